Context: an optimization exercise on an open-source flow, tuned for small area, a short achievable clock period and few clock cycles per item. The choices shown serve that exercise and are no tape-out recipe.
Where RTL was checked, it was by simulation tests only, not by an equivalence proof against the original.
The runs stand in the order in which they began. Some may have run side by side, so a run need not build on the results above it, and the first need not be the original design.
The series may have gaps, and a smaller design here may also do less where the tests do not look.
For runs 2, 3, 9 and 14 to 20, only the layout was checked, not whether the RTL still works.
Power and IR drop assume default switching activity.

### run.sh
#!/bin/bash
# synth_recipe.tcl (not shown) runs the flow's synth.tcl, then flattens the netlist and writes it again
# the make line also repeats each setting of config.mk as NAME=value (left out here)
make -C /OpenROAD-flow-scripts/flow DESIGN_CONFIG=/design/flow/config.mk WORK_HOME=/design/flow/orfs CLKGATE_MAP_FILE= SYNTH_SCRIPT=/design/flow/synth_recipe.tcl finish
### design.v
package msd_pkg;
   localparam int CSR_INDEX_BITS = 3;
   localparam int CSR_DATA_BITS  = 32;
   localparam int CFG_TIME_BITS  = 32;
   localparam int THRESH_BITS    = 18;
   typedef enum logic [CSR_INDEX_BITS-1:0] {
      CSR_IDLE_TIMEOUT  = 3'd0,
      CSR_WAKE_GRACE    = 3'd1,
      CSR_LIFT_STABLE   = 3'd2,
      CSR_SET_DOWN_HOLD = 3'd3,
      CSR_STILL_THRESH  = 3'd4
   } csr_index_type;
   typedef enum logic [1:0] {
      KIND_TIME   = 2'd0,
      KIND_SAMPLE = 2'd1,
      KIND_ENTER  = 2'd2,
      KIND_WAKE   = 2'd3
   } kind_type;
   typedef enum logic [1:0] {
      CTX_PLAYING = 2'd0,
      CTX_PAUSED  = 2'd1,
      CTX_MENU    = 2'd2,
      CTX_OTHER   = 2'd3
   } context_type;
   typedef enum logic [1:0] {
      FLAT_NONE = 2'd0,
      FLAT_UP   = 2'd1,
      FLAT_DOWN = 2'd2,
      FLAT_BAD  = 2'd3
   } flat_type;
   typedef enum logic [1:0] {
      VERDICT_NONE  = 2'd0,
      VERDICT_ENTER = 2'd1,
      VERDICT_WAKE  = 2'd2,
      VERDICT_RSVD  = 2'd3
   } verdict_type;
endpackage
module motion_standby_decider #(
   parameter int TIME_BITS  = 32,
   parameter int ACCEL_BITS = 16
) (
   input  logic                                 clock,
   input  logic                                 reset,
   input  logic                                 csr_wr_en,
   input  logic [msd_pkg::CSR_INDEX_BITS-1:0]   csr_index,
   input  logic [msd_pkg::CSR_DATA_BITS-1:0]    csr_wr_data,
   input  logic                                 req_valid,
   output logic                                 req_stall,
   input  logic [1:0]                           req_kind,
   input  logic [TIME_BITS-1:0]                 req_now_ms,
   input  logic [1:0]                           req_screen_context,
   input  logic [1:0]                           req_flat_class,
   input  logic signed [ACCEL_BITS-1:0]         req_accel_x,
   input  logic signed [ACCEL_BITS-1:0]         req_accel_y,
   input  logic signed [ACCEL_BITS-1:0]         req_accel_z,
   output logic                                 rsp_valid,
   input  logic                                 rsp_stall,
   output logic [1:0]                           rsp_verdict,
   output logic                                 rsp_screen_off,
   output logic                                 rsp_standby_now,
   output logic                                 rsp_wake_allowed
);
   localparam int CMP_BITS   = (TIME_BITS > msd_pkg::CFG_TIME_BITS) ? TIME_BITS : msd_pkg::CFG_TIME_BITS;
   localparam int DRIFT_BITS = ACCEL_BITS + 2;
   localparam int DCMP_BITS  = (DRIFT_BITS > msd_pkg::THRESH_BITS) ? DRIFT_BITS : msd_pkg::THRESH_BITS;
   function automatic logic time_reached(input logic [TIME_BITS-1:0] now,
                                         input logic [TIME_BITS-1:0] since,
                                         input logic [msd_pkg::CFG_TIME_BITS-1:0] limit);
      logic [TIME_BITS-1:0] diff;
      diff = now - since;
      time_reached = CMP_BITS'(diff) >= CMP_BITS'(limit);
   endfunction
   function automatic logic [ACCEL_BITS-1:0] abs_diff(input logic [ACCEL_BITS-1:0] a,
                                                      input logic [ACCEL_BITS-1:0] b);
      logic [ACCEL_BITS:0] d;
      d = {a[ACCEL_BITS-1], a} - {b[ACCEL_BITS-1], b};
      if (d[ACCEL_BITS]) begin
         d = -d;
      end
      abs_diff = d[ACCEL_BITS-1:0];
   endfunction
   logic [msd_pkg::CFG_TIME_BITS-1:0] idle_timeout_ff, wake_grace_ff, lift_stable_ff, hold_time_ff;
   logic [msd_pkg::THRESH_BITS-1:0]   still_thresh_ff;
   logic                   in_valid_ff, in_valid_in;
   msd_pkg::kind_type               kind_ff;
   logic [TIME_BITS-1:0]   now_ff;
   logic [1:0]             ctx_ff;
   msd_pkg::flat_type               flat_ff;
   logic [ACCEL_BITS-1:0]  ax_ff, ay_ff, az_ff;
   logic                   standby_ff, standby_in;
   logic [TIME_BITS-1:0]   entered_ff, entered_in;
   logic [TIME_BITS-1:0]   activity_ff, activity_in;
   logic                   armed_ff, armed_in;
   logic                   rested_ff, rested_in;
   logic                   lift_pend_ff, lift_pend_in;
   logic                   ctx_seen_ff, ctx_seen_in;
   logic [1:0]             prev_ctx_ff, prev_ctx_in;
   msd_pkg::flat_type               hold_face_ff, hold_face_in;
   logic [TIME_BITS-1:0]   hold_start_ff, hold_start_in;
   logic [TIME_BITS-1:0]   lift_start_ff, lift_start_in;
   logic [ACCEL_BITS-1:0]  ref_x_ff, ref_x_in, ref_y_ff, ref_y_in, ref_z_ff, ref_z_in;
   logic                   out_valid_ff, out_valid_in;
   msd_pkg::verdict_type            verdict_ff, verdict_in;
   logic                   screen_off_ff, screen_off_in;
   logic                   standby_now_ff, standby_now_in;
   logic                   wake_ok_ff, wake_ok_in;
   logic                   advance;
   logic                   req_take;
   msd_pkg::flat_type               flat;
   logic                   reading_ctx;
   logic                   idle_ctx;
   logic [DRIFT_BITS-1:0]  drift;
   logic                   drift_big;
   logic                   idle_check;
   assign advance   = in_valid_ff && (!out_valid_ff || !rsp_stall);
   assign req_stall = in_valid_ff && !advance;
   assign req_take  = req_valid && !req_stall;
   assign flat        = (flat_ff == msd_pkg::FLAT_BAD) ? msd_pkg::FLAT_NONE : flat_ff;
   assign reading_ctx = (ctx_ff == msd_pkg::CTX_PLAYING) || (ctx_ff == msd_pkg::CTX_PAUSED);
   assign idle_ctx    = (ctx_ff == msd_pkg::CTX_PAUSED) || (ctx_ff == msd_pkg::CTX_MENU);
   assign drift       = DRIFT_BITS'(abs_diff(ax_ff, ref_x_ff))
                      + DRIFT_BITS'(abs_diff(ay_ff, ref_y_ff))
                      + DRIFT_BITS'(abs_diff(az_ff, ref_z_ff));
   assign drift_big   = DCMP_BITS'(drift) > DCMP_BITS'(still_thresh_ff);
   always_comb begin
      standby_in    = standby_ff;
      entered_in    = entered_ff;
      activity_in   = activity_ff;
      armed_in      = armed_ff;
      rested_in     = rested_ff;
      lift_pend_in  = lift_pend_ff;
      ctx_seen_in   = ctx_seen_ff;
      prev_ctx_in   = prev_ctx_ff;
      hold_face_in  = hold_face_ff;
      hold_start_in = hold_start_ff;
      lift_start_in = lift_start_ff;
      ref_x_in      = ref_x_ff;
      ref_y_in      = ref_y_ff;
      ref_z_in      = ref_z_ff;
      verdict_in    = msd_pkg::VERDICT_NONE;
      screen_off_in = 1'b0;
      idle_check    = 1'b0;
      if ((kind_ff == msd_pkg::KIND_TIME || kind_ff == msd_pkg::KIND_SAMPLE)
          && (!ctx_seen_ff || ctx_ff != prev_ctx_ff)) begin
         ctx_seen_in = 1'b1;
         prev_ctx_in = ctx_ff;
         activity_in = now_ff;
      end
      unique case (kind_ff)
         msd_pkg::KIND_TIME: begin
            idle_check = !standby_ff;
         end
         msd_pkg::KIND_SAMPLE: begin
            if (standby_ff) begin
               if (flat != msd_pkg::FLAT_NONE) begin
                  rested_in    = 1'b1;
                  lift_pend_in = 1'b0;
               end else if (rested_ff) begin
                  if (!lift_pend_ff) begin
                     lift_pend_in  = 1'b1;
                     lift_start_in = now_ff;
                  end else if (time_reached(now_ff, lift_start_ff, lift_stable_ff)
                               && time_reached(now_ff, entered_ff, wake_grace_ff)) begin
                     standby_in   = 1'b0;
                     activity_in  = now_ff;
                     lift_pend_in = 1'b0;
                     armed_in     = 1'b1;
                     hold_face_in = msd_pkg::FLAT_NONE;
                     verdict_in   = msd_pkg::VERDICT_WAKE;
                  end
               end
            end else if (flat == msd_pkg::FLAT_NONE) begin
               armed_in     = 1'b1;
               hold_face_in = msd_pkg::FLAT_NONE;
               idle_check   = 1'b1;
            end else if (!reading_ctx || !armed_ff) begin
               hold_face_in = msd_pkg::FLAT_NONE;
               idle_check   = 1'b1;
            end else if (flat != hold_face_ff || drift_big) begin
               hold_face_in  = flat;
               hold_start_in = now_ff;
               ref_x_in      = ax_ff;
               ref_y_in      = ay_ff;
               ref_z_in      = az_ff;
               idle_check    = 1'b1;
            end else if (time_reached(now_ff, hold_start_ff, hold_time_ff)) begin
               standby_in    = 1'b1;
               entered_in    = now_ff;
               rested_in     = 1'b1;
               lift_pend_in  = 1'b0;
               hold_face_in  = msd_pkg::FLAT_NONE;
               verdict_in    = msd_pkg::VERDICT_ENTER;
               screen_off_in = (flat == msd_pkg::FLAT_DOWN);
            end else begin
               idle_check = 1'b1;
            end
         end
         msd_pkg::KIND_ENTER: begin
            if (!standby_ff) begin
               standby_in   = 1'b1;
               entered_in   = now_ff;
               rested_in    = 1'b0;
               lift_pend_in = 1'b0;
               hold_face_in = msd_pkg::FLAT_NONE;
            end
         end
         msd_pkg::KIND_WAKE: begin
            if (standby_ff) begin
               standby_in   = 1'b0;
               activity_in  = now_ff;
               armed_in     = 1'b0;
               lift_pend_in = 1'b0;
               hold_face_in = msd_pkg::FLAT_NONE;
            end
         end
         default: begin
         end
      endcase
      if (idle_check && idle_timeout_ff != '0 && idle_ctx
          && time_reached(now_ff, activity_in, idle_timeout_ff)) begin
         standby_in   = 1'b1;
         entered_in   = now_ff;
         rested_in    = (hold_face_in != msd_pkg::FLAT_NONE);
         lift_pend_in = 1'b0;
         hold_face_in = msd_pkg::FLAT_NONE;
         verdict_in   = msd_pkg::VERDICT_ENTER;
      end
      standby_now_in = standby_in;
      wake_ok_in     = !standby_in || time_reached(now_ff, entered_in, wake_grace_ff);
   end
   always_comb begin
      if (req_take) begin
         in_valid_in = 1'b1;
      end else if (advance) begin
         in_valid_in = 1'b0;
      end else begin
         in_valid_in = in_valid_ff;
      end
      if (advance) begin
         out_valid_in = 1'b1;
      end else if (rsp_valid && !rsp_stall) begin
         out_valid_in = 1'b0;
      end else begin
         out_valid_in = out_valid_ff;
      end
   end
   always_ff @(posedge clock) begin
      if (reset) begin
         idle_timeout_ff <= '0;
         wake_grace_ff   <= '0;
         lift_stable_ff  <= '0;
         hold_time_ff    <= '0;
         still_thresh_ff <= '0;
      end else if (csr_wr_en) begin
         unique case (csr_index)
            msd_pkg::CSR_IDLE_TIMEOUT:  idle_timeout_ff <= csr_wr_data;
            msd_pkg::CSR_WAKE_GRACE:    wake_grace_ff   <= csr_wr_data;
            msd_pkg::CSR_LIFT_STABLE:   lift_stable_ff  <= csr_wr_data;
            msd_pkg::CSR_SET_DOWN_HOLD: hold_time_ff    <= csr_wr_data;
            msd_pkg::CSR_STILL_THRESH:  still_thresh_ff <= csr_wr_data[msd_pkg::THRESH_BITS-1:0];
            default: begin
            end
         endcase
      end
   end
   always_ff @(posedge clock) begin
      if (reset) begin
         in_valid_ff   <= 1'b0;
         out_valid_ff  <= 1'b0;
         standby_ff    <= 1'b0;
         entered_ff    <= '0;
         activity_ff   <= '0;
         armed_ff      <= 1'b1;
         rested_ff     <= 1'b0;
         lift_pend_ff  <= 1'b0;
         ctx_seen_ff   <= 1'b0;
         prev_ctx_ff   <= '0;
         hold_face_ff  <= msd_pkg::FLAT_NONE;
         hold_start_ff <= '0;
         lift_start_ff <= '0;
         ref_x_ff      <= '0;
         ref_y_ff      <= '0;
         ref_z_ff      <= '0;
      end else begin
         in_valid_ff  <= in_valid_in;
         out_valid_ff <= out_valid_in;
         if (advance) begin
            standby_ff    <= standby_in;
            entered_ff    <= entered_in;
            activity_ff   <= activity_in;
            armed_ff      <= armed_in;
            rested_ff     <= rested_in;
            lift_pend_ff  <= lift_pend_in;
            ctx_seen_ff   <= ctx_seen_in;
            prev_ctx_ff   <= prev_ctx_in;
            hold_face_ff  <= hold_face_in;
            hold_start_ff <= hold_start_in;
            lift_start_ff <= lift_start_in;
            ref_x_ff      <= ref_x_in;
            ref_y_ff      <= ref_y_in;
            ref_z_ff      <= ref_z_in;
         end
      end
   end
   always_ff @(posedge clock) begin
      if (req_take) begin
         kind_ff <= msd_pkg::kind_type'(req_kind);
         now_ff  <= req_now_ms;
         ctx_ff  <= req_screen_context;
         flat_ff <= msd_pkg::flat_type'(req_flat_class);
         ax_ff   <= req_accel_x;
         ay_ff   <= req_accel_y;
         az_ff   <= req_accel_z;
      end
      if (advance) begin
         verdict_ff     <= verdict_in;
         screen_off_ff  <= screen_off_in;
         standby_now_ff <= standby_now_in;
         wake_ok_ff     <= wake_ok_in;
      end
   end
   assign rsp_valid        = out_valid_ff;
   assign rsp_verdict      = verdict_ff;
   assign rsp_screen_off   = screen_off_ff;
   assign rsp_standby_now  = standby_now_ff;
   assign rsp_wake_allowed = wake_ok_ff;
endmodule
### config.mk
export PLATFORM = sky130hd
export DESIGN_NAME = motion_standby_decider
export DESIGN_NICKNAME = motion_standby_decider
export VERILOG_FILES = /design/flow/design.v
export SDC_FILE = /design/flow/constraint.sdc
export NUM_CORES = 4
export LEC_CHECK = 0
export CAP_MARGIN = 20
export CORE_MARGIN = 2
export CORE_UTILIZATION = 40
export SLEW_MARGIN = 20
### constraint.sdc
create_clock -name core_clock -period 16.0 [get_ports {clock}]
set_input_delay 3.2000 -clock core_clock [delete_from_list [all_inputs] [get_ports {clock}]]
set_output_delay 3.2000 -clock core_clock [all_outputs]
set_load 0.01 [all_outputs]
==> results.txt, run 1 <==
path depth of the worst reg2reg path 87; status no timing/DRC/antenna violations; drt total wl 93.2 mm; CP arrival 15.45 ns; worst hold path class reg2reg; Clock power frac 31.8%; Pre-antenna DRT Iters 7; crit path kind reg2reg; Worst-Margin Slew 1.07 ns; Initial DRC Count 1852; Worst path top cell family by delay compound AO/OA/AOI/OAI gates; FP Rows roughly 100; Post-synth ARST share 0%; sw frac 35.4%; CTS sink count 424; CP Capture Type register; core outline area 77500 um2; period utilisation layout 94.4%; GP Congestion ~0.94; r2r setup slk between 0.9 and 1 ns; CTS root buf clkbuf_16; Clk pin slew, worst setup/hold paths about 0.060 ns; reg2reg start now_ff[0]; Synth cell types 83; # DRC 0; wire per inst approximately 18 um; GR Overflow Total 0; instance count on the critical path 87; sequential share of power 29.1%; FMAX 66.2 MHz; Leak 13.6 nW; half-perimeter wire length after placement 69.4 mm; crit path time final 15.10 ns; I/O Buffers ~130; Post-synth EDFFs 91; TritonCTS buffer count 52; hold depth 2; die outline width ~280 um; H-tree depth 2; vias 27600; Total Routing Usage GR 22.7%; final setup TNS 0 ns; Top cell by count, worst path a21o_1; WP buf/inv 6; dominant synthesized flop cell dfxtp_1; ANT nets after route 0; CTS tree built; Clock Path Buffers 3; R2R Path End wake_ok_ff; layout cell share with drive strength beyond 1 6.83%; final hold viol count 0; synthesis-stage register bit count between 400 and 500; number of buffers inserted by hold repair at cts 0; final setup fails 0; Comb pwr share 39.2%; peak supply drop 0.0000879 V; Via density 5.28; cell-internal power between 2 and 3 mW; starting density of the core 40.4%; Switching Power 1.41 mW; register area share after synthesis 30.0%; Rel. slew slack ~28%; Die Y 284 um; die area 80600 um2; post-route cell area 36300 um2; CP Data Required Time between 15 and 20 ns; Mapped Area around 31000 um2; Critical Path Source Type register; slowest cell on the critical path edfxtp_1; CP max stage delay 0.39 ns; cell count after synthesis 3995; fill count 7737; nets around 4700; Clock Skews 0.0295 ns; syn avg cell area 7.84 um2; vias in the first global route 26100; Cell Count, Final, Fillers Out 5228; placed insts between 5000 and 6000; Final Core Density 46.9%; worst hold endpoint ref_x_ff[6]; first-pass GRT wire length 146 mm; Hold Crit Start ref_x_ff[6]; final max-slew violation count 0; power per cell area 110 nW/um2; IO Count 133; syn_nets between 4000 and 5000; largest net degree at the start of global routing approximately 130; Crit Path Max Fanout 5; max cap viols 0; placed cell area 34200 um2; Ys Warns 1; Worst-Skew Late Latency 0.63 ns; initial antenna violation count 5; area grow syn2layout 15.9%
## metrics by stage
stage	worst slack [ns]	power [mW]	hold slack, ns
after floorplan	0.608	2.31	0.436
after global routing	-0.0473	4.27	0.467
after detailed placement	-0.183	2.72	0.446
after global placement	0.0329	2.70	0.442
final	0.902	3.99	0.451
after CTS	0.0149	4.01	0.455
## timing repair
action,4_1_cts,5_1_grt
pin swaps,0,18
gates resized for setup,5,52
setup buffers,0,2
setup endpoints to repair,1,1
## Yosys cell counts (all sizes together), types with 7 or more instances
library cell	n	area (um2)
a221oi	8	76.3
nor4	18	113
a211oi	42	315
nor2b	43	269
a22oi	64	480
xnor2	159	1390
nor2	257	965
and3	29	186
o21a	28	210
nor3	51	255
o31ai	14	119
and2	38	238
inv	392	1470
o22ai	27	169
or3	21	131
xor2	60	526
fa	25	500
clkbuf	138	518
a31o	7	61.3
a21boi	12	90.1
ha	409	5120
a31oi	19	119
nand3	50	250
o211ai	11	82.6
dfxtp	333	6670
nand2b	42	263
a21o	110	826
o21ai	151	767
or2	9	56.3
nand4	25	156
mux2i	7	70.1
edfxtp	91	2730
o21bai	28	210
a21oi	507	2540
nand2	679	2550
## worst max path at each step
| stage | slack [ns] | to | start |
|---|---|---|---|
| finish | 0.90 | wake_ok_ff | now_ff[0] |
| global route | -0.05 | wake_ok_ff | now_ff[0] |
| CTS | 0.01 | wake_ok_ff | now_ff[0] |
| detailed placement | -0.18 | wake_ok_ff | now_ff[0] |
| global placement | 0.03 | wake_ok_ff | now_ff[0] |
| floorplan | 0.61 | wake_ok_ff | now_ff[0] |
## cell type report
| cell class | count | area [um2] | share of cell area [%] |
|---|---|---|---|
| Inverter | 392 | 1470 | 4.05 |
| Clock inverter | 31 | 365 | 1.01 |
| Sequential cell | 424 | 9400 | 25.9 |
| Timing Repair Buffer | 236 | 2100 | 5.80 |
| Antenna cell | 1 | 2.50 | 0.00689 |
| Tap cell | 1040 | 1300 | 3.58 |
| Clock buffer | 67 | 1460 | 4.02 |
| Multi-Input combinational cell | 3037 | 20200 | 55.6 |
## power groups by stage
stage | Sequential, mW | Clock, mW | Combinational, mW
finish | 1.16 | 1.27 | 1.56
global route | 1.16 | 1.34 | 1.77
CTS | 1.16 | 1.30 | 1.55
detailed placement | 1.18 | 0 | 1.54
global placement | 1.18 | 0 | 1.52
floorplan | 1.18 | 0 | 1.13
## worst register-to-register path, delay by kind of cell, from the launching register on
kind	cells	cell delay [ns]
xor gates and xnor gates	3	0.36
buffers and inverters	6	0.64
adders and majority gates	8	2.03
AOI/OAI and AO/OA	52	8.99
DFF	1	0.39
and+or+nand+nor	18	2.41
## cell usage in the layout, fill, tap and decap left out, drive strengths merged, types with 25 or more instances in the layout
cell type      count
nand2            679
a21oi            507
ha               409
inv              394
dfxtp            333
nor2             257
xnor2            159
o21ai            151
clkdlybuf4s50    131
a21o             110
buf              105
edfxtp            91
clkbuf            67
a22oi             64
xor2              60
nor3              51
nand3             50
nor2b             43
nand2b            42
a211oi            42
and2              38
and3              29
o21a              28
o21bai            28
o22ai             27
nand4             25
fa                25
## metal layers
metal / global-route usage [%] / routed length, um
met3: 2.81 / 5340
met1: 30.2 / 41800
met4: 7.06 / 2830
met2: 38.0 / 43200
met5: 0 / 41
## cell families (layout without fill, tap and decap cells)
logic type	Yosys count	in the layout	synth area share, %
muxes	10	10	0.332
other	0	1	0
and+or+nand+nor	1291	1291	18.1
xor gates and xnor gates	219	219	6.12
AOI/OAI and AO/OA	1083	1083	21.1
DFF	424	424	30.0
adders and majority gates	434	434	17.9
buffers and inverters	534	726	6.43
## flip-flops by register name, summed over array words and instances, names as in the netlist, 18 cells and up
name,cells
activity_ff,32
entered_ff,32
hold_start_ff,32
hold_time_ff,32
idle_timeout_ff,32
lift_stable_ff,32
lift_start_ff,32
now_ff,32
wake_grace_ff,32
still_thresh_ff,18
Testbench counts, summed over its fixed seeds: cycles 24,016, items 24,000.
==> run 2: changes to the inputs <==
==> design.v (replaced) <==
package msd_pkg;
   localparam int CSR_INDEX_BITS = 3;
   localparam int CSR_DATA_BITS  = 32;
   localparam int CFG_TIME_BITS  = 32;
   localparam int THRESH_BITS    = 18;
   typedef enum logic [CSR_INDEX_BITS-1:0] {
      CSR_IDLE_TIMEOUT  = 3'd0,
      CSR_WAKE_GRACE    = 3'd1,
      CSR_LIFT_STABLE   = 3'd2,
      CSR_SET_DOWN_HOLD = 3'd3,
      CSR_STILL_THRESH  = 3'd4
   } csr_index_type;
   typedef enum logic [1:0] {
      KIND_TIME   = 2'd0,
      KIND_SAMPLE = 2'd1,
      KIND_ENTER  = 2'd2,
      KIND_WAKE   = 2'd3
   } kind_type;
   typedef enum logic [1:0] {
      CTX_PLAYING = 2'd0,
      CTX_PAUSED  = 2'd1,
      CTX_MENU    = 2'd2,
      CTX_OTHER   = 2'd3
   } context_type;
   typedef enum logic [1:0] {
      FLAT_NONE = 2'd0,
      FLAT_UP   = 2'd1,
      FLAT_DOWN = 2'd2,
      FLAT_BAD  = 2'd3
   } flat_type;
   typedef enum logic [1:0] {
      VERDICT_NONE  = 2'd0,
      VERDICT_ENTER = 2'd1,
      VERDICT_WAKE  = 2'd2,
      VERDICT_RSVD  = 2'd3
   } verdict_type;
endpackage
module motion_standby_decider #(
   parameter int TIME_BITS  = 32,
   parameter int ACCEL_BITS = 16
) (
   input  logic                                 clock,
   input  logic                                 reset,
   input  logic                                 csr_wr_en,
   input  logic [msd_pkg::CSR_INDEX_BITS-1:0]   csr_index,
   input  logic [msd_pkg::CSR_DATA_BITS-1:0]    csr_wr_data,
   input  logic                                 req_valid,
   output logic                                 req_stall,
   input  logic [1:0]                           req_kind,
   input  logic [TIME_BITS-1:0]                 req_now_ms,
   input  logic [1:0]                           req_screen_context,
   input  logic [1:0]                           req_flat_class,
   input  logic signed [ACCEL_BITS-1:0]         req_accel_x,
   input  logic signed [ACCEL_BITS-1:0]         req_accel_y,
   input  logic signed [ACCEL_BITS-1:0]         req_accel_z,
   output logic                                 rsp_valid,
   input  logic                                 rsp_stall,
   output logic [1:0]                           rsp_verdict,
   output logic                                 rsp_screen_off,
   output logic                                 rsp_standby_now,
   output logic                                 rsp_wake_allowed
);
   localparam int DRIFT_BITS = ACCEL_BITS + 2;
   function automatic logic time_reached(input logic [TIME_BITS-1:0] now,
                                         input logic [TIME_BITS-1:0] since,
                                         input logic [TIME_BITS-1:0] limit);
      logic [TIME_BITS-1:0] diff;
      diff = now - since;
      time_reached = diff >= limit;
   endfunction
   function automatic logic [ACCEL_BITS:0] abs_diff(input logic [ACCEL_BITS-1:0] a,
                                                    input logic [ACCEL_BITS-1:0] b);
      logic [ACCEL_BITS:0] d;
      d = {a[ACCEL_BITS-1], a} - {b[ACCEL_BITS-1], b};
      abs_diff = d[ACCEL_BITS] ? -d : d;
   endfunction
   logic [TIME_BITS-1:0]             idle_timeout_ff, wake_grace_ff, lift_stable_ff, hold_time_ff;
   logic [msd_pkg::THRESH_BITS-1:0]  still_thresh_ff;
   logic [msd_pkg::CSR_DATA_BITS-1:0] csr_data;
   assign csr_data = reset ? '0 : csr_wr_data;
   always_ff @(posedge clock) begin
      if (reset || (csr_wr_en && csr_index == msd_pkg::CSR_IDLE_TIMEOUT))  idle_timeout_ff <= csr_data;
      if (reset || (csr_wr_en && csr_index == msd_pkg::CSR_WAKE_GRACE))    wake_grace_ff   <= csr_data;
      if (reset || (csr_wr_en && csr_index == msd_pkg::CSR_LIFT_STABLE))   lift_stable_ff  <= csr_data;
      if (reset || (csr_wr_en && csr_index == msd_pkg::CSR_SET_DOWN_HOLD)) hold_time_ff    <= csr_data;
      if (reset || (csr_wr_en && csr_index == msd_pkg::CSR_STILL_THRESH))
         still_thresh_ff <= csr_data[msd_pkg::THRESH_BITS-1:0];
   end
   logic                   in_valid_ff;
   logic [1:0]             kind_ff;
   logic [TIME_BITS-1:0]   now_ff;
   logic [1:0]             ctx_ff;
   logic [1:0]             flat_ff;
   logic [ACCEL_BITS-1:0]  ax_ff, ay_ff, az_ff;
   logic                   stall_ff;
   always_ff @(posedge clock) begin
      in_valid_ff <= req_valid && !stall_ff && !reset;
      kind_ff     <= req_kind;
      now_ff      <= req_now_ms;
      ctx_ff      <= req_screen_context;
      flat_ff     <= req_flat_class;
      ax_ff       <= req_accel_x;
      ay_ff       <= req_accel_y;
      az_ff       <= req_accel_z;
   end
   logic                   standby_ff;
   logic                   mode_ff;        
   logic                   ctx_seen_ff;
   logic [1:0]             prev_ctx_ff;
   logic [1:0]             hold_face_ff;   
   logic [TIME_BITS-1:0]   ta_ff, tb_ff;
   logic [ACCEL_BITS-1:0]  ref_x_ff, ref_y_ff, ref_z_ff;
   logic        is_time, is_sample, is_enter, is_wake;
   logic        is_flat, face_down, reading_ctx, idle_ctx, ctx_new;
   logic        same_face, lift_pend;
   logic [DRIFT_BITS-1:0] drift;
   logic        drift_big;
   logic        reach_a, reach_b, grace_zero, idle_on;
   assign is_time   = kind_ff == msd_pkg::KIND_TIME;
   assign is_sample = kind_ff == msd_pkg::KIND_SAMPLE;
   assign is_enter  = kind_ff == msd_pkg::KIND_ENTER;
   assign is_wake   = kind_ff == msd_pkg::KIND_WAKE;
   assign is_flat     = flat_ff[0] ^ flat_ff[1];
   assign face_down   = flat_ff == msd_pkg::FLAT_DOWN;
   assign reading_ctx = !ctx_ff[1];
   assign idle_ctx    = ctx_ff[0] ^ ctx_ff[1];
   assign ctx_new     = !kind_ff[1] && (!ctx_seen_ff || ctx_ff != prev_ctx_ff);
   assign same_face   = flat_ff == hold_face_ff;
   assign lift_pend   = hold_face_ff[0];
   assign drift = DRIFT_BITS'(abs_diff(ax_ff, ref_x_ff))
                + DRIFT_BITS'(abs_diff(ay_ff, ref_y_ff))
                + DRIFT_BITS'(abs_diff(az_ff, ref_z_ff));
   assign drift_big = drift > DRIFT_BITS'(still_thresh_ff);
   assign reach_a    = time_reached(now_ff, ta_ff, standby_ff ? wake_grace_ff : idle_timeout_ff);
   assign reach_b    = time_reached(now_ff, tb_ff, standby_ff ? lift_stable_ff : hold_time_ff);
   assign grace_zero = wake_grace_ff == '0;
   assign idle_on    = idle_timeout_ff != '0;
   logic        standby_in, mode_in;
   logic [1:0]  hold_face_in;
   logic        load_ta, load_tb;
   logic [1:0]  verdict_in;
   logic        screen_off_in, wake_ok_in;
   logic        idle_check, hold_enter, restart;
   always_comb begin
      standby_in    = standby_ff;
      mode_in       = mode_ff;
      hold_face_in  = hold_face_ff;
      load_ta       = 1'b0;
      load_tb       = 1'b0;
      verdict_in    = msd_pkg::VERDICT_NONE;
      screen_off_in = 1'b0;
      idle_check    = 1'b0;
      hold_enter    = 1'b0;
      restart       = 1'b0;
      if (standby_ff) begin
         if (is_sample) begin
            if (is_flat) begin
               mode_in      = 1'b1;             
               hold_face_in = 2'b00;            
            end else if (mode_ff) begin
               if (!lift_pend) begin
                  hold_face_in = 2'b01;         
                  load_tb      = 1'b1;
               end else if (reach_b && reach_a) begin
                  standby_in   = 1'b0;
                  load_ta      = 1'b1;
                  mode_in      = 1'b1;          
                  hold_face_in = 2'b00;
                  verdict_in   = msd_pkg::VERDICT_WAKE;
               end
            end
         end else if (is_wake) begin
            standby_in   = 1'b0;
            load_ta      = 1'b1;
            mode_in      = 1'b0;                
            hold_face_in = 2'b00;
         end
      end else begin
         if (is_time) begin
            idle_check = 1'b1;
         end else if (is_sample) begin
            idle_check = 1'b1;
            if (!is_flat) begin
               mode_in      = 1'b1;
               hold_face_in = 2'b00;
            end else if (!reading_ctx || !mode_ff) begin
               hold_face_in = 2'b00;
            end else if (!same_face || drift_big) begin
               hold_face_in = flat_ff;
               restart      = 1'b1;
               load_tb      = 1'b1;
            end else if (reach_b) begin
               idle_check    = 1'b0;
               hold_enter    = 1'b1;
               standby_in    = 1'b1;
               load_ta       = 1'b1;
               mode_in       = 1'b1;            
               hold_face_in  = 2'b00;
               verdict_in    = msd_pkg::VERDICT_ENTER;
               screen_off_in = face_down;
            end
         end else if (is_enter) begin
            standby_in   = 1'b1;
            load_ta      = 1'b1;
            mode_in      = 1'b0;                
            hold_face_in = 2'b00;
         end
         if (ctx_new) begin
            load_ta = 1'b1;
         end
         if (idle_check && idle_on && idle_ctx && !ctx_new && reach_a) begin
            standby_in   = 1'b1;
            load_ta      = 1'b1;
            mode_in      = hold_face_in != 2'b00;
            hold_face_in = 2'b00;
            verdict_in   = msd_pkg::VERDICT_ENTER;
         end
      end
      wake_ok_in = !standby_in || (standby_ff ? reach_a : grace_zero);
   end
   always_ff @(posedge clock) begin
      if (reset) begin
         standby_ff   <= 1'b0;
         mode_ff      <= 1'b1;
         ctx_seen_ff  <= 1'b0;
         hold_face_ff <= 2'b00;
      end else if (in_valid_ff) begin
         standby_ff   <= standby_in;
         mode_ff      <= mode_in;
         hold_face_ff <= hold_face_in;
         if (!kind_ff[1]) begin
            ctx_seen_ff <= 1'b1;
         end
      end
   end
   always_ff @(posedge clock) begin
      if (in_valid_ff) begin
         if (!kind_ff[1]) prev_ctx_ff <= ctx_ff;
         if (load_ta) ta_ff <= now_ff;
         if (load_tb) tb_ff <= now_ff;
         if (restart) begin
            ref_x_ff <= ax_ff;
            ref_y_ff <= ay_ff;
            ref_z_ff <= az_ff;
         end
      end
   end
   logic [4:0] res;
   logic [4:0] q0_ff, q1_ff, q2_ff;
   logic       v0_ff, v1_ff, v2_ff;
   logic       pop, push;
   logic       s0, s1, s2;    
   logic       v1_next, v2_next;
   assign res  = {verdict_in, screen_off_in, standby_in, wake_ok_in};
   assign pop  = v0_ff && !rsp_stall;
   assign push = in_valid_ff;
   assign s0   = pop ? v1_ff : v0_ff;
   assign s1   = pop ? v2_ff : v1_ff;
   assign s2   = !pop && v2_ff;
   assign v1_next = s1 || (s0 && push);
   assign v2_next = s2 || (s1 && push);
   always_ff @(posedge clock) begin
      if (reset) begin
         v0_ff <= 1'b0;
         v1_ff <= 1'b0;
         v2_ff <= 1'b0;
      end else begin
         v0_ff <= s0 || push;
         v1_ff <= v1_next;
         v2_ff <= v2_next;
      end
      q0_ff <= s0 ? (pop ? q1_ff : q0_ff) : res;
      q1_ff <= s1 ? (pop ? q2_ff : q1_ff) : res;
      q2_ff <= s2 ? q2_ff : res;
   end
   always_ff @(posedge clock) begin
      if (reset) begin
         stall_ff <= 1'b0;
      end else begin
         stall_ff <= v2_next || (v1_next && req_valid && !stall_ff);
      end
   end
   assign req_stall        = stall_ff;
   assign rsp_valid        = v0_ff;
   assign rsp_verdict      = q0_ff[4:3];
   assign rsp_screen_off   = q0_ff[2];
   assign rsp_standby_now  = q0_ff[1];
   assign rsp_wake_allowed = q0_ff[0];
endmodule
==> run 2 against run 1 <==
  * Clock power shrank 19%
  * Cell count is 46% lower
  * First-iteration DRC count fell by 58%
  * Combinational power is 46% lower
  * Die area decreased by 32%
  * Worst hold slack worse by 0.020 ns
  * Power down 25%
  * Setup slack improved by 6.3 ns
  * Critical path depth decreased by 50
  * Clock skew down 0.0072 ns
  * Highest routed layer is now met4
  * Sequential power hardly changed
==> results.txt, run 2 <==
peak supply drop 0.0000722 V (-18%); cell count after synthesis 1923 (-52%); GR Overflow Total 0 (unchanged); die outline width 234 um (-18%); core outline area 52400 um2 (-32%); number of buffers inserted by hold repair at cts 0 (unchanged); first-pass GRT wire length 75.8 mm (-48%); CTS sink count 371 (-13%); synthesis-stage register bit count 371 (-13%); H-tree depth 2 (unchanged); pre-CTS WS 6.96 ns (+7.14 ns); Post-synth ARST share 0% (unchanged); half-perimeter wire length after placement 36.1 mm (-48%); CP arrival 9.08 ns (-6.37 ns); # diodes 0 (-1); Total Routing Usage GR 17.7% (-5.0 points); Ys Warns 1 (unchanged); period utilisation layout 55.1% (-39 points); FF/Latch Area 10200 um2 (+8.3%); Clock Path Buffers 3 (unchanged); dominant synthesized flop cell edfxtp_1; synth top area cells edfxtp_1 (39%), ha_1 (13%), dfxtp_1 (9.1%); Setup Fix Bufs, Post-CTS 0 (unchanged); syn_nets 2284 (-50%); Die Y 234 um (-18%); Crit Path Max Fanout 22 (+17); FP Rows 84 (-18%); FMAX 114 MHz (+71%); top cell type's share of synthesized area 39.0% (+18 points); initial antenna violation count 0 (-5); Via density 5.15 (-2.6%); RSZ-0062 raised after global routing false; Clock Skews 0.0223 ns (-0.00717 ns); max cap viols 0 (unchanged); CP max stage delay 0.57 ns (+0.18 ns); Leak 10.2 nW (-25%); sequential share of power 37.6% (+8.5 points); CP Capture Type register; Synth area leader edfxtp_1; GP Congestion 0.858 (-9.0%); Critical Path Source Type register; fin worst setup slack 7.19 ns (+6.29 ns); syn avg cell area 11.0 um2 (+40%); wire per inst 16.9 um (-5.0%); area grow syn2layout 17.6%; Clk pin slew, worst setup/hold paths 0.06 ns (about the same); Pre-antenna DRT Iters 5 (-2); CTS tree built; cell-internal power 2.08 mW (-19%); # DRC 0 (unchanged); most frequent cells in the layout edfxtp_1 (275), ha_1 (212), inv_1 (203), clkdlybuf4s50_1 (131), a21oi_1 (128); Switching Power 0.913 mW (-35%); slowest cell on the critical path nor3_1; sw frac 30.5% (-4.9 points); Mapped Area 21200 um2 (-32%); Comb pwr share 28.0% (-11 points); Worst path top cell family by delay compound AO/OA/AOI/OAI gates; Initial DRC Count 785 (-58%); Rel. slew slack 40.5% (+12 points); Post-synth EDFFs 275 (+200%); die area 54700 um2 (-32%); Worst-Margin Slew 0.892 ns (-0.176 ns); crit path time final 8.81 ns (-6.29 ns); placed cell area 23300 um2 (-32%); I/O Buffers 132 (unchanged); vias in the first global route 14400 (-45%); Post-CTS Resized 0 (-5); register area share after synthesis 48.1% (+18 points); Post-synth top cells edfxtp_1 (275), ha_1 (212), inv_1 (203); CP Data Required Time 16.27 ns (-0.09 ns); final hold viol count 0 (unchanged); final setup TNS 0 ns (unchanged); layout cell share with drive strength beyond 1 5.28% (-1.6 points); Worst-Skew Late Latency 0.58 ns (-0.05 ns); Clock power frac 34.4% (+2.6 points); final setup fails 0 (unchanged); nets 2449 (-48%); worst hold path class reg2reg; CTS root buf clkbuf_16; WP buf/inv 3 (-3); starting density of the core 40.3% (-0.10 points); drt total wl 47.6 mm (-49%); largest net degree at the start of global routing 50 (-61%); vias 14500 (-48%); crit path kind reg2reg; fill count 4797 (-38%); TritonCTS buffer count 44 (-15%); footprint of the multi-input gates 10100 um2 (-50%); post-route cell area 24900 um2 (-31%); IO Count 133 (unchanged); final max-slew violation count 0 (unchanged); power per cell area 120 nW/um2 (+9.6%); status no timing/DRC/antenna violations; Synth cell types 75 (-9.6%); Final Hold Slack 0.431 ns (-0.0201 ns); Top cell by count, worst path a21oi_1; commonest non-fill, non-tap cell in the layout edfxtp_1; ANT nets after route 0 (unchanged); count leader, synth edfxtp_1
## run 2: through the flow
stage	power [mW]	util (%)	instances
after floorplan	1.75	-	1923
after global placement	1.96	44.5	2729
after detailed placement	1.98	44.5	2729
after CTS	3.03	47.4	2810
after global routing	3.19	47.4	2811
final	2.99	47.4	2811
## run 2: worst paths after layout
kind | start | end | slack (ns) | cells after the start
worst min register to register | ay_ff[0] | ref_y_ff[0] | 0.43 | 0
worst min-delay path | ay_ff[0] | ref_y_ff[0] | 0.43 | 0
worst max-delay path | ref_x_ff[0] | ta_ff[30] | 7.19 | 37
worst max register to register | ref_x_ff[0] | ta_ff[30] | 7.19 | 37
## run 2: cell type report
class | count | share of cell area [%]
Timing Repair Buffer | 143 | 5.70
Clock inverter | 23 | 1.09
Tap cell | 688 | 3.46
Inverter | 204 | 3.08
Sequential cell | 371 | 40.9
Clock buffer | 58 | 5.01
Multi-Input combinational cell | 1324 | 40.7
## run 2: logic make-up after synthesis
group | after synthesis | synth area share [%]
AND/OR/NAND/NOR | 464 | 11.2
AO/OA/AOI/OAI | 410 | 12.6
flip-flops | 371 | 48.1
adder cells (fa/ha/maj) | 235 | 14.7
buffers and inverters | 228 | 4.05
XOR/XNOR | 147 | 6.09
multiplexers | 68 | 3.24
## run 2: power by group through the flow
stage	sequential [mW]	combinational, mW	clock [mW]
finish	1.13	0.837	1.03
global route	1.13	0.958	1.10
CTS	1.13	0.841	1.06
detailed placement	1.15	0.834	0
global placement	1.14	0.812	0
floorplan	1.13	0.613	0
## run 2: metal layers
metal  track usage [%]  up-vias  wire (um)
li1                  -     7297          -
met1              23.7     6828      22200
met2              28.8      262      21900
met3              3.56       77       2290
met4              5.56        0       1250
met5                 0        -          0
==> run 3: changes to the inputs <==
--- a/config.mk
+++ b/config.mk
@@ -6,4 +6,5 @@
 export NUM_CORES = 4
 export LEC_CHECK = 0
+export ABC_CLOCK_PERIOD_IN_PS = 3000
 export CAP_MARGIN = 20
 export CORE_MARGIN = 2
==> run 3 against run 2 <==
  * Critical path type unchanged
  * Via count unchanged
  * Highest routed layer unchanged
  * Clock power about the same
  * Flip-flop and latch count unchanged
==> results.txt, run 3 <==
Post-synth top cells edfxtp_1 (275), ha_1 (212), inv_1 (203); nets 2449 (unchanged); initial antenna violation count 0 (unchanged); Top cell by count, worst path a21oi_1; Ys Warns 1 (unchanged); footprint of the multi-input gates 10100 um2 (unchanged); post-synthesis xor/xnor area fraction 6.09% (unchanged); placed insts 2729 (unchanged); Post-synth ARST share 0% (unchanged); wire per inst 16.9 um (unchanged); final setup TNS 0 ns (unchanged); layout cell share with drive strength beyond 1 5.28% (unchanged); Pre-antenna DRT Iters 5 (unchanged); commonest non-fill, non-tap cell in the layout edfxtp_1; syn avg cell area 11.0 um2 (unchanged); Clock Path Buffers 3 (unchanged); FMAX 114 MHz (unchanged); RSZ-0062 raised after global routing false; area grow syn2layout 17.6% (unchanged); number of buffers inserted by hold repair at cts 0 (unchanged); pre-CTS WS 6.96 ns (unchanged); fraction of the mapped netlist area in simple logic gates 11.2% (unchanged); Final Core Density 47.4% (unchanged); Total Routing Usage GR 17.7% (unchanged); Mapped Area 21200 um2 (unchanged); fill count 4797 (unchanged); synth top area cells edfxtp_1 (39%), ha_1 (13%), dfxtp_1 (9.1%); Die Y 234 um (unchanged); Critical Path Source Type register; largest family of logic cells by synthesized area adder cells; final hold viol count 0 (unchanged); Post-synth EDFFs 275 (unchanged); CP Capture Type register; Hold Crit Start ay_ff[0]; Leak 10.2 nW (unchanged); Worst-Margin Slew 0.892 ns (unchanged); vias 14500 (unchanged); FF/Latch Area 10200 um2 (unchanged); cell count after synthesis 1923 (unchanged); power per cell area 120 nW/um2 (unchanged); first-pass GRT wire length 75.8 mm (unchanged); Setup Fix Bufs, Post-CTS 0 (unchanged); core outline area 52400 um2 (unchanged); TritonCTS buffer count 44 (unchanged); CP max stage delay 0.57 ns (about the same); CTS root buf clkbuf_16; CTS sink count 371 (unchanged); Crit Path Max Fanout 22 (unchanged); peak supply drop 0.0000722 V (unchanged); CP arrival 9.08 ns (about the same); vias in the first global route 14400 (unchanged); Rel. slew slack 40.5% (unchanged); ANT nets after route 0 (unchanged); Clock Skews 0.0223 ns (unchanged); crit path from ref_x_ff[0]; slowest cell on the critical path nor3_1; post-synthesis compound-gate area fraction 12.6% (unchanged); Via density 5.15 (unchanged); syn_nets 2284 (unchanged); Final Hold Slack 0.431 ns (unchanged); die outline width 234 um (unchanged); post-synthesis mux area share 3.24% (unchanged); period utilisation layout 55.1% (unchanged); half-perimeter wire length after placement 36.1 mm (unchanged); fin worst setup slack 7.19 ns (unchanged); largest net degree at the start of global routing 50 (unchanged); Adder-Cell Fraction of Synth Area 14.7% (unchanged); Synth area leader edfxtp_1; register area share after synthesis 48.1% (unchanged); top cell type's share of synthesized area 39.0% (unchanged); # diodes 0 (unchanged); max cap viols 0 (unchanged); synthesis-stage register bit count 371 (unchanged); starting density of the core 40.3% (unchanged); H-tree depth 2 (unchanged); I/O Buffers 132 (unchanged); Initial DRC Count 785 (unchanged); crit path kind reg2reg; IO Count 133 (unchanged); Clk pin slew, worst setup/hold paths 0.06 ns (about the same); status no timing/DRC/antenna violations; reg2reg start ref_x_ff[0]; Worst-Skew Late Latency 0.58 ns (about the same); Post-CTS Resized 0 (unchanged); CP Data Required Time 16.27 ns (about the same); post-route cell area 24900 um2 (unchanged); Synth cell types 75 (unchanged); Cell Count, Final, Fillers Out 2811 (unchanged); placed cell area 23300 um2 (unchanged); crit path time final 8.81 ns (unchanged); count leader, synth edfxtp_1; GR Overflow Total 0 (unchanged); final max-slew violation count 0 (unchanged); worst hold path class reg2reg; final setup fails 0 (unchanged); GP Congestion 0.858 (unchanged); CTS tree built; FP Rows 84 (unchanged); dominant synthesized flop cell edfxtp_1; die area 54700 um2 (unchanged); Final Total Pwr 2.99 mW (unchanged); # DRC 0 (unchanged); most frequent cells in the layout edfxtp_1 (275), ha_1 (212), inv_1 (203), clkdlybuf4s50_1 (131), a21oi_1 (128); drt total wl 47.6 mm (unchanged)
==> run 3: worst paths after layout <==
kind	to	slack [ns]	depth (start not counted)
max reg2reg	ta_ff[30]	7.19	37
min	ref_y_ff[0]	0.43	0
max	ta_ff[30]	7.19	37
min reg2reg	ref_y_ff[0]	0.43	0
==> run 3: power breakdown <==
group	internal [mW]	switching [mW]	total (mW)
registers	1.09	0.0316	1.13
logic	0.366	0.472	0.837
clock network	0.621	0.409	1.03
total	2.08	0.913	2.99
==> run 3: logic make-up after synthesis <==
kind of cell             count (synthesis)
AND/OR/NAND/NOR                        464
AO/OA/AOI/OAI                          410
flip-flops                             371
adder cells (fa/ha/maj)                235
buffers and inverters                  228
XOR/XNOR                               147
multiplexers                            68
==> run 3: per-layer routing <==
layer | track usage (%) | part of all wire, %
met5 | 0 | 0
met4 | 5.56 | 2.6
met3 | 3.56 | 4.8
met2 | 28.8 | 46
met1 | 23.7 | 47
==> run 3: critical path, delay by kind of cell, from the launching register on <==
kind,cells,cell delay [ns]
AOI/OAI and AO/OA,18,3.75
DFF,1,0.38
adders and majority gates,6,2.08
xor gates and xnor gates,1,0.09
buffers and inverters,3,0.35
and+or+nand+nor,9,1.82
==> run 3: cell type report <==
cell class	count	share of cell area, %
tap	688	3.46
timing repair buffer	143	5.70
clock buffer	58	5.01
clock inverter	23	1.09
sequential	371	40.9
inverter	204	3.08
multi-input combinational	1324	40.7
==> run 4: changes to the inputs <==
--- a/design.v
+++ b/design.v
@@ -65,13 +65,14 @@
                                          input logic [TIME_BITS-1:0] since,
                                          input logic [TIME_BITS-1:0] limit);
-      logic [TIME_BITS-1:0] diff;
-      diff = now - since;
-      time_reached = diff >= limit;
-   endfunction
-   function automatic logic [ACCEL_BITS:0] abs_diff(input logic [ACCEL_BITS-1:0] a,
-                                                    input logic [ACCEL_BITS-1:0] b);
-      logic [ACCEL_BITS:0] d;
-      d = {a[ACCEL_BITS-1], a} - {b[ACCEL_BITS-1], b};
-      abs_diff = d[ACCEL_BITS] ? -d : d;
+      logic [TIME_BITS-1:0] x, y, cs, cc;
+      logic [TIME_BITS+1:0] w;
+      logic                 k;
+      x  = since;
+      y  = ~now;
+      cs = x ^ y ^ limit;
+      cc = (x & y) | (x & limit) | (y & limit);
+      w  = {2'b00, cs} + {1'b0, cc, 1'b0};
+      k  = since > now;
+      time_reached = k ? !w[TIME_BITS+1] : !(w[TIME_BITS+1] || w[TIME_BITS]);
    endfunction
    logic [TIME_BITS-1:0]             idle_timeout_ff, wake_grace_ff, lift_stable_ff, hold_time_ff;
@@ -114,5 +115,4 @@
    logic        is_flat, face_down, reading_ctx, idle_ctx, ctx_new;
    logic        same_face, lift_pend;
-   logic [DRIFT_BITS-1:0] drift;
    logic        drift_big;
    logic        reach_a, reach_b, grace_zero, idle_on;
@@ -128,8 +128,26 @@
    assign same_face   = flat_ff == hold_face_ff;
    assign lift_pend   = hold_face_ff[0];
-   assign drift = DRIFT_BITS'(abs_diff(ax_ff, ref_x_ff))
-                + DRIFT_BITS'(abs_diff(ay_ff, ref_y_ff))
-                + DRIFT_BITS'(abs_diff(az_ff, ref_z_ff));
-   assign drift_big = drift > DRIFT_BITS'(still_thresh_ff);
+   logic [ACCEL_BITS:0]   dx, dy, dz;
+   logic [ACCEL_BITS-1:0] mx, my, mz, ds1, dc1;
+   logic [DRIFT_BITS:0]   ds2, dc2;
+   logic [DRIFT_BITS+1:0] psum;
+   logic [DRIFT_BITS:0]   p;
+   assign dx = {ax_ff[ACCEL_BITS-1], ax_ff} - {ref_x_ff[ACCEL_BITS-1], ref_x_ff};
+   assign dy = {ay_ff[ACCEL_BITS-1], ay_ff} - {ref_y_ff[ACCEL_BITS-1], ref_y_ff};
+   assign dz = {az_ff[ACCEL_BITS-1], az_ff} - {ref_z_ff[ACCEL_BITS-1], ref_z_ff};
+   assign mx = dx[ACCEL_BITS-1:0] ^ {ACCEL_BITS{!dx[ACCEL_BITS]}};
+   assign my = dy[ACCEL_BITS-1:0] ^ {ACCEL_BITS{!dy[ACCEL_BITS]}};
+   assign mz = dz[ACCEL_BITS-1:0] ^ {ACCEL_BITS{!dz[ACCEL_BITS]}};
+   assign ds1 = mx ^ my ^ mz;
+   assign dc1 = (mx & my) | (mx & mz) | (my & mz);
+   logic [DRIFT_BITS:0] o1, o2, o3;
+   assign o1 = {3'b000, ds1};
+   assign o2 = {2'b00, dc1, !dx[ACCEL_BITS]};
+   assign o3 = {1'b0, still_thresh_ff};
+   assign ds2 = o1 ^ o2 ^ o3;
+   assign dc2 = (o1 & o2) | (o1 & o3) | (o2 & o3);
+   assign psum = {ds2, 1'b1} + {dc2[DRIFT_BITS-1:0], !dy[ACCEL_BITS], !dz[ACCEL_BITS]};
+   assign p = psum[DRIFT_BITS+1:1];
+   assign drift_big = !(p[DRIFT_BITS] || (p[DRIFT_BITS-1] && p[DRIFT_BITS-2]));
    assign reach_a    = time_reached(now_ff, ta_ff, standby_ff ? wake_grace_ff : idle_timeout_ff);
    assign reach_b    = time_reached(now_ff, tb_ff, standby_ff ? lift_stable_ff : hold_time_ff);
@@ -141,81 +159,61 @@
    logic [1:0]  verdict_in;
    logic        screen_off_in, wake_ok_in;
-   logic        idle_check, hold_enter, restart;
+   logic        awake, a_sample, a_held, restart, hold_enter, idle_base, idle_fire;
+   logic        enter_ext, wake_ext, s_sample, lift_start, wake_v, hold_kept;
+   assign awake      = !standby_ff;
+   assign a_sample   = awake && is_sample;
+   assign a_held     = a_sample && is_flat && reading_ctx && mode_ff;
+   assign restart    = a_held && (!same_face || drift_big);
+   assign hold_enter = a_held && same_face && !drift_big && reach_b;
+   assign idle_base  = awake && !kind_ff[1] && idle_on && idle_ctx && !ctx_new && reach_a;
+   assign idle_fire  = idle_base && !hold_enter;
+   assign enter_ext  = awake && is_enter;
+   assign s_sample   = standby_ff && is_sample && !is_flat && mode_ff;
+   assign lift_start = s_sample && !lift_pend;
+   assign wake_v     = s_sample && lift_pend && reach_b && reach_a;
+   assign wake_ext   = standby_ff && is_wake;
+   assign hold_kept  = is_sample ? a_held : (hold_face_ff != 2'b00);
+   assign standby_in = standby_ff ? !(wake_v || wake_ext) : (enter_ext || hold_enter || idle_base);
+   assign load_ta    = (awake && (ctx_new || enter_ext || hold_enter || idle_base)) || wake_v || wake_ext;
+   assign load_tb    = restart || lift_start;
+   assign verdict_in = {wake_v, hold_enter || idle_fire};
+   assign screen_off_in = hold_enter && face_down;
+   assign wake_ok_in = standby_ff ? (wake_v || wake_ext || reach_a)
+                                  : (!(enter_ext || hold_enter || idle_base) || grace_zero);
    always_comb begin
-      standby_in    = standby_ff;
-      mode_in       = mode_ff;
-      hold_face_in  = hold_face_ff;
-      load_ta       = 1'b0;
-      load_tb       = 1'b0;
-      verdict_in    = msd_pkg::VERDICT_NONE;
-      screen_off_in = 1'b0;
-      idle_check    = 1'b0;
-      hold_enter    = 1'b0;
-      restart       = 1'b0;
+      mode_in      = mode_ff;
+      hold_face_in = hold_face_ff;
       if (standby_ff) begin
-         if (is_sample) begin
-            if (is_flat) begin
-               mode_in      = 1'b1;             
-               hold_face_in = 2'b00;            
-            end else if (mode_ff) begin
-               if (!lift_pend) begin
-                  hold_face_in = 2'b01;         
-                  load_tb      = 1'b1;
-               end else if (reach_b && reach_a) begin
-                  standby_in   = 1'b0;
-                  load_ta      = 1'b1;
-                  mode_in      = 1'b1;          
-                  hold_face_in = 2'b00;
-                  verdict_in   = msd_pkg::VERDICT_WAKE;
-               end
-            end
-         end else if (is_wake) begin
-            standby_in   = 1'b0;
-            load_ta      = 1'b1;
+         if (is_sample && is_flat) begin
+            mode_in      = 1'b1;                
+            hold_face_in = 2'b00;               
+         end else if (lift_start) begin
+            hold_face_in = 2'b01;               
+         end else if (wake_v) begin
+            mode_in      = 1'b1;                
+            hold_face_in = 2'b00;
+         end else if (wake_ext) begin
             mode_in      = 1'b0;                
             hold_face_in = 2'b00;
          end
       end else begin
-         if (is_time) begin
-            idle_check = 1'b1;
-         end else if (is_sample) begin
-            idle_check = 1'b1;
-            if (!is_flat) begin
-               mode_in      = 1'b1;
-               hold_face_in = 2'b00;
-            end else if (!reading_ctx || !mode_ff) begin
-               hold_face_in = 2'b00;
-            end else if (!same_face || drift_big) begin
-               hold_face_in = flat_ff;
-               restart      = 1'b1;
-               load_tb      = 1'b1;
-            end else if (reach_b) begin
-               idle_check    = 1'b0;
-               hold_enter    = 1'b1;
-               standby_in    = 1'b1;
-               load_ta       = 1'b1;
-               mode_in       = 1'b1;            
-               hold_face_in  = 2'b00;
-               verdict_in    = msd_pkg::VERDICT_ENTER;
-               screen_off_in = face_down;
-            end
-         end else if (is_enter) begin
-            standby_in   = 1'b1;
-            load_ta      = 1'b1;
-            mode_in      = 1'b0;                
-            hold_face_in = 2'b00;
-         end
-         if (ctx_new) begin
-            load_ta = 1'b1;
-         end
-         if (idle_check && idle_on && idle_ctx && !ctx_new && reach_a) begin
-            standby_in   = 1'b1;
-            load_ta      = 1'b1;
-            mode_in      = hold_face_in != 2'b00;
-            hold_face_in = 2'b00;
-            verdict_in   = msd_pkg::VERDICT_ENTER;
-         end
-      end
-      wake_ok_in = !standby_in || (standby_ff ? reach_a : grace_zero);
+         if (a_sample && !is_flat) begin
+            mode_in = 1'b1;
+         end
+         if (a_sample && !a_held) begin
+            hold_face_in = 2'b00;
+         end
+         if (restart) begin
+            hold_face_in = flat_ff;
+         end
+         if (hold_enter || enter_ext) begin
+            mode_in      = hold_enter;          
+            hold_face_in = 2'b00;
+         end
+         if (idle_fire) begin
+            mode_in      = hold_kept;           
+            hold_face_in = 2'b00;
+         end
+      end
    end
    always_ff @(posedge clock) begin
--- a/config.mk
+++ b/config.mk
@@ -6,5 +6,4 @@
 export NUM_CORES = 4
 export LEC_CHECK = 0
-export ABC_CLOCK_PERIOD_IN_PS = 3000
 export CAP_MARGIN = 20
 export CORE_MARGIN = 2
==> run 4 against run 3 <==
  * Power fell by 8.3%
  * Combinational power fell by 26%
  * Largest power group unchanged
  * Worst hold slack improved by 0.011 ns
==> results.txt, run 4 <==
IO Count 133 (unchanged); power per cell area 113 nW/um2 (-6.3%); worst hold path class reg2reg; fin worst setup slack 8.57 ns (+1.38 ns); CTS tree built; Die Y 232 um (-1.0%); Final Core Density 47.5% (+0.097 points); Post-CTS Resized 0 (unchanged); final hold viol count 0 (unchanged); post-synthesis compound-gate area fraction 8.31% (-4.3 points); register area share after synthesis 49.2% (+1.0 points); ANT nets after route 0 (unchanged); CP Capture Type register; Post-synth EDFFs 275 (unchanged); vias 13100 (-9.3%); fraction of the mapped netlist area in simple logic gates 8.14% (-3.0 points); Setup Fix Bufs, Post-CTS 0 (unchanged); Total Routing Usage GR 17.8% (+0.081 points); r2r setup slk 8.57 ns (+1.38 ns); Post-synth top cells inv_1 (335), edfxtp_1 (275), ha_1 (193); Via density 4.98 (-3.1%); TritonCTS buffer count 43 (-2.3%); CP Data Required Time 16.19 ns (-0.08 ns); half-perimeter wire length after placement 35.9 mm (-0.79%); Mapped Area 20700 um2 (-2.1%); commonest non-fill, non-tap cell in the layout inv_1; CP arrival 7.62 ns (-1.46 ns); Critical Path Source Type register; Top cell by count, worst path fa_1; final setup fails 0 (unchanged); initial antenna violation count 0 (unchanged); Worst-Margin Slew 1.13 ns (+0.233 ns); fill count 4605 (-4.0%); Clock Skews 0.0220 ns (-0.000339 ns); Worst-Skew Late Latency 0.57 ns (about the same); peak supply drop 0.0000678 V (-6.1%); CTS root buf clkbuf_16; die area 53600 um2 (-2.1%); die outline width 232 um (-1.0%); Initial DRC Count 765 (-2.5%); synth top area cells edfxtp_1 (40%), ha_1 (12%), dfxtp_1 (9.3%); Ys Warns 1 (unchanged); largest net degree at the start of global routing 49 (-2.0%); Post-synth ARST share 0% (unchanged); CTS sink count 371 (unchanged); area grow syn2layout 17.5% (about the same); layout cell share with drive strength beyond 1 5.13% (-0.15 points); nets 2331 (-4.8%); # diodes 0 (unchanged); syn_nets 2162 (-5.3%); starting density of the core 40.4% (+0.11 points); Pre-antenna DRT Iters 5 (unchanged); Rel. slew slack 24.3% (-16 points); period utilisation layout 46.4% (-8.6 points); GP Congestion 0.877 (+2.2%); RSZ-0062 raised after global routing false; crit path kind reg2reg; CP max stage delay 0.52 ns (-0.05 ns); Synth area leader edfxtp_1; FMAX 135 MHz (+19%); top cell type's share of synthesized area 39.9% (+0.84 points); post-synthesis mux area share 3.34% (+0.10 points); crit path time final 7.43 ns (-1.38 ns); dominant synthesized flop cell edfxtp_1; count leader, synth inv_1; I/O Buffers 132 (unchanged); status no timing/DRC/antenna violations; max cap viols 0 (unchanged); vias in the first global route 13300 (-7.3%); core outline area 51200 um2 (-2.4%); GR Overflow Total 0 (unchanged); post-synthesis xor/xnor area fraction 3.68% (-2.4 points); number of buffers inserted by hold repair at cts 0 (unchanged); first-pass GRT wire length 73.1 mm (-3.6%); final max-slew violation count 0 (unchanged); most frequent cells in the layout inv_1 (335), edfxtp_1 (275), ha_1 (193), clkdlybuf4s50_1 (131), fa_1 (96); drt total wl 46.7 mm (-1.8%); synthesis-stage register bit count 371 (unchanged); H-tree depth 2 (unchanged); FP Rows 83 (-1.2%); cell count after synthesis 1747 (-9.2%); slowest cell on the critical path fa_1; pre-CTS WS 8.41 ns (+1.46 ns); hold depth 0 (unchanged); reg2reg start ay_ff[0]; Synth cell types 69 (-8.0%); Crit Path Max Fanout 32 (+45%); largest family of logic cells by synthesized area adder cells; worst hold endpoint ref_z_ff[13]; R2R Path End ta_ff[28]; syn avg cell area 11.9 um2 (+7.8%); wire per inst 17.8 um (+4.9%); Leak 10.3 nW (+0.72%); Worst path top cell family by delay compound AO/OA/AOI/OAI gates; # DRC 0 (unchanged); Hold Crit Start az_ff[13]; Adder-Cell Fraction of Synth Area 21.0% (+6.3 points); WP buf/inv 3 (unchanged); Clk pin slew, worst setup/hold paths 0.06 ns (about the same); path depth of the worst reg2reg path 25 (-32%); final setup TNS 0 ns (unchanged); Clock Path Buffers 3 (unchanged)
## run 4: worst max-delay path by stage
stage | endpoint | startpoint | cells past startpoint
global route | ta_ff[0] | ref_x_ff[1] | 23
finish | ta_ff[28] | ay_ff[0] | 25
CTS | ref_z_ff[11] | ay_ff[0] | 25
detailed placement | ref_x_ff[14] | ay_ff[0] | 25
global placement | ref_x_ff[14] | az_ff[0] | 22
floorplan | ta_ff[0] | ay_ff[0] | 24
## run 4: cell type report
cell class,count,area (um2),share of cell area [%]
Tap cell,680,851,3.50
Inverter,335,1260,5.17
Multi-Input combinational cell,1025,9230,37.9
Clock buffer,63,1250,5.16
Timing Repair Buffer,140,1380,5.66
Clock inverter,17,176,0.725
Sequential cell,371,10200,41.9
## run 4: through the flow
| step | hold slack (ns) | std cells | power [mW] | cell area, um2 |
|---|---|---|---|---|
| 4_1_cts | 0.442 | 2631 | 2.78 | 24300 |
| 3_5_place_dp | 0.427 | 2551 | 1.78 | 22900 |
| 3_3_place_gp | 0.416 | 2551 | 1.76 | 22900 |
| 2_1_floorplan | 0.408 | 1747 | 1.58 | 20700 |
| 5_1_grt | 0.445 | 2631 | 2.91 | 24300 |
| 6_report | 0.442 | 2631 | 2.74 | 24300 |
## run 4: logic make-up (layout without fill, tap and decap cells)
logic type / Yosys count / in the layout
buf+inv: 351 / 555
flops: 371 / 371
fa+ha+maj: 290 / 290
simple gates: 321 / 321
mux: 69 / 69
compound gates: 258 / 258
xor+xnor: 87 / 87
## run 4: worst register-to-register path, cell delays in order (launching register included)
cell       delay, ns
dfxtp_1         0.31
inv_1           0.06
ha_1            0.16
inv_1           0.06
fa_1            0.42
a211oi_1        0.33
o211a_1         0.26
nor3b_1         0.07
o21a_1          0.19
o21a_1          0.17
o21ai_0         0.22
o2bb2ai_1       0.23
or3_1           0.16
mux2i_1         0.06
nor4b_1         0.46
fa_1            0.52
fa_1            0.50
ha_1            0.32
nand2_1         0.08
nor4_1          0.45
nand3_1         0.18
o311a_1         0.42
a221oi_1        0.35
o211ai_1        0.30
a31oi_4         0.28
buf_4           0.46
## run 4: report_power, final
part	switching (mW)	total [mW]	leakage, nW	internal, mW
clock network	0.393	0.988	0.711	0.595
registers	0.0389	1.14	3.44	1.10
logic	0.345	0.620	6.12	0.275
total	0.777	2.74	10.3	1.97
## run 4: routing by layer
layer  wire length [um]  part of all wire [%]  track usage (%)  vias up
li1                   -                     -                -     6404
met1              22200                    48             25.2     6381
met2              21400                    46             28.2      278
met3               2330                   5.0             2.98       50
met4                821                   1.8             4.60        0
met5                  0                     0                0        -
Testbench counts for the RTL of run 4, summed over its fixed seeds: cycles 24,016, items 24,000.
==> run 5: changes to the inputs <==
==> flow/run.sh (new file) <==
#!/bin/bash
# Standard layout with the port buffers as plain buf_1 cells and timing repair aimed
# at a setup margin (slack to keep in reserve) of 10 ns.
set -euo pipefail
export BUFFER_PORTS_ARGS="-buffer_cell sky130_fd_sc_hd__buf_1"
bash standard.sh SETUP_SLACK_MARGIN=10 finish > make_finish.log 2>&1
==> standard.sh (new file) <==
#!/bin/bash
# synth_recipe.tcl (not shown) runs the flow's synth.tcl, then flattens the netlist and writes it again
# the make line also repeats each setting of config.mk as NAME=value (left out here)
make -C /OpenROAD-flow-scripts/flow DESIGN_CONFIG=/design/flow/config.mk WORK_HOME=/design/flow/orfs CLKGATE_MAP_FILE= SYNTH_SCRIPT=/design/flow/synth_recipe.tcl "${@:-finish}"
removed: run.sh
==> run 5 against run 4 <==
  * Synthesized area is the same
  * Setup slack better by 1.2 ns
  * Critical path type unchanged
  * Still clean on timing, DRC and antenna
  * Non-clock buffer count grew 44
  * Largest power group unchanged
==> results.txt, run 5 <==
status no timing/DRC/antenna violations; Post-synth ARST share 0% (unchanged); global routing's busiest layer met2; GP Congestion 0.887 (+1.1%); largest net degree at the start of global routing 44 (-10%); # DRC 0 (unchanged); Ys Warns 1 (unchanged); FMAX 159 MHz (+18%); first-pass GRT wire length 77.5 mm (+6.1%); H-tree depth 2 (unchanged); synth top area cells edfxtp_1 (40%), ha_1 (12%), dfxtp_1 (9.3%); crit path time final 6.27 ns (-1.16 ns); dominant synthesized flop cell edfxtp_1; CTS tree built; number of buffers inserted by hold repair at cts 0 (unchanged); synthesis-stage register bit count 371 (unchanged); layout cell share with drive strength beyond 1 10.4% (+5.3 points); die area 53600 um2 (unchanged); initial antenna violation count 0 (unchanged); Critical Path Source Type register; cell count after synthesis 1747 (unchanged); final hold viol count 0 (unchanged); worst hold path class reg2reg; Via density 5.05 (+1.2%); # diodes 0 (unchanged); CP Data Required Time 16.27 ns (+0.08 ns); met3 GRT Util 3.43% (+0.46 points); CTS root buf clkbuf_16; half-perimeter wire length after placement 36.7 mm (+2.3%); CTS sink count 371 (unchanged); Post-synth top cells inv_1 (335), edfxtp_1 (275), ha_1 (193); GRT met1 Usage 26.2% (+1.1 points); area grow syn2layout 18.6%; final max-slew violation count 0 (unchanged); drt total wl 50.6 mm (+8.3%); Final Total Pwr 2.80 mW (+2.0%); final setup fails 0 (unchanged); most frequent cells in the layout inv_1 (331), edfxtp_1 (275), ha_1 (189), buf_1 (131), fa_1 (95); Leak 10.3 nW (+0.28%); TritonCTS buffer count 43 (unchanged); die outline width 232 um (unchanged); Worst-Skew Late Latency 0.58 ns (about the same); starting density of the core 40.4% (unchanged); syn_nets 2162 (unchanged); GR Overflow Total 0 (unchanged); CP arrival 6.54 ns (-1.08 ns); Pre-antenna DRT Iters 5 (unchanged); Post-synth EDFFs 275 (unchanged); wire per inst 18.9 um (+6.3%); Cell Count, Final, Fillers Out 2680 (+1.9%); Rel. slew slack 34.3% (+10 points); period utilisation layout 39.2% (-7.2 points); placed insts 2550 (-0.039%); nets 2382 (+2.2%); post-route cell area 24500 um2 (+0.89%); count leader, synth inv_1; RSZ-0062 raised after global routing true; I/O Buffers 132 (unchanged); Synth cell types 69 (unchanged); register area share after synthesis 49.2% (unchanged); Clock Skews 0.0324 ns (+0.0104 ns); Crit Path Max Fanout 4 (-88%); Total Routing Usage GR 19.0% (+1.2 points); FP Rows 83 (unchanged); max cap viols 0 (unchanged); final setup TNS 0 ns (unchanged); Clock Path Buffers 3 (unchanged); crit path kind reg2reg; vias in the first global route 13800 (+3.4%); power per cell area 114 nW/um2 (+1.1%); ANT nets after route 0 (unchanged); Initial DRC Count 756 (-1.2%); CP Capture Type register; placed cell area 22100 um2 (-3.4%); Clk pin slew, worst setup/hold paths 0.06 ns (about the same); slowest cell on the critical path fa_1; Mapped Area 20700 um2 (unchanged); vias 13500 (+3.1%); core outline area 51200 um2 (unchanged); syn avg cell area 11.9 um2 (unchanged); Die Y 232 um (unchanged); IO Count 133 (unchanged); GR Layer Usage met2 30.8% (+2.5 points); peak supply drop 0.0000810 V (+19%); top cell type's share of synthesized area 39.9% (unchanged); commonest non-fill, non-tap cell in the layout inv_1; Synth area leader edfxtp_1; Worst-Margin Slew 0.985 ns (-0.141 ns); CP max stage delay 0.59 ns (+0.07 ns)
## run 5: cell counts after synthesis
No cell type changed its count.
## run 5: routing by layer
metal	vias to the layer above	share of wire, %
met2	326	46
li1	6527	-
met5	-	0
met3	65	5.7
met1	6604	47
met4	0	2.0
## run 5: worst paths after layout
path                             startpoint           to  slack, ns  cells past startpoint
worst min-delay path               ax_ff[0]  ref_x_ff[0]       0.43                      0
worst max register to register  ref_y_ff[0]     q1_ff[1]       9.73                     29
worst min register to register     ax_ff[0]  ref_x_ff[0]       0.43                      0
worst max-delay path            ref_y_ff[0]     q1_ff[1]       9.73                     29
## run 5: kinds of logic (layout without fill, tap and decap cells)
logic type,count (synthesis),in the layout,share of synthesized area (%)
simple gates,321,327,8.14
xor+xnor,87,87,3.68
flops,371,371,49.2
fa+ha+maj,290,290,21.0
buf+inv,351,597,6.36
mux,69,69,3.34
compound gates,258,259,8.31
## run 5: worst max-delay path: cells and delay by family (launching register included)
family	cells	cell delay, ns
AO/OA/AOI/OAI	14	2.66
adder cells (fa/ha/maj)	5	1.85
buffers and inverters	4	0.56
flip-flops	1	0.37
AND/OR/NAND/NOR	5	0.32
multiplexers	1	0.19
## run 5: power by group
part           switching (mW)  internal, mW  leakage, nW
clock                   0.396         0.562        0.679
sequential             0.0408          1.10         3.44
combinational           0.392         0.310         6.18
total                   0.829          1.97         10.3
## run 5: area by class of cell
cell class / instances / area (um2)
Sequential cell: 371 / 10200
Multi-Input combinational cell: 1032 / 9720
Clock inverter: 15 / 87.6
Tap cell: 680 / 851
Inverter: 335 / 1260
Fill cell: 4567 / 26600
Timing Repair Buffer: 184 / 1160
Clock buffer: 63 / 1300
## run 5: metrics by stage
step	hold slack (ns)	worst slack (ns)	utilization, %
detailed placement	0.427	8.75	43.2
finish	0.425	9.73	48.0
global route	0.448	9.51	48.0
global placement	0.415	8.97	43.2
floorplan	0.408	10.00	-
CTS	0.430	9.74	47.4
## run 5: repair_timing
action | 4_1_cts | 5_1_grt
cloned | 7 | 4
setup buffers | 32 | 9
pin swaps | 32 | 34
setup endpoints to repair | 128 | 128
gates resized for setup | 59 | 39
==> run 6: changes to the inputs <==
==> flow/run.sh (replaced) <==
#!/bin/bash
# Standard layout with the port buffers as plain buf_1 cells and timing repair aimed
# at a setup margin (slack to keep in reserve) of 11.5 ns.
set -euo pipefail
export BUFFER_PORTS_ARGS="-buffer_cell sky130_fd_sc_hd__buf_1"
bash standard.sh SETUP_SLACK_MARGIN=11.5 finish > make_finish.log 2>&1
--- a/config.mk
+++ b/config.mk
@@ -9,3 +9,6 @@
 export CORE_MARGIN = 2
 export CORE_UTILIZATION = 40
+export CTS_BUF_LIST = sky130_fd_sc_hd__clkbuf_8
+export CTS_CLUSTER_DIAMETER = 60
+export CTS_CLUSTER_SIZE = 30
 export SLEW_MARGIN = 20
==> run 6 against run 5 <==
  * Still clean on timing, DRC and antenna
  * Non-clock buffer count rose by 1
  * Synthesized area unchanged
  * Synthesized cell count did not move
  * Register-to-register slack lost 0.23 ns
  * Setup slack got worse by 0.23 ns
  * Via count shrank 0.26%
  * Maximum frequency shrank 3.5%
  * Sequential share of layout area is 1.1 points higher
  * Combinational power is 0.6% lower
  * Cell count shrank 0.34%
  * Power is 11% lower
  * Wire length down 0.68%
  * Critical path type unchanged
  * Critical endpoint is now ta_ff[30]
  * Largest cell class unchanged
==> results.txt, run 6 <==
final hold viol count 0 (unchanged); TritonCTS buffer count 36 (-16%); CTS root buf clkbuf_8; Pre-antenna DRT Iters 5 (unchanged); count leader, synth inv_1; RSZ-0062 raised after global routing true; Clock Skews 0.0506 ns (+0.0182 ns); vias in the first global route 13800 (-0.072%); met3 WL 2.31 mm (-19%); Cell Count, Final, Fillers Out 2671 (-0.34%); status no timing/DRC/antenna violations; peak supply drop 0.0000600 V (-26%); layout cell share with drive strength beyond 1 10.6% (+0.20 points); slowest cell on the critical path fa_1; GP Congestion 0.829 (-6.5%); Rel. slew slack 35.6% (+1.3 points); Initial DRC Count 915 (+21%); first-pass GRT wire length 77.6 mm (+0.14%); crit path time final 6.50 ns (+0.230 ns); Post-synth EDFFs 275 (unchanged); CP max stage delay 0.51 ns (-0.08 ns); Post-synth ARST share 0% (unchanged); largest net degree at the start of global routing 44 (unchanged); dominant synthesized flop cell edfxtp_1; CP arrival 6.86 ns (+0.32 ns); I/O Buffers 132 (unchanged); half-perimeter wire length after placement 36.2 mm (-1.2%); Worst-Margin Slew 0.965 ns (-0.0199 ns); ANT nets after route 0 (unchanged); Crit Path Max Fanout 8 (+4); drt total wl 50.3 mm (-0.68%); path depth of the worst reg2reg path 30 (+3.4%); routed wl met2 23.2 mm (about the same); Clk pin slew, worst setup/hold paths 0.10 ns (+0.04 ns); final setup fails 0 (unchanged); Via density 5.05 (about the same); placed insts 2546 (-0.16%); Synth cell types 69 (unchanged); cell count after synthesis 1747 (unchanged); Worst-Skew Late Latency 0.65 ns (+0.07 ns); Leak 10.0 nW (-2.8%); CTS sink count 371 (unchanged); initial antenna violation count 0 (unchanged); nets 2377 (-0.21%); syn_nets 2162 (unchanged); Total Routing Usage GR 18.9% (-0.062 points); r2r setup slk 9.50 ns (-0.23 ns); die outline width 232 um (unchanged); commonest non-fill, non-tap cell in the layout inv_1; syn avg cell area 11.9 um2 (unchanged); top cell type's share of synthesized area 39.9% (unchanged); M1 WL 24.0 mm (+1.8%); final setup TNS 0 ns (unchanged); GR Overflow Total 0 (unchanged); IO Count 133 (unchanged); reg2reg start ref_y_ff[0]; Clock Path Buffers 3 (unchanged); FMAX 154 MHz (-3.5%); die area 53600 um2 (unchanged); power per cell area 104 nW/um2 (-8.8%); H-tree depth 2 (unchanged); wire per inst 18.8 um (-0.35%); Synth area leader edfxtp_1; Worst path top cell family by delay compound AO/OA/AOI/OAI gates; worst hold path class reg2reg; CP Data Required Time 16.36 ns (+0.09 ns); Hold Crit Start ay_ff[0]; most frequent cells in the layout inv_1 (332), edfxtp_1 (275), ha_1 (190), buf_1 (131), fa_1 (95); crit path kind reg2reg; Mapped Area 20700 um2 (unchanged); max cap viols 0 (unchanged); Ys Warns 1 (unchanged); R2R Path End ta_ff[30]; Setup crit end ta_ff[30]; synthesis-stage register bit count 371 (unchanged); CTS tree built; final max-slew violation count 0 (unchanged); vias 13500 (-0.26%); WP buf/inv 6 (+2); FP Rows 83 (unchanged); Die Y 232 um (unchanged); # DRC 0 (unchanged); period utilisation layout 40.6% (+1.4 points); register area share after synthesis 49.2% (unchanged); synth top area cells edfxtp_1 (40%), ha_1 (12%), dfxtp_1 (9.3%); starting density of the core 40.4% (unchanged); area grow syn2layout 15.5%; instance count on the critical path 30 (+3.4%); fill count 4697 (+2.8%); core outline area 51200 um2 (unchanged); Critical Path Source Type register; highest metal used met4; crit path from ref_y_ff[0]; CP Capture Type register; Post-synth top cells inv_1 (335), edfxtp_1 (275), ha_1 (193)
==> run 6: cell count changes in the layout (fill, tap and decap cells not counted), moves of 3 or more <==
cell | previous run | this run
clkbuf_1 | 10 | 0
clkinv_2 | 7 | 2
clkbuf_16 | 48 | 1
inv_8 | 0 | 4
buf_4 | 27 | 37
nand2_8 | 0 | 4
inv_6 | 1 | 4
buf_6 | 8 | 3
buf_12 | 13 | 8
clkinv_8 | 0 | 5
clkbuf_8 | 6 | 38
clkinv_4 | 2 | 5
nand2_1 | 59 | 56
clkinv_1 | 3 | 0
==> run 6: how the worst min path moves through the flow <==
stage | to | depth (start not counted)
floorplan | ref_x_ff[0] | 0
finish | ref_y_ff[0] | 0
global placement | ref_z_ff[0] | 0
global route | ref_y_ff[0] | 0
CTS | ref_y_ff[0] | 0
detailed placement | ref_y_ff[0] | 0
==> run 6: kinds of logic after synthesis <==
group                      synth area share [%]
DFF                                        49.2
muxes                                      3.34
xor gates and xnor gates                   3.68
adders and majority gates                  21.0
buffers and inverters                      6.36
AOI/OAI and AO/OA                          8.31
and+or+nand+nor                            8.14
==> run 6: per-layer routing <==
metal | global-route usage, % | vias to the layer above
li1 | - | 6509
met1 | 27.1 | 6644
met2 | 30.5 | 284
met3 | 2.58 | 50
met4 | 4.38 | 0
met5 | 0 | -
==> run 6: metrics by stage <==
| step | util (%) | setup slack, ns | power [mW] | hold WS [ns] | instance area [um2] |
|---|---|---|---|---|---|
| final | 46.7 | 9.50 | 2.49 | 0.446 | 23900 |
| after global routing | 46.7 | 9.27 | 2.64 | 0.455 | 23900 |
| after global placement | 43.2 | 9.41 | 1.75 | 0.416 | 22100 |
| after CTS | 46.3 | 9.80 | 2.49 | 0.446 | 23700 |
| after floorplan | - | 10.12 | 1.60 | 0.408 | 20800 |
| after detailed placement | 43.2 | 9.26 | 1.77 | 0.418 | 22100 |
==> run 6: where the power goes <==
group / switching [mW] / internal [mW]
combinational: 0.393 / 0.305
sequential: 0.0377 / 1.09
clock: 0.391 / 0.266
total: 0.822 / 1.67
==> run 6: what timing repair did <==
item	in CTS	in global routing
hold buffers	0	0
gates cloned	10	1
endpoints found under the setup margin	259	228
pin swaps	29	25
setup buffers	33	14
gates resized for setup	64	16
==> run 6: area by class of cell <==
type                            count  area [um2]  area share (%)
Multi-Input combinational cell   1033        9710            40.6
Antenna cell                        1        2.50          0.0105
Sequential cell                   371       10200            42.6
Clock buffer                       38         523            2.19
Inverter                          335        1260            5.26
Tap cell                          680         851            3.56
Timing Repair Buffer              185        1090            4.56
Clock inverter                     28         298            1.25
==> run 7: changes to the inputs <==
--- a/config.mk
+++ b/config.mk
@@ -9,6 +9,4 @@
 export CORE_MARGIN = 2
 export CORE_UTILIZATION = 40
-export CTS_BUF_LIST = sky130_fd_sc_hd__clkbuf_8
-export CTS_CLUSTER_DIAMETER = 60
-export CTS_CLUSTER_SIZE = 30
+export CTS_BUF_LIST = sky130_fd_sc_hd__clkbuf_4
 export SLEW_MARGIN = 20
==> run 7 against run 6 <==
  * Via count grew 3.5%
  * Worst hold slack lost 0.014 ns
  * Final area grew 2.6%
  * Cell count grew 4.8%
  * Synthesized cell count is the same
  * Clock-buffer cell count grew 117
  * Combinational power grew 3%
  * Sequential power is essentially flat
  * Core utilization grew 1.2 points
  * Flip-flop and latch count is the same
  * Global-route usage grew 0.43 points
  * Power grew 8.8%
  * Critical endpoint is now ta_ff[25]
  * Largest cell class unchanged
==> results.txt, run 7 <==
final setup TNS 0 ns (unchanged); CP Capture Type register; Post-synth top cells inv_1 (335), edfxtp_1 (275), ha_1 (193); status no timing/DRC/antenna violations; Via density 4.99 (-1.2%); IO Count 133 (unchanged); first-pass GRT wire length 78.9 mm (+1.7%); Post-synth EDFFs 275 (unchanged); cell count after synthesis 1747 (unchanged); period utilisation layout 39.5% (-1.2 points); Mapped Area 20700 um2 (unchanged); crit path time final 6.31 ns (-0.188 ns); Pre-antenna DRT Iters 5 (unchanged); CP max stage delay 0.54 ns (+0.03 ns); CTS root buf clkbuf_4; slowest cell on the critical path fa_1; Rel. slew slack 32.8% (-2.8 points); Initial DRC Count 900 (-1.6%); Synth area leader edfxtp_1; FMAX 158 MHz (+3.0%); footprint of the multi-input gates 9770 um2 (+0.61%); Clk pin slew, worst setup/hold paths 0.07 ns (-0.03 ns); Die Y 232 um (unchanged); wire per inst 18.5 um (-1.8%); dominant synthesized flop cell edfxtp_1; GP Congestion 0.829 (unchanged); CTS tree built; top cell type's share of synthesized area 39.9% (unchanged); post-route cell area 24500 um2 (+2.6%); largest net degree at the start of global routing 44 (unchanged); CP Data Required Time 16.56 ns (+0.20 ns); register area share after synthesis 49.2% (unchanged); synthesis-stage register bit count 371 (unchanged); Clock Skews 0.0794 ns (+0.0289 ns); final hold viol count 0 (unchanged); vias in the first global route 14400 (+4.6%); crit path from ax_ff[0]; final setup fails 0 (unchanged); Leak 10.5 nW (+4.5%); Worst-Skew Late Latency 0.87 ns (+0.22 ns); I/O Buffers 132 (unchanged); Top cell by count, worst path buf_4; Worst path top cell family by delay compound AO/OA/AOI/OAI gates; peak supply drop 0.0000582 V (-2.9%); placed cell area 22100 um2 (unchanged); worst hold path class reg2reg; Crit Path Max Fanout 8 (unchanged); area grow syn2layout 18.5%; syn avg cell area 11.9 um2 (unchanged); CTS sink count 371 (unchanged); reg2reg start ax_ff[0]; number of buffers inserted by hold repair at cts 0 (unchanged); syn_nets 2162 (unchanged); Ys Warns 1 (unchanged); final max-slew violation count 0 (unchanged); count leader, synth inv_1; crit path kind reg2reg; starting density of the core 40.4% (unchanged); die outline width 232 um (unchanged); Cell Count, Final, Fillers Out 2799 (+4.8%); RSZ-0062 raised after global routing true; H-tree depth 3 (+1); Clock Path Buffers 3 (unchanged); power per cell area 110 nW/um2 (+6.0%); Critical Path Source Type register; initial antenna violation count 2 (+2); layout cell share with drive strength beyond 1 15.8% (+5.2 points); FF/Latch Area 10200 um2 (about the same); synth top area cells edfxtp_1 (40%), ha_1 (12%), dfxtp_1 (9.3%); die area 53600 um2 (unchanged); CP arrival 6.87 ns (about the same); GR Overflow Total 0 (unchanged); Final Total Pwr 2.71 mW (+8.8%); Synth cell types 69 (unchanged); half-perimeter wire length after placement 36.2 mm (unchanged); ANT nets after route 0 (unchanged); # DRC 0 (unchanged); Post-synth ARST share 0% (unchanged); FP Rows 83 (unchanged); commonest non-fill, non-tap cell in the layout inv_1; WP buf/inv 8 (+2); drt total wl 51.7 mm (+2.9%); nets 2449 (+3.0%); vias 14000 (+3.5%); Total Routing Usage GR 19.4% (+0.43 points); max cap viols 0 (unchanged); fill count 4715 (+0.38%); TritonCTS buffer count 98 (+170%); Hold Crit Start az_ff[14]; placed insts 2546 (unchanged); core outline area 51200 um2 (unchanged); Worst-Margin Slew 1.01 ns (+0.0419 ns); most frequent cells in the layout inv_1 (330), edfxtp_1 (275), ha_1 (189), clkbuf_4 (155), buf_1 (126)
-- run 7: cell counts after synthesis --
Identical to the previous run, type by type.
-- run 7: timing repair --
action	CTS	global route
cloned	8	3
resized for setup	74	27
setup buffers	45	12
pin swaps	34	7
setup endpoints to repair	138	208
-- run 7: layout make-up --
class	instances	area share, %
Antenna cell	4	0.0408
Clock buffer	155	4.74
Clock inverter	26	0.530
Inverter	335	5.12
Multi-Input combinational cell	1033	39.8
Sequential cell	371	41.5
Tap cell	680	3.47
Timing Repair Buffer	195	4.79
-- run 7: cells by family (layout without fill, tap and decap cells) --
family | count (synthesis) | in the layout | synth area share [%]
xor gates and xnor gates | 87 | 87 | 3.68
other | 0 | 4 | 0
DFF | 371 | 371 | 49.2
and+or+nand+nor | 321 | 328 | 8.14
muxes | 69 | 69 | 3.34
adders and majority gates | 290 | 290 | 21.0
buffers and inverters | 351 | 711 | 6.36
AOI/OAI and AO/OA | 258 | 259 | 8.31
-- run 7: report_power, final --
group / total (mW) / switching, mW / internal, mW
clock network: 0.855 / 0.401 / 0.454
registers: 1.13 / 0.0377 / 1.10
logic: 0.717 / 0.402 / 0.315
-- run 7: worst register-to-register path: cells and delay by family (launching register included) --
family	cells	cell delay [ns]
simple gates	4	0.63
flops	1	0.31
buf+inv	8	1.07
compound gates	12	2.19
fa+ha+maj	5	1.82
-- run 7: final timing paths --
path	endpoint	slack (ns)	cells past startpoint
hold reg to reg	ref_z_ff[14]	0.43	0
setup reg to reg	ta_ff[25]	9.69	29
hold / removal	ref_z_ff[14]	0.43	0
setup / recovery	ta_ff[25]	9.69	29
-- run 7: metal layers --
layer	part of all wire (%)	track usage (%)
met1	46	26.5
met2	46	30.9
met3	5.5	4.11
met4	2.1	5.95
met5	0	0
-- run 7: per-stage QoR --
step                hold slack [ns]  utilization, %  worst slack [ns]
finish                        0.432            47.9              9.69
floorplan                     0.408               -             10.12
global route                  0.441            47.9              9.49
CTS                           0.440            47.4              9.92
detailed placement            0.418            43.2              9.26
global placement              0.416            43.2              9.41
==> run 8: changes to the inputs <==
--- a/config.mk
+++ b/config.mk
@@ -9,4 +9,3 @@
 export CORE_MARGIN = 2
 export CORE_UTILIZATION = 40
-export CTS_BUF_LIST = sky130_fd_sc_hd__clkbuf_4
 export SLEW_MARGIN = 20
==> run 8 against run 7 <==
  * Critical endpoint is now ta_ff[30]
  * Via count decreased by 2.6%
  * Clock power increased by 17%
  * Critical path depth increased by 1
==> results.txt, run 8 <==
initial antenna violation count 0 (-2); Post-synth EDFFs 275 (unchanged); CP Capture Type register; Worst-Margin Slew 1.02 ns (+0.0182 ns); synth top area cells edfxtp_1 (40%), ha_1 (12%), dfxtp_1 (9.3%); crit path time final 6.15 ns (-0.162 ns); pre-CTS WS 9.26 ns (unchanged); CTS tree built; Post-synth ARST share 0% (unchanged); Cell Count, Final, Fillers Out 2693 (-3.8%); core outline area 51200 um2 (unchanged); CP max stage delay 0.57 ns (+0.03 ns); final hold viol count 0 (unchanged); I/O Buffers 132 (unchanged); worst hold path class reg2reg; Clock Skews 0.0237 ns (-0.0557 ns); Final Core Density 48.1% (+0.19 points); Initial DRC Count 964 (+7.1%); layout cell share with drive strength beyond 1 11.4% (-4.5 points); crit path from ay_ff[0]; Hold Crit Start ay_ff[0]; status no timing/DRC/antenna violations; IO Count 133 (unchanged); largest net degree at the start of global routing 44 (unchanged); half-perimeter wire length after placement 36.2 mm (unchanged); most frequent cells in the layout inv_1 (329), edfxtp_1 (275), ha_1 (190), buf_1 (131); wire per inst 18.7 um (+1.3%); fin worst setup slack 9.85 ns (+0.162 ns); drt total wl 50.4 mm (-2.6%); Pre-antenna DRT Iters 5 (unchanged); Post-synth top cells inv_1 (335), edfxtp_1 (275), ha_1 (193); Rel. slew slack 31.6% (-1.2 points); final setup TNS 0 ns (unchanged); RSZ-0062 raised after global routing true; cell count after synthesis 1747 (unchanged); period utilisation layout 38.4% (-1.0 points); Clk pin slew, worst setup/hold paths 0.06 ns (about the same); fill count 4621 (-2.0%); first-pass GRT wire length 77.6 mm (-1.6%); GP Congestion 0.829 (unchanged); Clock Path Buffers 3 (unchanged); slowest cell on the critical path fa_1; reg2reg start ay_ff[0]; CP Data Required Time 16.27 ns (-0.29 ns); # DRC 0 (unchanged); Via density 5.05 (+1.2%); Critical Path Source Type register; Ys Warns 1 (unchanged); area grow syn2layout 19.0%; vias 13600 (-2.6%); Mapped Area 20700 um2 (unchanged); CTS root buf clkbuf_16; crit path kind reg2reg; die area 53600 um2 (unchanged); top cell type's share of synthesized area 39.9% (unchanged); commonest non-fill, non-tap cell in the layout inv_1; starting density of the core 40.4% (unchanged); Synth cell types 69 (unchanged); power per cell area 115 nW/um2 (+4.6%); FP Rows 83 (unchanged); dominant synthesized flop cell edfxtp_1; TritonCTS buffer count 43 (-56%); Worst-Skew Late Latency 0.57 ns (-0.30 ns); CP arrival 6.42 ns (-0.45 ns); Final Total Pwr 2.84 mW (+5.0%); FMAX 163 MHz (+2.6%); register area share after synthesis 49.2% (unchanged); # diodes 0 (-4); H-tree depth 2 (-1); Die Y 232 um (unchanged); Synth area leader edfxtp_1; die outline width 232 um (unchanged); count leader, synth inv_1; vias in the first global route 13900 (-3.8%); number of buffers inserted by hold repair at cts 0 (unchanged); CTS sink count 371 (unchanged); syn_nets 2162 (unchanged); peak supply drop 0.0000732 V (+26%); Crit Path Max Fanout 8 (unchanged); GR Overflow Total 0 (unchanged); Leak 10.4 nW (-1.0%); final max-slew violation count 0 (unchanged); final setup fails 0 (unchanged); synthesis-stage register bit count 371 (unchanged); Total Routing Usage GR 18.9% (-0.45 points); nets 2394 (-2.2%); max cap viols 0 (unchanged); syn avg cell area 11.9 um2 (unchanged); ANT nets after route 0 (unchanged); placed insts 2546 (unchanged)
## run 8: cell types whose count changed in the layout (fill, tap and decap cells not counted), moves of 7 or more
cell | before | now
clkinv_1 | 19 | 5
clkbuf_1 | 0 | 7
clkbuf_4 | 155 | 0
clkbuf_8 | 0 | 8
clkbuf_16 | 2 | 48
## run 8: routing by layer
metal	wire (um)	up-vias	GRT usage, %
li1	-	6552	-
met1	23700	6669	26.7
met2	23400	315	30.7
met3	2380	58	2.57
met4	916	0	4.84
met5	0	-	0
## run 8: cell families after synthesis
logic type,synth area share [%]
AO/OA/AOI/OAI,8.31
XOR/XNOR,3.68
adder cells (fa/ha/maj),21.0
buffers and inverters,6.36
flip-flops,49.2
multiplexers,3.34
AND/OR/NAND/NOR,8.14
## run 8: worst paths after layout
kind | cells after the start | endpoint | slack, ns
min | 0 | ref_y_ff[0] | 0.43
min reg2reg | 0 | ref_y_ff[0] | 0.43
max | 30 | ta_ff[30] | 9.85
max reg2reg | 30 | ta_ff[30] | 9.85
## run 8: timing repair
item                                    CTS  global route
endpoints found under the setup margin  259           258
gates resized for setup                  66            22
cloned                                    8             3
pin swaps                                31            22
setup buffers                            39            18
## run 8: area by class of cell
| cell class | instances | area (um2) | area share [%] |
|---|---|---|---|
| inverter | 335 | 1260 | 5.12 |
| sequential | 371 | 10200 | 41.3 |
| clock inverter | 18 | 166 | 0.675 |
| timing repair buffer | 195 | 1160 | 4.71 |
| tap | 680 | 851 | 3.45 |
| multi-input combinational | 1033 | 9730 | 39.5 |
| clock buffer | 61 | 1290 | 5.23 |
## run 8: per-stage QoR
step / cell area (um2) / hold slack, ns
detailed placement: 22100 / 0.418
global placement: 22100 / 0.416
finish: 24600 / 0.433
floorplan: 20800 / 0.408
global route: 24600 / 0.442
CTS: 24300 / 0.433
## run 8: power breakdown
group / internal [mW] / switching [mW]
sequential: 1.10 / 0.0381
combinational: 0.312 / 0.395
clock: 0.607 / 0.391
## run 8: critical path: cells and delay by family, from the launching register on
family	cells	cell delay (ns)
compound gates	12	2.11
fa+ha+maj	5	1.77
buf+inv	6	0.75
flops	1	0.32
mux	1	0.07
simple gates	6	0.82
==> run 9: changes to the inputs <==
--- a/design.v
+++ b/design.v
@@ -76,4 +76,32 @@
       time_reached = k ? !w[TIME_BITS+1] : !(w[TIME_BITS+1] || w[TIME_BITS]);
    endfunction
+   function automatic logic drift_over(input logic [ACCEL_BITS-1:0] ax,
+                                       input logic [ACCEL_BITS-1:0] ay,
+                                       input logic [ACCEL_BITS-1:0] az,
+                                       input logic [ACCEL_BITS-1:0] rx,
+                                       input logic [ACCEL_BITS-1:0] ry,
+                                       input logic [ACCEL_BITS-1:0] rz,
+                                       input logic [msd_pkg::THRESH_BITS-1:0] thr);
+      logic [ACCEL_BITS:0]   dx, dy, dz;
+      logic [ACCEL_BITS-1:0] mx, my, mz, s1, c1;
+      logic [DRIFT_BITS:0]   o1, o2, o3, s2, c2, p;
+      logic [DRIFT_BITS+1:0] psum;
+      dx = {ax[ACCEL_BITS-1], ax} - {rx[ACCEL_BITS-1], rx};
+      dy = {ay[ACCEL_BITS-1], ay} - {ry[ACCEL_BITS-1], ry};
+      dz = {az[ACCEL_BITS-1], az} - {rz[ACCEL_BITS-1], rz};
+      mx = dx[ACCEL_BITS-1:0] ^ {ACCEL_BITS{!dx[ACCEL_BITS]}};
+      my = dy[ACCEL_BITS-1:0] ^ {ACCEL_BITS{!dy[ACCEL_BITS]}};
+      mz = dz[ACCEL_BITS-1:0] ^ {ACCEL_BITS{!dz[ACCEL_BITS]}};
+      s1 = mx ^ my ^ mz;
+      c1 = (mx & my) | (mx & mz) | (my & mz);
+      o1 = {3'b000, s1};
+      o2 = {2'b00, c1, !dx[ACCEL_BITS]};
+      o3 = {1'b0, thr};
+      s2 = o1 ^ o2 ^ o3;
+      c2 = (o1 & o2) | (o1 & o3) | (o2 & o3);
+      psum = {s2, 1'b1} + {c2[DRIFT_BITS-1:0], !dy[ACCEL_BITS], !dz[ACCEL_BITS]};
+      p = psum[DRIFT_BITS+1:1];
+      drift_over = !(p[DRIFT_BITS] || (p[DRIFT_BITS-1] && p[DRIFT_BITS-2]));
+   endfunction
    logic [TIME_BITS-1:0]             idle_timeout_ff, wake_grace_ff, lift_stable_ff, hold_time_ff;
    logic [msd_pkg::THRESH_BITS-1:0]  still_thresh_ff;
@@ -105,4 +133,25 @@
       az_ff       <= req_accel_z;
    end
+   logic                   ev_valid_ff;
+   logic [1:0]             ev_kind_ff;
+   logic [TIME_BITS-1:0]   ev_now_ff;
+   logic [1:0]             ev_ctx_ff;
+   logic [1:0]             ev_flat_ff;
+   logic [ACCEL_BITS-1:0]  ev_ax_ff, ev_ay_ff, ev_az_ff;
+   logic                   ev_drift_ref_ff;    
+   logic                   ev_drift_prev_ff;   
+   logic [ACCEL_BITS-1:0]  ref_x_ff, ref_y_ff, ref_z_ff;
+   always_ff @(posedge clock) begin
+      ev_valid_ff      <= in_valid_ff && !reset;
+      ev_kind_ff       <= kind_ff;
+      ev_now_ff        <= now_ff;
+      ev_ctx_ff        <= ctx_ff;
+      ev_flat_ff       <= flat_ff;
+      ev_ax_ff         <= ax_ff;
+      ev_ay_ff         <= ay_ff;
+      ev_az_ff         <= az_ff;
+      ev_drift_ref_ff  <= drift_over(ax_ff, ay_ff, az_ff, ref_x_ff, ref_y_ff, ref_z_ff, still_thresh_ff);
+      ev_drift_prev_ff <= drift_over(ax_ff, ay_ff, az_ff, ev_ax_ff, ev_ay_ff, ev_az_ff, still_thresh_ff);
+   end
    logic                   standby_ff;
    logic                   mode_ff;        
@@ -111,5 +160,5 @@
    logic [1:0]             hold_face_ff;   
    logic [TIME_BITS-1:0]   ta_ff, tb_ff;
-   logic [ACCEL_BITS-1:0]  ref_x_ff, ref_y_ff, ref_z_ff;
+   logic                   restart_ff;     
    logic        is_time, is_sample, is_enter, is_wake;
    logic        is_flat, face_down, reading_ctx, idle_ctx, ctx_new;
@@ -117,39 +166,18 @@
    logic        drift_big;
    logic        reach_a, reach_b, grace_zero, idle_on;
-   assign is_time   = kind_ff == msd_pkg::KIND_TIME;
-   assign is_sample = kind_ff == msd_pkg::KIND_SAMPLE;
-   assign is_enter  = kind_ff == msd_pkg::KIND_ENTER;
-   assign is_wake   = kind_ff == msd_pkg::KIND_WAKE;
-   assign is_flat     = flat_ff[0] ^ flat_ff[1];
-   assign face_down   = flat_ff == msd_pkg::FLAT_DOWN;
-   assign reading_ctx = !ctx_ff[1];
-   assign idle_ctx    = ctx_ff[0] ^ ctx_ff[1];
-   assign ctx_new     = !kind_ff[1] && (!ctx_seen_ff || ctx_ff != prev_ctx_ff);
-   assign same_face   = flat_ff == hold_face_ff;
+   assign is_time   = ev_kind_ff == msd_pkg::KIND_TIME;
+   assign is_sample = ev_kind_ff == msd_pkg::KIND_SAMPLE;
+   assign is_enter  = ev_kind_ff == msd_pkg::KIND_ENTER;
+   assign is_wake   = ev_kind_ff == msd_pkg::KIND_WAKE;
+   assign is_flat     = ev_flat_ff[0] ^ ev_flat_ff[1];
+   assign face_down   = ev_flat_ff == msd_pkg::FLAT_DOWN;
+   assign reading_ctx = !ev_ctx_ff[1];
+   assign idle_ctx    = ev_ctx_ff[0] ^ ev_ctx_ff[1];
+   assign ctx_new     = !ev_kind_ff[1] && (!ctx_seen_ff || ev_ctx_ff != prev_ctx_ff);
+   assign same_face   = ev_flat_ff == hold_face_ff;
    assign lift_pend   = hold_face_ff[0];
-   logic [ACCEL_BITS:0]   dx, dy, dz;
-   logic [ACCEL_BITS-1:0] mx, my, mz, ds1, dc1;
-   logic [DRIFT_BITS:0]   ds2, dc2;
-   logic [DRIFT_BITS+1:0] psum;
-   logic [DRIFT_BITS:0]   p;
-   assign dx = {ax_ff[ACCEL_BITS-1], ax_ff} - {ref_x_ff[ACCEL_BITS-1], ref_x_ff};
-   assign dy = {ay_ff[ACCEL_BITS-1], ay_ff} - {ref_y_ff[ACCEL_BITS-1], ref_y_ff};
-   assign dz = {az_ff[ACCEL_BITS-1], az_ff} - {ref_z_ff[ACCEL_BITS-1], ref_z_ff};
-   assign mx = dx[ACCEL_BITS-1:0] ^ {ACCEL_BITS{!dx[ACCEL_BITS]}};
-   assign my = dy[ACCEL_BITS-1:0] ^ {ACCEL_BITS{!dy[ACCEL_BITS]}};
-   assign mz = dz[ACCEL_BITS-1:0] ^ {ACCEL_BITS{!dz[ACCEL_BITS]}};
-   assign ds1 = mx ^ my ^ mz;
-   assign dc1 = (mx & my) | (mx & mz) | (my & mz);
-   logic [DRIFT_BITS:0] o1, o2, o3;
-   assign o1 = {3'b000, ds1};
-   assign o2 = {2'b00, dc1, !dx[ACCEL_BITS]};
-   assign o3 = {1'b0, still_thresh_ff};
-   assign ds2 = o1 ^ o2 ^ o3;
-   assign dc2 = (o1 & o2) | (o1 & o3) | (o2 & o3);
-   assign psum = {ds2, 1'b1} + {dc2[DRIFT_BITS-1:0], !dy[ACCEL_BITS], !dz[ACCEL_BITS]};
-   assign p = psum[DRIFT_BITS+1:1];
-   assign drift_big = !(p[DRIFT_BITS] || (p[DRIFT_BITS-1] && p[DRIFT_BITS-2]));
-   assign reach_a    = time_reached(now_ff, ta_ff, standby_ff ? wake_grace_ff : idle_timeout_ff);
-   assign reach_b    = time_reached(now_ff, tb_ff, standby_ff ? lift_stable_ff : hold_time_ff);
+   assign drift_big = restart_ff ? ev_drift_prev_ff : ev_drift_ref_ff;
+   assign reach_a    = time_reached(ev_now_ff, ta_ff, standby_ff ? wake_grace_ff : idle_timeout_ff);
+   assign reach_b    = time_reached(ev_now_ff, tb_ff, standby_ff ? lift_stable_ff : hold_time_ff);
    assign grace_zero = wake_grace_ff == '0;
    assign idle_on    = idle_timeout_ff != '0;
@@ -166,5 +194,5 @@
    assign restart    = a_held && (!same_face || drift_big);
    assign hold_enter = a_held && same_face && !drift_big && reach_b;
-   assign idle_base  = awake && !kind_ff[1] && idle_on && idle_ctx && !ctx_new && reach_a;
+   assign idle_base  = awake && !ev_kind_ff[1] && idle_on && idle_ctx && !ctx_new && reach_a;
    assign idle_fire  = idle_base && !hold_enter;
    assign enter_ext  = awake && is_enter;
@@ -205,5 +233,5 @@
          end
          if (restart) begin
-            hold_face_in = flat_ff;
+            hold_face_in = ev_flat_ff;
          end
          if (hold_enter || enter_ext) begin
@@ -223,65 +251,77 @@
          ctx_seen_ff  <= 1'b0;
          hold_face_ff <= 2'b00;
-      end else if (in_valid_ff) begin
-         standby_ff   <= standby_in;
-         mode_ff      <= mode_in;
-         hold_face_ff <= hold_face_in;
-         if (!kind_ff[1]) begin
-            ctx_seen_ff <= 1'b1;
+         restart_ff   <= 1'b0;
+      end else begin
+         restart_ff <= ev_valid_ff && restart;
+         if (ev_valid_ff) begin
+            standby_ff   <= standby_in;
+            mode_ff      <= mode_in;
+            hold_face_ff <= hold_face_in;
+            if (!ev_kind_ff[1]) begin
+               ctx_seen_ff <= 1'b1;
+            end
          end
       end
    end
    always_ff @(posedge clock) begin
-      if (in_valid_ff) begin
-         if (!kind_ff[1]) prev_ctx_ff <= ctx_ff;
-         if (load_ta) ta_ff <= now_ff;
-         if (load_tb) tb_ff <= now_ff;
+      if (ev_valid_ff) begin
+         if (!ev_kind_ff[1]) prev_ctx_ff <= ev_ctx_ff;
+         if (load_ta) ta_ff <= ev_now_ff;
+         if (load_tb) tb_ff <= ev_now_ff;
          if (restart) begin
-            ref_x_ff <= ax_ff;
-            ref_y_ff <= ay_ff;
-            ref_z_ff <= az_ff;
+            ref_x_ff <= ev_ax_ff;
+            ref_y_ff <= ev_ay_ff;
+            ref_z_ff <= ev_az_ff;
          end
       end
    end
-   logic [4:0] res;
-   logic [4:0] q0_ff, q1_ff, q2_ff;
-   logic       v0_ff, v1_ff, v2_ff;
-   logic       pop, push;
-   logic       s0, s1, s2;    
-   logic       v1_next, v2_next;
+   localparam int DEPTH = 4;
+   logic [4:0]       res;
+   logic [DEPTH-1:0][4:0] q_ff;
+   logic [DEPTH-1:0] v_ff;
+   logic [DEPTH:0]   s;         
+   logic [DEPTH-1:0] v_next;
+   logic             pop, push;
    assign res  = {verdict_in, screen_off_in, standby_in, wake_ok_in};
-   assign pop  = v0_ff && !rsp_stall;
-   assign push = in_valid_ff;
-   assign s0   = pop ? v1_ff : v0_ff;
-   assign s1   = pop ? v2_ff : v1_ff;
-   assign s2   = !pop && v2_ff;
-   assign v1_next = s1 || (s0 && push);
-   assign v2_next = s2 || (s1 && push);
+   assign pop  = v_ff[0] && !rsp_stall;
+   assign push = ev_valid_ff;
+   always_comb begin
+      s[DEPTH] = 1'b0;
+      for (int i = 0; i < DEPTH; i++) begin
+         s[i] = pop ? ((i + 1 < DEPTH) ? v_ff[(i + 1) % DEPTH] : 1'b0) : v_ff[i];
+      end
+      for (int i = 0; i < DEPTH; i++) begin
+         v_next[i] = s[i] || (push && (i == 0 || s[(i + DEPTH - 1) % DEPTH]));
+      end
+   end
    always_ff @(posedge clock) begin
       if (reset) begin
-         v0_ff <= 1'b0;
-         v1_ff <= 1'b0;
-         v2_ff <= 1'b0;
+         v_ff <= '0;
       end else begin
-         v0_ff <= s0 || push;
-         v1_ff <= v1_next;
-         v2_ff <= v2_next;
-      end
-      q0_ff <= s0 ? (pop ? q1_ff : q0_ff) : res;
-      q1_ff <= s1 ? (pop ? q2_ff : q1_ff) : res;
-      q2_ff <= s2 ? q2_ff : res;
+         v_ff <= v_next;
+      end
+      for (int i = 0; i < DEPTH; i++) begin
+         if (!s[i]) begin
+            q_ff[i] <= res;
+         end else if (pop && i + 1 < DEPTH) begin
+            q_ff[i] <= q_ff[(i + 1) % DEPTH];
+         end
+      end
    end
+   logic accept;
+   assign accept = req_valid && !stall_ff;
    always_ff @(posedge clock) begin
       if (reset) begin
          stall_ff <= 1'b0;
       end else begin
-         stall_ff <= v2_next || (v1_next && req_valid && !stall_ff);
+         stall_ff <= v_next[3] || (v_next[2] && (in_valid_ff || accept))
+                     || (v_next[1] && in_valid_ff && accept);
       end
    end
    assign req_stall        = stall_ff;
-   assign rsp_valid        = v0_ff;
-   assign rsp_verdict      = q0_ff[4:3];
-   assign rsp_screen_off   = q0_ff[2];
-   assign rsp_standby_now  = q0_ff[1];
-   assign rsp_wake_allowed = q0_ff[0];
+   assign rsp_valid        = v_ff[0];
+   assign rsp_verdict      = q_ff[0][4:3];
+   assign rsp_screen_off   = q_ff[0][2];
+   assign rsp_standby_now  = q_ff[0][1];
+   assign rsp_wake_allowed = q_ff[0][0];
 endmodule
==> run 9 against run 8 <==
  * Core utilization down 0.41 points
  * Flip-flop and latch count is 96 higher
  * Maximum frequency grew 12%
  * Die area up 28%
  * Critical endpoint is now ev_drift_prev_ff
  * Highest routed layer unchanged
==> results.txt, run 9 <==
Total Routing Usage GR 19.4% (+0.50 points); Mapped Area 26500 um2 (+28%); CTS root buf clkbuf_16; Synth cell types 86 (+25%); Rel. slew slack 39.2% (+7.6 points); Post-synth ARST share 0% (unchanged); Die Y 262 um (+13%); initial antenna violation count 0 (unchanged); Post-synth top cells inv_1 (414), edfxtp_1 (280), ha_1 (259); fin worst setup slack 10.52 ns (+0.667 ns); cell count after synthesis 2353 (+35%); post-route cell area 31400 um2 (+27%); RSZ-0062 raised after global routing true; syn_nets 2868 (+33%); GP Congestion 0.871 (+5.0%); max cap viols 0 (unchanged); CP Capture Type register; vias in the first global route 18200 (+31%); dominant synthesized flop cell edfxtp_1; H-tree depth 2 (unchanged); worst hold path class reg2reg; ANT nets after route 0 (unchanged); Pre-antenna DRT Iters 5 (unchanged); Final Total Pwr 3.84 mW (+35%); Clock Path Buffers 3 (unchanged); Worst-Skew Late Latency 0.63 ns (+0.06 ns); TritonCTS buffer count 52 (+21%); vias 17600 (+29%); commonest non-fill, non-tap cell in the layout inv_1; final hold viol count 0 (unchanged); top cell type's share of synthesized area 31.7% (-8.2 points); Ys Warns 1 (unchanged); wire per inst 18.8 um (+0.25%); die outline width 262 um (+13%); final setup TNS 0 ns (unchanged); Leak 13.3 nW (+29%); final setup fails 0 (unchanged); FP Rows 94 (+13%); period utilisation layout 34.3% (-4.2 points); register area share after synthesis 45.8% (-3.4 points); FMAX 182 MHz (+12%); FF/Latch Area 12200 um2 (+19%); # DRC 0 (unchanged); Worst-Margin Slew 0.912 ns (-0.112 ns); peak supply drop 0.0000862 V (+18%); largest net degree at the start of global routing 51 (+16%); synth top area cells edfxtp_1 (32%), dfxtp_1 (14%), ha_1 (12%); placed insts 3328 (+31%); Initial DRC Count 987 (+2.4%); power per cell area 122 nW/um2 (+6.1%); crit path time final 5.48 ns (-0.667 ns); crit path kind reg2reg; most frequent cells in the layout inv_1 (403), edfxtp_1 (280), ha_1 (248), dfxtp_1 (181), buf_1 (131); GR Overflow Total 0 (unchanged); synthesis-stage register bit count 467 (+26%); CTS tree built; IO Count 133 (unchanged); Cell Count, Final, Fillers Out 3491 (+30%); final max-slew violation count 0 (unchanged); CTS sink count 467 (+26%); # diodes 0 (unchanged); CP Data Required Time 16.48 ns (+0.21 ns); pre-CTS WS 9.76 ns (+0.497 ns); count leader, synth inv_1; half-perimeter wire length after placement 48.3 mm (+33%); CP arrival 5.97 ns (-0.45 ns); first-pass GRT wire length 102 mm (+31%); drt total wl 65.5 mm (+30%); Clk pin slew, worst setup/hold paths 0.06 ns (about the same); Clock Skews 0.0353 ns (+0.0115 ns); status no timing/DRC/antenna violations; area grow syn2layout 18.3%; footprint of the multi-input gates 13600 um2 (+40%); core outline area 65700 um2 (+28%); nets 3099 (+29%); Crit Path Max Fanout 5 (-3); starting density of the core 40.4% (-0.090 points); Synth area leader edfxtp_1; die area 68400 um2 (+28%); fill count 5926 (+28%); Post-synth EDFFs 280 (+1.8%); Via density 5.03 (-0.33%); syn avg cell area 11.3 um2 (-4.9%); Critical Path Source Type register; I/O Buffers 132 (unchanged); placed cell area 28200 um2 (+27%); layout cell share with drive strength beyond 1 12.6% (+1.2 points)
[run 9: changes by cell type in the layout (fill, tap and decap cells not counted), sizes merged, moves of 27 or more]
cell	before	now
o21ai	45	85
nor2	56	112
a21oi	78	105
xnor2	69	122
ha	193	259
nand2	62	107
fa	96	130
dfxtp	96	187
inv	335	415
[run 9: logic make-up (layout without fill, tap and decap cells)]
kind of cell | count (synthesis) | count (layout) | share of synthesized area, %
flops | 467 | 467 | 45.8
simple gates | 452 | 453 | 8.49
buf+inv | 443 | 712 | 6.37
fa+ha+maj | 393 | 393 | 22.2
compound gates | 371 | 375 | 9.35
xor+xnor | 161 | 161 | 5.32
mux | 66 | 66 | 2.49
[run 9: final timing paths]
kind	start	cells after the start	slack (ns)	end
worst min register to register	now_ff[18]	0	0.32	ev_now_ff[18]
worst max-delay path	az_ff[0]	26	10.52	ev_drift_prev_ff
worst max register to register	az_ff[0]	26	10.52	ev_drift_prev_ff
worst min-delay path	now_ff[18]	0	0.32	ev_now_ff[18]
[run 9: critical path, cell delays in order, from the launching register on]
cell and delay [ns]:
dfxtp_2 0.32, inv_2 0.07, ha_2 0.18, inv_1 0.06
fa_2 0.36, nand2_2 0.09, a21oi_2 0.07, o31a_1 0.27
o21ai_2 0.16, a311oi_2 0.15, a41o_1 0.34, o31a_4 0.36
xnor2_2 0.17, fa_1 0.54, inv_1 0.05, fa_1 0.45
ha_1 0.31, a21o_1 0.19, a21o_1 0.18, a21oi_2 0.14
o21ai_1 0.07, nand2_1 0.06, o211ai_1 0.09, a41o_1 0.23
a31oi_2 0.17, mux2i_1 0.20, o31ai_1 0.08
[run 9: metrics by stage]
| stage | utilization, % | hold WS [ns] |
|---|---|---|
| after floorplan | - | 0.310 |
| after global placement | 42.9 | 0.312 |
| after detailed placement | 42.9 | 0.312 |
| after CTS | 47.3 | 0.325 |
| after global routing | 47.7 | 0.329 |
| final | 47.7 | 0.320 |
[run 9: per-layer routing]
layer,part of all wire [%],global-route usage (%)
met2,44,30.2
met5,0,0
met4,3.1,5.93
met3,5.4,3.75
met1,47,27.4
[run 9: area by class of cell]
type                       instances  area share (%)
timing repair buffer             201            3.82
clock buffer                      65            4.43
multi-input combinational       1448            43.4
sequential                       467            38.8
tap                              864            3.45
clock inverter                    32            1.16
inverter                         414            4.97
[run 9: repair_timing]
action,4_1_cts,5_1_grt
pin swaps,74,32
gates cloned,6,0
setup endpoints to repair,59,46
gates resized for setup,131,36
setup buffers,47,13
hold buffers,0,0
[run 9: power breakdown]
group / total, mW / switching, mW / internal [mW]
registers: 1.40 / 0.0518 / 1.35
logic: 1.23 / 0.665 / 0.560
clock network: 1.21 / 0.509 / 0.704
total: 3.84 / 1.23 / 2.61
==> run 10: changes to the inputs <==
==> design.v: back to that of run 4 <==
==> flow/run.sh (replaced) <==
#!/bin/bash
# Standard layout with: port buffers as plain buf_1 cells; timing repair aimed at a
# setup margin (slack to keep in reserve) of 10.5 ns; a clock tree of clkbuf_8 cells
# over clusters of up to 12 registers, without dummy loads; adders left to ABC (no full-adder cell extraction).
set -euo pipefail
export BUFFER_PORTS_ARGS="-buffer_cell sky130_fd_sc_hd__buf_1"
export CTS_ARGS="-sink_clustering_enable -repair_clock_nets -dont_use_dummy_load -buf_list sky130_fd_sc_hd__clkbuf_8 -sink_clustering_size 12 -sink_clustering_max_diameter 50"
bash standard.sh SETUP_SLACK_MARGIN=10.5 ADDER_MAP_FILE= finish > make_finish.log 2>&1
==> run 10 against run 9 <==
  * Still clean
  * Cell count fell by 11%
  * Non-clock buffer count is 33 higher
  * Flip-flop and latch count fell by 96
  * Register-to-register slack worse by 0.52 ns
  * Clock-buffer cell count decreased by 15
  * Synthesized cell count decreased by 8.6%
  * Final area down 17%
  * Sequential share of layout area grew 0.39 points
  * Critical path type unchanged
  * Largest power group unchanged
==> results.txt, run 10 <==
drt total wl 59.3 mm (-9.5%); status no timing/DRC/antenna violations; area grow syn2layout 17.6%; final max-slew violation count 0 (unchanged); top cell type's share of synthesized area 37.3% (+5.6 points); worst hold path class reg2reg; commonest non-fill, non-tap cell in the layout edfxtp_1; # DRC 0 (unchanged); post-route cell area 26000 um2 (-17%); wire per inst 19.1 um (+1.6%); Worst-Margin Slew 0.895 ns (-0.0177 ns); GP Congestion 0.876 (+0.59%); Clock power frac 21.7% (-9.9 points); Clk pin slew, worst setup/hold paths 0.08 ns (+0.02 ns); final hold viol count 0 (unchanged); vias in the first global route 16900 (-7.1%); power per cell area 108 nW/um2 (-12%); Leak 9.39 nW (-30%); fin worst setup slack 9.99 ns (-0.522 ns); sequential share of power 40.9% (+4.4 points); Pre-antenna DRT Iters 6 (+1); R2R Path End ta_ff[5]; final setup fails 0 (unchanged); cell count after synthesis 2150 (-8.6%); Synth area leader edfxtp_1; CTS tree built; hold depth 0 (unchanged); count leader, synth edfxtp_1; sw frac 33.5% (+1.6 points); Via density 5.45 (+8.3%); IO Count 133 (unchanged); FP Rows 86 (-8.5%); crit path from ay_ff[0]; initial antenna violation count 1 (+1); Rel. slew slack 40.0% (+0.86 points); core outline area 54900 um2 (-17%); Die Y 239 um (-8.5%); CTS root buf clkbuf_8; syn avg cell area 10.3 um2 (-8.7%); CP arrival 6.34 ns (+0.37 ns); placed cell area 23500 um2 (-17%); half-perimeter wire length after placement 41.4 mm (-14%); worst hold endpoint ref_x_ff[0]; Hold Crit Start ax_ff[0]; Ys Warns 1 (unchanged); starting density of the core 40.3% (about the same); peak supply drop 0.0000550 V (-36%); die area 57200 um2 (-16%); FMAX 167 MHz (-8.7%); layout cell share with drive strength beyond 1 15.3% (+2.7 points); cell-internal power 1.87 mW (-29%); CP Data Required Time 16.33 ns (-0.15 ns); Clock Path Buffers 3 (unchanged); Synth cell types 98 (+14%); final setup TNS 0 ns (unchanged); dominant synthesized flop cell edfxtp_1; RSZ-0062 raised after global routing true; Comb pwr share 37.4% (+5.5 points); Clock Skews 0.110 ns (+0.0752 ns); nets 2531 (-18%); crit path kind reg2reg; first-pass GRT wire length 91.9 mm (-9.6%); H-tree depth 2 (unchanged); max cap viols 0 (unchanged); crit path time final 6.01 ns (+0.522 ns); Post-synth top cells edfxtp_1 (275), xnor2_1 (193), nor2_1 (171); Initial DRC Count 1180 (+20%); pre-CTS WS 9.16 ns (-0.597 ns); r2r setup slk 9.99 ns (-0.52 ns); Post-synth ARST share 0% (unchanged); Worst-Skew Late Latency 0.68 ns (+0.05 ns); synth top area cells edfxtp_1 (37%), dfxtp_1 (8.7%), xnor2_1 (7.6%); largest net degree at the start of global routing 48 (-5.9%); synthesis-stage register bit count 371 (-21%); period utilisation layout 37.5% (+3.3 points); Final Total Pwr 2.81 mW (-27%); Post-synth EDFFs 275 (-1.8%); CP Capture Type register; die outline width 239 um (-8.5%); ANT nets after route 0 (unchanged); I/O Buffers 132 (unchanged); vias 16900 (-3.6%); most frequent cells in the layout edfxtp_1 (275), nor2_1 (169), xnor2_1 (161), nand2_1 (145), buf_1 (131); path depth of the worst reg2reg path 22 (-15%); CTS sink count 371 (-21%); Critical Path Source Type register; GR Overflow Total 0 (unchanged); Total Routing Usage GR 20.5% (+1.1 points); fill count 5073 (-14%); Crit Path Max Fanout 8 (+3); Switching Power 0.939 mW (-23%); Final Core Density 47.4% (-0.29 points); TritonCTS buffer count 50 (-3.8%); Mapped Area 22100 um2 (-17%); register area share after synthesis 46.0% (+0.21 points); reg2reg start ay_ff[0]; syn_nets 2276 (-21%)
==> run 10: cell types whose count changed after synthesis, moves of 32 or more <==
cell and delta:
inv_1 -297, ha_1 -259, fa_1 -130, maj3_1 +93, dfxtp_1 -91, xnor2_1 +71, nor2_1 +61, xor2_1 +53
nor2b_1 +45, nand2_1 +41, o21ai_0 +39, nand2b_1 +32
==> run 10: metrics by stage <==
step	instances	hold WS [ns]
detailed placement	2952	0.461
CTS	3083	0.477
global placement	2952	0.451
global route	3108	0.488
finish	3108	0.476
floorplan	2150	0.406
==> run 10: timing repair <==
action                     in CTS  in global routing
resized for setup             124                 49
setup buffers                  73                 20
pin swaps                      52                 30
gates cloned                    8                  4
hold buffers                    0                  0
setup endpoints to repair     131                131
==> run 10: how the worst max path moves through the flow <==
stage               endpoint  slack, ns  cells past startpoint
floorplan           ta_ff[0]      10.50                     20
global placement    tb_ff[8]       9.35                     20
detailed placement  tb_ff[1]       9.16                     20
CTS                 ta_ff[5]      10.25                     21
global route        q1_ff[1]       9.81                     22
finish              ta_ff[5]       9.99                     22
==> run 10: layout make-up <==
type / instances / area, um2 / share of cell area, %
Antenna cell: 1 / 2.50 / 0.00961
Clock buffer: 50 / 688 / 2.64
Inverter: 120 / 450 / 1.73
Multi-Input combinational cell: 1628 / 12300 / 47.4
Sequential cell: 371 / 10200 / 39.2
Tap cell: 704 / 881 / 3.38
Timing Repair Buffer: 234 / 1480 / 5.70
==> run 10: logic make-up (layout without fill, tap and decap cells) <==
family	after synthesis	after routing	synth area share, %
multiplexers	75	75	3.50
XOR/XNOR	314	314	14.2
AO/OA/AOI/OAI	476	479	14.0
buffers and inverters	160	404	2.88
other	0	1	0
AND/OR/NAND/NOR	651	657	14.7
flip-flops	371	371	46.0
adder cells (fa/ha/maj)	103	103	4.71
==> run 10: power by group through the flow <==
stage,clock (mW),sequential (mW),combinational (mW)
final,0.607,1.15,1.05
after global routing,0.663,1.16,1.14
after CTS,0.632,1.15,0.994
after detailed placement,0,1.17,0.872
after global placement,0,1.16,0.857
after floorplan,0,1.14,0.707
==> run 10: critical path: stages, from the launching register on <==
cell and delay [ns]:
dfxtp_2 0.32, nand2b_4 0.13, maj3_2 0.34, a21o_1 0.24
a21o_1 0.20, maj3_2 0.33, maj3_2 0.36, xor2_4 0.18
buf_4 0.17, xnor2_4 0.17, xnor3_1 0.38, xnor2_2 0.23
mux2i_1 0.25, a32oi_2 0.09, or3_1 0.42, a31o_1 0.25
and3_4 0.16, xor2_1 0.16, or3b_4 0.44, a21oi_4 0.19
a311o_2 0.29, o31a_4 0.21, buf_12 0.16
==> run 10: routing by layer <==
layer  wire (um)  global-route usage [%]  part of all wire [%]
met2       28400                    35.0                    48
met4        1880                    6.89                   3.2
met1       26500                    26.7                    45
met3        2540                    2.86                   4.3
met5           0                       0                     0
Testbench counts for the RTL of run 10, summed over its fixed seeds: cycles 24,016, items 24,000.
==> run 11: changes to the inputs <==
==> flow/run.sh (replaced) <==
#!/bin/bash
# Standard layout with: port buffers as plain buf_1 cells; timing repair aimed at a
# setup margin (slack to keep in reserve) of 11.5 ns; a clock tree of clkbuf_8 cells
# over clusters of up to 12 registers, without dummy loads.
set -euo pipefail
export BUFFER_PORTS_ARGS="-buffer_cell sky130_fd_sc_hd__buf_1"
export CTS_ARGS="-sink_clustering_enable -repair_clock_nets -dont_use_dummy_load -buf_list sky130_fd_sc_hd__clkbuf_8 -sink_clustering_size 12 -sink_clustering_max_diameter 50"
bash standard.sh SETUP_SLACK_MARGIN=11.5 finish > make_finish.log 2>&1
==> run 11 against run 10 <==
  * Cell count fell by 14%
  * Clock power fell by 5.8%
  * Critical endpoint is now ta_ff[21]
  * Sequential power barely moved
==> results.txt, run 11 <==
reg2reg start az_ff[0]; die area 53600 um2 (-6.3%); Initial DRC Count 835 (-29%); Critical Path Source Type register; period utilisation layout 38.3% (+0.73 points); final setup fails 0 (unchanged); vias in the first global route 13900 (-18%); synthesis-stage register bit count 371 (unchanged); number of buffers inserted by hold repair at cts 0 (unchanged); Via density 5.08 (-6.8%); crit path kind reg2reg; count leader, synth inv_1; fin worst setup slack 9.88 ns (-0.117 ns); fraction of the mapped netlist area in simple logic gates 8.14% (-6.5 points); post-synthesis compound-gate area fraction 8.31% (-5.7 points); Synth area leader edfxtp_1; Post-synth EDFFs 275 (unchanged); Clock Skews 0.0503 ns (-0.0602 ns); worst hold path class reg2reg; CTS sink count 371 (unchanged); CP Capture Type register; area grow syn2layout 15.2%; IO Count 133 (unchanged); syn_nets 2162 (-5.0%); starting density of the core 40.4% (+0.13 points); crit path time final 6.12 ns (+0.117 ns); dominant synthesized flop cell edfxtp_1; GR Overflow Total 0 (unchanged); CP Data Required Time 16.35 ns (+0.02 ns); Crit Path Max Fanout 9 (+1); Clk pin slew, worst setup/hold paths 0.08 ns (about the same); Die Y 232 um (-3.2%); commonest non-fill, non-tap cell in the layout inv_1; Final Core Density 46.6% (-0.82 points); final max-slew violation count 0 (unchanged); Worst-Margin Slew 1.03 ns (+0.136 ns); cell count after synthesis 1747 (-19%); Cell Count, Final, Fillers Out 2660 (-14%); syn avg cell area 11.9 um2 (+15%); post-synthesis xor/xnor area fraction 3.68% (-10 points); Leak 9.97 nW (+6.2%); first-pass GRT wire length 78.1 mm (-15%); TritonCTS buffer count 45 (-10%); Rel. slew slack 31.2% (-8.8 points); wire per inst 19.1 um (about the same); ANT nets after route 0 (unchanged); register area share after synthesis 49.2% (+3.2 points); max cap viols 0 (unchanged); Synth cell types 69 (-30%); die outline width 232 um (-3.2%); half-perimeter wire length after placement 36.2 mm (-13%); CTS root buf clkbuf_8; hold depth 0 (unchanged); Pre-antenna DRT Iters 5 (-1); top cell type's share of synthesized area 39.9% (+2.6 points); CP arrival 6.48 ns (+0.14 ns); synth top area cells edfxtp_1 (40%), ha_1 (12%), dfxtp_1 (9.3%); status no timing/DRC/antenna violations; core outline area 51200 um2 (-6.7%); largest family of logic cells by synthesized area adder cells; post-synthesis mux area share 3.34% (-0.16 points); peak supply drop 0.0000534 V (-3.0%); placed insts 2546 (-14%); FMAX 163 MHz (-1.9%); CTS tree built; final hold viol count 0 (unchanged); GP Congestion 0.829 (-5.3%); drt total wl 50.8 mm (-14%); Worst-Skew Late Latency 0.64 ns (-0.04 ns); nets 2396 (-5.3%); Adder-Cell Fraction of Synth Area 21.0% (+16 points); Post-synth top cells inv_1 (335), edfxtp_1 (275), ha_1 (193); Clock Path Buffers 3 (unchanged); power per cell area 101 nW/um2 (-6.1%); initial antenna violation count 1 (unchanged); path depth of the worst reg2reg path 23 (+4.5%); Ys Warns 1 (unchanged); Hold Crit Start ay_ff[0]; Post-synth ARST share 0% (unchanged); H-tree depth 2 (unchanged); largest net degree at the start of global routing 44 (-8.3%); Mapped Area 20700 um2 (-6.4%); # DRC 0 (unchanged); Total Routing Usage GR 19.1% (-1.4 points); pre-CTS WS 9.26 ns (+0.101 ns); I/O Buffers 132 (unchanged); most frequent cells in the layout inv_1 (328), edfxtp_1 (275), ha_1 (190), buf_1 (131); crit path from az_ff[0]; FP Rows 83 (-3.5%); layout cell share with drive strength beyond 1 10.8% (-4.5 points); vias 13500 (-20%); final setup TNS 0 ns (unchanged); RSZ-0062 raised after global routing true
==> run 11: cell types whose count changed in the layout (fill, tap and decap cells not counted), sizes merged, moves of 58 or more <==
cell / previous run / this run
xor2: 92 / 18
fa: 0 / 96
o21ai: 129 / 45
xnor2: 198 / 69
ha: 0 / 193
nor2b: 104 / 46
maj3: 103 / 1
nor2: 172 / 56
nand2: 147 / 62
inv: 120 / 334
==> run 11: layout make-up <==
| class | instances | area [um2] |
|---|---|---|
| Fill cell | 4707 | 27300 |
| Tap cell | 680 | 851 |
| Antenna cell | 1 | 2.50 |
| Clock buffer | 45 | 619 |
| Sequential cell | 371 | 10200 |
| Inverter | 335 | 1260 |
| Multi-Input combinational cell | 1033 | 9770 |
| Timing Repair Buffer | 195 | 1170 |
==> run 11: cell families after synthesis <==
family	Yosys count
flip-flops	371
XOR/XNOR	87
multiplexers	69
adder cells (fa/ha/maj)	290
AND/OR/NAND/NOR	321
buffers and inverters	351
AO/OA/AOI/OAI	258
==> run 11: stage by stage <==
| stage | area (um2) | total power [mW] | hold slack [ns] |
|---|---|---|---|
| after floorplan | 20800 | 1.60 | 0.408 |
| after global placement | 22100 | 1.75 | 0.416 |
| after detailed placement | 22100 | 1.77 | 0.418 |
| after CTS | 23600 | 2.41 | 0.437 |
| after global routing | 23900 | 2.57 | 0.445 |
| final | 23900 | 2.41 | 0.435 |
==> run 11: repair_timing <==
item	CTS	global route
endpoints found under the setup margin	259	258
setup buffers	40	18
resized for setup	73	22
pin swaps	32	26
cloned	7	3
==> run 11: worst paths after layout <==
kind,endpoint,slack (ns)
worst max-delay path,ta_ff[21],9.88
worst min-delay path,ref_y_ff[0],0.44
worst max register to register,ta_ff[21],9.88
worst min register to register,ref_y_ff[0],0.44
==> run 11: metal layers <==
layer	global-route usage, %	vias to the layer above	share of wire, %
li1	-	6506	-
met1	27.1	6651	48
met2	30.7	289	46
met3	2.83	62	4.9
met4	4.66	0	1.6
met5	0	-	0
==> run 11: where the power goes <==
part	leakage (nW)	internal, mW	switching [mW]	total, mW
combinational	6.21	0.314	0.394	0.709
clock	0.324	0.249	0.323	0.572
sequential	3.44	1.10	0.0379	1.13
==> run 11: worst max-delay path, cell delays in order (launching register included) <==
cell,delay [ns]
dfxtp_1,0.32
inv_1,0.05
ha_1,0.15
inv_1,0.06
fa_1,0.44
a211oi_2,0.26
o211ai_1,0.22
a31o_2,0.34
a21oi_4,0.25
buf_4,0.26
xnor2_1,0.10
fa_1,0.49
inv_1,0.05
fa_1,0.45
ha_1,0.31
nand2_1,0.10
nor4_4,0.29
nand3_1,0.14
o311a_1,0.40
a221oi_2,0.31
o211ai_1,0.23
a31oi_4,0.33
buf_12,0.16
clkbuf_16,0.16
==> run 12: changes to the inputs <==
==> flow/run.sh (replaced) <==
#!/bin/bash
# Standard layout with these changes:
# - synthesis maps the logic with flow/abc_delay.script (ABC delay target 4500 ps) through
#   flow/my_synth.tcl, and leaves adders to ABC (no full-adder cell extraction), so ABC
#   sees whole arithmetic paths; registers are untouched;
# - port buffers are plain buf_1 cells;
# - timing repair aims at a setup margin (slack to keep in reserve) of 11 ns;
# - the clock tree uses clkbuf_8 cells over clusters of up to 12 registers, without dummy loads.
set -euo pipefail
export MY_ABC_SCRIPT=$PWD/flow/abc_delay.script
export BUFFER_PORTS_ARGS="-buffer_cell sky130_fd_sc_hd__buf_1"
export CTS_ARGS="-sink_clustering_enable -repair_clock_nets -dont_use_dummy_load -buf_list sky130_fd_sc_hd__clkbuf_8 -sink_clustering_size 12 -sink_clustering_max_diameter 50"
bash standard.sh SYNTH_SCRIPT=$PWD/flow/my_synth.tcl ADDER_MAP_FILE= SETUP_SLACK_MARGIN=11 finish > make_finish.log 2>&1
==> flow/abc_delay.script (new file) <==
strash
dch
map -D 4500 -B 0.9
topo
stime -c
buffer -c
upsize -c -D 4500
dnsize -c -D 4500
==> flow/my_synth.tcl (new file) <==
proc synth {args} { yosys synth -nofsm -noshare {*}$args }
# technology mapping with this flow's own ABC script (MY_ABC_SCRIPT) in place of ORFS's
proc abc {args} {
  set i [lsearch -exact $args -script]
  if {$i >= 0 && [info exists ::env(MY_ABC_SCRIPT)]} {
    set args [lreplace $args [expr {$i + 1}] [expr {$i + 1}] $::env(MY_ABC_SCRIPT)]
  }
  yosys abc {*}$args
}
source $::env(SCRIPTS_DIR)/synth.tcl
# left out here: clear keep_hierarchy, flatten, clean up, hide names made inside functions, write 1_2_yosys.v
==> run 12 against run 11 <==
  * Flip-flop and latch count stayed put
  * Power down 1.1%
  * Sequential share of layout area decreased by 3.6 points
  * Setup slack gained 1.4 ns
  * Worst hold slack better by 0.0059 ns
  * Via count up 53%
  * Synthesized area rose by 11%
  * Clock skew grew 0.026 ns
  * Critical path type unchanged
  * Critical endpoint is now ta_ff[12]
==> results.txt, run 12 <==
FP Rows 87 (+4.8%); largest net degree at the start of global routing 73 (+66%); worst hold endpoint ref_x_ff[9]; final setup TNS 0 ns (unchanged); Ys Warns 1 (unchanged); r2r setup slk 11.30 ns (+1.42 ns); CTS tree built; nets 3653 (+52%); final setup fails 0 (unchanged); Post-synth ARST share 0% (unchanged); reg2reg start standby_ff; GP Congestion 0.889 (+7.2%); drt total wl 61.3 mm (+21%); Worst path top cell family by delay simple AND/OR/NAND/NOR gates; placed insts 4191 (+65%); Synth cell types 41 (-41%); post-route cell area 26100 um2 (+9.3%); Hold Crit Start ax_ff[9]; final hold viol count 0 (unchanged); ANT nets after route 0 (unchanged); FF/Latch Area 10200 um2 (unchanged); CP Data Required Time 16.33 ns (-0.02 ns); fill count 5804 (+23%); hold depth 0 (unchanged); H-tree depth 2 (unchanged); vias 20700 (+53%); Mapped Area 22900 um2 (+11%); WP buf/inv 4 (-2); Post-synth top cells nand2_1 (1322), inv_1 (489), nor2_1 (364); FMAX 213 MHz (+30%); footprint of the multi-input gates 11400 um2 (+17%); Crit Path Max Fanout 68 (+59); CP arrival 5.03 ns (-1.45 ns); # DRC 0 (unchanged); status no timing/DRC/antenna violations; commonest non-fill, non-tap cell in the layout nand2_1; Cell Count, Final, Fillers Out 4282 (+61%); placed cell area 24400 um2 (+10%); R2R Path End ta_ff[12]; Clock Skews 0.0760 ns (+0.0258 ns); synthesis-stage register bit count 371 (unchanged); core outline area 56500 um2 (+10%); pre-CTS WS 10.01 ns (+0.752 ns); peak supply drop 0.0000612 V (+15%); slowest cell on the critical path buf_6; CP max stage delay 0.43 ns (-0.06 ns); fin worst setup slack 11.30 ns (+1.42 ns); final max-slew violation count 0 (unchanged); path depth of the worst reg2reg path 25 (+8.7%); Clock Path Buffers 3 (unchanged); period utilisation layout 29.4% (-8.9 points); number of buffers inserted by hold repair at cts 0 (unchanged); CTS sink count 371 (unchanged); crit path kind reg2reg; power per cell area 91.6 nW/um2 (-9.5%); CTS root buf clkbuf_8; max cap viols 0 (unchanged); Rel. slew slack 40.9% (+9.7 points); Initial DRC Count 1386 (+66%); IO Count 133 (unchanged); die area 59200 um2 (+11%); Worst-Skew Late Latency 0.65 ns (about the same); top cell type's share of synthesized area 36.0% (-3.9 points); Leak 12.9 nW (+29%); wire per inst 14.3 um (-25%); area grow syn2layout 13.8%; GR Overflow Total 0 (unchanged); syn_nets 3452 (+60%); layout cell share with drive strength beyond 1 7.86% (-2.9 points); RSZ-0062 raised after global routing false; Final Hold Slack 0.441 ns (+0.00590 ns); Total Routing Usage GR 19.8% (+0.70 points); dominant synthesized flop cell edfxtp_1; Top cell by count, worst path nand2_1; half-perimeter wire length after placement 45.1 mm (+25%); most frequent cells in the layout nand2_1 (1260), inv_1 (486), nor2_1 (344), edfxtp_1 (275), nand3_1 (244); Clk pin slew, worst setup/hold paths 0.07 ns (about the same); I/O Buffers 132 (unchanged); Pre-antenna DRT Iters 5 (unchanged); starting density of the core 40.6% (+0.13 points); first-pass GRT wire length 94.0 mm (+20%); crit path time final 4.70 ns (-1.42 ns); Synth area leader edfxtp_1; worst hold path class reg2reg; die outline width 243 um (+5.1%); CP Capture Type register; initial antenna violation count 1 (unchanged); count leader, synth nand2_1; Die Y 243 um (+5.1%); TritonCTS buffer count 51 (+13%); syn avg cell area 6.89 um2 (-42%); Worst-Margin Slew 0.878 ns (-0.152 ns); synth top area cells edfxtp_1 (36%), nand2_1 (22%), dfxtp_1 (8.4%); Critical Path Source Type register; vias in the first global route 18600 (+34%); Post-synth EDFFs 275 (unchanged); Via density 4.82 (-5.0%); cell count after synthesis 3326 (+90%); register area share after synthesis 44.4% (-4.8 points)
==> run 12: cell families (layout without fill, tap and decap cells) <==
group	after synthesis	count (layout)	share of synthesized area, %
compound gates	234	234	6.02
xor+xnor	89	89	3.40
buf+inv	525	716	8.60
simple gates	2107	2115	37.6
other cells	0	1	0
flops	371	371	44.4
==> run 12: worst max-delay path by stage <==
stage	startpoint	endpoint	slack [ns]	cells after the start
floorplan	csr_index[2]	idle_timeout_ff[0]	10.74	3
global placement	ref_z_ff[0]	ref_y_ff[7]	10.07	32
detailed placement	ref_z_ff[0]	ref_y_ff[5]	10.01	32
CTS	ref_y_ff[2]	tb_ff[3]	11.04	32
global route	ref_y_ff[6]	ta_ff[28]	10.97	39
finish	standby_ff	ta_ff[12]	11.30	25
==> run 12: timing repair <==
action	in CTS	in global routing
setup buffers	5	19
gates resized for setup	24	140
setup endpoints to repair	128	127
pin swaps	2	20
cloned	1	14
==> run 12: final cells by class <==
| type | count | area share [%] |
|---|---|---|
| multi-input cells | 2438 | 43.9 |
| flip-flops and latches | 371 | 39.1 |
| inverters | 492 | 7.11 |
| repair buffers | 173 | 3.63 |
| well taps | 756 | 3.63 |
| clock buffers | 51 | 2.69 |
| diodes | 1 | 0.00960 |
==> run 12: routing by layer <==
layer	global-route usage, %	vias to the layer above	part of all wire, %
li1	-	11000	-
met1	28.0	9134	48
met2	31.3	488	43
met3	3.19	81	6.2
met4	5.34	0	2.1
met5	0	-	0
==> run 12: power by group <==
| part | total (mW) | internal, mW | switching, mW |
|---|---|---|---|
| sequential | 1.13 | 1.10 | 0.0336 |
| clock | 0.607 | 0.279 | 0.328 |
| combinational | 0.650 | 0.220 | 0.430 |
| total | 2.39 | 1.60 | 0.792 |
==> run 12: per-stage QoR <==
stage	power (mW)	util (%)
after global placement	1.75	43.2
after floorplan	1.60	-
after CTS	2.37	44.7
after global routing	2.55	46.2
after detailed placement	1.75	43.2
final	2.39	46.2
==> run 13: changes to the inputs <==
--- a/flow/run.sh
+++ b/flow/run.sh
@@ -1,5 +1,5 @@
 #!/bin/bash
 # Standard layout with these changes:
-# - synthesis maps the logic with flow/abc_delay.script (ABC delay target 4500 ps) through
+# - synthesis maps the logic with flow/abc_delay.script (ABC delay target 3000 ps) through
 #   flow/my_synth.tcl, and leaves adders to ABC (no full-adder cell extraction), so ABC
 #   sees whole arithmetic paths; registers are untouched;
==> flow/abc_delay.script (replaced) <==
strash
dch
map -D 3000 -B 0.9
topo
stime -c
buffer -c
upsize -c -D 3000
dnsize -c -D 3000
==> run 13 against run 12 <==
  * Critical path depth is 1 lower
  * First-iteration DRC count fell by 17%
  * Worst hold slack got worse by 0.034 ns
  * Still clean on timing, DRC and antenna
  * Sequential share of layout area shrank 0.16 points
  * Non-clock buffer count down 22
  * Wire length decreased by 3.0%
  * Synthesized area increased by 4.0%
  * Combinational power up 1%
  * Register-to-register slack improved by 0.08 ns
  * Power rose by 1.1%
  * Global-route usage fell by 0.68 points
==> results.txt, run 13 <==
final setup TNS 0 ns (unchanged); instance count on the critical path 24 (-4.0%); reg2reg start standby_ff; post-route cell area 26200 um2 (+0.38%); TritonCTS buffer count 54 (+5.9%); Top cell by count, worst path nand2_1; RSZ-0062 raised after global routing false; fin worst setup slack 11.37 ns (+0.0762 ns); cell count after synthesis 3326 (unchanged); Clk pin slew, worst setup/hold paths 0.08 ns (about the same); pre-CTS WS 10.96 ns (+0.943 ns); Worst-Margin Slew 1.05 ns (+0.173 ns); power per cell area 92.2 nW/um2 (+0.70%); Worst-Skew Late Latency 0.70 ns (+0.05 ns); final hold viol count 0 (unchanged); Via density 4.78 (-0.92%); Critical Path Source Type register; Post-synth EDFFs 275 (unchanged); vias in the first global route 18400 (-1.5%); worst hold path class reg2reg; CTS sink count 371 (unchanged); largest net degree at the start of global routing 69 (-5.5%); slowest cell on the critical path clkbuf_8; area grow syn2layout 9.76%; WP buf/inv 5 (+1); CP arrival 5.05 ns (+0.02 ns); most frequent cells in the layout nand2_1 (1214), inv_1 (434), nor2_1 (340), edfxtp_1 (275), nand3_1 (226); crit path cell chain clkbuf_8 > nand2_1 > nand2_1 > xnor2_1 > nand2_1 > nand2_1 > inv_1 > o221ai_1 > a31oi_1 > o21ai_0 > nand3_1 > o211ai_1 > nand4_1 > nand2_1 > nor2_1 > or2_2 > nand2_1 > nor2_1 > a31oi_1 > o21ai_0 > o21ai_0 > inv_2 > buf_12 > clkbuf_16; layout cell share with drive strength beyond 1 10.6% (+2.7 points); final max-slew violation count 0 (unchanged); Crit Path Max Fanout 68 (unchanged); starting density of the core 40.4% (-0.17 points); FP Rows 89 (+2.3%); crit path kind reg2reg; synth top area cells edfxtp_1 (35%), nand2_1 (19%), dfxtp_1 (8.1%); I/O Buffers 132 (unchanged); initial antenna violation count 3 (+2); die outline width 248 um (+2.0%); core outline area 59000 um2 (+4.5%); vias 20400 (-1.1%); CP Capture Type register; Ys Warns 1 (unchanged); syn avg cell area 7.17 um2 (+4.0%); status no timing/DRC/antenna violations; Final Total Pwr 2.41 mW (+1.1%); period utilisation layout 28.9% (-0.48 points); r2r setup slk 11.37 ns (+0.08 ns); Worst path top cell family by delay simple AND/OR/NAND/NOR gates; GR Overflow Total 0 (unchanged); # DRC 0 (unchanged); Setup crit end ta_ff[13]; dominant synthesized flop cell edfxtp_1; top cell type's share of synthesized area 34.6% (-1.4 points); crit path from standby_ff; CTS root buf clkbuf_8; die area 61600 um2 (+4.0%); count leader, synth nand2_1; final setup fails 0 (unchanged); ANT nets after route 0 (unchanged); Hold Crit Start now_ff[6]; Die Y 248 um (+2.0%); register area share after synthesis 42.7% (-1.7 points); Synth area leader edfxtp_1; CP Data Required Time 16.42 ns (+0.09 ns); commonest non-fill, non-tap cell in the layout nand2_1; path depth of the worst reg2reg path 24 (-4.0%); R2R Path End ta_ff[13]; peak supply drop 0.0000593 V (-3.2%); drt total wl 59.5 mm (-3.0%); number of buffers inserted by hold repair at cts 0 (unchanged); Leak 12.8 nW (-0.60%); Total Routing Usage GR 19.1% (-0.68 points); Clock Path Buffers 3 (unchanged); Post-synth top cells nand2_1 (1216), inv_1 (435), nor2_1 (342); synthesis-stage register bit count 371 (unchanged); CP max stage delay 0.43 ns (about the same); Post-synth ARST share 0% (unchanged); Initial DRC Count 1147 (-17%); crit path time final 4.63 ns (-0.0762 ns); Rel. slew slack 29.6% (-11 points); FMAX 216 MHz (+1.6%); CTS tree built; H-tree depth 2 (unchanged); Synth cell types 63 (+54%); syn_nets 3452 (unchanged); fill count 6098 (+5.1%); IO Count 133 (unchanged); nets 3627 (-0.71%); placed cell area 25200 um2 (+3.5%); Clock Skews 0.125 ns (+0.0494 ns); half-perimeter wire length after placement 46.0 mm (+1.9%); wire per inst 13.9 um (-2.8%); max cap viols 0 (unchanged); GP Congestion 0.857 (-3.6%); Mapped Area 23800 um2 (+4.0%); Pre-antenna DRT Iters 5 (unchanged); first-pass GRT wire length 92.9 mm (-1.2%)
[run 13: cell types whose count changed in the layout (fill, tap and decap cells not counted), sizes merged]
cell / previous run / this run
clkinvlp: 2 / 0
buf: 168 / 148
inv: 489 / 490
clkbuf: 56 / 57
nand2: 1330 / 1323
clkinv: 1 / 2
[run 13: worst min-delay path by stage]
stage / to / depth (start not counted) / slack (ns)
finish: tb_ff[6] / 0 / 0.41
global route: tb_ff[30] / 0 / 0.39
CTS: tb_ff[30] / 0 / 0.41
detailed placement: tb_ff[12] / 0 / 0.44
global placement: tb_ff[18] / 0 / 0.44
floorplan: ta_ff[12] / 0 / 0.43
[run 13: final cells by class]
class	count	area [um2]	area share [%]
diodes	1	2.50	0.00956
clock buffers	54	743	2.84
inverters	492	1850	7.07
multi-input cells	2431	11700	44.8
flip-flops and latches	371	10200	38.9
well taps	773	967	3.69
repair buffers	151	717	2.74
[run 13: cells by family (layout without fill, tap and decap cells)]
| kind of cell | after synthesis | count (layout) | synth area share, % |
|---|---|---|---|
| xor gates and xnor gates | 89 | 89 | 3.36 |
| and+or+nand+nor | 2107 | 2108 | 39.3 |
| AOI/OAI and AO/OA | 234 | 234 | 6.02 |
| other | 0 | 1 | 0 |
| buffers and inverters | 525 | 697 | 8.64 |
| DFF | 371 | 371 | 42.7 |
[run 13: layer usage]
metal	GRT usage, %	part of all wire (%)
met1	26.5	49
met3	3.22	5.2
met5	0	0.050
met4	5.15	2.2
met2	30.9	44
[run 13: stage by stage]
stage               std cells  util [%]  hold WS (ns)
finish                   4273      44.4         0.407
global route             4273      44.4         0.385
CTS                      4261      44.0         0.408
detailed placement       4207      42.8         0.439
global placement         4207      42.8         0.441
floorplan                3326         -         0.426
[run 13: what timing repair did]
action | 4_1_cts | 5_1_grt
gates resized for setup | 0 | 25
endpoints found under the setup margin | 0 | 115
setup buffers | 0 | 9
[run 13: where the power goes]
part	internal [mW]	leakage [nW]	switching, mW	total [mW]
Clock	0.295	0.388	0.331	0.625
Sequential	1.10	3.44	0.0344	1.13
Combinational	0.223	8.99	0.434	0.657
==> run 14: changes to the inputs <==
--- a/design.v
+++ b/design.v
@@ -128,26 +128,44 @@
    assign same_face   = flat_ff == hold_face_ff;
    assign lift_pend   = hold_face_ff[0];
-   logic [ACCEL_BITS:0]   dx, dy, dz;
-   logic [ACCEL_BITS-1:0] mx, my, mz, ds1, dc1;
-   logic [DRIFT_BITS:0]   ds2, dc2;
-   logic [DRIFT_BITS+1:0] psum;
-   logic [DRIFT_BITS:0]   p;
-   assign dx = {ax_ff[ACCEL_BITS-1], ax_ff} - {ref_x_ff[ACCEL_BITS-1], ref_x_ff};
-   assign dy = {ay_ff[ACCEL_BITS-1], ay_ff} - {ref_y_ff[ACCEL_BITS-1], ref_y_ff};
-   assign dz = {az_ff[ACCEL_BITS-1], az_ff} - {ref_z_ff[ACCEL_BITS-1], ref_z_ff};
-   assign mx = dx[ACCEL_BITS-1:0] ^ {ACCEL_BITS{!dx[ACCEL_BITS]}};
-   assign my = dy[ACCEL_BITS-1:0] ^ {ACCEL_BITS{!dy[ACCEL_BITS]}};
-   assign mz = dz[ACCEL_BITS-1:0] ^ {ACCEL_BITS{!dz[ACCEL_BITS]}};
-   assign ds1 = mx ^ my ^ mz;
-   assign dc1 = (mx & my) | (mx & mz) | (my & mz);
-   logic [DRIFT_BITS:0] o1, o2, o3;
-   assign o1 = {3'b000, ds1};
-   assign o2 = {2'b00, dc1, !dx[ACCEL_BITS]};
-   assign o3 = {1'b0, still_thresh_ff};
-   assign ds2 = o1 ^ o2 ^ o3;
-   assign dc2 = (o1 & o2) | (o1 & o3) | (o2 & o3);
-   assign psum = {ds2, 1'b1} + {dc2[DRIFT_BITS-1:0], !dy[ACCEL_BITS], !dz[ACCEL_BITS]};
-   assign p = psum[DRIFT_BITS+1:1];
-   assign drift_big = !(p[DRIFT_BITS] || (p[DRIFT_BITS-1] && p[DRIFT_BITS-2]));
+   localparam int DW = DRIFT_BITS + 2;
+   logic [DW-1:0] ex, ey, ez, rx, ry, rz, xx, xy, xz, gx, gy, gz;
+   logic          sx, sy, sz;
+   logic [DW-1:0] t1s, t1c, t2s, t2c, o2a, o2b, t3s, t3c, o3a, t4s, t4c, o4a, o4b, t5s, t5c, o5a, o5b, pm;
+   assign ex = DW'($signed(ax_ff));
+   assign ey = DW'($signed(ay_ff));
+   assign ez = DW'($signed(az_ff));
+   assign rx = DW'($signed(ref_x_ff));
+   assign ry = DW'($signed(ref_y_ff));
+   assign rz = DW'($signed(ref_z_ff));
+   assign sx = $signed(ax_ff) < $signed(ref_x_ff);
+   assign sy = $signed(ay_ff) < $signed(ref_y_ff);
+   assign sz = $signed(az_ff) < $signed(ref_z_ff);
+   assign xx = ~(ex ^ rx);
+   assign xy = ~(ey ^ ry);
+   assign xz = ~(ez ^ rz);
+   assign gx = sx ? (ex & ~rx) : (~ex & rx);
+   assign gy = sy ? (ey & ~ry) : (~ey & ry);
+   assign gz = sz ? (ez & ~rz) : (~ez & rz);
+   assign t1s = xx ^ xy ^ xz;
+   assign t1c = (xx & xy) | (xx & xz) | (xy & xz);
+   assign o2a = {t1c[DW-2:0], 1'b1};
+   assign o2b = DW'(still_thresh_ff);
+   assign t2s = t1s ^ o2a ^ o2b;
+   assign t2c = (t1s & o2a) | (t1s & o2b) | (o2a & o2b);
+   assign o3a = {gx[DW-2:0], 1'b1};
+   logic [DW-1:0] o3b;
+   assign o3b = {t2c[DW-2:0], 1'b1};
+   assign t3s = t2s ^ o3b ^ o3a;
+   assign t3c = (t2s & o3b) | (t2s & o3a) | (o3b & o3a);
+   assign o4a = {gy[DW-2:0], 1'b0};
+   assign o4b = {gz[DW-2:0], 1'b0};
+   assign t4s = t3s ^ o4a ^ o4b;
+   assign t4c = (t3s & o4a) | (t3s & o4b) | (o4a & o4b);
+   assign o5a = {t4c[DW-2:0], 1'b0};
+   assign o5b = {t3c[DW-2:0], 1'b0};
+   assign t5s = t4s ^ o5a ^ o5b;
+   assign t5c = (t4s & o5a) | (t4s & o5b) | (o5a & o5b);
+   assign pm = t5s + {t5c[DW-2:0], 1'b0};
+   assign drift_big = pm[DW-1];
    assign reach_a    = time_reached(now_ff, ta_ff, standby_ff ? wake_grace_ff : idle_timeout_ff);
    assign reach_b    = time_reached(now_ff, tb_ff, standby_ff ? lift_stable_ff : hold_time_ff);
==> run 14 against run 13 <==
  * Synthesized area is 6.0% lower
  * Via count fell by 5.0%
  * Clock power fell by 5.0%
  * Core utilization rose by 0.50 points
  * Flip-flop and latch count is the same
==> results.txt, run 14 <==
ANT nets after route 0 (unchanged); status no timing/DRC/antenna violations; Post-synth ARST share 0% (unchanged); crit path time final 4.88 ns (+0.250 ns); Clk pin slew, worst setup/hold paths 0.07 ns (about the same); CTS sink count 371 (unchanged); final max-slew violation count 0 (unchanged); CTS tree built; CTS root buf clkbuf_8; Final Hold Slack 0.412 ns (+0.00485 ns); Clock Path Buffers 3 (unchanged); FP Rows 86 (-3.4%); largest net degree at the start of global routing 71 (+2.9%); Worst-Skew Late Latency 0.68 ns (-0.02 ns); vias 19400 (-5.0%); cell count after synthesis 3136 (-5.7%); fill count 5644 (-7.4%); top cell type's share of synthesized area 36.8% (+2.2 points); Worst-Margin Slew 0.756 ns (-0.296 ns); period utilisation layout 30.5% (+1.6 points); # DRC 0 (unchanged); Initial DRC Count 1245 (+8.5%); synthesis-stage register bit count 371 (unchanged); Leak 12.3 nW (-3.9%); register area share after synthesis 45.4% (+2.7 points); FMAX 205 MHz (-5.1%); GR Layer Usage met2 33.9% (+3.0 points); wire per inst 14.6 um (+4.8%); vias in the first global route 17900 (-2.2%); area grow syn2layout 10.5%; dominant synthesized flop cell edfxtp_1; pre-CTS WS 10.27 ns (-0.681 ns); count leader, synth nand2_1; CP Data Required Time 16.28 ns (-0.14 ns); Clock Skews 0.107 ns (-0.0182 ns); most frequent cells in the layout nand2_1 (1165), inv_1 (499), nor2_1 (285), edfxtp_1 (275), nand3_1 (235); GRT met1 Usage 26.5% (about the same); half-perimeter wire length after placement 44.8 mm (-2.5%); starting density of the core 40.6% (+0.20 points); met3 GRT Util 4.08% (+0.86 points); RSZ-0062 raised after global routing false; Total Routing Usage GR 20.3% (+1.2 points); GP Congestion 0.912 (+6.5%); max cap viols 0 (unchanged); H-tree depth 2 (unchanged); TritonCTS buffer count 49 (-9.3%); Critical Path Source Type primary input; Synth cell types 55 (-13%); Via density 4.79 (+0.18%); syn_nets 3262 (-5.5%); Mapped Area 22400 um2 (-6.0%); CP Capture Type register; Post-synth EDFFs 275 (unchanged); global routing's busiest layer met2; GR Overflow Total 0 (unchanged); Die Y 241 um (-3.0%); first-pass GRT wire length 91.7 mm (-1.3%); power per cell area 92.7 nW/um2 (+0.55%); placed insts 3995 (-5.0%); Crit Path Max Fanout 38 (-44%); peak supply drop 0.0000709 V (+20%); core outline area 55200 um2 (-6.5%); Pre-antenna DRT Iters 5 (unchanged); path depth of the worst reg2reg path 29 (+21%); final hold viol count 0 (unchanged); nets 3431 (-5.4%); Cell Count, Final, Fillers Out 4052 (-5.2%); final setup fails 0 (unchanged); crit path kind in2reg; Rel. slew slack 49.2% (+20 points); commonest non-fill, non-tap cell in the layout nand2_1; Synth area leader edfxtp_1; synth top area cells edfxtp_1 (37%), nand2_1 (20%), dfxtp_1 (8.6%); worst hold path class reg2reg; Post-synth top cells nand2_1 (1169), inv_1 (501), nor2_1 (288); I/O Buffers 132 (unchanged); IO Count 133 (unchanged); syn avg cell area 7.15 um2 (-0.31%); die outline width 241 um (-3.0%); layout cell share with drive strength beyond 1 4.90% (-5.7 points); fin worst setup slack 11.12 ns (-0.250 ns); Ys Warns 1 (unchanged); CP arrival 5.16 ns (+0.11 ns); initial antenna violation count 1 (-2); hold depth 0 (unchanged); final setup TNS 0 ns (unchanged); die area 58000 um2 (-5.9%); drt total wl 59.1 mm (-0.61%)
## run 14: worst paths after layout
check	startpoint	endpoint	slack [ns]
setup reg to reg	ref_x_ff[15]	ta_ff[11]	11.44
setup / recovery	reset	idle_timeout_ff[7]	11.12
hold reg to reg	ay_ff[6]	ref_y_ff[6]	0.41
hold / removal	ay_ff[6]	ref_y_ff[6]	0.41
## run 14: power by group
group          internal [mW]  switching (mW)  total [mW]
Clock                  0.269           0.325       0.594
Sequential              1.10          0.0343        1.13
Combinational          0.196           0.375       0.571
## run 14: cell type report
class,count,area (um2),area share (%)
timing repair buffer,147,679,2.74
antenna,1,2.50,0.0101
clock buffer,49,674,2.72
inverter,507,1910,7.71
sequential,371,10200,41.1
tap,748,936,3.78
multi-input combinational,2229,10400,41.9
## run 14: metrics by stage
step | utilization [%] | power (mW) | area (um2)
after floorplan | - | 1.57 | 22400
after global placement | 43.2 | 1.71 | 23800
after detailed placement | 43.2 | 1.71 | 23800
after CTS | 44.5 | 2.31 | 24500
after global routing | 44.9 | 2.45 | 24800
final | 44.9 | 2.30 | 24800
## run 14: logic make-up after synthesis
kind of cell / share of synthesized area [%]
buf+inv: 9.30
flops: 45.4
compound gates: 7.65
xor+xnor: 3.16
simple gates: 34.5
## run 14: repair_timing
action,in CTS,in global routing
setup buffers,0,3
resized for setup,15,32
pin swaps,0,3
hold buffers,0,0
gates cloned,0,4
setup endpoints to repair,126,126
## run 14: per-layer routing
metal	up-vias	routed length, um
met5	-	0
met4	0	1930
met3	99	3340
met2	401	26600
met1	8583	27200
li1	10300	-
## run 14: worst max-delay path, stage by stage
cell and delay [ns]:
clkbuf_2 0.07, buf_4 0.40, clkinv_1 0.59, o21ai_2 0.42, buf_4 0.44
==> run 15: changes to the inputs <==
--- a/flow/run.sh
+++ b/flow/run.sh
@@ -1,5 +1,5 @@
 #!/bin/bash
 # Standard layout with these changes:
-# - synthesis maps the logic with flow/abc_delay.script (ABC delay target 3000 ps) through
+# - synthesis maps the logic with flow/abc_delay.script (area-oriented ABC mapping, then gate sizing) through
 #   flow/my_synth.tcl, and leaves adders to ABC (no full-adder cell extraction), so ABC
 #   sees whole arithmetic paths; registers are untouched;
==> flow/abc_delay.script (replaced) <==
strash
dch
map -a
topo
stime -c
buffer -c
upsize -c
dnsize -c
==> run 15 against run 14 <==
  * Synthesized area decreased by 8.0%
  * Setup slack got worse by 0.48 ns
  * Maximum frequency decreased by 8.9%
  * Clock-buffer cell count decreased by 3
  * Core utilization increased by 2.9 points
  * Largest power group unchanged
  * Non-clock buffer count increased by 67
  * Combinational power increased by 25%
  * Clock power decreased by 3.4%
  * Synthesized cell count decreased by 19%
  * Highest routed layer unchanged
  * Power increased by 5.2%
  * Sequential share of layout area increased by 0.61 points
  * Flip-flop and latch count unchanged
  * Largest cell class is now registers
==> results.txt, run 15 <==
status no timing/DRC/antenna violations; TritonCTS buffer count 46 (-6.1%); commonest non-fill, non-tap cell in the layout inv_1; Worst-Skew Late Latency 0.65 ns (-0.03 ns); starting density of the core 40.3% (-0.26 points); layout cell share with drive strength beyond 1 11.7% (+6.8 points); Final Hold Slack 0.399 ns (-0.0129 ns); synthesis-stage register bit count 371 (unchanged); power per cell area 99.0 nW/um2 (+6.7%); placed insts 3339 (-16%); Hold Crit Start ax_ff[5]; peak supply drop 0.0000586 V (-17%); synth top area cells edfxtp_1 (40%), dfxtp_1 (9.3%), nor2_1 (8.9%); top cell type's share of synthesized area 40.1% (+3.2 points); reg2reg start ref_y_ff[4]; H-tree depth 2 (unchanged); Worst-Margin Slew 1.08 ns (+0.321 ns); final setup fails 0 (unchanged); Clock Path Buffers 3 (unchanged); hold depth 0 (unchanged); Final Core Density 47.8% (+2.9 points); vias in the first global route 16100 (-10%); Top cell by count, worst path nand2_1; Die Y 231 um (-4.0%); IO Count 133 (unchanged); worst hold endpoint ref_x_ff[5]; Post-synth top cells nor2_1 (491), inv_1 (471), nand2_1 (426); ANT nets after route 0 (unchanged); area grow syn2layout 18.4%; syn_nets 2662 (-18%); Critical Path Source Type register; Synth area leader edfxtp_1; cell count after synthesis 2536 (-19%); Post-synth ARST share 0% (unchanged); # DRC 0 (unchanged); GP Congestion 0.883 (-3.3%); fin worst setup slack 10.65 ns (-0.475 ns); first-pass GRT wire length 83.6 mm (-8.8%); Cell Count, Final, Fillers Out 3455 (-15%); GR Overflow Total 0 (unchanged); Via density 4.88 (+1.9%); Pre-antenna DRT Iters 5 (unchanged); die outline width 231 um (-4.0%); final max-slew violation count 0 (unchanged); syn avg cell area 8.13 um2 (+14%); nets 2903 (-15%); drt total wl 54.9 mm (-7.0%); r2r setup slk 10.65 ns (-0.79 ns); path depth of the worst reg2reg path 31 (+6.9%); Mapped Area 20600 um2 (-8.0%); most frequent cells in the layout inv_1 (462), nor2_1 (461), nand2_1 (405), edfxtp_1 (275), a21oi_1 (149); CP arrival 5.71 ns (+0.55 ns); half-perimeter wire length after placement 39.1 mm (-13%); final setup TNS 0 ns (unchanged); number of buffers inserted by hold repair at cts 0 (unchanged); register area share after synthesis 49.4% (+4.0 points); Ys Warns 1 (unchanged); RSZ-0062 raised after global routing true; dominant synthesized flop cell edfxtp_1; CP Data Required Time 16.36 ns (+0.08 ns); period utilisation layout 33.5% (+3.0 points); wire per inst 15.9 um (+9.0%); core outline area 51100 um2 (-7.4%); worst hold path class reg2reg; die area 53400 um2 (-7.9%); crit path kind reg2reg; instance count on the critical path 31 (+26); CTS tree built; Leak 10.7 nW (-13%); slowest cell on the critical path edfxtp_1; Rel. slew slack 28.2% (-21 points); Clk pin slew, worst setup/hold paths 0.07 ns (about the same); max cap viols 0 (unchanged); Total Routing Usage GR 20.3% (-0.047 points); WP buf/inv 7 (+3); Clock Skews 0.0787 ns (-0.0286 ns); pre-CTS WS 9.77 ns (-0.508 ns); Initial DRC Count 1059 (-15%); I/O Buffers 132 (unchanged); FMAX 187 MHz (-8.9%); count leader, synth nor2_1; Synth cell types 65 (+18%); vias 16900 (-13%); Post-synth EDFFs 275 (unchanged); crit path time final 5.35 ns (+0.475 ns); initial antenna violation count 0 (-1); CP Capture Type register; CTS root buf clkbuf_8; R2R Path End ta_ff[24]; CP max stage delay 0.43 ns (-0.16 ns); Worst path top cell family by delay compound AO/OA/AOI/OAI gates; FP Rows 83 (-3.5%); largest net degree at the start of global routing 45 (-37%); Crit Path Max Fanout 8 (-79%); CTS sink count 371 (unchanged); # diodes 0 (-1); final hold viol count 0 (unchanged)
## run 15: cell count changes after synthesis, sizes merged, moves of 22 or more
cell | previous run | this run
xor2 | 46 | 98
mux2i | 0 | 51
nand3 | 245 | 26
inv | 506 | 479
xnor2 | 35 | 62
a21oi | 54 | 164
nand2 | 1179 | 427
nor2 | 290 | 498
o21bai | 32 | 10
## run 15: report_power, final
group,internal (mW),switching [mW],leakage (nW)
Clock,0.254,0.320,0.331
Sequential,1.10,0.0322,3.44
Combinational,0.276,0.437,6.89
## run 15: per-layer routing
layer  track usage [%]  vias to the layer above  wire, um
li1                  -                     8618         -
met1              26.5                     7748     24600
met2              34.3                      406     25900
met3              3.04                       90      2770
met4              6.85                        0      1580
met5                 0                        -         0
## run 15: cell families after synthesis
logic type                 share of synthesized area [%]
buffers and inverters                               9.28
xor gates and xnor gates                            6.80
and+or+nand+nor                                     21.3
DFF                                                 49.4
AOI/OAI and AO/OA                                   10.7
muxes                                               2.48
adders and majority gates                          0.146
## run 15: stage by stage
step                      power, mW  cell area, um2
final                          2.42           24400
after global routing           2.56           24400
after CTS                      2.36           23800
after detailed placement       1.73           22000
after global placement         1.72           22000
after floorplan                1.59           20700
## run 15: area by class of cell
cell class	instances	area (um2)
well taps	680	851
fillers	4867	26700
multi-input cells	1661	9260
flip-flops and latches	371	10200
repair buffers	214	1650
clock buffers	46	633
inverters	483	1830
## run 15: timing repair
action	CTS	global route
pin swaps	6	64
cloned	12	1
setup endpoints to repair	128	128
resized for setup	108	119
setup buffers	43	14
## run 15: worst max path at each step
stage	startpoint	end	slack (ns)
after floorplan	csr_index[2]	lift_stable_ff[0]	10.69
after global placement	ref_y_ff[0]	ref_x_ff[0]	9.87
after detailed placement	ref_y_ff[6]	ref_x_ff[0]	9.77
after CTS	ref_y_ff[0]	ta_ff[24]	10.76
after global routing	ref_y_ff[0]	mode_ff	10.36
final	ref_y_ff[4]	ta_ff[24]	10.65
==> run 16: changes to the inputs <==
--- a/flow/run.sh
+++ b/flow/run.sh
@@ -1,5 +1,5 @@
 #!/bin/bash
 # Standard layout with these changes:
-# - synthesis maps the logic with flow/abc_delay.script (area-oriented ABC mapping, then gate sizing) through
+# - synthesis maps the logic with flow/abc_delay.script (ABC delay target 5000 ps) through
 #   flow/my_synth.tcl, and leaves adders to ABC (no full-adder cell extraction), so ABC
 #   sees whole arithmetic paths; registers are untouched;
==> flow/abc_delay.script (replaced) <==
strash
dch
map -D 5000 -B 0.9
topo
stime -c
buffer -c
upsize -c -D 5000
dnsize -c -D 5000
==> run 16 against run 15 <==
  * Still clean on timing, DRC and antenna
  * Clock power grew 7.0%
  * Synthesized cell count increased by 24%
  * Clock skew up 0.016 ns
  * Cell count rose by 18%
  * Synthesized area up 7.9%
  * Critical endpoint is now hold_time_ff[12]
  * Largest power group unchanged
==> results.txt, run 16 <==
Ys Warns 1 (unchanged); Clock Skews 0.0947 ns (+0.0160 ns); CTS tree built; Adder-Cell Fraction of Synth Area 0% (-0.15 points); half-perimeter wire length after placement 44.7 mm (+14%); largest family of logic cells by synthesized area simple AND/OR/NAND/NOR gates; period utilisation layout 30.3% (-3.1 points); count leader, synth nand2_1; routed wl met2 29.9 mm (+15%); core outline area 55000 um2 (+7.6%); final setup TNS 0 ns (unchanged); layout cell share with drive strength beyond 1 5.10% (-6.6 points); final setup fails 0 (unchanged); highest metal used met4; Critical Path Source Type primary input; cell count after synthesis 3136 (+24%); FMAX 206 MHz (+10%); post-synthesis mux area share 0% (-2.5 points); r2r setup slk 11.34 ns (+0.69 ns); Worst path top cell family by delay buffers and inverters; crit path cell chain clkbuf_2 > buf_4 > clkinv_1 > o31ai_4 > buf_4; Post-synth EDFFs 275 (unchanged); starting density of the core 40.4% (+0.094 points); syn avg cell area 7.09 um2 (-13%); met3 WL 2.31 mm (-17%); most frequent cells in the layout nand2_1 (1165), inv_1 (499), nor2_1 (282), edfxtp_1 (275), nand3_1 (241); die outline width 240 um (+3.8%); dominant synthesized flop cell edfxtp_1; power per cell area 93.1 nW/um2 (-6.0%); largest net degree at the start of global routing 60 (+33%); RSZ-0062 raised after global routing false; post-synthesis compound-gate area fraction 7.64% (-3.0 points); Final Core Density 45.3% (-2.5 points); initial antenna violation count 1 (+1); hold depth 1 (+1); CP arrival 5.08 ns (-0.63 ns); ANT nets after route 0 (unchanged); synthesis-stage register bit count 371 (unchanged); CTS sink count 371 (unchanged); vias in the first global route 18100 (+12%); Hold Crit Start stall_ff; Final Hold Slack 0.418 ns (+0.0192 ns); TritonCTS buffer count 51 (+11%); wire per inst 15.0 um (-5.9%); slowest cell on the critical path clkinv_1; Synth area leader edfxtp_1; H-tree depth 2 (unchanged); Post-synth top cells nand2_1 (1179), inv_1 (503), nor2_1 (290); fraction of the mapped netlist area in simple logic gates 34.3% (+13 points); Rel. slew slack 49.5% (+21 points); top cell type's share of synthesized area 37.1% (-2.9 points); Synth cell types 40 (-38%); crit path time final 4.85 ns (-0.502 ns); crit path kind in2reg; Clk pin slew, worst setup/hold paths 0.08 ns (about the same); Via density 4.77 (-2.2%); Pre-antenna DRT Iters 5 (unchanged); first-pass GRT wire length 93.1 mm (+11%); Leak 12.4 nW (+16%); Worst-Skew Late Latency 0.67 ns (+0.02 ns); Post-synth ARST share 0% (unchanged); reg2reg start ref_x_ff[13]; worst hold endpoint in_valid_ff; Crit Path Max Fanout 38 (+30); Total Routing Usage GR 20.8% (+0.56 points); fill count 5651 (+16%); I/O Buffers 132 (unchanged); Clock Path Buffers 3 (unchanged); area grow syn2layout 12.0%; worst hold path class reg2reg; max cap viols 0 (unchanged); commonest non-fill, non-tap cell in the layout nand2_1; final max-slew violation count 0 (unchanged); CP max stage delay 0.62 ns (+0.19 ns); # DRC 0 (unchanged); peak supply drop 0.0000688 V (+17%); R2R Path End ta_ff[2]; register area share after synthesis 45.8% (-3.6 points); WP buf/inv 4 (-3); drt total wl 60.8 mm (+11%); nets 3443 (+19%); CTS root buf clkbuf_8; post-synthesis xor/xnor area fraction 3.19% (-3.6 points); final hold viol count 0 (unchanged); IO Count 133 (unchanged); die area 57500 um2 (+7.7%); Initial DRC Count 1296 (+22%); status no timing/DRC/antenna violations; number of buffers inserted by hold repair at cts 0 (unchanged); synth top area cells edfxtp_1 (37%), nand2_1 (20%), dfxtp_1 (8.6%); Die Y 240 um (+3.8%); CP Data Required Time 16.23 ns (-0.13 ns); Top cell by count, worst path buf_4; GR Overflow Total 0 (unchanged); CP Capture Type register; instance count on the critical path 5 (-84%); M1 WL 26.9 mm (+9.3%); FP Rows 86 (+3.6%); GP Congestion 0.907 (+2.8%); Mapped Area 22200 um2 (+7.9%); path depth of the worst reg2reg path 28 (-9.7%); Worst-Margin Slew 0.751 ns (-0.326 ns); syn_nets 3262 (+23%); vias 19400 (+15%)
## run 16: changes by cell type after synthesis, sizes merged, moves of 27 or more
cell	delta
nand2	+752
nand3	+219
nor2	-208
a21oi	-110
xor2	-52
mux2i	-51
xnor2	-27
## run 16: worst max-delay path by stage
stage                       startpoint                  to  slack [ns]
after floorplan           csr_index[2]  idle_timeout_ff[0]       10.74
after global placement    ref_x_ff[15]         ref_x_ff[7]        9.42
after detailed placement  ref_x_ff[15]         ref_x_ff[7]        9.11
after CTS                 ref_x_ff[15]            ta_ff[4]       11.03
after global routing         ax_ff[15]           ta_ff[27]       11.00
final                            reset    hold_time_ff[12]       11.15
## run 16: logic make-up (layout without fill, tap and decap cells)
| family | Yosys count | after routing |
|---|---|---|
| flops | 371 | 371 |
| buf+inv | 539 | 714 |
| other cells | 0 | 1 |
| simple gates | 1855 | 1859 |
| xor+xnor | 81 | 81 |
| compound gates | 290 | 290 |
## run 16: power breakdown
part | leakage (nW) | switching (mW) | total (mW) | internal [mW]
logic | 8.58 | 0.374 | 0.572 | 0.198
clock network | 0.367 | 0.335 | 0.614 | 0.279
registers | 3.44 | 0.0358 | 1.13 | 1.10
## run 16: repair_timing
| item | CTS | global route |
|---|---|---|
| setup buffers | 1 | 8 |
| pin swaps | 2 | 6 |
| resized for setup | 42 | 52 |
| setup endpoints to repair | 128 | 127 |
| hold endpoints to repair | 0 | 0 |
| gates cloned | 1 | 7 |
## run 16: metrics by stage
step	cells	worst slack, ns	cell area [um2]	power, mW
finish	4064	11.15	24900	2.32
global route	4063	11.00	24900	2.47
CTS	4048	11.03	24600	2.33
detailed placement	3995	9.11	23700	1.71
global placement	3995	9.42	23700	1.70
floorplan	3136	10.74	22300	1.56
## run 16: cell type report
| cell class | count | area [um2] | share of cell area (%) |
|---|---|---|---|
| antenna | 1 | 2.50 | 0.0100 |
| clock buffer | 51 | 702 | 2.82 |
| multi-input combinational | 2230 | 10400 | 41.6 |
| timing repair buffer | 156 | 812 | 3.26 |
| inverter | 507 | 1910 | 7.65 |
| tap | 748 | 936 | 3.76 |
| sequential | 371 | 10200 | 40.9 |
## run 16: routing by layer
metal / track usage (%) / up-vias
li1: - / 10300
met1: 25.9 / 8635
met2: 37.6 / 342
met3: 2.40 / 88
met4: 6.38 / 0
met5: 0 / -
==> run 17: changes to the inputs <==
--- a/flow/run.sh
+++ b/flow/run.sh
@@ -1,5 +1,5 @@
 #!/bin/bash
 # Standard layout with these changes:
-# - synthesis maps the logic with flow/abc_delay.script (ABC delay target 5000 ps) through
+# - synthesis maps the logic with flow/abc_delay.script (ABC delay target 3000 ps) through
 #   flow/my_synth.tcl, and leaves adders to ABC (no full-adder cell extraction), so ABC
 #   sees whole arithmetic paths; registers are untouched;
==> flow/abc_delay.script (replaced) <==
strash
dch
map -D 3000 -B 0.9
topo
stime -c
buffer -c
upsize -c -D 3000
dnsize -c -D 3000
--- a/config.mk
+++ b/config.mk
@@ -8,4 +8,4 @@
 export CAP_MARGIN = 20
 export CORE_MARGIN = 2
-export CORE_UTILIZATION = 40
+export CORE_UTILIZATION = 60
 export SLEW_MARGIN = 20
==> run 17 against run 16 <==
  * Largest cell class unchanged
  * Core utilization grew 21 points
  * First-iteration DRC count shrank 7.5%
  * Setup slack improved by 0.13 ns
  * Critical path depth is the same
  * Clock skew up 0.0084 ns
  * Largest power group unchanged
  * Final area fell by 2.0%
  * Power down 1.3%
  * Non-clock buffer count is 9 lower
==> results.txt, run 17 <==
status no timing/DRC/antenna violations; TritonCTS buffer count 46 (-9.8%); Post-synth ARST share 0% (unchanged); Clock Skews 0.103 ns (+0.00843 ns); # diodes 0 (-1); final setup TNS 0 ns (unchanged); first-pass GRT wire length 91.8 mm (-1.5%); half-perimeter wire length after placement 44.4 mm (-0.54%); reg2reg start ref_z_ff[11]; die outline width 197 um (-18%); layout cell share with drive strength beyond 1 4.79% (-0.31 points); fraction of the mapped netlist area in simple logic gates 34.5% (+0.18 points); max cap viols 0 (unchanged); final setup fails 0 (unchanged); crit path from reset; # DRC 0 (unchanged); H-tree depth 2 (unchanged); CTS root buf clkbuf_8; initial antenna violation count 0 (-1); vias in the first global route 19000 (+5.0%); Leak 12.3 nW (-0.64%); worst hold endpoint ref_z_ff[5]; count leader, synth nand2_1; path depth of the worst reg2reg path 28 (unchanged); RSZ-0062 raised after global routing false; Post-synth EDFFs 275 (unchanged); starting density of the core 61.1% (+21 points); number of buffers inserted by hold repair at cts 0 (unchanged); power per cell area 93.7 nW/um2 (+0.73%); Pre-antenna DRT Iters 6 (+1); pre-CTS WS 10.09 ns (+0.981 ns); FP Rows 70 (-19%); Die Y 197 um (-18%); Mapped Area 22400 um2 (+0.80%); post-synthesis compound-gate area fraction 7.65% (+0.012 points); final hold viol count 0 (unchanged); largest net degree at the start of global routing 83 (+38%); CTS tree built; CP Data Required Time 16.30 ns (+0.07 ns); crit path time final 4.72 ns (-0.129 ns); Total Routing Usage GR 30.2% (+9.3 points); register area share after synthesis 45.4% (-0.37 points); Synth cell types 55 (+38%); most frequent cells in the layout nand2_1 (1165), inv_1 (499), nor2_1 (283), edfxtp_1 (275), nand3_1 (235); period utilisation layout 29.5% (-0.81 points); Worst-Skew Late Latency 0.67 ns (about the same); placed cell area 23500 um2 (-1.0%); cell count after synthesis 3136 (unchanged); Worst-Margin Slew 1.10 ns (+0.349 ns); Final Total Pwr 2.29 mW (-1.3%); post-route cell area 24400 um2 (-2.0%); Rel. slew slack 26.7% (-23 points); r2r setup slk 11.31 ns (-0.03 ns); Crit Path Max Fanout 38 (unchanged); CP Capture Type register; fin worst setup slack 11.28 ns (+0.129 ns); drt total wl 59.6 mm (-2.1%); Clk pin slew, worst setup/hold paths 0.06 ns (-0.02 ns); Via density 5.36 (+12%); Adder-Cell Fraction of Synth Area 0% (unchanged); Critical Path Source Type primary input; dominant synthesized flop cell edfxtp_1; I/O Buffers 132 (unchanged); Synth area leader edfxtp_1; area grow syn2layout 8.95%; post-synthesis xor/xnor area fraction 3.16% (-0.025 points); Initial DRC Count 1199 (-7.5%); final max-slew violation count 0 (unchanged); top cell type's share of synthesized area 36.8% (-0.30 points); IO Count 133 (unchanged); CTS sink count 371 (unchanged); vias 20200 (+4.1%); GP Congestion 0.967 (+6.6%); nets 3427 (-0.46%); Clock Path Buffers 3 (unchanged); ANT nets after route 0 (unchanged); CP arrival 5.03 ns (-0.05 ns); R2R Path End ta_ff[5]; Hold Crit Start az_ff[5]; hold depth 0 (-1); core outline area 36700 um2 (-33%); die area 38900 um2 (-32%); Ys Warns 1 (unchanged); wire per inst 15.8 um (+5.6%); Post-synth top cells nand2_1 (1169), inv_1 (501), nor2_1 (288); FMAX 212 MHz (+2.7%); commonest non-fill, non-tap cell in the layout nand2_1; synth top area cells edfxtp_1 (37%), nand2_1 (20%), dfxtp_1 (8.6%); post-synthesis mux area share 0% (unchanged); crit path kind in2reg; syn avg cell area 7.15 um2 (+0.80%); largest family of logic cells by synthesized area simple AND/OR/NAND/NOR gates; peak supply drop 0.0000776 V (+13%); synthesis-stage register bit count 371 (unchanged); worst hold path class reg2reg; Final Hold Slack 0.452 ns (+0.0341 ns); syn_nets 3262 (unchanged); GR Overflow Total 0 (unchanged)
==> run 17: cell types whose count changed after synthesis, moves of 10 or more <==
cell      change
nand2_1      -10
o21ai_0      -26
clkbuf_1     -18
nand3_2      +10
o21ai_1      +26
nand3_1      -10
buf_2        +13
==> run 17: final cells by class <==
| cell class | count | area (um2) |
|---|---|---|
| inverter | 507 | 1910 |
| tap | 468 | 586 |
| timing repair buffer | 147 | 743 |
| multi-input combinational | 2228 | 10400 |
| sequential | 371 | 10200 |
| fill | 3195 | 12300 |
| clock buffer | 46 | 633 |
==> run 17: how the worst max path moves through the flow <==
stage,slack (ns),endpoint
global placement,10.23,ta_ff[0]
floorplan,10.74,idle_timeout_ff[0]
CTS,11.01,ta_ff[0]
finish,11.28,lift_stable_ff[7]
detailed placement,10.09,ta_ff[0]
global route,11.00,ta_ff[0]
==> run 17: metal layers <==
layer / global-route usage, % / share of wire, % / vias to the layer above
met5: 0 / 0 / -
met4: 14.2 / 5.0 / 0
met3: 4.90 / 6.4 / 166
met2: 53.9 / 49 / 615
met1: 35.4 / 40 / 9099
li1: - / - / 10300
==> run 17: worst max-delay path: stages <==
cell and delay [ns]:
clkbuf_2 0.07, buf_4 0.43, clkinvlp_4 0.45, o31ai_4 0.38
buf_4 0.46
==> run 17: power breakdown <==
group | internal (mW) | switching, mW | total [mW]
Sequential | 1.10 | 0.0336 | 1.13
Combinational | 0.196 | 0.385 | 0.582
Clock | 0.253 | 0.325 | 0.578
Total | 1.55 | 0.744 | 2.29
==> run 17: through the flow <==
stage / util [%] / instances
final: 66.5 / 3767
after global routing: 66.5 / 3767
after CTS: 65.8 / 3759
after detailed placement: 63.9 / 3713
after global placement: 63.9 / 3713
after floorplan: - / 3136
==> run 17: repair_timing <==
item	CTS	global route
pin swaps	0	4
endpoints found under the setup margin	128	136
cloned	0	5
setup buffers	0	2
resized for setup	16	31
==> run 17: logic make-up after synthesis <==
kind of cell | after synthesis
xor+xnor | 81
compound gates | 290
flops | 371
buf+inv | 539
simple gates | 1855
==> run 18: changes to the inputs <==
==> flow/run.sh (replaced) <==
#!/bin/bash
# Standard layout with these changes:
# - synthesis maps the logic with flow/abc_delay.script (ABC delay target 3000 ps) through
#   flow/my_synth.tcl, and leaves adders to ABC (no full-adder cell extraction), so ABC
#   sees whole arithmetic paths; registers are untouched;
# - port buffers are plain buf_1 cells;
# - timing repair aims at a setup margin (slack to keep in reserve) of 11.6 ns;
# - the clock tree uses clkbuf_8 cells over clusters of up to 12 registers, without dummy loads.
set -euo pipefail
export MY_ABC_SCRIPT=$PWD/flow/abc_delay.script
export BUFFER_PORTS_ARGS="-buffer_cell sky130_fd_sc_hd__buf_1"
export CTS_ARGS="-sink_clustering_enable -repair_clock_nets -dont_use_dummy_load -buf_list sky130_fd_sc_hd__clkbuf_8 -sink_clustering_size 12 -sink_clustering_max_diameter 50"
bash standard.sh SYNTH_SCRIPT=$PWD/flow/my_synth.tcl ADDER_MAP_FILE= SETUP_SLACK_MARGIN=11.6 finish > make_finish.log 2>&1
--- a/config.mk
+++ b/config.mk
@@ -8,4 +8,4 @@
 export CAP_MARGIN = 20
 export CORE_MARGIN = 2
-export CORE_UTILIZATION = 60
+export CORE_UTILIZATION = 40
 export SLEW_MARGIN = 20
==> run 18 against run 17 <==
  * Synthesized cell count is the same
  * Cell count grew 9.5%
  * Register-to-register slack gained 0.35 ns
  * Sequential share of layout area shrank 3.1 points
  * Final area grew 8.3%
  * Critical path depth grew 30
  * Core utilization shrank 19 points
  * Power grew 3.1%
  * Clock-buffer cell count grew 2
  * Clock power grew 2%
  * Clock skew grew 0.011 ns
  * Critical path type is now reg2reg
==> results.txt, run 18 <==
nets 3504 (+2.2%); fin worst setup slack 11.66 ns (+0.381 ns); Rel. slew slack 33.5% (+6.8 points); starting density of the core 40.6% (-20 points); placed insts 3996 (+7.6%); CTS root buf clkbuf_8; H-tree depth 2 (unchanged); Clock power frac 25.0% (-0.2 points); Worst-Skew Late Latency 0.68 ns (about the same); worst hold path class reg2reg; wire per inst 15.1 um (-4.8%); CP max stage delay 0.42 ns (-0.04 ns); Initial DRC Count 1580 (+32%); number of buffers inserted by hold repair at cts 0 (unchanged); met3 GRT Util 2.60% (-2.3 points); sw frac 32.7% (+0.18 points); status no timing/DRC/antenna violations; Via density 4.83 (-9.9%); Crit Path Max Fanout 8 (-79%); layout cell share with drive strength beyond 1 12.2% (+7.4 points); Post-synth EDFFs 275 (unchanged); CP Capture Type register; commonest non-fill, non-tap cell in the layout nand2_1; pre-CTS WS 10.12 ns (+0.0286 ns); final max-slew violation count 0 (unchanged); CP Data Required Time 16.37 ns (+0.07 ns); final hold viol count 0 (unchanged); CP arrival 4.71 ns (-0.32 ns); path depth of the worst reg2reg path 35 (+25%); RSZ-0062 raised after global routing true; crit path time final 4.34 ns (-0.381 ns); FP Rows 86 (+23%); register area share after synthesis 45.4% (unchanged); first-pass GRT wire length 93.4 mm (+1.8%); IO Count 133 (unchanged); Cell Count, Final, Fillers Out 4125 (+9.5%); power per cell area 89.3 nW/um2 (-4.7%); Worst-Margin Slew 0.988 ns (-0.111 ns); TritonCTS buffer count 48 (+4.3%); slowest cell on the critical path edfxtp_1; fill count 5480 (+72%); GR Overflow Total 0 (unchanged); GP Congestion 0.881 (-8.9%); initial antenna violation count 1 (+1); cell count after synthesis 3136 (unchanged); crit path kind reg2reg; Total Routing Usage GR 20.7% (-9.4 points); core outline area 55200 um2 (+50%); top cell type's share of synthesized area 36.8% (unchanged); CTS sink count 371 (unchanged); Clk pin slew, worst setup/hold paths 0.07 ns (about the same); die area 58000 um2 (+49%); reg2reg start ref_x_ff[13]; cell-internal power 1.59 mW (+2.8%); Top cell by count, worst path nand2_1; FMAX 230 MHz (+8.8%); final setup fails 0 (unchanged); count leader, synth nand2_1; Hold Crit Start az_ff[3]; Ys Warns 1 (unchanged); peak supply drop 0.0000678 V (-13%); Die Y 241 um (+22%); max cap viols 0 (unchanged); Post-synth ARST share 0% (unchanged); period utilisation layout 27.1% (-2.4 points); R2R Path End ta_ff[14]; global routing's busiest layer met2; # DRC 0 (unchanged); Switching Power 0.771 mW (+3.7%); area grow syn2layout 17.9%; ANT nets after route 0 (unchanged); die outline width 241 um (+22%); crit path from ref_x_ff[13]; GRT met1 Usage 28.1% (-7.4 points); sequential share of power 47.9% (-1.4 points); Pre-antenna DRT Iters 8 (+2); Clock Path Buffers 3 (unchanged); Clock Skews 0.114 ns (+0.0108 ns); r2r setup slk 11.66 ns (+0.35 ns); vias in the first global route 17900 (-5.7%); dominant synthesized flop cell edfxtp_1; I/O Buffers 132 (unchanged); CTS tree built; synth top area cells edfxtp_1 (37%), nand2_1 (20%), dfxtp_1 (8.6%); Post-synth top cells nand2_1 (1169), inv_1 (501), nor2_1 (288); half-perimeter wire length after placement 43.8 mm (-1.5%); drt total wl 62.1 mm (+4.3%); largest net degree at the start of global routing 65 (-22%); Critical Path Source Type register; Final Total Pwr 2.36 mW (+3.1%); syn_nets 3262 (unchanged); vias 19900 (-1.3%); syn avg cell area 7.15 um2 (unchanged); Synth cell types 55 (unchanged); GR Layer Usage met2 34.7% (-19 points); final setup TNS 0 ns (unchanged); most frequent cells in the layout nand2_1 (1084), inv_1 (488), edfxtp_1 (275), nor2_1 (261), nand3_1 (221); synthesis-stage register bit count 371 (unchanged); Mapped Area 22400 um2 (unchanged); Comb pwr share 27.1% (+1.7 points); hold depth 0 (unchanged); worst hold endpoint ref_z_ff[3]; Synth area leader edfxtp_1; Leak 12.9 nW (+5.0%)
run 18: cells by family (layout without fill, tap and decap cells):
logic type	Yosys count	count (layout)	share of synthesized area, %
buf+inv	539	769	9.30
compound gates	290	290	7.65
simple gates	1855	1865	34.5
xor+xnor	81	81	3.16
flops	371	371	45.4
other cells	0	1	0
run 18: what timing repair did:
item,4_1_cts,5_1_grt
hold endpoints to repair,0,0
setup buffers,11,49
gates resized for setup,76,225
gates cloned,6,14
pin swaps,6,70
endpoints found under the setup margin,274,127
run 18: routing by layer:
metal / wire length, um / up-vias
met1: 28700 / 8900
li1: - / 10500
met3: 3250 / 89
met5: 0 / -
met2: 28400 / 456
met4: 1720 / 0
run 18: power groups by stage:
stage,Clock [mW],Sequential [mW],Combinational (mW)
after floorplan,0,1.14,0.436
after global placement,0,1.15,0.555
after detailed placement,0,1.15,0.559
after CTS,0.614,1.13,0.580
after global routing,0.646,1.14,0.728
final,0.591,1.13,0.640
run 18: worst max-delay path by stage:
stage                        endpoint  cells after the start
floorplan           lift_stable_ff[0]                      3
CTS                         ta_ff[11]                     31
global placement             ta_ff[1]                     29
finish                      ta_ff[14]                     35
global route                ta_ff[14]                     35
detailed placement           ta_ff[1]                     29
run 18: area by class of cell:
type	count	area, um2	share of cell area, %
antenna	1	2.50	0.00947
clock buffer	48	661	2.50
inverter	507	1940	7.34
multi-input combinational	2236	11200	42.4
sequential	371	10200	38.6
tap	748	936	3.54
timing repair buffer	214	1480	5.58
run 18: critical path: cells and delay by family, from the launching register on:
kind | cells | cell delay, ns
AO/OA/AOI/OAI | 3 | 0.38
AND/OR/NAND/NOR | 23 | 2.03
flip-flops | 1 | 0.42
buffers and inverters | 9 | 1.25
run 18: per-stage QoR:
step | utilization, % | area, um2 | hold slack, ns
finish | 47.9 | 26400 | 0.430
global route | 47.9 | 26400 | 0.448
CTS | 45.3 | 25000 | 0.436
detailed placement | 43.2 | 23900 | 0.419
global placement | 43.2 | 23900 | 0.414
floorplan | - | 22500 | 0.408
==> run 19: changes to the inputs <==
==> flow/run.sh (replaced) <==
#!/bin/bash
# Standard layout with these changes:
# - synthesis maps the logic with flow/abc_delay.script (ABC delay target 3000 ps) through
#   flow/my_synth.tcl, and leaves adders to ABC (no full-adder cell extraction), so ABC
#   sees whole arithmetic paths; registers are untouched;
# - port buffers are plain buf_1 cells;
# - timing repair aims at a setup margin (slack to keep in reserve) of 11.3 ns;
# - the clock tree uses clkbuf_8 cells over clusters of up to 12 registers, without dummy loads.
set -euo pipefail
export MY_ABC_SCRIPT=$PWD/flow/abc_delay.script
export BUFFER_PORTS_ARGS="-buffer_cell sky130_fd_sc_hd__buf_1"
export CTS_ARGS="-sink_clustering_enable -repair_clock_nets -dont_use_dummy_load -buf_list sky130_fd_sc_hd__clkbuf_8 -sink_clustering_size 12 -sink_clustering_max_diameter 50"
bash standard.sh SYNTH_SCRIPT=$PWD/flow/my_synth.tcl ADDER_MAP_FILE= SETUP_SLACK_MARGIN=11.3 finish > make_finish.log 2>&1
--- a/config.mk
+++ b/config.mk
@@ -8,4 +8,4 @@
 export CAP_MARGIN = 20
 export CORE_MARGIN = 2
-export CORE_UTILIZATION = 40
+export CORE_UTILIZATION = 60
 export SLEW_MARGIN = 20
==> run 19 against run 18 <==
  * Still clean
  * Clock power is 2% lower
  * Worst hold slack better by 0.023 ns
  * Clock-buffer cell count is 2 lower
  * Via count is 3.8% higher
  * Critical path depth is 5 lower
  * Die area is 33% lower
  * Non-clock buffer count is 36 lower
  * Final area is 5.6% lower
==> results.txt, run 19 <==
status no timing/DRC/antenna violations; Ys Warns 1 (unchanged); Pre-antenna DRT Iters 6 (-2); WP buf/inv 5 (-4); FMAX 223 MHz (-3.2%); Clock power frac 24.9% (about the same); sequential share of power 48.8% (+0.9 points); Synth cell types 55 (unchanged); RSZ-0062 raised after global routing false; Clock Skews 0.102 ns (-0.0117 ns); synthesis-stage register bit count 371 (unchanged); most frequent cells in the layout nand2_1 (1156), inv_1 (497), nor2_1 (275), edfxtp_1 (275), nand3_1 (234); reg2reg start ref_z_ff[15]; die area 38900 um2 (-33%); GP Congestion 0.967 (+9.7%); # diodes 0 (-1); top cell type's share of synthesized area 36.8% (unchanged); half-perimeter wire length after placement 44.4 mm (+1.5%); cell-internal power 1.56 mW (-1.9%); peak supply drop 0.0000775 V (+14%); count leader, synth nand2_1; IO Count 133 (unchanged); starting density of the core 61.1% (+20 points); nets 3463 (-1.2%); Final Total Pwr 2.32 mW (-1.8%); die outline width 197 um (-18%); Hold Crit Start az_ff[3]; final setup fails 0 (unchanged); FP Rows 70 (-19%); core outline area 36700 um2 (-34%); fin worst setup slack 11.52 ns (-0.144 ns); CP Data Required Time 16.30 ns (-0.07 ns); final max-slew violation count 0 (unchanged); I/O Buffers 132 (unchanged); drt total wl 62.2 mm (+0.13%); Top cell by count, worst path nand2_1; Worst-Margin Slew 1.02 ns (+0.0338 ns); wire per inst 16.4 um (+8.6%); sw frac 32.7% (+0.035 points); max cap viols 0 (unchanged); syn_nets 3262 (unchanged); H-tree depth 2 (unchanged); dominant synthesized flop cell edfxtp_1; placed insts 3713 (-7.1%); # DRC 0 (unchanged); final hold viol count 0 (unchanged); CTS root buf clkbuf_8; layout cell share with drive strength beyond 1 6.75% (-5.4 points); syn avg cell area 7.15 um2 (unchanged); crit path kind reg2reg; Cell Count, Final, Fillers Out 3803 (-7.8%); Die Y 197 um (-18%); CP arrival 4.79 ns (+0.08 ns); GR Overflow Total 0 (unchanged); area grow syn2layout 11.4%; Worst-Skew Late Latency 0.67 ns (about the same); Crit Path Max Fanout 12 (+4); register area share after synthesis 45.4% (unchanged); Switching Power 0.758 mW (-1.7%); TritonCTS buffer count 46 (-4.2%); Post-synth ARST share 0% (unchanged); crit path time final 4.48 ns (+0.144 ns); Worst path top cell family by delay simple AND/OR/NAND/NOR gates; Final Core Density 68.0% (+20 points); power per cell area 92.8 nW/um2 (+4.0%); vias 20700 (+3.8%); Initial DRC Count 1441 (-8.8%); CP max stage delay 0.39 ns (-0.03 ns); CTS tree built; first-pass GRT wire length 92.6 mm (-0.92%); Post-synth EDFFs 275 (unchanged); CP Capture Type register; Post-synth top cells nand2_1 (1169), inv_1 (501), nor2_1 (288); Clk pin slew, worst setup/hold paths 0.08 ns (about the same); Leak 12.5 nW (-2.9%); Synth area leader edfxtp_1; Total Routing Usage GR 30.4% (+9.6 points); commonest non-fill, non-tap cell in the layout nand2_1; worst hold path class reg2reg; synth top area cells edfxtp_1 (37%), nand2_1 (20%), dfxtp_1 (8.6%); Via density 5.44 (+13%); Critical Path Source Type register; largest net degree at the start of global routing 83 (+28%); cell count after synthesis 3136 (unchanged); Comb pwr share 26.3% (-0.8 points); Rel. slew slack 31.9% (-1.6 points); final setup TNS 0 ns (unchanged); Mapped Area 22400 um2 (unchanged); slowest cell on the critical path edfxtp_1; Clock Path Buffers 3 (unchanged); vias in the first global route 19100 (+6.5%); ANT nets after route 0 (unchanged); initial antenna violation count 0 (-1); crit path from ref_z_ff[15]; pre-CTS WS 10.09 ns (-0.0286 ns); period utilisation layout 28.0% (+0.90 points); CTS sink count 371 (unchanged)
[run 19: final timing paths]
check	slack, ns	to	cells after the start
max	11.52	ref_x_ff[0]	30
max reg2reg	11.52	ref_x_ff[0]	30
min	0.45	ref_z_ff[3]	0
min reg2reg	0.45	ref_z_ff[3]	0
[run 19: power groups by stage]
stage          clock [mW]  sequential, mW  combinational [mW]
2_1_floorplan           0            1.14               0.434
3_3_place_gp            0            1.15               0.547
3_5_place_dp            0            1.15               0.563
4_1_cts             0.589            1.13               0.570
5_1_grt             0.623            1.14               0.689
6_report            0.577            1.13               0.610
[run 19: metrics by stage]
step	instance area, um2	hold slack [ns]
4_1_cts	24200	0.453
3_5_place_dp	23500	0.439
3_3_place_gp	23500	0.422
6_report	25000	0.454
2_1_floorplan	22400	0.408
5_1_grt	25000	0.458
[run 19: worst register-to-register path, delay by kind of cell, from the launching register on]
kind / cells / cell delay [ns]
flip-flops: 1 / 0.39
buffers and inverters: 5 / 0.84
AO/OA/AOI/OAI: 3 / 0.52
AND/OR/NAND/NOR: 22 / 2.41
[run 19: kinds of logic (layout without fill, tap and decap cells)]
group	count (synthesis)	count (layout)	share of synthesized area (%)
buf+inv	539	731	9.30
flops	371	371	45.4
xor+xnor	81	81	3.16
compound gates	290	290	7.65
simple gates	1855	1862	34.5
[run 19: repair_timing]
| item | in CTS | in global routing |
|---|---|---|
| setup buffers | 0 | 29 |
| gates resized for setup | 28 | 72 |
| pin swaps | 2 | 12 |
| endpoints found under the setup margin | 144 | 143 |
| gates cloned | 2 | 12 |
| hold buffers | 0 | 0 |
[run 19: routing by layer]
layer  wire [um]  global-route usage [%]  vias up
met2       30200                    54.5      735
met3        4020                    4.66      216
li1            -                       -    10400
met5           0                       0        -
met1       24600                    35.7     9344
met4        3340                    14.1        0
[run 19: layout make-up]
cell class | count | area, um2
repair buffers | 178 | 1070
well taps | 468 | 586
clock buffers | 46 | 633
inverters | 507 | 1910
multi-input cells | 2233 | 10600
flip-flops and latches | 371 | 10200
fillers | 3157 | 11700
==> run 20: changes to the inputs <==
==> flow/run.sh (replaced) <==
#!/bin/bash
# Standard layout with these changes:
# - synthesis maps the logic with flow/abc_delay.script (ABC delay target 3000 ps) through
#   flow/my_synth.tcl, and leaves adders to ABC (no full-adder cell extraction), so ABC
#   sees whole arithmetic paths; registers are untouched;
# - port buffers are plain buf_1 cells;
# - timing repair aims at a setup margin (slack to keep in reserve) of 11.6 ns;
# - the clock tree uses clkbuf_8 cells over clusters of up to 12 registers, without dummy loads.
set -euo pipefail
export MY_ABC_SCRIPT=$PWD/flow/abc_delay.script
export BUFFER_PORTS_ARGS="-buffer_cell sky130_fd_sc_hd__buf_1"
export CTS_ARGS="-sink_clustering_enable -repair_clock_nets -dont_use_dummy_load -buf_list sky130_fd_sc_hd__clkbuf_8 -sink_clustering_size 12 -sink_clustering_max_diameter 50"
bash standard.sh SYNTH_SCRIPT=$PWD/flow/my_synth.tcl ADDER_MAP_FILE= SETUP_SLACK_MARGIN=11.6 finish > make_finish.log 2>&1
==> run 20 against run 19 <==
  * Still clean on timing, DRC and antenna
  * Clock-buffer cell count fell by 3
  * Register-to-register slack gained 0.17 ns
  * Cell count is 0.82% higher
  * Clock power down 3%
  * First-iteration DRC count up 8.1%
  * Power grew 1.2%
==> results.txt, run 20 <==
status no timing/DRC/antenna violations; # DRC 0 (unchanged); R2R Path End ref_y_ff[14]; CTS tree built; fill count 3003 (-4.9%); I/O Buffers 132 (unchanged); syn avg cell area 7.15 um2 (unchanged); met3 GRT Util 4.10% (-0.56 points); Initial DRC Count 1558 (+8.1%); GRT met1 Usage 36.3% (+0.59 points); Ys Warns 1 (unchanged); vias 21100 (+1.9%); ANT nets after route 0 (unchanged); post-synthesis mux area share 0% (unchanged); Worst path top cell family by delay flip-flops; crit path kind reg2out; count leader, synth nand2_1; global routing's busiest layer met2; fraction of the mapped netlist area in simple logic gates 34.5% (unchanged); Cell Count, Final, Fillers Out 3834 (+0.82%); r2r setup slk 11.69 ns (+0.17 ns); Clk pin slew, worst setup/hold paths 0.07 ns (about the same); vias in the first global route 19500 (+2.5%); Worst-Margin Slew 1.07 ns (+0.0516 ns); synthesis-stage register bit count 371 (unchanged); nets 3494 (+0.90%); Mapped Area 22400 um2 (unchanged); Worst-Skew Late Latency 0.65 ns (-0.02 ns); Final Hold Slack 0.434 ns (-0.0198 ns); TritonCTS buffer count 43 (-6.5%); crit path from v0_ff; power per cell area 90.0 nW/um2 (-3.0%); Synth cell types 55 (unchanged); reg2reg start ref_x_ff[14]; FP Rows 70 (unchanged); final hold viol count 0 (unchanged); CP Data Required Time 12.80 ns (-3.50 ns); die area 38900 um2 (unchanged); GR Layer Usage met2 53.9% (-0.61 points); Die Y 197 um (unchanged); pre-CTS WS 9.87 ns (-0.219 ns); GP Congestion 0.961 (-0.61%); Crit Path Max Fanout 4 (-8); Post-synth EDFFs 275 (unchanged); synth top area cells edfxtp_1 (37%), nand2_1 (20%), dfxtp_1 (8.6%); slowest cell on the critical path dfxtp_1; placed insts 3713 (unchanged); fin worst setup slack 11.63 ns (+0.116 ns); crit path cell chain buf_1; number of buffers inserted by hold repair at cts 0 (unchanged); first-pass GRT wire length 93.5 mm (+0.98%); Pre-antenna DRT Iters 5 (-1); H-tree depth 2 (unchanged); Total Routing Usage GR 30.7% (+0.35 points); CP Capture Type output port; wire per inst 16.6 um (+1.3%); syn_nets 3262 (unchanged); crit path time final 4.37 ns (-0.116 ns); largest family of logic cells by synthesized area simple AND/OR/NAND/NOR gates; largest net degree at the start of global routing 83 (unchanged); instance count on the critical path 1 (-97%); CP max stage delay 0.37 ns (-0.02 ns); Post-synth ARST share 0% (unchanged); drt total wl 63.5 mm (+2.1%); die outline width 197 um (unchanged); IO Count 133 (unchanged); commonest non-fill, non-tap cell in the layout nand2_1; RSZ-0062 raised after global routing true; final setup TNS 0 ns (unchanged); final setup fails 0 (unchanged); register area share after synthesis 45.4% (unchanged); most frequent cells in the layout nand2_1 (1062), inv_1 (486), edfxtp_1 (275), nor2_1 (260), nand3_1 (211); CTS sink count 371 (unchanged); top cell type's share of synthesized area 36.8% (unchanged); Clock Path Buffers 3 (unchanged); final max-slew violation count 0 (unchanged); layout cell share with drive strength beyond 1 13.1% (+6.4 points); path depth of the worst reg2reg path 33 (+10%); core outline area 36700 um2 (unchanged); half-perimeter wire length after placement 44.3 mm (-0.40%); Setup crit end rsp_valid; initial antenna violation count 1 (+1); area grow syn2layout 16.3%; dominant synthesized flop cell edfxtp_1; FMAX 229 MHz (+2.7%); Critical Path Source Type register; peak supply drop 0.0000954 V (+23%); period utilisation layout 27.3% (-0.72 points); Post-synth top cells nand2_1 (1169), inv_1 (501), nor2_1 (288); Leak 12.9 nW (+2.6%); # diodes 0 (unchanged); GR Overflow Total 0 (unchanged); CTS root buf clkbuf_8; post-synthesis compound-gate area fraction 7.65% (unchanged); Adder-Cell Fraction of Synth Area 0% (unchanged); cell count after synthesis 3136 (unchanged); post-synthesis xor/xnor area fraction 3.16% (unchanged); CP arrival 1.17 ns (-3.62 ns); WP buf/inv 1 (-4); Rel. slew slack 28.1% (-3.7 points); worst hold path class reg2reg; max cap viols 0 (unchanged); Synth area leader edfxtp_1; Via density 5.50 (+1.1%); starting density of the core 61.1% (unchanged); Clock Skews 0.0652 ns (-0.0370 ns)
run 20: cell counts after synthesis:
No cell type changed its count.
run 20: worst register-to-register path: cells and delay by family, from the launching register on:
kind                   cells  cell delay [ns]
buffers and inverters      7             0.85
AND/OR/NAND/NOR           26             2.73
flip-flops                 1             0.47
run 20: what timing repair did:
item	in CTS	in global routing
setup buffers	12	47
pin swaps	6	63
gates cloned	5	14
setup endpoints to repair	277	140
gates resized for setup	76	263
run 20: logic make-up after synthesis:
family                 after synthesis
buffers and inverters              539
AND/OR/NAND/NOR                   1855
flip-flops                         371
AO/OA/AOI/OAI                      290
XOR/XNOR                            81
run 20: stage by stage:
step                utilization (%)  instance area [um2]  power [mW]
finish                         71.0                26100        2.35
global route                   71.0                26100        2.48
CTS                            66.9                24600        2.28
detailed placement             64.0                23500        1.71
global placement               64.0                23500        1.69
floorplan                         -                22500        1.57
run 20: final cells by class:
| class | count | area [um2] | share of cell area, % |
|---|---|---|---|
| Multi-Input combinational cell | 2236 | 11300 | 43.5 |
| Sequential cell | 371 | 10200 | 39.2 |
| Inverter | 507 | 1940 | 7.44 |
| Timing Repair Buffer | 209 | 1400 | 5.38 |
| Clock buffer | 43 | 592 | 2.27 |
| Tap cell | 468 | 586 | 2.25 |
run 20: layer usage:
| metal | part of all wire (%) | up-vias |
|---|---|---|
| met4 | 6.3 | 0 |
| li1 | - | 10500 |
| met5 | 0 | - |
| met1 | 38 | 9597 |
| met3 | 7.2 | 225 |
| met2 | 48 | 806 |
run 20: report_power, final:
group	internal (mW)	switching (mW)	leakage, nW
registers	1.10	0.0343	3.44
clock network	0.238	0.320	0.309
logic	0.231	0.428	9.12
total	1.56	0.782	12.9
run 20: worst min-delay path by stage:
stage / from / to / slack, ns / cells after the start
floorplan: ay_ff[6] / ref_y_ff[6] / 0.41 / 0
detailed placement: az_ff[1] / ref_z_ff[1] / 0.43 / 0
CTS: az_ff[3] / ref_z_ff[3] / 0.44 / 0
finish: az_ff[3] / ref_z_ff[3] / 0.43 / 0
global route: az_ff[3] / ref_z_ff[3] / 0.44 / 0
global placement: az_ff[3] / ref_z_ff[3] / 0.42 / 0
==> run 21: changes to the inputs <==
--- a/design.v
+++ b/design.v
@@ -132,13 +132,13 @@
    logic          sx, sy, sz;
    logic [DW-1:0] t1s, t1c, t2s, t2c, o2a, o2b, t3s, t3c, o3a, t4s, t4c, o4a, o4b, t5s, t5c, o5a, o5b, pm;
-   assign ex = DW'($signed(ax_ff));
-   assign ey = DW'($signed(ay_ff));
-   assign ez = DW'($signed(az_ff));
-   assign rx = DW'($signed(ref_x_ff));
-   assign ry = DW'($signed(ref_y_ff));
-   assign rz = DW'($signed(ref_z_ff));
-   assign sx = $signed(ax_ff) < $signed(ref_x_ff);
-   assign sy = $signed(ay_ff) < $signed(ref_y_ff);
-   assign sz = $signed(az_ff) < $signed(ref_z_ff);
+   assign ex = {{(DW-ACCEL_BITS){ax_ff[ACCEL_BITS-1]}}, ax_ff};
+   assign ey = {{(DW-ACCEL_BITS){ay_ff[ACCEL_BITS-1]}}, ay_ff};
+   assign ez = {{(DW-ACCEL_BITS){az_ff[ACCEL_BITS-1]}}, az_ff};
+   assign rx = {{(DW-ACCEL_BITS){ref_x_ff[ACCEL_BITS-1]}}, ref_x_ff};
+   assign ry = {{(DW-ACCEL_BITS){ref_y_ff[ACCEL_BITS-1]}}, ref_y_ff};
+   assign rz = {{(DW-ACCEL_BITS){ref_z_ff[ACCEL_BITS-1]}}, ref_z_ff};
+   assign sx = {!ax_ff[ACCEL_BITS-1], ax_ff[ACCEL_BITS-2:0]} < {!ref_x_ff[ACCEL_BITS-1], ref_x_ff[ACCEL_BITS-2:0]};
+   assign sy = {!ay_ff[ACCEL_BITS-1], ay_ff[ACCEL_BITS-2:0]} < {!ref_y_ff[ACCEL_BITS-1], ref_y_ff[ACCEL_BITS-2:0]};
+   assign sz = {!az_ff[ACCEL_BITS-1], az_ff[ACCEL_BITS-2:0]} < {!ref_z_ff[ACCEL_BITS-1], ref_z_ff[ACCEL_BITS-2:0]};
    assign xx = ~(ex ^ rx);
    assign xy = ~(ey ^ ry);
==> run 21 against run 20 <==
  * Critical path depth up 3
  * Maximum frequency rose by 0.20%
  * Still clean on timing, DRC and antenna
  * Register-to-register slack gained 0.04 ns
  * Power is 1.1% lower
  * Critical path type is now in2reg
  * Largest power group unchanged
==> results.txt, run 21 <==
status no timing/DRC/antenna violations; GRT met1 Usage 37.1% (+0.82 points); synthesis-stage register bit count 371 (unchanged); Clock Path Buffers 3 (unchanged); half-perimeter wire length after placement 43.4 mm (-1.9%); hold depth 0 (unchanged); vias in the first global route 18700 (-4.2%); CTS root buf clkbuf_8; Pre-antenna DRT Iters 6 (+1); CP max stage delay 0.44 ns (+0.07 ns); Synth cell types 49 (-11%); WP buf/inv 3 (+2); path depth of the worst reg2reg path 31 (-6.1%); R2R Path End ref_x_ff[1]; Critical Path Source Type primary input; first-pass GRT wire length 91.0 mm (-2.6%); nets 3540 (+1.3%); largest net degree at the start of global routing 49 (-41%); Leak 12.9 nW (+0.44%); max cap viols 0 (unchanged); FMAX 229 MHz (+0.20%); worst hold path class reg2reg; Die Y 198 um (+0.30%); fill count 3120 (+3.9%); period utilisation layout 27.2% (-0.055 points); most frequent cells in the layout nand2_1 (1248), inv_1 (500), edfxtp_1 (275), nand3_1 (236), nor2_1 (230); Final Total Pwr 2.32 mW (-1.1%); die area 39200 um2 (+0.61%); FP Rows 71 (+1.4%); # diodes 0 (unchanged); IO Count 133 (unchanged); FF/Latch Area 10200 um2 (-0.17%); crit path kind in2reg; number of buffers inserted by hold repair at cts 0 (unchanged); I/O Buffers 132 (unchanged); RSZ-0062 raised after global routing true; drt total wl 61.3 mm (-3.4%); final hold viol count 0 (unchanged); final setup TNS 0 ns (unchanged); met3 GRT Util 4.34% (+0.25 points); final max-slew violation count 0 (unchanged); Rel. slew slack 52.9% (+25 points); synth top area cells edfxtp_1 (37%), nand2_1 (21%), dfxtp_1 (8.5%); core outline area 37300 um2 (+1.7%); Cell Count, Final, Fillers Out 3886 (+1.4%); H-tree depth 2 (unchanged); final setup fails 0 (unchanged); slowest cell on the critical path clkbuf_4; global routing's busiest layer met2; power per cell area 91.0 nW/um2 (+1.1%); layout cell share with drive strength beyond 1 8.12% (-5.0 points); die outline width 198 um (+0.30%); Worst-Skew Late Latency 0.63 ns (-0.02 ns); GR Layer Usage met2 51.1% (-2.7 points); area grow syn2layout 13.1%; Post-synth top cells nand2_1 (1274), inv_1 (504), edfxtp_1 (275); Mapped Area 22600 um2 (+0.63%); crit path from reset; Total Routing Usage GR 29.7% (-1.1 points); CTS sink count 371 (unchanged); syn avg cell area 7.03 um2 (-1.6%); starting density of the core 60.5% (-0.63 points); CTS tree built; ANT nets after route 0 (unchanged); dominant synthesized flop cell edfxtp_1; reg2reg start ref_y_ff[11]; Crit Path Max Fanout 38 (+34); cell count after synthesis 3207 (+2.3%); count leader, synth nand2_1; worst hold endpoint ref_z_ff[1]; Via density 5.38 (-2.3%); Clk pin slew, worst setup/hold paths 0.06 ns (about the same); Ys Warns 1 (unchanged); crit path cell chain clkbuf_4 > clkinv_2 > o31ai_4 > buf_4; peak supply drop 0.0000788 V (-17%); Post-synth EDFFs 275 (unchanged); initial antenna violation count 0 (-1); r2r setup slk 11.73 ns (+0.04 ns); Post-synth ARST share 0% (unchanged); vias 20900 (-0.93%); TritonCTS buffer count 46 (+7.0%); Initial DRC Count 1356 (-13%); placed insts 3787 (+2.0%); syn_nets 3333 (+2.2%); # DRC 0 (unchanged); Worst path top cell family by delay buffers and inverters; wire per inst 15.8 um (-4.7%); CP Capture Type register; commonest non-fill, non-tap cell in the layout nand2_1; Hold Crit Start az_ff[1]; CP arrival 4.63 ns (+3.46 ns); CP Data Required Time 16.27 ns (+3.47 ns); top cell type's share of synthesized area 36.6% (-0.23 points); Clock Skews 0.0564 ns (-0.00879 ns); Worst-Margin Slew 0.699 ns (-0.374 ns); crit path time final 4.36 ns (-0.00880 ns); GR Overflow Total 0 (unchanged); footprint of the multi-input gates 11000 um2 (-3.4%); GP Congestion 0.909 (-5.4%); Synth area leader edfxtp_1; register area share after synthesis 45.1% (-0.28 points)
==> run 21: final cells by class <==
type	instances	area share, %
Clock buffer	46	2.48
Multi-Input combinational cell	2303	42.9
Inverter	507	7.59
Timing Repair Buffer	185	4.72
Tap cell	474	2.32
Sequential cell	371	39.9
==> run 21: cell families (layout without fill, tap and decap cells) <==
logic type,Yosys count,count (layout),share of synthesized area [%]
xor+xnor,78,78,3.03
mux,1,1,0.0444
buf+inv,542,738,9.18
simple gates,1938,1947,35.6
flops,371,371,45.1
compound gates,277,277,7.06
==> run 21: power breakdown <==
group	total (mW)	switching [mW]	internal [mW]
sequential	1.13	0.0329	1.10
clock	0.576	0.322	0.254
combinational	0.617	0.403	0.214
total	2.32	0.758	1.56
==> run 21: repair_timing <==
item | 4_1_cts | 5_1_grt
gates resized for setup | 50 | 125
pin swaps | 4 | 23
endpoints found under the hold margin | 0 | 0
endpoints found under the setup margin | 280 | 178
setup buffers | 2 | 31
cloned | 5 | 14
==> run 21: how the worst max path moves through the flow <==
stage / end / slack, ns / depth (start not counted)
4_1_cts: ta_ff[10] / 11.60 / 23
6_report: wake_grace_ff[6] / 11.64 / 4
2_1_floorplan: wake_grace_ff[0] / 11.35 / 3
3_3_place_gp: ta_ff[10] / 10.15 / 23
3_5_place_dp: ta_ff[10] / 10.14 / 23
5_1_grt: ref_x_ff[1] / 11.40 / 35
==> run 21: stage by stage <==
stage / instance area (um2) / setup WS [ns] / hold slack, ns / utilization, %
6_report: 25500 / 11.64 / 0.432 / 68.4
3_5_place_dp: 23700 / 10.14 / 0.414 / 63.4
4_1_cts: 24600 / 11.60 / 0.432 / 65.9
5_1_grt: 25500 / 11.40 / 0.432 / 68.4
3_3_place_gp: 23700 / 10.15 / 0.423 / 63.4
2_1_floorplan: 22700 / 11.35 / 0.408 / -
==> run 21: layer usage <==
metal | vias up | share of wire (%)
met3 | 201 | 6.7
met2 | 691 | 47
li1 | 10600 | -
met4 | 0 | 6.0
met5 | - | 0
met1 | 9395 | 41
Testbench counts for the RTL of run 21, summed over its fixed seeds: cycles 24,016, items 24,000.
==> run 22: changes to the inputs <==
--- a/config.mk
+++ b/config.mk
@@ -8,4 +8,5 @@
 export CAP_MARGIN = 20
 export CORE_MARGIN = 2
-export CORE_UTILIZATION = 60
+export CORE_UTILIZATION = 70
+export GPL_TIMING_DRIVEN = 1
 export SLEW_MARGIN = 20
==> run 22 against run 21 <==
  * Still clean on timing, DRC and antenna
  * Core utilization increased by 12 points
  * Sequential power barely moved
  * Synthesized cell count did not move
  * Clock skew increased by 0.064 ns
  * Clock power down 2%
  * Final area fell by 0.15%
  * Sequential share of layout area up 0.076 points
  * Register-to-register slack got worse by 0.09 ns
  * Non-clock buffer count fell by 2
  * Flip-flop and latch count stayed put
  * Critical path type is now reg2reg
==> results.txt, run 22 <==
# DRC 0 (unchanged); FMAX 229 MHz (about the same); Clock Path Buffers 3 (unchanged); final setup fails 0 (unchanged); pre-CTS WS 10.64 ns (+0.510 ns); GR Layer Usage met2 62.9% (+12 points); r2r setup slk 11.64 ns (-0.09 ns); RSZ-0062 raised after global routing true; max cap viols 0 (unchanged); commonest non-fill, non-tap cell in the layout nand2_1; fin worst setup slack 11.64 ns (+0.000300 ns); Final Total Pwr 2.33 mW (+0.40%); ANT nets after route 0 (unchanged); crit path kind reg2reg; half-perimeter wire length after placement 43.4 mm (about the same); CTS sink count 371 (unchanged); post-route cell area 25500 um2 (-0.15%); drt total wl 64.0 mm (+4.3%); synthesis-stage register bit count 371 (unchanged); final hold viol count 0 (unchanged); nets 3532 (-0.23%); Die Y 184 um (-7.3%); FP Rows 65 (-8.5%); starting density of the core 71.3% (+11 points); Crit Path Max Fanout 8 (-79%); IO Count 133 (unchanged); worst hold path class reg2reg; status no timing/DRC/antenna violations; # diodes 0 (unchanged); Synth cell types 49 (unchanged); Worst-Margin Slew 1.10 ns (+0.399 ns); placed cell area 23600 um2 (-0.32%); CP Capture Type register; Total Routing Usage GR 35.3% (+5.6 points); met3 GRT Util 4.68% (+0.33 points); Final Core Density 80.5% (+12 points); Leak 12.9 nW (-0.13%); Via density 5.77 (+7.3%); Pre-antenna DRT Iters 7 (+1); period utilisation layout 27.2% (about the same); dominant synthesized flop cell edfxtp_1; GP Congestion 0.952 (+4.7%); area grow syn2layout 12.9%; Rel. slew slack 24.9% (-28 points); vias in the first global route 20000 (+7.1%); power per cell area 91.5 nW/um2 (+0.55%); Post-synth EDFFs 275 (unchanged); die outline width 184 um (-7.3%); TritonCTS buffer count 44 (-4.3%); die area 33700 um2 (-14%); syn_nets 3333 (unchanged); wire per inst 16.8 um (+6.5%); cell count after synthesis 3207 (unchanged); GRT met1 Usage 41.3% (+4.1 points); core outline area 31600 um2 (-15%); global routing's busiest layer met2; Mapped Area 22600 um2 (unchanged); top cell type's share of synthesized area 36.6% (unchanged); CTS root buf clkbuf_8; largest net degree at the start of global routing 49 (unchanged); first-pass GRT wire length 93.7 mm (+2.9%); Initial DRC Count 2307 (+70%); Post-synth ARST share 0% (unchanged); I/O Buffers 132 (unchanged); vias 22000 (+5.1%); crit path from ax_ff[14]; Worst-Skew Late Latency 0.68 ns (+0.05 ns); Top cell by count, worst path nand2_1; layout cell share with drive strength beyond 1 8.37% (+0.25 points); syn avg cell area 7.03 um2 (unchanged); register area share after synthesis 45.1% (unchanged); GR Overflow Total 0 (unchanged); H-tree depth 2 (unchanged); most frequent cells in the layout nand2_1 (1237), inv_1 (500), edfxtp_1 (275), nand3_1 (234), nor2_1 (229); CP arrival 4.71 ns (+0.08 ns); synth top area cells edfxtp_1 (37%), nand2_1 (21%), dfxtp_1 (8.5%); peak supply drop 0.000117 V (+49%); slowest cell on the critical path dfxtp_4; final max-slew violation count 0 (unchanged); Post-synth top cells nand2_1 (1274), inv_1 (504), edfxtp_1 (275); initial antenna violation count 0 (unchanged); Clock Skews 0.120 ns (+0.0639 ns); CP Data Required Time 16.35 ns (+0.08 ns); count leader, synth nand2_1; Clk pin slew, worst setup/hold paths 0.08 ns (+0.02 ns); crit path time final 4.36 ns (-0.000300 ns); R2R Path End ta_ff[26]; number of buffers inserted by hold repair at cts 0 (unchanged); CP max stage delay 0.38 ns (-0.06 ns); Ys Warns 1 (unchanged); CTS tree built; Synth area leader edfxtp_1; Setup crit end ta_ff[26]; reg2reg start ax_ff[14]; path depth of the worst reg2reg path 31 (unchanged); Critical Path Source Type register; final setup TNS 0 ns (unchanged)
run 22: cell counts after synthesis:
Identical to the previous run, type by type.
run 22: cell families after synthesis:
logic type,count (synthesis),synth area share [%]
AO/OA/AOI/OAI,277,7.06
XOR/XNOR,78,3.03
buffers and inverters,542,9.18
flip-flops,371,45.1
multiplexers,1,0.0444
AND/OR/NAND/NOR,1938,35.6
run 22: how the worst min path moves through the flow:
stage	from	end	slack (ns)	cells after the start
floorplan	az_ff[5]	ref_z_ff[5]	0.41	0
global placement	az_ff[7]	ref_z_ff[7]	0.42	0
detailed placement	az_ff[6]	ref_z_ff[6]	0.43	0
CTS	az_ff[6]	ref_z_ff[6]	0.44	0
global route	az_ff[6]	ref_z_ff[6]	0.46	0
finish	az_ff[6]	ref_z_ff[6]	0.44	0
run 22: final cells by class:
class / count / area (um2)
multi-input cells: 2299 / 11000
flip-flops and latches: 371 / 10200
fillers: 2200 / 6160
inverters: 507 / 1920
repair buffers: 183 / 1260
clock buffers: 44 / 606
well taps: 402 / 503
run 22: worst max-delay path, delay by kind of cell, from the launching register on:
kind	cells	cell delay [ns]
compound gates	1	0.07
xor+xnor	1	0.23
buf+inv	5	0.78
flops	1	0.38
simple gates	24	2.60
run 22: repair_timing:
action / CTS / global route
endpoints found under the setup margin: 262 / 174
resized for setup: 44 / 155
gates cloned: 5 / 14
pin swaps: 3 / 31
setup buffers: 1 / 24
run 22: metrics by stage:
stage	hold slack [ns]	std cells
floorplan	0.408	3207
global placement	0.423	3717
detailed placement	0.426	3717
CTS	0.445	3767
global route	0.457	3806
finish	0.444	3806
run 22: where the power goes:
| group | total [mW] | internal, mW | switching [mW] |
|---|---|---|---|
| Clock | 0.567 | 0.243 | 0.324 |
| Sequential | 1.13 | 1.10 | 0.0336 |
| Combinational | 0.635 | 0.216 | 0.419 |
| Total | 2.33 | 1.55 | 0.776 |
run 22: layer usage:
| metal | vias to the layer above | share of wire [%] | wire length [um] |
|---|---|---|---|
| met1 | 9852 | 36 | 23200 |
| met2 | 1211 | 48 | 30500 |
| met4 | 0 | 6.9 | 4400 |
| met5 | - | 0 | 0 |
| li1 | 10600 | - | - |
| met3 | 291 | 9.1 | 5810 |
==> run 23: changes to the inputs <==
==> flow/abc_delay.script (replaced) <==
strash
dch
map -D 3000
topo
stime -c
buffer -c
upsize -c
dnsize -c
--- a/config.mk
+++ b/config.mk
@@ -8,5 +8,4 @@
 export CAP_MARGIN = 20
 export CORE_MARGIN = 2
-export CORE_UTILIZATION = 70
-export GPL_TIMING_DRIVEN = 1
+export CORE_UTILIZATION = 60
 export SLEW_MARGIN = 20
==> run 23 against run 22 <==
  * Still clean
  * Synthesized area fell by 6.2%
  * First-iteration DRC count fell by 45%
  * Die area rose by 9.2%
  * Clock-buffer cell count fell by 1
  * Setup slack got worse by 0.48 ns
  * Sequential power barely moved
  * Cell count fell by 14%
  * Wire length fell by 12%
  * Synthesized cell count fell by 20%
  * Highest routed layer unchanged
==> results.txt, run 23 <==
status no timing/DRC/antenna violations; placed cell area 22300 um2 (-5.3%); FMAX 207 MHz (-9.8%); Critical Path Source Type register; commonest non-fill, non-tap cell in the layout nand2_1; crit path kind reg2reg; final setup fails 0 (unchanged); half-perimeter wire length after placement 39.0 mm (-10%); first-pass GRT wire length 86.6 mm (-7.5%); CP max stage delay 0.39 ns (about the same); syn_nets 2707 (-19%); CTS sink count 371 (unchanged); synth top area cells edfxtp_1 (39%), nand2_1 (11%), dfxtp_1 (9.1%); largest net degree at the start of global routing 43 (-12%); CP Capture Type register; power per cell area 97.1 nW/um2 (+6.1%); final max-slew violation count 0 (unchanged); worst hold endpoint ref_z_ff[14]; Leak 11.1 nW (-14%); RSZ-0062 raised after global routing true; Clock Skews 0.0746 ns (-0.0457 ns); Initial DRC Count 1258 (-45%); worst hold path class reg2reg; Post-synth ARST share 0% (unchanged); final hold viol count 0 (unchanged); Rel. slew slack 24.6% (-0.31 points); post-route cell area 24800 um2 (-2.8%); reg2reg start ax_ff[5]; die outline width 192 um (+4.5%); period utilisation layout 30.2% (+3.0 points); Worst-Margin Slew 1.12 ns (+0.0227 ns); synthesis-stage register bit count 371 (unchanged); vias in the first global route 17500 (-13%); max cap viols 0 (unchanged); # DRC 0 (unchanged); H-tree depth 2 (unchanged); Total Routing Usage GR 30.4% (-4.9 points); peak supply drop 0.0000952 V (-19%); Crit Path Max Fanout 8 (unchanged); dominant synthesized flop cell edfxtp_1; count leader, synth nand2_1; initial antenna violation count 0 (unchanged); crit path from ax_ff[5]; syn avg cell area 8.19 um2 (+17%); # diodes 0 (unchanged); top cell type's share of synthesized area 39.0% (+2.4 points); IO Count 133 (unchanged); path depth of the worst reg2reg path 30 (-3.2%); die area 36800 um2 (+9.2%); layout cell share with drive strength beyond 1 12.2% (+3.9 points); Post-synth top cells nand2_1 (638), inv_1 (375), nor2_1 (344); FP Rows 68 (+4.6%); GP Congestion 0.938 (-1.5%); R2R Path End ta_ff[5]; TritonCTS buffer count 43 (-2.3%); WP buf/inv 6 (+1); drt total wl 56.5 mm (-12%); most frequent cells in the layout nand2_1 (614), inv_1 (372), nor2_1 (328), edfxtp_1 (275), buf_1 (130); nets 2961 (-16%); Clk pin slew, worst setup/hold paths 0.07 ns (about the same); I/O Buffers 132 (unchanged); final setup TNS 0 ns (unchanged); Post-synth EDFFs 275 (unchanged); Worst path top cell family by delay compound AO/OA/AOI/OAI gates; cell count after synthesis 2581 (-20%); area grow syn2layout 17.1%; CTS tree built; Ys Warns 1 (unchanged); Via density 5.56 (-3.6%); ANT nets after route 0 (unchanged); CP Data Required Time 16.32 ns (-0.03 ns); Synth area leader edfxtp_1; vias 18300 (-17%); core outline area 34600 um2 (+9.5%); Hold Crit Start az_ff[14]; crit path time final 4.83 ns (+0.476 ns); Mapped Area 21200 um2 (-6.2%); Die Y 192 um (+4.5%); wire per inst 17.2 um (+2.3%); slowest cell on the critical path dfxtp_1; starting density of the core 61.1% (-10 points); Worst-Skew Late Latency 0.65 ns (-0.03 ns); hold depth 0 (unchanged); Synth cell types 77 (+57%); Pre-antenna DRT Iters 5 (-2); CP arrival 5.16 ns (+0.45 ns); GR Overflow Total 0 (unchanged); Clock Path Buffers 3 (unchanged); register area share after synthesis 48.1% (+3.0 points); r2r setup slk 11.17 ns (-0.48 ns); CTS root buf clkbuf_8
## run 23: cells by family (layout without fill, tap and decap cells)
kind of cell | count (synthesis) | after routing | share of synthesized area (%)
multiplexers | 39 | 39 | 1.85
AND/OR/NAND/NOR | 1236 | 1236 | 24.7
adder cells (fa/ha/maj) | 2 | 2 | 0.101
XOR/XNOR | 159 | 159 | 6.86
buffers and inverters | 411 | 663 | 7.50
flip-flops | 371 | 371 | 48.1
AO/OA/AOI/OAI | 363 | 363 | 10.9
## run 23: worst max path at each step
| stage | slack [ns] | cells past startpoint | to |
|---|---|---|---|
| 2_1_floorplan | 11.37 | 3 | idle_timeout_ff[0] |
| 3_3_place_gp | 10.61 | 21 | ta_ff[15] |
| 3_5_place_dp | 10.64 | 21 | ta_ff[15] |
| 4_1_cts | 11.37 | 29 | ta_ff[5] |
| 5_1_grt | 10.94 | 26 | ta_ff[5] |
| 6_report | 11.17 | 30 | ta_ff[5] |
## run 23: repair_timing
item	4_1_cts	5_1_grt
cloned	11	3
setup buffers	64	10
hold endpoints to repair	0	0
pin swaps	32	26
gates resized for setup	166	30
hold buffers	0	0
setup endpoints to repair	260	264
## run 23: cell type report
class	count	area, um2
Clock buffer	43	592
Tap cell	455	569
Inverter	388	1490
Multi-Input combinational cell	1799	10100
Fill cell	2621	9870
Timing Repair Buffer	232	1810
Sequential cell	371	10200
## run 23: metrics by stage
| stage | worst slack, ns | instances | util [%] | hold slack (ns) | total power [mW] |
|---|---|---|---|---|---|
| 4_1_cts | 11.37 | 3275 | 70.7 | 0.433 | 2.38 |
| 3_5_place_dp | 10.64 | 3157 | 64.5 | 0.424 | 1.74 |
| 3_3_place_gp | 10.61 | 3157 | 64.5 | 0.415 | 1.73 |
| 2_1_floorplan | 11.37 | 2581 | - | 0.408 | 1.61 |
| 6_report | 11.17 | 3288 | 71.5 | 0.434 | 2.40 |
| 5_1_grt | 10.94 | 3288 | 71.5 | 0.445 | 2.53 |
## run 23: power breakdown
group | total (mW) | leakage [nW] | internal, mW | switching, mW
sequential | 1.13 | 3.44 | 1.10 | 0.0342
clock | 0.553 | 0.309 | 0.238 | 0.315
combinational | 0.721 | 7.31 | 0.286 | 0.435
## run 23: metal layers
metal / vias up / GRT usage, % / share of wire, %
li1: 9009 / - / -
met1: 8461 / 36.8 / 40
met2: 634 / 53.0 / 48
met3: 184 / 3.78 / 5.9
met4: 0 / 16.1 / 5.5
met5: - / 0 / 0
==> run 24: changes to the inputs <==
--- a/flow/run.sh
+++ b/flow/run.sh
@@ -1,5 +1,5 @@
 #!/bin/bash
 # Standard layout with these changes:
-# - synthesis maps the logic with flow/abc_delay.script (ABC delay target 3000 ps) through
+# - synthesis maps the logic with flow/abc_delay.script (ABC delay target 2500 ps) through
 #   flow/my_synth.tcl, and leaves adders to ABC (no full-adder cell extraction), so ABC
 #   sees whole arithmetic paths; registers are untouched;
==> flow/abc_delay.script (replaced) <==
strash
dch
map -D 2500
topo
stime -c
buffer -c
upsize -c
dnsize -c
==> run 24 against run 23 <==
  * Via count up 21%
  * Still clean on timing, DRC and antenna
  * Critical endpoint is now ref_y_ff[7]
  * Cell count grew 16%
  * Setup slack better by 0.25 ns
  * Non-clock buffer count is 26 higher
  * Sequential power barely moved
  * Critical path depth fell by 5
  * Critical path type unchanged
==> results.txt, run 24 <==
status no timing/DRC/antenna violations; Pre-antenna DRT Iters 8 (+3); GR Layer Usage met2 57.0% (+4.0 points); FP Rows 72 (+5.9%); Final Hold Slack 0.453 ns (+0.0196 ns); starting density of the core 60.6% (-0.44 points); largest net degree at the start of global routing 39 (-9.3%); Worst path top cell family by delay simple AND/OR/NAND/NOR gates; Rel. slew slack 37.2% (+13 points); commonest non-fill, non-tap cell in the layout nand2_1; die area 40600 um2 (+10%); H-tree depth 2 (unchanged); slowest cell on the critical path edfxtp_1; die outline width 201 um (+5.0%); dominant synthesized flop cell edfxtp_1; GR Overflow Total 0 (unchanged); Via density 5.84 (+4.9%); initial antenna violation count 0 (unchanged); # DRC 0 (unchanged); Clock Path Buffers 3 (unchanged); synthesis-stage register bit count 371 (unchanged); crit path time final 4.59 ns (-0.247 ns); Crit Path Max Fanout 8 (unchanged); CP max stage delay 0.44 ns (+0.05 ns); TritonCTS buffer count 43 (unchanged); period utilisation layout 28.7% (-1.5 points); syn_nets 3141 (+16%); Critical Path Source Type register; Initial DRC Count 1697 (+35%); peak supply drop 0.0000829 V (-13%); GRT met1 Usage 37.7% (+0.87 points); CTS sink count 371 (unchanged); # diodes 0 (unchanged); drt total wl 68.0 mm (+20%); final max-slew violation count 0 (unchanged); met3 GRT Util 3.73% (-0.057 points); Synth area leader edfxtp_1; Post-synth top cells nand2_1 (816), inv_1 (348), nor2_1 (348); Cell Count, Final, Fillers Out 3806 (+16%); max cap viols 0 (unchanged); Worst-Margin Slew 0.934 ns (-0.187 ns); I/O Buffers 132 (unchanged); most frequent cells in the layout nand2_1 (773), inv_1 (338), nor2_1 (295), edfxtp_1 (275), nand3_1 (173); area grow syn2layout 19.5%; first-pass GRT wire length 103 mm (+19%); vias 22200 (+21%); CP Capture Type register; IO Count 133 (unchanged); Clock Skews 0.0636 ns (-0.0110 ns); Die Y 201 um (+5.0%); register area share after synthesis 43.5% (-4.6 points); Ys Warns 1 (unchanged); Leak 12.2 nW (+10%); FMAX 218 MHz (+5.4%); layout cell share with drive strength beyond 1 17.3% (+5.1 points); Worst-Skew Late Latency 0.64 ns (about the same); global routing's busiest layer met2; power per cell area 88.5 nW/um2 (-8.8%); GP Congestion 0.930 (-0.77%); Final Core Density 72.5% (+0.98 points); core outline area 38600 um2 (+11%); final setup TNS 0 ns (unchanged); CTS tree built; pre-CTS WS 9.63 ns (-1.02 ns); Total Routing Usage GR 32.0% (+1.6 points); worst hold path class reg2reg; half-perimeter wire length after placement 47.6 mm (+22%); ANT nets after route 0 (unchanged); Post-synth EDFFs 275 (unchanged); CTS root buf clkbuf_8; final hold viol count 0 (unchanged); crit path kind reg2reg; placed insts 3643 (+15%); Synth cell types 89 (+16%); WP buf/inv 5 (-1); wire per inst 17.9 um (+4.0%); fin worst setup slack 11.41 ns (+0.247 ns); Post-synth ARST share 0% (unchanged); final setup fails 0 (unchanged); nets 3416 (+15%); CP Data Required Time 16.30 ns (-0.02 ns); vias in the first global route 21000 (+20%); CP arrival 4.89 ns (-0.27 ns); count leader, synth nand2_1; cell count after synthesis 3015 (+17%); RSZ-0062 raised after global routing true; Clk pin slew, worst setup/hold paths 0.08 ns (about the same); Mapped Area 23400 um2 (+11%); synth top area cells edfxtp_1 (35%), nand2_1 (13%), dfxtp_1 (8.2%); syn avg cell area 7.75 um2 (-5.4%); top cell type's share of synthesized area 35.3% (-3.7 points)
## run 24: path summary, 6_finish.rpt
check / from / slack (ns) / cells past startpoint / to
worst min register to register: ax_ff[10] / 0.45 / 0 / ref_x_ff[10]
worst max-delay path: ref_x_ff[8] / 11.41 / 25 / ref_y_ff[7]
worst max register to register: ref_x_ff[8] / 11.41 / 25 / ref_y_ff[7]
worst min-delay path: ax_ff[10] / 0.45 / 0 / ref_x_ff[10]
## run 24: layer usage
| metal | share of wire, % | wire, um |
|---|---|---|
| met4 | 5.7 | 3890 |
| met3 | 5.5 | 3770 |
| met5 | 0 | 0 |
| met2 | 50 | 33800 |
| met1 | 39 | 26600 |
## run 24: power by group
group	total (mW)	internal [mW]	switching [mW]	leakage, nW
clock network	0.554	0.238	0.316	0.309
logic	0.787	0.296	0.491	8.45
registers	1.13	1.10	0.0375	3.44
## run 24: logic make-up after synthesis
logic type	share of synthesized area [%]
AO/OA/AOI/OAI	15.1
XOR/XNOR	3.71
adder cells (fa/ha/maj)	0.0428
buffers and inverters	6.67
flip-flops	43.5
multiplexers	0.557
AND/OR/NAND/NOR	30.3
## run 24: what timing repair did
action	CTS	global route
endpoints found under the setup margin	276	181
gates cloned	7	8
hold buffers	0	0
gates resized for setup	153	225
pin swaps	41	89
setup buffers	55	50
## run 24: metrics by stage
step                total power, mW  cell area [um2]
floorplan                      1.64            23500
finish                         2.47            27900
CTS                            2.40            26400
detailed placement             1.79            24500
global route                   2.60            27900
global placement               1.77            24500
## run 24: final cells by class
cell class / instances / area [um2]
repair buffers: 258 / 1940
multi-input cells: 2252 / 13200
fillers: 3000 / 10600
inverters: 364 / 1390
well taps: 518 / 648
flip-flops and latches: 371 / 10200
clock buffers: 43 / 592
==> run 25: changes to the inputs <==
==> flow/run.sh (replaced) <==
#!/bin/bash
# Standard layout with these changes:
# - synthesis maps the logic with flow/abc_delay.script (ABC delay target 3000 ps) through
#   flow/my_synth.tcl, and leaves adders to ABC (no full-adder cell extraction), so ABC
#   sees whole arithmetic paths; registers are untouched;
# - port buffers are plain buf_1 cells;
# - timing repair aims at a setup margin (slack to keep in reserve) of 11.6 ns;
# - the clock tree uses clkbuf_4 cells over clusters of up to 10 registers, without dummy loads.
set -euo pipefail
export MY_ABC_SCRIPT=$PWD/flow/abc_delay.script
export BUFFER_PORTS_ARGS="-buffer_cell sky130_fd_sc_hd__buf_1"
export CTS_ARGS="-sink_clustering_enable -repair_clock_nets -dont_use_dummy_load -buf_list sky130_fd_sc_hd__clkbuf_4 -sink_clustering_size 10 -sink_clustering_max_diameter 40"
bash standard.sh SYNTH_SCRIPT=$PWD/flow/my_synth.tcl ADDER_MAP_FILE= SETUP_SLACK_MARGIN=11.6 finish > make_finish.log 2>&1
==> flow/abc_delay.script (replaced) <==
strash
dch
map -D 3000 -B 0.9
topo
stime -c
buffer -c
upsize -c -D 3000
dnsize -c -D 3000
==> run 25 against run 24 <==
  * Sequential share of layout area is 3.1 points higher
  * Combinational power down 19%
  * Wire length down 8.6%
  * Critical path type is now reg2out
  * Critical endpoint is now rsp_verdict[0]
==> results.txt, run 25 <==
syn_nets 3333 (+6.1%); largest family of logic cells by synthesized area simple AND/OR/NAND/NOR gates; Adder-Cell Fraction of Synth Area 0% (-0.043 points); Via density 5.42 (-7.1%); period utilisation layout 28.4% (-0.29 points); WP buf/inv 1 (-4); post-synthesis compound-gate area fraction 7.06% (-8.1 points); Critical Path Source Type register; status no timing/DRC/antenna violations; first-pass GRT wire length 92.3 mm (-11%); CP max stage delay 0.40 ns (-0.04 ns); post-synthesis mux area share 0.0444% (-0.51 points); starting density of the core 60.5% (-0.18 points); Crit Path Max Fanout 1 (-7); power per cell area 87.0 nW/um2 (-1.7%); initial antenna violation count 1 (+1); vias in the first global route 19000 (-9.6%); Rel. slew slack 32.6% (-4.6 points); ANT nets after route 0 (unchanged); final max-slew violation count 0 (unchanged); CP Capture Type output port; # DRC 0 (unchanged); die area 39200 um2 (-3.5%); Total Routing Usage GR 30.1% (-1.9 points); dominant synthesized flop cell edfxtp_1; GP Congestion 0.909 (-2.3%); worst hold path class reg2reg; H-tree depth 2 (unchanged); GR Overflow Total 0 (unchanged); pre-CTS WS 10.14 ns (+0.510 ns); die outline width 198 um (-1.7%); slowest cell on the critical path edfxtp_1; core outline area 37300 um2 (-3.2%); Synth cell types 49 (-45%); Ys Warns 1 (unchanged); Post-synth top cells nand2_1 (1274), inv_1 (504), edfxtp_1 (275); drt total wl 62.2 mm (-8.6%); largest net degree at the start of global routing 41 (+5.1%); synth top area cells edfxtp_1 (37%), nand2_1 (21%), dfxtp_1 (8.5%); post-route cell area 25800 um2 (-7.8%); Die Y 198 um (-1.7%); Mapped Area 22600 um2 (-3.5%); CP Data Required Time 12.80 ns (-3.50 ns); Synth area leader edfxtp_1; Clock Path Buffers 3 (unchanged); vias 21200 (-4.7%); crit path cell chain clkbuf_2; area grow syn2layout 14.2%; syn avg cell area 7.03 um2 (-9.3%); Pre-antenna DRT Iters 9 (+1); fraction of the mapped netlist area in simple logic gates 35.6% (+5.2 points); nets 3557 (+4.1%); cell count after synthesis 3207 (+6.4%); number of buffers inserted by hold repair at cts 0 (unchanged); max cap viols 0 (unchanged); crit path time final 4.54 ns (-0.0469 ns); half-perimeter wire length after placement 43.4 mm (-8.7%); CTS root buf clkbuf_4; CP arrival 1.34 ns (-3.55 ns); Worst path top cell family by delay flip-flops; crit path kind reg2out; IO Count 133 (unchanged); FMAX 220 MHz (+1.0%); layout cell share with drive strength beyond 1 11.2% (-6.1 points); synthesis-stage register bit count 371 (unchanged); Worst-Margin Slew 1.00 ns (+0.0673 ns); Final Core Density 69.1% (-3.4 points); Post-synth ARST share 0% (unchanged); Post-synth EDFFs 275 (unchanged); Clock Skews 0.123 ns (+0.0591 ns); top cell type's share of synthesized area 36.6% (+1.3 points); FP Rows 71 (-1.4%); final setup fails 0 (unchanged); CTS sink count 371 (unchanged); Leak 13.0 nW (+6.5%); CTS tree built; wire per inst 15.9 um (-11%); fin worst setup slack 11.46 ns (+0.0469 ns); commonest non-fill, non-tap cell in the layout nand2_1; count leader, synth nand2_1; peak supply drop 0.0000691 V (-17%); RSZ-0062 raised after global routing true; final hold viol count 0 (unchanged); final setup TNS 0 ns (unchanged); register area share after synthesis 45.1% (+1.6 points); TritonCTS buffer count 59 (+37%); most frequent cells in the layout nand2_1 (1202), inv_1 (500), edfxtp_1 (275), nor2_1 (224), nand3_1 (218); r2r setup slk 11.71 ns (+0.30 ns); I/O Buffers 132 (unchanged); Worst-Skew Late Latency 0.86 ns (+0.22 ns); post-synthesis xor/xnor area fraction 3.03% (-0.68 points); placed cell area 23700 um2 (-3.6%); Clk pin slew, worst setup/hold paths 0.10 ns (+0.02 ns); Initial DRC Count 1638 (-3.5%)
## run 25: cell count changes in the layout (fill, tap and decap cells not counted), sizes merged, moves of 48 or more
cell   before   now
buf       250   177
inv       362   504
nand3     200   248
nand2     825  1287
nor2      372   248
a21oi     114    49
nand4      92    33
## run 25: final timing paths
kind | end | from | cells past startpoint
setup reg to reg | ref_z_ff[5] | ref_y_ff[15] | 32
hold reg to reg | ref_z_ff[7] | az_ff[7] | 0
setup / recovery | rsp_verdict[0] | q0_ff[3] | 1
hold / removal | ref_z_ff[7] | az_ff[7] | 0
## run 25: area by class of cell
type	count	area, um2
timing repair buffer	189	1290
inverter	507	1940
clock buffer	59	443
antenna	1	2.50
multi-input combinational	2303	11300
sequential	371	10200
tap	474	593
fill	3102	11500
## run 25: metrics by stage
stage	instances	hold slack (ns)	total power [mW]
floorplan	3207	0.408	1.57
global route	3904	0.453	2.38
CTS	3856	0.438	2.20
finish	3904	0.439	2.24
detailed placement	3787	0.414	1.71
global placement	3787	0.423	1.69
## run 25: logic make-up (layout without fill, tap and decap cells)
family                 Yosys count  in the layout
buffers and inverters          542            755
AO/OA/AOI/OAI                  277            277
flip-flops                     371            371
AND/OR/NAND/NOR               1938           1947
other                            0              1
XOR/XNOR                        78             78
multiplexers                     1              1
## run 25: metal layers
| metal | track usage, % | wire length (um) |
|---|---|---|
| met1 | 37.9 | 25300 |
| met2 | 51.5 | 29300 |
| met3 | 4.36 | 4230 |
| met4 | 13.8 | 3330 |
| met5 | 0 | 0 |
## run 25: timing repair
action	in CTS	in global routing
endpoints found under the setup margin	284	132
pin swaps	4	37
resized for setup	65	231
setup buffers	3	34
gates cloned	7	12
## run 25: where the power goes
group | switching (mW) | internal, mW | total (mW) | leakage, nW
registers | 0.0337 | 1.09 | 1.13 | 3.44
logic | 0.413 | 0.221 | 0.635 | 9.27
clock network | 0.312 | 0.167 | 0.479 | 0.271
total | 0.759 | 1.48 | 2.24 | 13.0
## run 25: worst register-to-register path: cells and delay by family (launching register included)
| family | cells | cell delay [ns] |
|---|---|---|
| AO/OA/AOI/OAI | 4 | 0.52 |
| buffers and inverters | 7 | 0.90 |
| flip-flops | 1 | 0.45 |
| AND/OR/NAND/NOR | 21 | 2.11 |
==> run 26: changes to the inputs <==
==> flow/run.sh (replaced) <==
#!/bin/bash
# Standard layout with these changes:
# - synthesis maps the logic with flow/abc_delay.script (ABC delay target 3000 ps) through
#   flow/my_synth.tcl, and leaves adders to ABC (no full-adder cell extraction), so ABC
#   sees whole arithmetic paths; registers are untouched;
# - port buffers are plain buf_1 cells;
# - timing repair aims at a setup margin (slack to keep in reserve) of 11.8 ns;
# - the clock tree uses clkbuf_8 cells over clusters of up to 12 registers, without dummy loads.
set -euo pipefail
export MY_ABC_SCRIPT=$PWD/flow/abc_delay.script
export BUFFER_PORTS_ARGS="-buffer_cell sky130_fd_sc_hd__buf_1"
export CTS_ARGS="-sink_clustering_enable -repair_clock_nets -dont_use_dummy_load -buf_list sky130_fd_sc_hd__clkbuf_8 -sink_clustering_size 12 -sink_clustering_max_diameter 50"
bash standard.sh SYNTH_SCRIPT=$PWD/flow/my_synth.tcl ADDER_MAP_FILE= SETUP_SLACK_MARGIN=11.8 finish > make_finish.log 2>&1
--- a/config.mk
+++ b/config.mk
@@ -10,2 +10,3 @@
 export CORE_UTILIZATION = 60
 export SLEW_MARGIN = 20
+export TNS_END_PERCENT = 5
==> run 26 against run 25 <==
  * Critical path depth is 3 higher
  * Largest power group unchanged
  * Largest cell class unchanged
  * Global-route usage is 0.31 points higher
  * First-iteration DRC count is 2.9% lower
==> results.txt, run 26 <==
final setup fails 0 (unchanged); Clock Path Buffers 3 (unchanged); Post-synth top cells nand2_1 (1274), inv_1 (504), edfxtp_1 (275); ANT nets after route 0 (unchanged); peak supply drop 0.0000728 V (+5.3%); top cell type's share of synthesized area 36.6% (unchanged); vias 21200 (+0.21%); CTS sink count 371 (unchanged); vias in the first global route 19000 (+0.22%); initial antenna violation count 0 (-1); syn avg cell area 7.03 um2 (unchanged); CP Data Required Time 16.27 ns (+3.47 ns); Ys Warns 1 (unchanged); count leader, synth nand2_1; final setup TNS 0 ns (unchanged); TritonCTS buffer count 44 (-25%); FP Rows 71 (unchanged); Critical Path Source Type primary input; Initial DRC Count 1591 (-2.9%); RSZ-0062 raised after global routing true; post-route cell area 26300 um2 (+1.9%); Final Total Pwr 2.35 mW (+4.9%); most frequent cells in the layout nand2_1 (1167), inv_1 (492), edfxtp_1 (275), nor2_1 (224), nand3_1 (214); worst hold path class reg2reg; Via density 5.45 (+0.50%); layout cell share with drive strength beyond 1 12.3% (+1.1 points); crit path cell chain clkbuf_4 > clkinv_2 > o31ai_4 > buf_4; placed cell area 23600 um2 (about the same); Crit Path Max Fanout 38 (+37); IO Count 133 (unchanged); # DRC 0 (unchanged); die area 39200 um2 (unchanged); Total Routing Usage GR 30.4% (+0.31 points); Post-synth EDFFs 275 (unchanged); Synth cell types 49 (unchanged); CTS tree built; Die Y 198 um (unchanged); # diodes 0 (-1); nets 3547 (-0.28%); Worst-Skew Late Latency 0.66 ns (-0.20 ns); largest net degree at the start of global routing 81 (+98%); core outline area 37300 um2 (unchanged); CP Capture Type register; Synth area leader edfxtp_1; half-perimeter wire length after placement 43.2 mm (-0.57%); slowest cell on the critical path buf_4; I/O Buffers 132 (unchanged); Post-synth ARST share 0% (unchanged); Clk pin slew, worst setup/hold paths 0.07 ns (-0.03 ns); CTS root buf clkbuf_8; wire per inst 16.3 um (+2.6%); Leak 13.1 nW (+1.1%); power per cell area 89.6 nW/um2 (+2.9%); cell count after synthesis 3207 (unchanged); GR Overflow Total 0 (unchanged); Pre-antenna DRT Iters 6 (-3); Clock Skews 0.112 ns (-0.0105 ns); final hold viol count 0 (unchanged); drt total wl 63.6 mm (+2.3%); H-tree depth 2 (unchanged); r2r setup slk 11.77 ns (+0.06 ns); synthesis-stage register bit count 371 (unchanged); dominant synthesized flop cell edfxtp_1; area grow syn2layout 16.4%; crit path kind in2reg; Mapped Area 22600 um2 (unchanged); max cap viols 0 (unchanged); first-pass GRT wire length 92.8 mm (+0.61%); die outline width 198 um (unchanged); GP Congestion 0.902 (-0.79%); period utilisation layout 27.0% (-1.4 points); starting density of the core 60.5% (unchanged); crit path time final 4.32 ns (-0.218 ns); CP max stage delay 0.44 ns (+0.04 ns); final max-slew violation count 0 (unchanged); synth top area cells edfxtp_1 (37%), nand2_1 (21%), dfxtp_1 (8.5%); syn_nets 3333 (unchanged); Worst-Margin Slew 1.02 ns (+0.0156 ns); Rel. slew slack 32.0% (-0.59 points); commonest non-fill, non-tap cell in the layout nand2_1; status no timing/DRC/antenna violations; CP arrival 4.60 ns (+3.26 ns); Final Hold Slack 0.441 ns (+0.00235 ns); register area share after synthesis 45.1% (unchanged); FMAX 231 MHz (+5.0%)
run 26: cell counts after synthesis:
Identical to the previous run, type by type.
run 26: power breakdown:
part | total, mW | switching (mW) | internal, mW | leakage [nW]
clock | 0.561 | 0.318 | 0.243 | 0.316
combinational | 0.663 | 0.433 | 0.230 | 9.37
sequential | 1.13 | 0.0331 | 1.10 | 3.44
total | 2.35 | 0.784 | 1.57 | 13.1
run 26: worst max-delay path: cells and delay by family:
family / cells / cell delay (ns)
AO/OA/AOI/OAI: 1 / 0.12
buffers and inverters: 3 / 1.23
run 26: layer usage:
metal  global-route usage, %  share of wire (%)  wire [um]
met5                       0                  0          0
met4                    14.8                6.0       3840
met3                    4.62                7.0       4430
met2                    52.4                 48      30400
met1                    37.5                 39      24900
run 26: final timing paths:
| path | endpoint | cells after the start | startpoint |
|---|---|---|---|
| hold reg to reg | ref_y_ff[13] | 0 | ay_ff[13] |
| hold / removal | ref_y_ff[13] | 0 | ay_ff[13] |
| setup / recovery | hold_time_ff[19] | 4 | reset |
| setup reg to reg | ref_z_ff[14] | 31 | ref_x_ff[15] |
run 26: layout make-up:
| class | count | area, um2 |
|---|---|---|
| multi-input cells | 2302 | 11500 |
| fillers | 3053 | 11100 |
| flip-flops and latches | 371 | 10200 |
| inverters | 507 | 1920 |
| repair buffers | 195 | 1460 |
| clock buffers | 44 | 606 |
| well taps | 474 | 593 |
run 26: cells by family (layout without fill, tap and decap cells):
kind of cell / after synthesis / in the layout / share of synthesized area [%]
simple gates: 1938 / 1946 / 35.6
buf+inv: 542 / 746 / 9.18
flops: 371 / 371 / 45.1
compound gates: 277 / 277 / 7.06
xor+xnor: 78 / 78 / 3.03
mux: 1 / 1 / 0.0444
run 26: repair_timing:
item / CTS / global route
resized for setup: 113 / 252
setup buffers: 12 / 24
pin swaps: 19 / 80
cloned: 11 / 14
hold buffers: 0 / 0
setup endpoints to repair: 287 / 281
run 26: metrics by stage:
stage | setup slack [ns] | cells | util, %
finish | 11.68 | 3893 | 70.4
CTS | 11.63 | 3855 | 66.8
detailed placement | 10.37 | 3788 | 63.4
global route | 11.54 | 3893 | 70.4
global placement | 10.38 | 3788 | 63.4
floorplan | 11.32 | 3207 | -
==> run 27: changes to the inputs <==
==> flow/run.sh (replaced) <==
#!/bin/bash
# Standard layout with these changes:
# - synthesis maps the logic with flow/abc_delay.script (ABC delay target 3000 ps) through
#   flow/my_synth.tcl, and leaves adders to ABC (no full-adder cell extraction), so ABC
#   sees whole arithmetic paths; registers are untouched;
# - port buffers are plain buf_1 cells;
# - timing repair aims at a setup margin (slack to keep in reserve) of 11.6 ns;
# - the clock tree uses clkbuf_8 cells over clusters of up to 12 registers, without dummy loads.
set -euo pipefail
export MY_ABC_SCRIPT=$PWD/flow/abc_delay.script
export BUFFER_PORTS_ARGS="-buffer_cell sky130_fd_sc_hd__buf_1"
export CTS_ARGS="-sink_clustering_enable -repair_clock_nets -dont_use_dummy_load -buf_list sky130_fd_sc_hd__clkbuf_8 -sink_clustering_size 12 -sink_clustering_max_diameter 50"
bash standard.sh SYNTH_SCRIPT=$PWD/flow/my_synth.tcl ADDER_MAP_FILE= SETUP_SLACK_MARGIN=11.6 finish > make_finish.log 2>&1
==> run 27 against run 26 <==
  * Synthesized area unchanged
  * Setup slack worse by 0.048 ns
  * Worst hold slack about the same
  * Wire length down 1.6%
  * Sequential power about the same
  * Sequential share of layout area up 0.91 points
  * Still clean on timing, DRC and antenna
  * Synthesized cell count unchanged
  * Largest power group unchanged
  * Maximum frequency down 1.1%
  * Largest cell class unchanged
  * Via count down 0.99%
==> results.txt, run 27 <==
status no timing/DRC/antenna violations; pre-CTS WS 10.37 ns (unchanged); Post-synth ARST share 0% (unchanged); sw frac 32.8% (-0.54 points); nets 3543 (-0.11%); final setup fails 0 (unchanged); top cell type's share of synthesized area 36.6% (unchanged); area grow syn2layout 13.7%; Rel. slew slack 31.5% (-0.51 points); # diodes 0 (unchanged); largest net degree at the start of global routing 81 (unchanged); Clk pin slew, worst setup/hold paths 0.08 ns (about the same); cell-internal power 1.55 mW (-0.89%); core outline area 37300 um2 (unchanged); register area share after synthesis 45.1% (unchanged); CP Capture Type register; I/O Buffers 132 (unchanged); vias in the first global route 18700 (-1.6%); Mapped Area 22600 um2 (unchanged); Clock Skews 0.114 ns (+0.00182 ns); slowest cell on the critical path buf_4; final setup TNS 0 ns (unchanged); crit path time final 4.37 ns (+0.0479 ns); worst hold path class reg2reg; Worst-Skew Late Latency 0.67 ns (about the same); crit path kind in2reg; placed insts 3788 (unchanged); CP Data Required Time 16.26 ns (about the same); Post-synth EDFFs 275 (unchanged); RSZ-0062 raised after global routing true; Final Core Density 68.7% (-1.6 points); GP Congestion 0.902 (unchanged); count leader, synth nand2_1; FP Rows 71 (unchanged); layout cell share with drive strength beyond 1 8.40% (-3.9 points); CTS tree built; footprint of the multi-input gates 11000 um2 (-3.8%); Final Hold Slack 0.441 ns (-0.000461 ns); synthesis-stage register bit count 371 (unchanged); die outline width 198 um (unchanged); placed cell area 23600 um2 (unchanged); Post-synth top cells nand2_1 (1274), inv_1 (504), edfxtp_1 (275); CP arrival 4.63 ns (+0.03 ns); Crit Path Max Fanout 38 (unchanged); Pre-antenna DRT Iters 5 (-1); syn_nets 3333 (unchanged); Worst-Margin Slew 1.02 ns (+0.00758 ns); vias 21000 (-0.99%); wire per inst 16.1 um (-1.5%); CP max stage delay 0.47 ns (+0.03 ns); power per cell area 90.1 nW/um2 (+0.64%); Clock power frac 24.2% (+0.4 points); cell count after synthesis 3207 (unchanged); Comb pwr share 27.0% (-1.2 points); FMAX 229 MHz (-1.1%); WP buf/inv 3 (unchanged); IO Count 133 (unchanged); Critical Path Source Type primary input; commonest non-fill, non-tap cell in the layout nand2_1; half-perimeter wire length after placement 43.2 mm (unchanged); Worst path top cell family by delay buffers and inverters; Initial DRC Count 1475 (-7.3%); Via density 5.40 (-0.89%); max cap viols 0 (unchanged); TritonCTS buffer count 44 (unchanged); Cell Count, Final, Fillers Out 3889 (-0.10%); first-pass GRT wire length 89.8 mm (-3.3%); GR Overflow Total 0 (unchanged); period utilisation layout 27.3% (+0.30 points); Total Routing Usage GR 29.2% (-1.3 points); dominant synthesized flop cell edfxtp_1; Die Y 198 um (unchanged); Synth area leader edfxtp_1; Clock Path Buffers 3 (unchanged); synth top area cells edfxtp_1 (37%), nand2_1 (21%), dfxtp_1 (8.5%); fill count 3140 (+2.8%); Synth cell types 49 (unchanged); FF/Latch Area 10200 um2 (about the same); Switching Power 0.758 mW (-3.3%); CTS sink count 371 (unchanged); syn avg cell area 7.03 um2 (unchanged); fin worst setup slack 11.63 ns (-0.0479 ns); starting density of the core 60.5% (unchanged); drt total wl 62.6 mm (-1.6%); post-route cell area 25700 um2 (-2.3%); Ys Warns 1 (unchanged); die area 39200 um2 (unchanged); most frequent cells in the layout nand2_1 (1232), inv_1 (501), edfxtp_1 (275), nand3_1 (242), nor2_1 (230); CTS root buf clkbuf_8; # DRC 0 (unchanged); sequential share of power 48.8% (+0.8 points); final hold viol count 0 (unchanged); Final Total Pwr 2.31 mW (-1.7%); initial antenna violation count 0 (unchanged); H-tree depth 2 (unchanged); crit path cell chain clkbuf_4 > clkinv_2 > o31ai_4 > buf_4; number of buffers inserted by hold repair at cts 0 (unchanged); ANT nets after route 0 (unchanged); peak supply drop 0.0000732 V (+0.68%); final max-slew violation count 0 (unchanged); Leak 12.9 nW (-1.3%)
-- run 27: worst paths after layout --
kind / startpoint / end / slack (ns) / cells after the start
worst min register to register: ay_ff[13] / ref_y_ff[13] / 0.44 / 0
worst max-delay path: reset / lift_stable_ff[0] / 11.63 / 4
worst min-delay path: ay_ff[13] / ref_y_ff[13] / 0.44 / 0
worst max register to register: ref_x_ff[7] / ref_x_ff[12] / 11.68 / 33
-- run 27: timing repair --
item,in CTS,in global routing
setup endpoints to repair,279,136
setup buffers,2,28
cloned,2,25
pin swaps,2,24
gates resized for setup,33,169
hold endpoints to repair,0,0
-- run 27: layout make-up --
type	count	area share (%)
multi-input combinational	2307	43.0
sequential	371	39.7
inverter	507	7.50
timing repair buffer	186	5.06
clock buffer	44	2.36
tap	474	2.31
-- run 27: per-layer routing --
layer	routed length [um]	share of wire (%)	up-vias	track usage (%)
met4	3520	5.6	0	11.3
li1	-	-	10600	-
met5	0	0	-	0
met1	25300	40	9497	36.5
met3	3960	6.3	200	4.17
met2	29800	48	672	51.2
-- run 27: cells by family after synthesis --
| kind of cell | count (synthesis) | synth area share (%) |
|---|---|---|
| compound gates | 277 | 7.06 |
| flops | 371 | 45.1 |
| buf+inv | 542 | 9.18 |
| xor+xnor | 78 | 3.03 |
| mux | 1 | 0.0444 |
| simple gates | 1938 | 35.6 |
-- run 27: power groups by stage --
stage	Combinational [mW]	Clock, mW	Sequential (mW)
after CTS	0.566	0.576	1.13
final	0.624	0.560	1.13
after global routing	0.704	0.610	1.13
after detailed placement	0.559	0	1.15
after global placement	0.543	0	1.15
after floorplan	0.434	0	1.14
-- run 27: worst reg2reg max path: cells and delay by family (launching register included) --
kind	cells	cell delay (ns)
and+or+nand+nor	24	2.34
buffers and inverters	6	0.91
DFF	1	0.42
AOI/OAI and AO/OA	3	0.33

separate check: timing with driven ports:
How much do the figures lean on ideal ports? The routed layouts below were timed once more, with nothing changed but the port constraints.
Step 1 (the two cells are an assumption about what drives the block):
set clk [get_ports {clock}]
set_driving_cell -lib_cell sky130_fd_sc_hd__clkbuf_16 $clk
set_driving_cell -lib_cell sky130_fd_sc_hd__buf_2 [delete_from_list [all_inputs] $clk]
Step 2, shift: input delay + t, output delay - t, t = (earliest + latest rising clock arrival at the registers) / 2. This alone moves slack from input paths to output paths.
Three values: ideal ports, drivers, drivers and shift; two values: the first two.
run | t, ns | setup WS [ns] | worst register clock-pin slew, ns
run 1 | 0.681 | 0.902 / 0.902 / 0.902 | 0.07 / 0.07
run 2 | 0.627 | 7.190 / 7.190 / 7.190 | 0.06 / 0.06
run 3 | 0.627 | 7.190 / 7.190 / 7.190 | 0.06 / 0.06
run 4 | 0.619 | 8.571 / 8.571 / 8.571 | 0.06 / 0.06
run 5 | 0.619 | 9.730 / 9.730 / 9.730 | 0.07 / 0.07
run 6 | 0.684 | 9.500 / 9.500 / 9.500 | 0.11 / 0.11
run 7 | 0.881 | 9.688 / 9.688 / 9.688 | 0.07 / 0.07
run 8 | 0.612 | 9.850 / 9.850 / 9.850 | 0.06 / 0.06
run 9 | 0.672 | 10.516 / 10.516 / 10.516 | 0.06 / 0.06
run 10 | 0.677 | 9.994 / 9.994 / 9.994 | 0.08 / 0.08
run 11 | 0.672 | 9.877 / 9.877 / 9.877 | 0.08 / 0.08
run 12 | 0.668 | 11.296 / 11.296 / 10.796 | 0.08 / 0.08
run 13 | 0.692 | 11.372 / 11.372 / 10.915 | 0.08 / 0.08
run 14 | 0.677 | 11.123 / 11.154 / 10.477 | 0.08 / 0.08
run 15 | 0.665 | 10.648 / 10.648 / 10.648 | 0.09 / 0.09
run 16 | 0.685 | 11.149 / 11.187 / 10.502 | 0.08 / 0.08
run 17 | 0.671 | 11.278 / 11.304 / 10.633 | 0.08 / 0.08
run 18 | 0.672 | 11.660 / 11.609 / 11.019 | 0.08 / 0.08
run 19 | 0.670 | 11.516 / 11.516 / 10.908 | 0.08 / 0.08
run 20 | 0.667 | 11.632 / 11.582 / 11.035 | 0.08 / 0.08
run 21 | 0.660 | 11.641 / 11.606 / 11.009 | 0.08 / 0.08
run 22 | 0.670 | 11.641 / 11.598 / 11.049 | 0.09 / 0.09
run 23 | 0.663 | 11.165 / 11.165 / 11.094 | 0.08 / 0.08
run 24 | 0.662 | 11.412 / 11.412 / 11.070 | 0.08 / 0.08
run 25 | 0.849 | 11.459 / 11.406 / 10.953 | 0.11 / 0.11
run 26 | 0.663 | 11.677 / 11.631 / 11.038 | 0.08 / 0.08
run 27 | 0.664 | 11.630 / 11.587 / 10.990 | 0.08 / 0.08
After both steps setup and hold are still met in every run listed. The setup slack of run 16, which loses most, moves by +0.038 ns with the drivers and by -0.647 ns with both steps.
